From an optimization exercise on the open Yosys and OpenROAD flow, aimed at small area; shortcuts taken in it are not production practice. Only simulation tests tie the RTL to the original design; equivalence was not proved. Order is by start time. A run may have started before the one above it ended, and the first run may already hold edits. The series may have gaps, and a smaller design here may also do less where the tests do not look. Power is estimated from default activity; no workload was simulated.

## flow/design.v

```verilog
package db_pkg;
    localparam int PIX_W      = 8;         
    localparam int PIX4_W     = 4*PIX_W;   
    localparam int MV_W       = 10;        
    localparam int QP_W       = 6;
    localparam int LCU_X_W    = 4;         
    localparam int BS_W       = 2;
    localparam int TC_W       = 5;         
    localparam int TC_IDX_MAX = 53;
    localparam int MV_THRESH  = 4;         
    localparam int SAO_W      = 19;
    localparam logic [1:0] SAO_OFF  = 2'd0;
    localparam logic [1:0] SAO_BAND = 2'd1;
    localparam logic [1:0] SAO_EDGE = 2'd2;   
endpackage
`timescale 1ns/1ps
import db_pkg::*;
module db_bs_calc (
    input  logic                        clk,
    input  logic                        rst_n,
    input  logic                        seg_valid_i,
    input  logic                        intra_i,
    input  logic                        tu_edge_i,
    input  logic                        pu_edge_i,
    input  logic                        cbf_p_i,
    input  logic                        cbf_q_i,
    input  logic [2*db_pkg::MV_W-1:0]   mv_p_i,      
    input  logic [2*db_pkg::MV_W-1:0]   mv_q_i,
    input  logic [db_pkg::QP_W-1:0]     qp_i,
    input  logic [db_pkg::PIX4_W-1:0]   pix_p_i,
    input  logic [db_pkg::PIX4_W-1:0]   pix_q_i,
    output logic                        seg_valid,
    output logic [db_pkg::BS_W-1:0]     seg_bs,
    output logic [db_pkg::TC_W-1:0]     seg_tc,      
    output logic [db_pkg::PIX4_W-1:0]   seg_pix_p,
    output logic [db_pkg::PIX4_W-1:0]   seg_pix_q
);
    function automatic logic [4:0] tc_lookup(input logic [5:0] idx);
        case (idx)
            6'd18: tc_lookup = 5'd1;
            6'd19: tc_lookup = 5'd1;
            6'd20: tc_lookup = 5'd1;
            6'd21: tc_lookup = 5'd1;
            6'd22: tc_lookup = 5'd1;
            6'd23: tc_lookup = 5'd1;
            6'd24: tc_lookup = 5'd1;
            6'd25: tc_lookup = 5'd1;
            6'd26: tc_lookup = 5'd1;
            6'd27: tc_lookup = 5'd2;
            6'd28: tc_lookup = 5'd2;
            6'd29: tc_lookup = 5'd2;
            6'd30: tc_lookup = 5'd2;
            6'd31: tc_lookup = 5'd3;
            6'd32: tc_lookup = 5'd3;
            6'd33: tc_lookup = 5'd3;
            6'd34: tc_lookup = 5'd3;
            6'd35: tc_lookup = 5'd4;
            6'd36: tc_lookup = 5'd4;
            6'd37: tc_lookup = 5'd4;
            6'd38: tc_lookup = 5'd5;
            6'd39: tc_lookup = 5'd5;
            6'd40: tc_lookup = 5'd6;
            6'd41: tc_lookup = 5'd6;
            6'd42: tc_lookup = 5'd7;
            6'd43: tc_lookup = 5'd8;
            6'd44: tc_lookup = 5'd9;
            6'd45: tc_lookup = 5'd10;
            6'd46: tc_lookup = 5'd11;
            6'd47: tc_lookup = 5'd13;
            6'd48: tc_lookup = 5'd14;
            6'd49: tc_lookup = 5'd16;
            6'd50: tc_lookup = 5'd18;
            6'd51: tc_lookup = 5'd20;
            6'd52: tc_lookup = 5'd22;
            6'd53: tc_lookup = 5'd24;
            default: tc_lookup = 5'd0;
        endcase
    endfunction
    logic signed [MV_W:0] dx_w, dy_w;    
    logic [MV_W:0]        ax_w, ay_w;
    logic                 mv_big_w;
    logic [BS_W-1:0]      bs_w;
    logic [QP_W:0]        idx_w;         
    assign dx_w = $signed({mv_p_i[MV_W-1], mv_p_i[MV_W-1:0]})
                - $signed({mv_q_i[MV_W-1], mv_q_i[MV_W-1:0]});
    assign dy_w = $signed({mv_p_i[2*MV_W-1], mv_p_i[2*MV_W-1:MV_W]})
                - $signed({mv_q_i[2*MV_W-1], mv_q_i[2*MV_W-1:MV_W]});
    assign ax_w = dx_w[MV_W] ? -dx_w : dx_w;
    assign ay_w = dy_w[MV_W] ? -dy_w : dy_w;
    assign mv_big_w = (ax_w >= 11'd4) || (ay_w >= 11'd4);
    always_comb begin
        if (intra_i && (tu_edge_i || pu_edge_i))
            bs_w = 2'd2;                         
        else if (tu_edge_i && (cbf_p_i || cbf_q_i))
            bs_w = 2'd1;                         
        else if (pu_edge_i && mv_big_w)
            bs_w = 2'd1;                         
        else
            bs_w = 2'd0;
        idx_w = {1'b0, qp_i} + ((bs_w == 2'd2) ? 7'd2 : 7'd0);
        if (idx_w > 7'd53)
            idx_w = 7'd53;                       
    end
    always_ff @(posedge clk or negedge rst_n) begin
        if (!rst_n)
            seg_valid <= 1'b0;
        else
            seg_valid <= seg_valid_i;
    end
    always_ff @(posedge clk) begin
        if (seg_valid_i) begin
            seg_bs    <= bs_w;
            seg_tc    <= tc_lookup(idx_w[5:0]);
            seg_pix_p <= pix_p_i;
            seg_pix_q <= pix_q_i;
        end
    end
endmodule
`timescale 1ns/1ps
import db_pkg::*;
module db_sao_select (
    input  logic                         clk,
    input  logic                         rst_n,
    input  logic                         lcu_start_i,
    input  logic [db_pkg::LCU_X_W-1:0]   lcu_x_i,
    input  logic [db_pkg::SAO_W-1:0]     lcu_sao_i,
    input  logic                         seg_valid_i,
    input  logic                         seg_ver_i,       
    input  logic                         seg_lcu_edge_i,
    output logic [db_pkg::SAO_W-1:0]     sao_p_o,
    output logic [db_pkg::SAO_W-1:0]     sao_q_o
);
    localparam int TOP_N = 1 << LCU_X_W;
    logic [SAO_W-1:0] cur_r;
    logic [SAO_W-1:0] left_r;
    logic [SAO_W-1:0] top_r;
    logic [SAO_W-1:0] top_mem [TOP_N];   
    logic [SAO_W-1:0] sel_p_w;
    always_ff @(posedge clk or negedge rst_n) begin
        if (!rst_n) begin
            cur_r  <= '0;                        
            left_r <= '0;
            top_r  <= '0;
        end else if (lcu_start_i) begin
            left_r <= cur_r;
            cur_r  <= lcu_sao_i;
            top_r  <= top_mem[lcu_x_i];          
        end
    end
    for (genvar i = 0; i < TOP_N; i++) begin : g_top
        always_ff @(posedge clk or negedge rst_n) begin
            if (!rst_n)
                top_mem[i] <= '0;                
            else if (lcu_start_i && (lcu_x_i == i))
                top_mem[i] <= lcu_sao_i;
        end
    end
    always_comb begin
        if (!seg_lcu_edge_i)
            sel_p_w = cur_r;                     
        else if (seg_ver_i)
            sel_p_w = left_r;
        else
            sel_p_w = top_r;
    end
    always_ff @(posedge clk) begin
        if (seg_valid_i) begin
            sao_p_o <= sel_p_w;
            sao_q_o <= cur_r;
        end
    end
endmodule
`timescale 1ns/1ps
import db_pkg::*;
module db_luma_filter (
    input  logic                       clk,
    input  logic                       rst_n,
    input  logic                       seg_valid,
    input  logic [db_pkg::BS_W-1:0]    seg_bs,
    input  logic [db_pkg::TC_W-1:0]    seg_tc,
    input  logic [db_pkg::PIX4_W-1:0]  seg_pix_p,
    input  logic [db_pkg::PIX4_W-1:0]  seg_pix_q,
    input  logic [db_pkg::SAO_W-1:0]   sao_p_i,
    input  logic [db_pkg::SAO_W-1:0]   sao_q_i,
    output logic                       pix_valid,
    output logic [db_pkg::BS_W-1:0]    pix_bs,
    output logic [db_pkg::PIX4_W-1:0]  pix_pix_p,   
    output logic [db_pkg::PIX4_W-1:0]  pix_pix_q,
    output logic [db_pkg::SAO_W-1:0]   pix_sao_p,
    output logic [db_pkg::SAO_W-1:0]   pix_sao_q
);
    function automatic logic [7:0] clip_pix(input logic signed [9:0] v);
        if (v < 0)
            clip_pix = 8'h00;
        else if (v > 10'sd255)
            clip_pix = 8'hff;
        else
            clip_pix = v[7:0];
    endfunction
    logic [PIX_W-1:0]   p0_w, p1_w, q0_w, q1_w;
    logic signed [12:0] delta_w;         
    logic signed [12:0] dclip_w;
    logic signed [12:0] tc_x_w;
    logic [12:0]        dabs_w;
    logic [8:0]         tc10_w;
    logic               on_w;
    logic [PIX_W-1:0]   p0f_w, q0f_w;
    assign p0_w = seg_pix_p[PIX_W-1:0];
    assign p1_w = seg_pix_p[2*PIX_W-1:PIX_W];
    assign q0_w = seg_pix_q[PIX_W-1:0];
    assign q1_w = seg_pix_q[2*PIX_W-1:PIX_W];
    always_comb begin
        delta_w = (13'sd9 * ($signed({5'b0, q0_w}) - $signed({5'b0, p0_w}))
                 - 13'sd3 * ($signed({5'b0, q1_w}) - $signed({5'b0, p1_w}))
                 + 13'sd8) >>> 4;
        dabs_w  = delta_w[12] ? 13'(-delta_w) : 13'(delta_w);
        tc10_w  = {4'b0, seg_tc} * 9'd10;
        tc_x_w  = $signed({8'b0, seg_tc});
        on_w    = (seg_bs != '0) && (dabs_w < {4'b0, tc10_w});
        if (delta_w > tc_x_w)
            dclip_w = tc_x_w;
        else if (delta_w < -tc_x_w)
            dclip_w = -tc_x_w;
        else
            dclip_w = delta_w;
        if (on_w) begin
            p0f_w = clip_pix($signed({2'b00, p0_w}) + $signed(dclip_w[9:0]));
            q0f_w = clip_pix($signed({2'b00, q0_w}) - $signed(dclip_w[9:0]));
        end else begin
            p0f_w = p0_w;                        
            q0f_w = q0_w;
        end
    end
    always_ff @(posedge clk or negedge rst_n) begin
        if (!rst_n)
            pix_valid <= 1'b0;
        else
            pix_valid <= seg_valid;
    end
    always_ff @(posedge clk) begin
        if (seg_valid) begin
            pix_bs    <= seg_bs;
            pix_pix_p <= {seg_pix_p[PIX4_W-1:PIX_W], p0f_w};
            pix_pix_q <= {seg_pix_q[PIX4_W-1:PIX_W], q0f_w};
            pix_sao_p <= sao_p_i;
            pix_sao_q <= sao_q_i;
        end
    end
endmodule
`timescale 1ns/1ps
import db_pkg::*;
module db_sao_offset (
    input  logic                        clk,
    input  logic                        rst_n,
    input  logic                        pix_valid,
    input  logic [db_pkg::BS_W-1:0]     pix_bs,
    input  logic [db_pkg::PIX4_W-1:0]   pix_pix_p,
    input  logic [db_pkg::PIX4_W-1:0]   pix_pix_q,
    input  logic [db_pkg::SAO_W-1:0]    pix_sao_p,
    input  logic [db_pkg::SAO_W-1:0]    pix_sao_q,
    output logic                        out_valid_o,
    output logic [db_pkg::BS_W-1:0]     out_bs_o,
    output logic [db_pkg::PIX4_W-1:0]   out_p_o,
    output logic [db_pkg::PIX4_W-1:0]   out_q_o
);
    function automatic logic [7:0] sao_pix(
        input logic [18:0] w,
        input logic [7:0]  c,
        input logic [7:0]  a,
        input logic [7:0]  b,
        input logic        eo_ok             
    );
        logic [4:0]        k;
        logic [1:0]        lt, gt;
        logic signed [4:0] off;
        logic signed [9:0] sum;
        off = 5'sd0;
        k   = 5'd0;
        lt  = 2'd0;
        gt  = 2'd0;
        if (w[18:17] == SAO_BAND) begin
            k = c[7:3] - w[16:12];               
            if (k < 5'd4) begin
                case (k[1:0])
                    2'd0: off = {{2{w[2]}},  w[2:0]};
                    2'd1: off = {{2{w[5]}},  w[5:3]};
                    2'd2: off = {{2{w[8]}},  w[8:6]};
                    default: off = {{2{w[11]}}, w[11:9]};
                endcase
            end
        end else if (w[18:17] == SAO_EDGE && eo_ok) begin
            lt = {1'b0, (c < a)} + {1'b0, (c < b)};
            gt = {1'b0, (c > a)} + {1'b0, (c > b)};
            if (lt == 2'd2)
                off = $signed({1'b0, w[4:1]});           
            else if (lt == 2'd1 && gt == 2'd0)
                off = $signed({1'b0, w[8:5]});
            else if (gt == 2'd1 && lt == 2'd0)
                off = -$signed({1'b0, w[12:9]});
            else if (gt == 2'd2)
                off = -$signed({1'b0, w[16:13]});        
        end
        sum = $signed({2'b00, c}) + off;
        if (sum < 0)
            sao_pix = 8'h00;
        else if (sum > 10'sd255)
            sao_pix = 8'hff;
        else
            sao_pix = sum[7:0];
    endfunction
    logic [8*PIX_W-1:0] row_w;           
    logic [8*PIX_W-1:0] res_w;
    always_comb begin
        for (int i = 0; i < 4; i++) begin
            row_w[PIX_W*(3-i) +: PIX_W] = pix_pix_p[PIX_W*i +: PIX_W];    
            row_w[PIX_W*(4+i) +: PIX_W] = pix_pix_q[PIX_W*i +: PIX_W];    
        end
    end
    for (genvar i = 0; i < 8; i++) begin : g_pix
        assign res_w[PIX_W*i +: PIX_W] =
            sao_pix((i < 4) ? pix_sao_p : pix_sao_q,
                    row_w[PIX_W*i +: PIX_W],
                    row_w[PIX_W*((i == 0) ? 0 : i-1) +: PIX_W],
                    row_w[PIX_W*((i == 7) ? 7 : i+1) +: PIX_W],
                    (i != 0) && (i != 7));
    end
    always_ff @(posedge clk or negedge rst_n) begin
        if (!rst_n)
            out_valid_o <= 1'b0;
        else
            out_valid_o <= pix_valid;
    end
    always_ff @(posedge clk) begin
        if (pix_valid) begin
            out_bs_o <= pix_bs;
            for (int i = 0; i < 4; i++) begin
                out_p_o[PIX_W*i +: PIX_W] <= res_w[PIX_W*(3-i) +: PIX_W];
                out_q_o[PIX_W*i +: PIX_W] <= res_w[PIX_W*(4+i) +: PIX_W];
            end
        end
    end
endmodule
`timescale 1ns/1ps
import db_pkg::*;
module db_top (
    input  logic                         clk,
    input  logic                         rst_n,
    input  logic                         lcu_start_i,
    input  logic [db_pkg::LCU_X_W-1:0]   lcu_x_i,
    input  logic [db_pkg::SAO_W-1:0]     lcu_sao_i,
    input  logic                         seg_valid_i,
    input  logic                         seg_ver_i,
    input  logic                         seg_lcu_edge_i,
    input  logic                         intra_i,
    input  logic                         tu_edge_i,
    input  logic                         pu_edge_i,
    input  logic                         cbf_p_i,
    input  logic                         cbf_q_i,
    input  logic [2*db_pkg::MV_W-1:0]    mv_p_i,
    input  logic [2*db_pkg::MV_W-1:0]    mv_q_i,
    input  logic [db_pkg::QP_W-1:0]      qp_i,
    input  logic [db_pkg::PIX4_W-1:0]    pix_p_i,
    input  logic [db_pkg::PIX4_W-1:0]    pix_q_i,
    output logic                         out_valid_o,
    output logic [db_pkg::BS_W-1:0]      out_bs_o,
    output logic [db_pkg::PIX4_W-1:0]    out_p_o,
    output logic [db_pkg::PIX4_W-1:0]    out_q_o
);
    logic [db_pkg::SAO_W-1:0] sao_p_w;      
    logic [db_pkg::SAO_W-1:0] sao_q_w;
    logic              seg_valid;
    logic [BS_W-1:0]   seg_bs;
    logic [TC_W-1:0]   seg_tc;
    logic [PIX4_W-1:0] seg_pix_p;
    logic [PIX4_W-1:0] seg_pix_q;
    logic              pix_valid;
    logic [BS_W-1:0]   pix_bs;
    logic [PIX4_W-1:0] pix_pix_p;
    logic [PIX4_W-1:0] pix_pix_q;
    logic [db_pkg::SAO_W-1:0]         pix_sao_p;
    logic [db_pkg::SAO_W-1:0]         pix_sao_q;
    db_bs_calc u_bs (
        .clk         (clk),
        .rst_n       (rst_n),
        .seg_valid_i (seg_valid_i),
        .intra_i     (intra_i),
        .tu_edge_i   (tu_edge_i),
        .pu_edge_i   (pu_edge_i),
        .cbf_p_i     (cbf_p_i),
        .cbf_q_i     (cbf_q_i),
        .mv_p_i      (mv_p_i),
        .mv_q_i      (mv_q_i),
        .qp_i        (qp_i),
        .pix_p_i     (pix_p_i),
        .pix_q_i     (pix_q_i),
        .seg_valid   (seg_valid),
        .seg_bs      (seg_bs),
        .seg_tc      (seg_tc),
        .seg_pix_p   (seg_pix_p),
        .seg_pix_q   (seg_pix_q)
    );
    db_sao_select u_sel (
        .clk            (clk),
        .rst_n          (rst_n),
        .lcu_start_i    (lcu_start_i),
        .lcu_x_i        (lcu_x_i),
        .lcu_sao_i      (lcu_sao_i),
        .seg_valid_i    (seg_valid_i),
        .seg_ver_i      (seg_ver_i),
        .seg_lcu_edge_i (seg_lcu_edge_i),
        .sao_p_o        (sao_p_w),
        .sao_q_o        (sao_q_w)
    );
    db_luma_filter u_flt (
        .clk     (clk),
        .rst_n   (rst_n),
        .seg_valid   (seg_valid),
        .seg_bs      (seg_bs),
        .seg_tc      (seg_tc),
        .seg_pix_p   (seg_pix_p),
        .seg_pix_q   (seg_pix_q),
        .sao_p_i (sao_p_w),
        .sao_q_i (sao_q_w),
        .pix_valid   (pix_valid),
        .pix_bs      (pix_bs),
        .pix_pix_p   (pix_pix_p),
        .pix_pix_q   (pix_pix_q),
        .pix_sao_p   (pix_sao_p),
        .pix_sao_q   (pix_sao_q)
    );
    db_sao_offset u_sao (
        .clk         (clk),
        .rst_n       (rst_n),
        .pix_valid   (pix_valid),
        .pix_bs      (pix_bs),
        .pix_pix_p   (pix_pix_p),
        .pix_pix_q   (pix_pix_q),
        .pix_sao_p   (pix_sao_p),
        .pix_sao_q   (pix_sao_q),
        .out_valid_o (out_valid_o),
        .out_bs_o    (out_bs_o),
        .out_p_o     (out_p_o),
        .out_q_o     (out_q_o)
    );
endmodule
```

## flow/run.sh

```bash
#!/bin/bash
# synth_recipe.tcl (not shown) runs the flow's synth.tcl, then flattens the netlist and writes it again
# the make line also repeats each setting of config.mk as NAME=value (left out here)
make -C /OpenROAD-flow-scripts/flow DESIGN_CONFIG=/design/flow/config.mk WORK_HOME=/design/flow/orfs CLKGATE_MAP_FILE= SYNTH_SCRIPT=/design/flow/synth_recipe.tcl finish
```

## flow/config.mk

```make
export PLATFORM = sky130hd
export DESIGN_NAME = db_top
export DESIGN_NICKNAME = db_top
export VERILOG_FILES = /design/flow/design.v
export SDC_FILE = /design/flow/constraint.sdc
export NUM_CORES = 4
export LEC_CHECK = 0
export CAP_MARGIN = 20
export CORE_MARGIN = 2
export CORE_UTILIZATION = 40
export SLEW_MARGIN = 20
```

## flow/constraint.sdc

```tcl
create_clock -name core_clock -period 12.0 [get_ports {clk}]
set_input_delay 2.4000 -clock core_clock [delete_from_list [all_inputs] [get_ports {clk}]]
set_output_delay 2.4000 -clock core_clock [all_outputs]
set_load 0.01 [all_outputs]
```

==> qor.yml, run 1 <==
critical_path:
  regToRegEndpoint: "u_flt.pix_pix_p[0]"
  timing.critical_path.mode_cell: "sky130_fd_sc_hd__ha_1"
  startpoint_type: "flop"
  timing.critical_path.required_ns: 12.46
  cp_slowest_cell: "sky130_fd_sc_hd__fa_1"
  r2r_slack_ns: 1.63
  cp_max_fo: 15
  worst_setup_path_endpoint: "u_flt.pix_pix_p[0]"
  critPathLaunch: "u_bs.seg_pix_q[8]"
  timing.setup.critical_path_class: "reg2reg"
  critPathArrivalTime_ns: 10.83
  rr_startpoint: "u_bs.seg_pix_q[8]"
  worstSetupEndpointType: "flop"
  timing.critical_path.slowest_cell_delay_ns: 0.50
  reg2regPathDepth: 43
cts:
  clkLatencyLatePin_ns: 0.63
  cts_buffers: 74
  clock_tree.htree_level_count: 3
  clkSinkCount: 643
  cts_setup_buffers: 0
  post_cts_sizing: 0
  cts_tree: "built"
  number_of_hold_repair_buffers_added_at_the_cts_stage: 0
  clock_pin_slew_worst_setup_and_hold_paths_ns: 0.06
  clock_path_buffers: 3
  root_buffer: "sky130_fd_sc_hd__clkbuf_16"
sta:
  finalCritPeriodShare: 0.864
  finalMaxSlewViolations: 0
  maxSlewHeadroom: 0.315
  hold_slack_ns: 0.413
  setup_viol_count_final: 0
  worst_pin_slew_ns: 1.02
  timing.clock.skew_ns: 0.0163
  grt_setup_unrepaired: "false"
  period_minus_slack_ns: 10.37
  fmax_ghz: 0.0964
  hold_violations: 0
  setup_total_negative_slack_ns: 0
flow_run:
  cap_viol_max_count: 0
yosys:
  synth_area_per_cell_um2: 11.6
  synthDistinctLibCells: 85
  post_synth_top_flop: "sky130_fd_sc_hd__dfrtp_1"
  ys_ff_latch: 643
  yosysWarnings: 5
  synthCells: 3258
  synthesis.nets: 3770
  synth_sequential_area_ratio: 0.465
  postSynth.asyncResetShare: 0.566
  synth_enable_flop_cells: 279
  syn_area_um2: 37600
die:
  num_io_pins: 211
  core_region_area_um2: 93300
  die_area_um2: 96600
  die_width_um: 311
  dieHeight_um: 311
  row_count: 112
  initial_core_util: 0.403
global_route:
  grt_start_max_net_pins: 103
  grt-ovfl-total: 0
  grt_pass1_vias: 26140
  grt_antenna_before_repair: 4
  grt_pass1_wl_mm: 154
  grtUsageTotal: 0.204
outcome:
  outcome: "timing/DRC/antenna clean"
place:
  place.port_buffers: 210
  place_hpwl_mm: 68.6
  dpl_cell_area_um2: 41200
  place_inst: 4654
  gpl.final_weighted_congestion: 0.934
finish:
  finish.instance_area_um2: 43800
  fin_nets: 3988
  most_used_cells_in_the_layout_excluding_fill_and_tap_cells: "362 x sky130_fd_sc_hd__dfrtp_1, 346 x sky130_fd_sc_hd__mux2_2, 328 x sky130_fd_sc_hd__ha_1"
  drive_above_1_share: 0.160
  post_layout_nonfiller_instances: 4791
  area_growth_syn_to_layout_pct: 16.3
  final.fill_count: 8587
  layout_commonest_cell: "sky130_fd_sc_hd__dfrtp_1"
detailed_routing:
  routed_via_density: 5.44
  post-route-drc-count: 0
  drt-wirelength-per-cell_um: 20.7
  dr.first_iter.drc_count: 1823
  vias: 26070
  drtAntennaViolNets: 0
  postRouteWirelength_mm: 99.2
  detailedRoute.firstPassIterationCount: 5
hold_path:
  timing.hold.worst.class: "reg2reg"
==> state kept, by name, summed over array words and instances, names as in the netlist, 5 cells and up <==
register	cells
u_sel.top_mem	304
u_sel.left_r	19
u_sel.top_r	19
u_flt.pix_pix_q	32
u_bs.seg_pix_q	32
u_sel.sao_p_o	19
u_sao.out_q_o	32
u_sao.out_p_o	32
u_flt.pix_sao_p	19
u_bs.seg_tc	5
u_sel.cur_r	19
u_bs.seg_pix_p	32
u_flt.pix_pix_p	32
u_flt.pix_sao_q	19
u_sel.sao_q_o	19
==> metrics by stage <==
step | utilization | setup slack (ns)
after global placement | 0.442 | 1.91
after detailed placement | 0.442 | 1.70
after global routing | 0.469 | 0.710
final | 0.469 | 1.63
after CTS | 0.469 | 1.65
after floorplan | - | 2.72
==> critical path: cells and delay by family, from the launching register on <==
family                   cells  cell delay, ns
flip-flops                   1            0.38
AND/OR/NAND/NOR              6            0.68
multiplexers                 2            0.51
XOR/XNOR                     3            1.03
AO/OA/AOI/OAI               17            3.70
buffers and inverters        5            0.30
adder cells (fa/ha/maj)     10            3.62
==> how the worst min path moves through the flow <==
stage | slack, ns | cells past startpoint | startpoint | to
finish | 0.41 | 0 | u_sel.sao_q_o[4] | u_flt.pix_sao_q[4]
global route | 0.42 | 0 | u_flt.pix_bs[1] | u_sao.out_bs_o[1]
CTS | 0.41 | 0 | u_sel.sao_q_o[4] | u_flt.pix_sao_q[4]
detailed placement | 0.40 | 0 | u_bs.seg_pix_q[23] | u_flt.pix_pix_q[23]
global placement | 0.40 | 0 | u_bs.seg_pix_q[18] | u_flt.pix_pix_q[18]
floorplan | 0.40 | 0 | u_bs.seg_pix_p[16] | u_flt.pix_pix_p[16]
==> final cells by class <==
class                      count  area (um^2)  area share
timing repair buffer         254         2430      0.0555
antenna                        4         10.0    0.000229
multi-input combinational   2235        18700       0.428
clock inverter                34          450      0.0103
clock buffer                  99         2070      0.0473
tap                         1254         1570      0.0359
inverter                     268         1010      0.0230
sequential                   643        17500       0.400
==> metal layers <==
metal | vias to the layer above | global-route usage | wire (um)
met4 | 2 | 0.0626 | 2750
met3 | 176 | 0.0316 | 4530
met1 | 12794 | 0.269 | 43900
li1 | 12448 | - | -
met5 | - | 0 | 13
met2 | 650 | 0.345 | 48000
==> synthesized netlist by cell type (all sizes together) (7+ instances only) <==
cell    count  area (um^2)
clkbuf     99          372
o211ai      7         52.6
o21a       34          255
nor2      178          668
inv       268         1010
nand2b     29          181
o21bai     22          165
a211oi     11         87.6
o22ai      50          319
or3         9         56.3
nor3       34          170
nand2     100          380
ha        328         4100
xor2       65          569
a22o       20          175
a31oi      12         90.1
a21o       75          563
o221ai     13          114
xnor2      97          850
dfrtp     364         9110
a221oi     21          190
nand4      41          257
fa         40          801
nor2b      40          250
o21ai     102          510
a311oi     14          123
a22oi      96          721
edfxtp    279         8380
mux4       21          473
mux2i      28          280
a21oi     227         1140
mux2      348         3920
nand3      72          360
buf        13         73.8
==> logic make-up (layout without fill, tap and decap cells) <==
kind of cell | after synthesis | after routing | share of synthesized area
xor gates and xnor gates | 164 | 164 | 0.0389
other | 0 | 4 | 0
adders and majority gates | 368 | 368 | 0.130
and+or+nand+nor | 545 | 545 | 0.0698
muxes | 397 | 397 | 0.124
AOI/OAI and AO/OA | 761 | 761 | 0.134
DFF | 643 | 643 | 0.465
buffers and inverters | 380 | 655 | 0.0386
Power of run 1 is not shown: default switching activity piles up to over one toggle a cycle in this logic, so the estimate is an artifact.
==> inputs of run 2 (changes only) <==
==> flow/design.v (replaced) <==
package db_pkg;
    localparam int PIX_W      = 8;         
    localparam int PIX4_W     = 4*PIX_W;   
    localparam int MV_W       = 10;        
    localparam int QP_W       = 6;
    localparam int LCU_X_W    = 4;         
    localparam int BS_W       = 2;
    localparam int TC_W       = 5;         
    localparam int SAO_W      = 19;
    localparam int SAOE_W     = 18;        
    localparam logic [1:0] SAO_OFF  = 2'd0;
    localparam logic [1:0] SAO_BAND = 2'd1;
    localparam logic [1:0] SAO_EDGE = 2'd2;   
endpackage
`timescale 1ns/1ps
import db_pkg::*;
module db_bs_calc (
    input  logic                        intra_i,
    input  logic                        tu_edge_i,
    input  logic                        pu_edge_i,
    input  logic                        cbf_p_i,
    input  logic                        cbf_q_i,
    input  logic [2*db_pkg::MV_W-1:0]   mv_p_i,      
    input  logic [2*db_pkg::MV_W-1:0]   mv_q_i,
    input  logic [db_pkg::QP_W-1:0]     qp_i,
    output logic [db_pkg::BS_W-1:0]     bs_o,
    output logic [db_pkg::TC_W-1:0]     tc_o,
    output logic [7:0]                  t_o
);
    function automatic logic [4:0] tc_lookup(input logic [5:0] idx);
        case (idx)
            6'd18, 6'd19, 6'd20, 6'd21, 6'd22, 6'd23, 6'd24, 6'd25, 6'd26: tc_lookup = 5'd1;
            6'd27, 6'd28, 6'd29, 6'd30: tc_lookup = 5'd2;
            6'd31, 6'd32, 6'd33, 6'd34: tc_lookup = 5'd3;
            6'd35, 6'd36, 6'd37: tc_lookup = 5'd4;
            6'd38, 6'd39: tc_lookup = 5'd5;
            6'd40, 6'd41: tc_lookup = 5'd6;
            6'd42: tc_lookup = 5'd7;
            6'd43: tc_lookup = 5'd8;
            6'd44: tc_lookup = 5'd9;
            6'd45: tc_lookup = 5'd10;
            6'd46: tc_lookup = 5'd11;
            6'd47: tc_lookup = 5'd13;
            6'd48: tc_lookup = 5'd14;
            6'd49: tc_lookup = 5'd16;
            6'd50: tc_lookup = 5'd18;
            6'd51: tc_lookup = 5'd20;
            6'd52: tc_lookup = 5'd22;
            6'd53, 6'd54, 6'd55, 6'd56, 6'd57, 6'd58, 6'd59, 6'd60, 6'd61, 6'd62, 6'd63: tc_lookup = 5'd24;
            default: tc_lookup = 5'd0;
        endcase
    endfunction
    function automatic logic [7:0] tc10m1_lookup(input logic [5:0] idx);
        case (idx)
            6'd18, 6'd19, 6'd20, 6'd21, 6'd22, 6'd23, 6'd24, 6'd25, 6'd26: tc10m1_lookup = 8'd9;
            6'd27, 6'd28, 6'd29, 6'd30: tc10m1_lookup = 8'd19;
            6'd31, 6'd32, 6'd33, 6'd34: tc10m1_lookup = 8'd29;
            6'd35, 6'd36, 6'd37: tc10m1_lookup = 8'd39;
            6'd38, 6'd39: tc10m1_lookup = 8'd49;
            6'd40, 6'd41: tc10m1_lookup = 8'd59;
            6'd42: tc10m1_lookup = 8'd69;
            6'd43: tc10m1_lookup = 8'd79;
            6'd44: tc10m1_lookup = 8'd89;
            6'd45: tc10m1_lookup = 8'd99;
            6'd46: tc10m1_lookup = 8'd109;
            6'd47: tc10m1_lookup = 8'd129;
            6'd48: tc10m1_lookup = 8'd139;
            6'd49: tc10m1_lookup = 8'd159;
            6'd50: tc10m1_lookup = 8'd179;
            6'd51: tc10m1_lookup = 8'd199;
            6'd52: tc10m1_lookup = 8'd219;
            6'd53, 6'd54, 6'd55, 6'd56, 6'd57, 6'd58, 6'd59, 6'd60, 6'd61, 6'd62, 6'd63: tc10m1_lookup = 8'd239;
            default: tc10m1_lookup = 8'd0;
        endcase
    endfunction
    logic signed [MV_W:0] dx_w, dy_w;    
    logic                 small_x_w, small_y_w;
    logic                 intra_w;
    logic [QP_W-1:0]      idx_w;
    assign dx_w = $signed({mv_p_i[MV_W-1], mv_p_i[MV_W-1:0]})
                - $signed({mv_q_i[MV_W-1], mv_q_i[MV_W-1:0]});
    assign dy_w = $signed({mv_p_i[2*MV_W-1], mv_p_i[2*MV_W-1:MV_W]})
                - $signed({mv_q_i[2*MV_W-1], mv_q_i[2*MV_W-1:MV_W]});
    assign small_x_w = (dx_w[MV_W:2] == '0) || ((dx_w[MV_W:2] == '1) && (dx_w[1:0] != 2'b00));
    assign small_y_w = (dy_w[MV_W:2] == '0) || ((dy_w[MV_W:2] == '1) && (dy_w[1:0] != 2'b00));
    assign intra_w = intra_i && (tu_edge_i || pu_edge_i);
    always_comb begin
        if (intra_w)
            bs_o = 2'd2;
        else if ((tu_edge_i && (cbf_p_i || cbf_q_i)) || (pu_edge_i && !(small_x_w && small_y_w)))
            bs_o = 2'd1;
        else
            bs_o = 2'd0;
        idx_w = intra_w ? ((qp_i >= 6'd62) ? 6'd63 : qp_i + 6'd2) : qp_i;
        tc_o  = (bs_o == 2'd0) ? 5'd0 : tc_lookup(idx_w);
        t_o   = tc10m1_lookup(idx_w);
    end
endmodule
`timescale 1ns/1ps
import db_pkg::*;
module db_sao_select (
    input  logic                         clk,
    input  logic                         rst_n,
    input  logic                         lcu_start_i,
    input  logic [db_pkg::LCU_X_W-1:0]   lcu_x_i,
    input  logic [db_pkg::SAO_W-1:0]     lcu_sao_i,
    input  logic                         seg_ver_i,       
    input  logic                         seg_lcu_edge_i,  
    output logic [db_pkg::SAOE_W-1:0]    sao_p_o,         
    output logic [db_pkg::SAOE_W-1:0]    sao_q_o
);
    localparam int TOP_N = 1 << LCU_X_W;
    logic [SAOE_W-1:0]  cur_r;
    logic [LCU_X_W-1:0] x_cur_r;         
    logic [LCU_X_W-1:0] x_prev_r;        
    logic [SAOE_W-1:0]  row_r [TOP_N];
    logic [SAOE_W-1:0]  enc_w;
    logic [LCU_X_W-1:0] rd_x_w;
    logic               start_r;         
    logic [LCU_X_W-1:0] x_r;
    logic [SAOE_W-1:0]  enc_r;
    logic band_w;
    assign band_w = (lcu_sao_i[18:17] == SAO_BAND);
    assign enc_w[SAOE_W-1] = band_w;
    assign enc_w[0]        = band_w ? lcu_sao_i[16] : (lcu_sao_i[18:17] == SAO_EDGE);
    for (genvar k = 0; k < 4; k++) begin : g_enc
        assign enc_w[4*k+4:4*k+1] = band_w ? {lcu_sao_i[12+k], lcu_sao_i[3*k+2:3*k]}
                                           : lcu_sao_i[4*k+4:4*k+1];
    end
    always_ff @(posedge clk or negedge rst_n) begin
        if (!rst_n)
            start_r <= 1'b0;
        else
            start_r <= lcu_start_i;
    end
    always_ff @(posedge clk) begin
        x_r   <= lcu_x_i;
        enc_r <= enc_w;
    end
    always_ff @(posedge clk or negedge rst_n) begin
        if (!rst_n) begin
            cur_r[SAOE_W-1] <= 1'b0;             
            cur_r[0]        <= 1'b0;
            x_cur_r         <= '0;
            x_prev_r        <= '0;
        end else if (start_r) begin
            cur_r[SAOE_W-1] <= enc_r[SAOE_W-1];
            cur_r[0]        <= enc_r[0];
            x_cur_r         <= x_r;
            x_prev_r        <= x_cur_r;
        end
    end
    always_ff @(posedge clk) begin
        if (start_r)
            cur_r[SAOE_W-2:1] <= enc_r[SAOE_W-2:1];
    end
    for (genvar i = 0; i < TOP_N; i++) begin : g_row
        always_ff @(posedge clk or negedge rst_n) begin
            if (!rst_n) begin
                row_r[i][SAOE_W-1] <= 1'b0;      
                row_r[i][0]        <= 1'b0;
            end else if (start_r && (x_cur_r == i)) begin
                row_r[i][SAOE_W-1] <= cur_r[SAOE_W-1];
                row_r[i][0]        <= cur_r[0];
            end
        end
        always_ff @(posedge clk) begin
            if (start_r && (x_cur_r == i))
                row_r[i][SAOE_W-2:1] <= cur_r[SAOE_W-2:1];
        end
    end
    assign rd_x_w  = seg_ver_i ? x_prev_r : x_cur_r;
    assign sao_p_o = seg_lcu_edge_i ? row_r[rd_x_w] : cur_r;
    assign sao_q_o = cur_r;
endmodule
`timescale 1ns/1ps
import db_pkg::*;
module db_luma_filter (
    input  logic [db_pkg::TC_W-1:0]    tc_i,
    input  logic [7:0]                 t_i,          
    input  logic [db_pkg::PIX_W-1:0]   p0_i,
    input  logic [db_pkg::PIX_W-1:0]   p1_i,
    input  logic [db_pkg::PIX_W-1:0]   q0_i,
    input  logic [db_pkg::PIX_W-1:0]   q1_i,
    output logic [db_pkg::PIX_W-1:0]   p0_o,
    output logic [db_pkg::PIX_W-1:0]   q0_o
);
    logic signed [12:0] sum_w;
    logic [8:0]         delta_w;         
    logic               neg_w;
    logic [7:0]         x_w;
    logic               on_w, in_w;
    logic [5:0]         dclip_w;
    logic [9:0]         p0s_w, q0s_w;
    always_comb begin
        sum_w   = 13'sd9 * ($signed({5'b0, q0_i}) - $signed({5'b0, p0_i}))
                - 13'sd3 * ($signed({5'b0, q1_i}) - $signed({5'b0, p1_i}))
                + 13'sd8;
        delta_w = sum_w[12:4];
        neg_w   = delta_w[8];
        x_w     = delta_w[7:0] ^ {8{neg_w}};
        on_w    = {x_w, neg_w} < {t_i, 1'b1};            
        in_w    = {x_w, neg_w} < {3'b000, tc_i, 1'b1};   
        if (!on_w)
            dclip_w = 6'd0;
        else if (in_w)
            dclip_w = delta_w[5:0];
        else if (neg_w)
            dclip_w = 6'd0 - {1'b0, tc_i};
        else
            dclip_w = {1'b0, tc_i};
        p0s_w = {2'b00, p0_i} + {{4{dclip_w[5]}}, dclip_w};
        q0s_w = {2'b00, q0_i} - {{4{dclip_w[5]}}, dclip_w};
        p0_o  = p0s_w[9] ? 8'h00 : (p0s_w[8] ? 8'hff : p0s_w[7:0]);
        q0_o  = q0s_w[9] ? 8'h00 : (q0s_w[8] ? 8'hff : q0s_w[7:0]);
    end
endmodule
`timescale 1ns/1ps
import db_pkg::*;
module db_sao_offset (
    input  logic [8*db_pkg::PIX_W-1:0]  row_i,       
    input  logic [db_pkg::SAOE_W-1:0]   sao_p_i,
    input  logic [db_pkg::SAOE_W-1:0]   sao_q_i,
    output logic [8*db_pkg::PIX_W-1:0]  row_o
);
    logic [6:0] lt_w, gt_w;              
    for (genvar j = 0; j < 7; j++) begin : g_cmp
        assign lt_w[j] = row_i[PIX_W*j +: PIX_W] < row_i[PIX_W*(j+1) +: PIX_W];
        assign gt_w[j] = row_i[PIX_W*(j+1) +: PIX_W] < row_i[PIX_W*j +: PIX_W];
    end
    for (genvar i = 0; i < 8; i++) begin : g_pix
        logic [SAOE_W-1:0] w;
        logic [7:0]        c;
        logic [4:0]        bp, k;
        logic              band, edge_on;
        logic              la, lb, ga, gb;   
        logic [1:0]        sel;
        logic              neg, apply;
        logic [3:0]        slot;
        logic [4:0]        b5;
        logic [9:0]        sum;
        logic [7:0]        res;
        assign w    = (i < 4) ? sao_p_i : sao_q_i;
        assign c    = row_i[PIX_W*i +: PIX_W];
        assign band = w[SAOE_W-1];
        assign bp   = {w[0], w[16], w[12], w[8], w[4]};
        assign k    = c[7:3] - bp;       
        if (i == 0 || i == 7) begin : g_end
            assign la = 1'b0;
            assign lb = 1'b0;
            assign ga = 1'b0;
            assign gb = 1'b0;
        end else begin : g_mid
            assign la = gt_w[i-1];
            assign ga = lt_w[i-1];
            assign lb = lt_w[i];
            assign gb = gt_w[i];
        end
        always_comb begin
            neg     = (ga && !lb) || (gb && !la);
            edge_on = !band && w[0] && (la || lb || ga || gb) && !(la && gb) && !(ga && lb);
            sel[1]  = band ? k[1] : neg;
            sel[0]  = band ? k[0] : ((ga && gb) || ((la ^ lb) && !ga && !gb));
            apply   = band ? (k[4:2] == 3'd0) : edge_on;
            case (sel)
                2'd0: slot = w[4:1];
                2'd1: slot = w[8:5];
                2'd2: slot = w[12:9];
                default: slot = w[16:13];
            endcase
            if (!apply)
                b5 = 5'd0;
            else if (band)
                b5 = {{2{slot[2]}}, slot[2:0]};
            else if (neg)
                b5 = ~{1'b0, slot};
            else
                b5 = {1'b0, slot};
            sum = {2'b00, c} + {{5{b5[4]}}, b5} + {9'd0, apply && !band && neg};
            res = sum[9] ? 8'h00 : (sum[8] ? 8'hff : sum[7:0]);
        end
        assign row_o[PIX_W*i +: PIX_W] = res;
    end
endmodule
`timescale 1ns/1ps
import db_pkg::*;
module db_top (
    input  logic                         clk,
    input  logic                         rst_n,
    input  logic                         lcu_start_i,
    input  logic [db_pkg::LCU_X_W-1:0]   lcu_x_i,
    input  logic [db_pkg::SAO_W-1:0]     lcu_sao_i,
    input  logic                         seg_valid_i,
    input  logic                         seg_ver_i,
    input  logic                         seg_lcu_edge_i,
    input  logic                         intra_i,
    input  logic                         tu_edge_i,
    input  logic                         pu_edge_i,
    input  logic                         cbf_p_i,
    input  logic                         cbf_q_i,
    input  logic [2*db_pkg::MV_W-1:0]    mv_p_i,
    input  logic [2*db_pkg::MV_W-1:0]    mv_q_i,
    input  logic [db_pkg::QP_W-1:0]      qp_i,
    input  logic [db_pkg::PIX4_W-1:0]    pix_p_i,
    input  logic [db_pkg::PIX4_W-1:0]    pix_q_i,
    output logic                         out_valid_o,
    output logic [db_pkg::BS_W-1:0]      out_bs_o,
    output logic [db_pkg::PIX4_W-1:0]    out_p_o,
    output logic [db_pkg::PIX4_W-1:0]    out_q_o
);
    localparam int RES_W = BS_W + 2*PIX4_W;
    logic [SAOE_W-1:0] sao_p_w, sao_q_w;
    logic [BS_W-1:0]   bs_w;
    logic [TC_W-1:0]   tc_w;
    logic [7:0]        t_w;
    logic [PIX_W-1:0]  p0f_w, q0f_w;
    logic [8*PIX_W-1:0] row_w;           
    logic [8*PIX_W-1:0] sao_w;
    logic [RES_W-1:0]  res_w;
    logic [2:0]        vld_r;
    logic [BS_W-1:0]   bs1_r;
    logic [8*PIX_W-1:0] row1_r;
    logic              ver1_r, edge1_r;
    logic [RES_W-1:0]  res2_r, res3_r;
    db_sao_select u_sel (
        .clk            (clk),
        .rst_n          (rst_n),
        .lcu_start_i    (lcu_start_i),
        .lcu_x_i        (lcu_x_i),
        .lcu_sao_i      (lcu_sao_i),
        .seg_ver_i      (ver1_r),
        .seg_lcu_edge_i (edge1_r),
        .sao_p_o        (sao_p_w),
        .sao_q_o        (sao_q_w)
    );
    db_bs_calc u_bs (
        .intra_i     (intra_i),
        .tu_edge_i   (tu_edge_i),
        .pu_edge_i   (pu_edge_i),
        .cbf_p_i     (cbf_p_i),
        .cbf_q_i     (cbf_q_i),
        .mv_p_i      (mv_p_i),
        .mv_q_i      (mv_q_i),
        .qp_i        (qp_i),
        .bs_o        (bs_w),
        .tc_o        (tc_w),
        .t_o         (t_w)
    );
    db_luma_filter u_flt (
        .tc_i   (tc_w),
        .t_i    (t_w),
        .p0_i   (pix_p_i[PIX_W-1:0]),
        .p1_i   (pix_p_i[2*PIX_W-1:PIX_W]),
        .q0_i   (pix_q_i[PIX_W-1:0]),
        .q1_i   (pix_q_i[2*PIX_W-1:PIX_W]),
        .p0_o   (p0f_w),
        .q0_o   (q0f_w)
    );
    assign row_w = {pix_q_i[4*PIX_W-1:PIX_W], q0f_w,
                    p0f_w, pix_p_i[2*PIX_W-1:PIX_W], pix_p_i[3*PIX_W-1:2*PIX_W],
                    pix_p_i[4*PIX_W-1:3*PIX_W]};
    db_sao_offset u_sao (
        .row_i   (row1_r),
        .sao_p_i (sao_p_w),
        .sao_q_i (sao_q_w),
        .row_o   (sao_w)
    );
    assign res_w = {bs1_r,
                    sao_w[PIX_W*0 +: PIX_W], sao_w[PIX_W*1 +: PIX_W],
                    sao_w[PIX_W*2 +: PIX_W], sao_w[PIX_W*3 +: PIX_W],
                    sao_w[PIX_W*7 +: PIX_W], sao_w[PIX_W*6 +: PIX_W],
                    sao_w[PIX_W*5 +: PIX_W], sao_w[PIX_W*4 +: PIX_W]};
    always_ff @(posedge clk or negedge rst_n) begin
        if (!rst_n)
            vld_r <= '0;
        else
            vld_r <= {vld_r[1:0], seg_valid_i};
    end
    always_ff @(posedge clk) begin
        bs1_r   <= bs_w;
        row1_r  <= row_w;
        ver1_r  <= seg_ver_i;
        edge1_r <= seg_lcu_edge_i;
        res2_r  <= res_w;
        res3_r <= res2_r;
    end
    assign out_valid_o = vld_r[2];
    assign {out_bs_o, out_p_o, out_q_o} = res3_r;
endmodule
==> qor.yml, run 2 <==
outcome:
  outcome: "timing/DRC/antenna clean"  # unchanged
critical_path:
  cp_max_fo: 7  # was 15
  rr_startpoint: "ver1_r"  # was u_bs.seg_pix_q[8]
  regToRegEndpoint: "res2_r[47]"  # was u_flt.pix_pix_p[0]
  timing.critical_path.slowest_cell_delay_ns: 0.54  # was 0.50 ns
  timing.setup.critical_path_class: "in2reg"  # was reg2reg
  reg2regPathDepth: 31  # was 43
  r2r_slack_ns: 4.37  # was 1.63 ns
  worstSetupEndpointType: "flop"  # unchanged
  startpoint_type: "primary input"  # was flop
  cp_slowest_cell: "sky130_fd_sc_hd__clkdlybuf4s50_1"  # was sky130_fd_sc_hd__fa_1
  timing.critical_path.required_ns: 12.50  # was 12.46 ns
  critPathArrivalTime_ns: 11.93  # was 10.83 ns
sta:
  worst_setup_slack_final_ns: 0.566  # was 1.63 ns
  period_minus_slack_ns: 11.43  # was 10.37 ns
  setup_viol_count_final: 0  # unchanged
  maxSlewHeadroom: 0.220  # was 0.315
  finalMaxSlewViolations: 0  # unchanged
  hold_violations: 0  # unchanged
  hold_slack_ns: 0.316  # was 0.413 ns
  fmax_ghz: 0.0875  # was 0.0964 GHz
  timing.clock.skew_ns: 0.0531  # was 0.0163 ns
  worst_pin_slew_ns: 1.17  # was 1.02 ns
  finalCritPeriodShare: 0.953  # was 0.864
yosys:
  synth_largest_type_area_fraction: 0.264  # was 0.242
  ys_ff_latch: 540  # was 643
  netlist_top_cells_area: "sky130_fd_sc_hd__edfxtp_1 26%, sky130_fd_sc_hd__dfxtp_1 14%, sky130_fd_sc_hd__ha_1 12%"  # was sky130_fd_sc_hd__dfrtp_1 24%, sky130_fd_sc_hd__edfxtp_1 22%, sky130_fd_sc_hd__ha_1 11%
  synthesis.nets: 3367  # was 3770
  postSynth.asyncResetShare: 0.0852  # was 0.566
  synthCells: 2892  # was 3258
  synth_area_per_cell_um2: 10.7  # was 11.6 um^2
  post_synth_top_flop: "sky130_fd_sc_hd__edfxtp_1"  # was sky130_fd_sc_hd__dfrtp_1
  post-synth-top-area-cell: "sky130_fd_sc_hd__edfxtp_1"  # was sky130_fd_sc_hd__dfrtp_1
  synth_enable_flop_cells: 272  # was 279
  netlist_top_cells_count: "286 x sky130_fd_sc_hd__ha_1, 272 x sky130_fd_sc_hd__edfxtp_1, 265 x sky130_fd_sc_hd__inv_1, 230 x sky130_fd_sc_hd__a21oi_1, 222 x sky130_fd_sc_hd__dfxtp_1"  # was 364 x sky130_fd_sc_hd__dfrtp_1, 346 x sky130_fd_sc_hd__mux2_2, 328 x sky130_fd_sc_hd__ha_1, 279 x sky130_fd_sc_hd__edfxtp_1, 268 x sky130_fd_sc_hd__inv_1
  yosysWarnings: 6  # was 5
  synth_sequential_area_ratio: 0.446  # was 0.465
  synthDistinctLibCells: 103  # was 85
  yosys.cell_count.top_type: "sky130_fd_sc_hd__ha_1"  # was sky130_fd_sc_hd__dfrtp_1
  syn_area_um2: 30900  # was 37600 um^2
detailed_routing:
  routed_via_density: 5.45  # was 5.44
  vias: 22912  # was 26070
  dr.first_iter.drc_count: 1386  # was 1823
  detailedRoute.firstPassIterationCount: 5  # unchanged
  drt-wirelength-per-cell_um: 20.6  # was 20.7 um
  post-route-drc-count: 0  # unchanged
  drtAntennaViolNets: 0  # unchanged
  postRouteWirelength_mm: 86.7  # was 99.2 mm
global_route:
  grt_pass1_wl_mm: 133  # was 154 mm
  grt_pass1_vias: 23518  # was 26140
  grt-ovfl-total: 0  # unchanged
  grt_start_max_net_pins: 54  # was 103
  grt_antenna_before_repair: 3  # was 4
  grtUsageTotal: 0.217  # was 0.204
place:
  gpl.final_weighted_congestion: 0.881  # was 0.934
  preCtsSetupSlack_ns: -0.131  # was 1.70 ns
  place.port_buffers: 210  # unchanged
  place_hpwl_mm: 62.8  # was 68.6 mm
die:
  row_count: 101  # was 112
  core_region_area_um2: 76200  # was 93300 um^2
  num_io_pins: 211  # unchanged
  dieHeight_um: 282  # was 311 um
  die_area_um2: 79500  # was 96600 um^2
  initial_core_util: 0.405  # was 0.403
  die_width_um: 282  # was 311 um
cts:
  clock_pin_slew_worst_setup_and_hold_paths_ns: 0.07  # was 0.06 ns
  clock_path_buffers: 3  # unchanged
  clkLatencyLatePin_ns: 0.64  # was 0.63 ns
  clkSinkCount: 540  # was 643
  clock_tree.htree_level_count: 2  # was 3
  cts_buffers: 54  # was 74
  root_buffer: "sky130_fd_sc_hd__clkbuf_16"  # unchanged
  cts_tree: "built"  # unchanged
flow_run:
  cap_viol_max_count: 0  # unchanged
hold_path:
  hold_path_end: "res3_r[47]"  # was u_flt.pix_sao_q[4]
  min_path_cells: 0  # unchanged
  timing.hold.worst.class: "reg2reg"  # unchanged
  worstHoldStart: "res2_r[47]"  # was u_sel.sao_q_o[4]
finish:
  largest_reg_flops: 288  # was 304
  final.fill_count: 6829  # was 8587
  fin_nets: 3605  # was 3988
  area_growth_syn_to_layout_pct: 17.8  # was 16.3%
  drive_above_1_share: 0.101  # was 0.160
  reg.largest.list: "u_sel.row_r (288), res2_r (66), res3_r (66)"
  regMostFlops: "u_sel.row_r"  # was u_sel.top_mem
  most_used_cells_in_the_layout_excluding_fill_and_tap_cells: "286 x sky130_fd_sc_hd__ha_1, 272 x sky130_fd_sc_hd__edfxtp_1, 265 x sky130_fd_sc_hd__inv_1"  # was 362 x sky130_fd_sc_hd__dfrtp_1, 346 x sky130_fd_sc_hd__mux2_2, 328 x sky130_fd_sc_hd__ha_1
  layout_commonest_cell: "sky130_fd_sc_hd__ha_1"  # was sky130_fd_sc_hd__dfrtp_1
-- run 2: cell type report --
type	instances	area [um^2]	share of cell area
diodes	1	2.50	0.0000688
flip-flops and latches	540	13800	0.378
clock inverters	34	395	0.0109
inverters	267	1000	0.0275
clock buffers	66	1500	0.0413
repair buffers	263	2490	0.0685
well taps	1030	1290	0.0354
multi-input cells	2004	15900	0.438
-- run 2: cell families after synthesis --
kind of cell | Yosys count | synth area share
AOI/OAI and AO/OA | 759 | 0.165
xor gates and xnor gates | 177 | 0.0518
buffers and inverters | 348 | 0.0438
and+or+nand+nor | 601 | 0.0976
adders and majority gates | 331 | 0.145
muxes | 136 | 0.0509
DFF | 540 | 0.446
-- run 2: through the flow --
step                      setup TNS (ns)  instances  utilization  cell area, um^2
after floorplan                        0       2892            -            30900
after global placement                 0       4100        0.451            34400
after detailed placement          -0.851       4100        0.451            34400
after CTS                              0       4200        0.476            36300
after global routing             -0.0304       4204        0.478            36400
final                                  0       4205        0.478            36400
-- run 2: critical path: cells and delay by family --
kind                       cells  cell delay, ns
adders and majority gates      9            3.35
AOI/OAI and AO/OA             15            2.46
buffers and inverters          7            1.11
and+or+nand+nor                8            1.19
xor gates and xnor gates       4            0.84
muxes                          3            0.56
-- run 2: how the worst max path moves through the flow --
stage / startpoint / to / slack (ns) / depth (start not counted)
2_1_floorplan: pix_q_i[0] / row1_r[31] / 0.58 / 44
3_3_place_gp: pix_p_i[9] / row1_r[31] / 0.08 / 54
3_5_place_dp: pix_p_i[0] / row1_r[31] / -0.13 / 48
4_1_cts: pix_p_i[0] / row1_r[29] / 0.47 / 42
5_1_grt: pix_q_i[0] / row1_r[31] / -0.03 / 48
6_report: pix_p_i[1] / row1_r[31] / 0.57 / 46
-- run 2: layer usage --
| metal | wire (um) | GRT usage | up-vias |
|---|---|---|---|
| met5 | 42 | 0 | - |
| met4 | 2940 | 0.0762 | 6 |
| met3 | 5060 | 0.0404 | 157 |
| met2 | 42200 | 0.378 | 625 |
| met1 | 36500 | 0.267 | 11123 |
| li1 | - | - | 11001 |
-- run 2: timing repair --
item	in CTS	in global routing
gates resized for setup	0	13
endpoints found under the hold margin	0	0
endpoints found under the setup margin	0	16
setup buffers	0	4
hold buffers	0	0
Power of run 2 is left out for the same reason.
==> inputs of run 3 (changes only) <==
--- a/flow/design.v
+++ b/flow/design.v
@@ -94,3 +94,3 @@
         idx_w = intra_w ? ((qp_i >= 6'd62) ? 6'd63 : qp_i + 6'd2) : qp_i;
-        tc_o  = (bs_o == 2'd0) ? 5'd0 : tc_lookup(idx_w);
+        tc_o  = tc_lookup(idx_w);
         t_o   = tc10m1_lookup(idx_w);
@@ -127,3 +127,3 @@
         assign enc_w[4*k+4:4*k+1] = band_w ? {lcu_sao_i[12+k], lcu_sao_i[3*k+2:3*k]}
-                                           : lcu_sao_i[4*k+4:4*k+1];
+                                           : (lcu_sao_i[4*k+4:4*k+1] ^ {4{k >= 2}});
     end
@@ -178,2 +178,3 @@
 module db_luma_filter (
+    input  logic                       bs_nz_i,      
     input  logic [db_pkg::TC_W-1:0]    tc_i,
@@ -195,4 +196,4 @@
     always_comb begin
-        sum_w   = 13'sd9 * ($signed({5'b0, q0_i}) - $signed({5'b0, p0_i}))
-                - 13'sd3 * ($signed({5'b0, q1_i}) - $signed({5'b0, p1_i}))
+        sum_w   = $signed({5'b0, q0_i, 3'b0}) + $signed({5'b0, q0_i}) + $signed({4'b0, p1_i, 1'b0}) + $signed({5'b0, p1_i})
+                - $signed({5'b0, p0_i, 3'b0}) - $signed({5'b0, p0_i}) - $signed({4'b0, q1_i, 1'b0}) - $signed({5'b0, q1_i})
                 + 13'sd8;
@@ -203,3 +204,3 @@
         in_w    = {x_w, neg_w} < {3'b000, tc_i, 1'b1};   
-        if (!on_w)
+        if (!on_w || !bs_nz_i)
             dclip_w = 6'd0;
@@ -227,5 +228,20 @@
     for (genvar j = 0; j < 7; j++) begin : g_cmp
-        assign lt_w[j] = row_i[PIX_W*j +: PIX_W] < row_i[PIX_W*(j+1) +: PIX_W];
-        assign gt_w[j] = row_i[PIX_W*(j+1) +: PIX_W] < row_i[PIX_W*j +: PIX_W];
+        logic [7:0] a, b;
+        logic [8:0] l, e;
+        assign a = row_i[PIX_W*j +: PIX_W];
+        assign b = row_i[PIX_W*(j+1) +: PIX_W];
+        always_comb begin
+            l[8] = 1'b0;
+            e[8] = 1'b1;
+            for (int n = 7; n >= 0; n--) begin
+                l[n] = l[n+1] | (e[n+1] & ~a[n] & b[n]);
+                e[n] = e[n+1] & ~(a[n] ^ b[n]);
+            end
+        end
+        assign lt_w[j] = l[0];
+        assign gt_w[j] = ~l[0] & ~e[0];
     end
+    logic [4:0] nbp_p, nbp_q;
+    assign nbp_p = ~{sao_p_i[0], sao_p_i[16], sao_p_i[12], sao_p_i[8], sao_p_i[4]};
+    assign nbp_q = ~{sao_q_i[0], sao_q_i[16], sao_q_i[12], sao_q_i[8], sao_q_i[4]};
     for (genvar i = 0; i < 8; i++) begin : g_pix
@@ -233,11 +249,11 @@
         logic [7:0]        c;
-        logic [4:0]        bp, k;
-        logic              band, edge_on;
+        logic [4:0]        nbp, k;
+        logic              band, apply;
         logic              la, lb, ga, gb;   
+        logic              neg, cat_on;
         logic [1:0]        sel;
-        logic              neg, apply;
         logic [3:0]        slot;
         logic [4:0]        b5;
-        logic [9:0]        sum;
-        logic [7:0]        res;
+        logic [8:0]        cy;
+        logic [7:0]        s8, b8, res;
         assign w    = (i < 4) ? sao_p_i : sao_q_i;
@@ -245,4 +261,11 @@
         assign band = w[SAOE_W-1];
-        assign bp   = {w[0], w[16], w[12], w[8], w[4]};
-        assign k    = c[7:3] - bp;       
+        assign nbp  = (i < 4) ? nbp_p : nbp_q;
+        always_comb begin
+            logic [5:0] kc;
+            kc[0] = 1'b1;
+            for (int n = 0; n < 5; n++) begin
+                k[n]    = c[3+n] ^ nbp[n] ^ kc[n];
+                kc[n+1] = (c[3+n] & nbp[n]) | (kc[n] & (c[3+n] ^ nbp[n]));
+            end
+        end
         if (i == 0 || i == 7) begin : g_end
@@ -259,7 +282,7 @@
         always_comb begin
-            neg     = (ga && !lb) || (gb && !la);
-            edge_on = !band && w[0] && (la || lb || ga || gb) && !(la && gb) && !(ga && lb);
-            sel[1]  = band ? k[1] : neg;
-            sel[0]  = band ? k[0] : ((ga && gb) || ((la ^ lb) && !ga && !gb));
-            apply   = band ? (k[4:2] == 3'd0) : edge_on;
+            neg    = (ga && !lb) || (gb && !la);
+            cat_on = (la || lb || ga || gb) && !(la && gb) && !(ga && lb);
+            sel[1] = band ? k[1] : neg;
+            sel[0] = band ? k[0] : ((ga && gb) || ((la ^ lb) && !ga && !gb));
+            apply  = band ? (k[4:2] == 3'd0) : (w[0] && cat_on);
             case (sel)
@@ -270,12 +293,12 @@
             endcase
+            b5 = {band ? slot[2] : neg, band ? slot[2] : slot[3], slot[2:0]};
             if (!apply)
                 b5 = 5'd0;
-            else if (band)
-                b5 = {{2{slot[2]}}, slot[2:0]};
-            else if (neg)
-                b5 = ~{1'b0, slot};
-            else
-                b5 = {1'b0, slot};
-            sum = {2'b00, c} + {{5{b5[4]}}, b5} + {9'd0, apply && !band && neg};
-            res = sum[9] ? 8'h00 : (sum[8] ? 8'hff : sum[7:0]);
+            cy[0] = apply && !band && neg;
+            b8    = {{3{b5[4]}}, b5};
+            for (int n = 0; n < 8; n++) begin
+                s8[n]   = c[n] ^ b8[n] ^ cy[n];
+                cy[n+1] = (c[n] & b8[n]) | (cy[n] & (c[n] ^ b8[n]));
+            end
+            res = (cy[8] ^ b5[4]) ? {8{~b5[4]}} : s8;
         end
@@ -349,2 +372,3 @@
     db_luma_filter u_flt (
+        .bs_nz_i (bs_w != 2'd0),
         .tc_i   (tc_w),
==> flow/flow/run.sh (new file) <==
#!/bin/bash
set -euo pipefail
bash standard.sh \
    BUFFER_PORTS_ARGS="-buffer_cell sky130_fd_sc_hd__buf_1" \
    RECOVER_POWER=100 \
    finish > make.log 2>&1
==> flow/standard.sh (new file) <==
#!/bin/bash
# synth_recipe.tcl (not shown) runs the flow's synth.tcl, then flattens the netlist and writes it again
# the make line also repeats each setting of config.mk as NAME=value (left out here)
make -C /OpenROAD-flow-scripts/flow DESIGN_CONFIG=/design/flow/config.mk WORK_HOME=/design/flow/orfs CLKGATE_MAP_FILE= SYNTH_SCRIPT=/design/flow/synth_recipe.tcl "${@:-finish}"
--- a/flow/config.mk
+++ b/flow/config.mk
@@ -10,2 +10,5 @@
 export CORE_UTILIZATION = 40
+export CTS_BUF_LIST = sky130_fd_sc_hd__clkbuf_8
+export CTS_CLUSTER_DIAMETER = 60
+export CTS_CLUSTER_SIZE = 16
 export SLEW_MARGIN = 20
removed: flow/run.sh
==> qor.yml, run 3 <==
outcome:
  outcome: "failed layout checks"  # was timing/DRC/antenna clean
  so_faults: "capacitance limit, slew limit"
detailed_routing:
  detailedRoute.firstPassIterationCount: 5  # unchanged
  dr.first_iter.drc_count: 1641  # was 1386
  vias: 20832  # was 22912
  postRouteWirelength_mm: 81.6  # was 86.7 mm
  post-route-drc-count: 0  # unchanged
  routed_via_density: 5.54  # was 5.45
  drtAntennaViolNets: 0  # unchanged
  drt-wirelength-per-cell_um: 21.7  # was 20.6 um
pwr:
  total_power_density_per_cell_area_nw_per_um2: 252
  net-switching-power_mw: 3.43
  seq_power_share: 0.310
  vdd.ir_drop.worst_mv: 0.474
  power_switching_share: 0.429
  internal_power_mw: 4.57
  power.static_leakage_nw: 12.4
  power.clock.fraction: 0.135
  comb_power_share: 0.554
die:
  die_area_um2: 74700  # was 79500 um^2
  initial_core_util: 0.405  # about the same
  dieHeight_um: 273  # was 282 um
  num_io_pins: 211  # unchanged
  row_count: 98  # was 101
  die_width_um: 273  # was 282 um
  core_region_area_um2: 71600  # was 76200 um^2
place:
  place.port_buffers: 210  # unchanged
  preCtsSetupSlack_ns: 0.0864  # was -0.131 ns
  place_inst: 3678  # was 4100
  gpl.final_weighted_congestion: 0.909  # was 0.881
  place_hpwl_mm: 58.7  # was 62.8 mm
sta:
  fmax_ghz: 0.0900  # was 0.0875 GHz
  timing.clock.skew_ns: 0.0853  # was 0.0531 ns
  hold_violations: 0  # unchanged
  worst_pin_slew_ns: 2.93  # was 1.17 ns
  period_minus_slack_ns: 11.12  # was 11.43 ns
  hold_slack_ns: 0.325  # was 0.316 ns
  grt_setup_unrepaired: "false"
  finalMaxSlewViolations: 205  # was 0
  setup_viol_count_final: 0  # unchanged
  maxSlewHeadroom: -0.961  # was 0.220
  worst_setup_slack_final_ns: 0.883  # was 0.566 ns
  finalCritPeriodShare: 0.926  # was 0.953
  setup_total_negative_slack_ns: 0  # unchanged
yosys:
  synth_enable_flop_cells: 272  # unchanged
  syn_area_um2: 29000  # was 30900 um^2
  yosysWarnings: 6  # unchanged
  ys_ff_latch: 540  # unchanged
  synth_sequential_area_ratio: 0.474  # was 0.446
  netlist_top_cells_area: "sky130_fd_sc_hd__edfxtp_1 28%, sky130_fd_sc_hd__dfxtp_1 15%, sky130_fd_sc_hd__fa_1 9.5%"  # was sky130_fd_sc_hd__edfxtp_1 26%, sky130_fd_sc_hd__dfxtp_1 14%, sky130_fd_sc_hd__ha_1 12%
  yosys.cell_count.top_type: "sky130_fd_sc_hd__inv_1"  # was sky130_fd_sc_hd__ha_1
  synthCells: 2564  # was 2892
  synth_area_per_cell_um2: 11.3  # was 10.7 um^2
  synthesis.nets: 2958  # was 3367
  post-synth-top-area-cell: "sky130_fd_sc_hd__edfxtp_1"  # unchanged
  synth_largest_type_area_fraction: 0.282  # was 0.264
  netlist_top_cells_count: "299 x sky130_fd_sc_hd__inv_1, 272 x sky130_fd_sc_hd__edfxtp_1, 222 x sky130_fd_sc_hd__dfxtp_1, 145 x sky130_fd_sc_hd__nand2_1, 137 x sky130_fd_sc_hd__fa_1"  # was 286 x sky130_fd_sc_hd__ha_1, 272 x sky130_fd_sc_hd__edfxtp_1, 265 x sky130_fd_sc_hd__inv_1, 230 x sky130_fd_sc_hd__a21oi_1, 222 x sky130_fd_sc_hd__dfxtp_1
  synthDistinctLibCells: 114  # was 103
  post_synth_top_flop: "sky130_fd_sc_hd__edfxtp_1"  # unchanged
  postSynth.asyncResetShare: 0.0852  # unchanged
cts:
  cts_setup_buffers: 0  # unchanged
  clock_pin_slew_worst_setup_and_hold_paths_ns: 0.09  # was 0.07 ns
  clkLatencyLatePin_ns: 0.72  # was 0.64 ns
  root_buffer: "sky130_fd_sc_hd__clkbuf_8"  # was sky130_fd_sc_hd__clkbuf_16
  cts_buffers: 45  # was 54
  clock_path_buffers: 3  # unchanged
  cts_tree: "built"  # unchanged
  clock_tree.htree_level_count: 2  # unchanged
  clkSinkCount: 540  # unchanged
finish:
  largest_reg_flops: 288  # unchanged
  final.fill_count: 6742  # was 6829
  regMostFlops: "u_sel.row_r"  # unchanged
  fin_nets: 3169  # was 3605
  area_growth_syn_to_layout_pct: 9.59  # was 17.8%
  layout_commonest_cell: "sky130_fd_sc_hd__inv_1"  # was sky130_fd_sc_hd__ha_1
  most_used_cells_in_the_layout_excluding_fill_and_tap_cells: "317 x sky130_fd_sc_hd__inv_1, 272 x sky130_fd_sc_hd__edfxtp_1, 222 x sky130_fd_sc_hd__dfxtp_1"  # was 286 x sky130_fd_sc_hd__ha_1, 272 x sky130_fd_sc_hd__edfxtp_1, 265 x sky130_fd_sc_hd__inv_1
  reg.largest.list: "u_sel.row_r (288), res2_r (66), res3_r (66)"  # unchanged
  multi_input_area_um2: 13800  # was 15900 um^2
  seq_area_um2: 13800  # unchanged
  post_layout_nonfiller_instances: 3759  # was 4205
  drive_above_1_share: 0.0762  # was 0.101
global_route:
  grt_antenna_before_repair: 6  # was 3
  grt_pass1_vias: 21259  # was 23518
  grtUsageTotal: 0.217  # about the same
  grt_start_max_net_pins: 37  # was 54
  grt_pass1_wl_mm: 125  # was 133 mm
  grt-ovfl-total: 0  # unchanged
critical_path:
  cp_max_fo: 11  # was 7
  critPathArrivalTime_ns: 11.62  # was 11.93 ns
  timing.critical_path.required_ns: 12.51  # was 12.50 ns
  startpoint_type: "primary input"  # unchanged
  timing.setup.critical_path_class: "in2reg"  # unchanged
  cp_slowest_cell: "sky130_fd_sc_hd__fa_1"  # was sky130_fd_sc_hd__clkdlybuf4s50_1
  r2r_slack_ns: 1.65  # was 4.37 ns
  timing.critical_path.slowest_cell_delay_ns: 0.55  # was 0.54 ns
  worstSetupEndpointType: "flop"  # unchanged
hold_path:
  timing.hold.worst.class: "reg2reg"  # unchanged
flow_run:
  cap_viol_max_count: 10  # was 0
[run 3: cell count changes after synthesis, sizes merged, moves of 23 or more]
cell,previous run,this run
nor2,148,120
a21o,82,23
a21oi,231,107
inv,267,303
xnor2,123,71
ha,286,113
maj3,0,51
a22oi,107,71
fa,45,137
xor2,54,31
mux2,76,47
[run 3: critical path: cells and delay by family]
family,cells,cell delay (ns)
adders and majority gates,9,3.47
buffers and inverters,5,0.54
xor gates and xnor gates,4,1.07
and+or+nand+nor,7,0.91
AOI/OAI and AO/OA,15,2.94
muxes,1,0.30
[run 3: final timing paths]
check                           depth (start not counted)  startpoint            endpoint
worst max-delay path                                   41  pix_q_i[3]          row1_r[25]
worst min-delay path                                    0  res2_r[26]          res3_r[26]
worst max register to register                         26      ver1_r          res2_r[62]
worst min register to register                          0  res2_r[26]          res3_r[26]
max in group asynchronous                               2       rst_n  u_sel.row_r[1][17]
min in group asynchronous                               1       rst_n  u_sel.row_r[8][17]
[run 3: final cells by class]
cell class / instances / area share
Multi-Input combinational cell: 1640 / 0.433
Sequential cell: 540 / 0.433
Tap cell: 950 / 0.0374
Inverter: 304 / 0.0359
Timing Repair Buffer: 244 / 0.0312
Clock buffer: 45 / 0.0195
Clock inverter: 35 / 0.00964
Antenna cell: 1 / 0.0000787
[run 3: through the flow]
step | total power, mW | util | instance area (um^2)
floorplan | 5.79 | - | 29000
CTS | 8.05 | 0.446 | 31900
global route | 8.67 | 0.444 | 31800
detailed placement | 6.94 | 0.433 | 31000
finish | 8.00 | 0.444 | 31800
global placement | 6.79 | 0.433 | 31000
[run 3: cell families (layout without fill, tap and decap cells)]
kind of cell / Yosys count / count (layout) / synth area share
AO/OA/AOI/OAI: 561 / 561 / 0.138
XOR/XNOR: 102 / 102 / 0.0308
adder cells (fa/ha/maj): 301 / 301 / 0.161
buffers and inverters: 384 / 628 / 0.0513
flip-flops: 540 / 540 / 0.474
multiplexers: 111 / 111 / 0.0438
other: 0 / 1 / 0
AND/OR/NAND/NOR: 565 / 565 / 0.100
[run 3: layer usage]
layer  vias up  GRT usage  wire length [um]
met1     10360      0.270             32700
met2       740      0.384             40900
met3       164     0.0349              5430
met4         8     0.0670              2420
met5         -          0                53
li1       9560          -                 -
[run 3: power groups by stage]
stage	sequential [mW]	clock, mW	combinational (mW)
2_1_floorplan	2.49	0	3.30
3_3_place_gp	2.52	0	4.27
3_5_place_dp	2.52	0	4.42
5_1_grt	2.52	1.18	4.97
4_1_cts	2.48	1.11	4.45
6_report	2.48	1.08	4.43
[run 3: timing repair]
item,4_1_cts,5_1_grt
setup endpoints to repair,0,7
gates resized for setup,0,2
hold buffers,0,0
==> inputs of run 4 (changes only) <==
--- a/flow/design.v
+++ b/flow/design.v
@@ -75,3 +75,3 @@
     endfunction
-    logic signed [MV_W:0] dx_w, dy_w;    
+    logic [MV_W:0] dx_w, dy_w;    
     logic                 small_x_w, small_y_w;
@@ -79,6 +79,15 @@
     logic [QP_W-1:0]      idx_w;
-    assign dx_w = $signed({mv_p_i[MV_W-1], mv_p_i[MV_W-1:0]})
-                - $signed({mv_q_i[MV_W-1], mv_q_i[MV_W-1:0]});
-    assign dy_w = $signed({mv_p_i[2*MV_W-1], mv_p_i[2*MV_W-1:MV_W]})
-                - $signed({mv_q_i[2*MV_W-1], mv_q_i[2*MV_W-1:MV_W]});
+    function automatic logic [MV_W:0] sub_mv(input logic [MV_W-1:0] a, input logic [MV_W-1:0] b);
+        logic [MV_W:0] ae, be;
+        logic          cy;
+        ae = {a[MV_W-1], a};
+        be = ~{b[MV_W-1], b};
+        cy = 1'b1;
+        for (int n = 0; n <= MV_W; n++) begin
+            sub_mv[n] = ae[n] ^ be[n] ^ cy;
+            cy        = (ae[n] & be[n]) | (cy & (ae[n] ^ be[n]));
+        end
+    endfunction
+    assign dx_w = sub_mv(mv_p_i[MV_W-1:0], mv_q_i[MV_W-1:0]);
+    assign dy_w = sub_mv(mv_p_i[2*MV_W-1:MV_W], mv_q_i[2*MV_W-1:MV_W]);
     assign small_x_w = (dx_w[MV_W:2] == '0) || ((dx_w[MV_W:2] == '1) && (dx_w[1:0] != 2'b00));
@@ -172,3 +181,12 @@
     assign rd_x_w  = seg_ver_i ? x_prev_r : x_cur_r;
-    assign sao_p_o = seg_lcu_edge_i ? row_r[rd_x_w] : cur_r;
+    logic [TOP_N-1:0]  rd_hot_w;
+    logic [SAOE_W-1:0] rd_w;
+    always_comb begin
+        rd_w = '0;
+        for (int n = 0; n < TOP_N; n++) begin
+            rd_hot_w[n] = (rd_x_w == n);
+            rd_w = rd_w | (row_r[n] & {SAOE_W{rd_hot_w[n]}});
+        end
+    end
+    assign sao_p_o = seg_lcu_edge_i ? rd_w : cur_r;
     assign sao_q_o = cur_r;
==> qor.yml, run 4 <==
yosys:
  ys_ff_latch: 540  # unchanged
  netlist_top_cells_count: "294 x sky130_fd_sc_hd__inv_1, 272 x sky130_fd_sc_hd__edfxtp_1, 222 x sky130_fd_sc_hd__dfxtp_1, 156 x sky130_fd_sc_hd__nand2_1, 155 x sky130_fd_sc_hd__fa_1"  # was 299 x sky130_fd_sc_hd__inv_1, 272 x sky130_fd_sc_hd__edfxtp_1, 222 x sky130_fd_sc_hd__dfxtp_1, 145 x sky130_fd_sc_hd__nand2_1, 137 x sky130_fd_sc_hd__fa_1
  post_synth_top_flop: "sky130_fd_sc_hd__edfxtp_1"  # unchanged
  synth_area_per_cell_um2: 11.9  # was 11.3 um^2
  synthCells: 2354  # was 2564
  yosys.area_share.simple: 0.0838  # was 0.100
  synth-adder-area-share: 0.178  # was 0.161
  postSynth.asyncResetShare: 0.0852  # unchanged
  compound_gate_portion_of_the_synthesized_area: 0.119  # was 0.138
  synthesis.nets: 2748  # was 2958
  synth_sequential_area_ratio: 0.491  # was 0.474
  yosys.cell_count.top_type: "sky130_fd_sc_hd__inv_1"  # unchanged
  yosys-mux-area-fraction: 0.0476  # was 0.0438
  post-synth-top-area-cell: "sky130_fd_sc_hd__edfxtp_1"  # unchanged
  netlist_top_cells_area: "sky130_fd_sc_hd__edfxtp_1 29%, sky130_fd_sc_hd__dfxtp_1 16%, sky130_fd_sc_hd__fa_1 11%"  # was sky130_fd_sc_hd__edfxtp_1 28%, sky130_fd_sc_hd__dfxtp_1 15%, sky130_fd_sc_hd__fa_1 9.5%
  synth_enable_flop_cells: 272  # unchanged
  yosysWarnings: 6  # unchanged
  synthDistinctLibCells: 105  # was 114
  synth_largest_type_area_fraction: 0.291  # was 0.282
  combinational_family_with_the_most_area_after_synthesis: "adder cells"  # unchanged
  post_synth_xor_area_fraction: 0.0303  # was 0.0308
  syn_area_um2: 28000  # was 29000 um^2
finish:
  post_layout_nonfiller_instances: 3570  # was 3759
  reg.largest.list: "u_sel.row_r (288), res2_r (66), res3_r (66)"  # unchanged
  area_growth_syn_to_layout_pct: 10.6  # was 9.59%
  layout_commonest_cell: "sky130_fd_sc_hd__inv_1"  # unchanged
  fin_nets: 2989  # was 3169
  final_core_utilization: 0.445  # was 0.444
  regMostFlops: "u_sel.row_r"  # unchanged
  most_used_cells_in_the_layout_excluding_fill_and_tap_cells: "307 x sky130_fd_sc_hd__inv_1, 272 x sky130_fd_sc_hd__edfxtp_1, 222 x sky130_fd_sc_hd__dfxtp_1"  # was 317 x sky130_fd_sc_hd__inv_1, 272 x sky130_fd_sc_hd__edfxtp_1, 222 x sky130_fd_sc_hd__dfxtp_1
  largest_reg_flops: 288  # unchanged
  drive_above_1_share: 0.0784  # was 0.0762
sta:
  hold_slack_ns: 0.312  # was 0.325 ns
  setup_viol_count_final: 0  # unchanged
  period_minus_slack_ns: 11.28  # was 11.12 ns
  finalCritPeriodShare: 0.940  # was 0.926
  maxSlewHeadroom: -0.849  # was -0.961
  finalMaxSlewViolations: 210  # was 205
  worst_pin_slew_ns: 2.76  # was 2.93 ns
  timing.clock.skew_ns: 0.0638  # was 0.0853 ns
  grt_setup_unrepaired: "false"  # unchanged
  worst_setup_slack_final_ns: 0.722  # was 0.883 ns
  hold_violations: 0  # unchanged
  fmax_ghz: 0.0887  # was 0.0900 GHz
pwr:
  seq_power_share: 0.303  # was 0.310
  power.clock.fraction: 0.139  # was 0.135
  power_switching_share: 0.425  # was 0.429
  total_power_density_per_cell_area_nw_per_um2: 263  # was 252 nW/um^2
  vdd.ir_drop.worst_mv: 0.212  # was 0.474 mV
  net-switching-power_mw: 3.46  # was 3.43 mW
  power.static_leakage_nw: 12.2  # was 12.4 nW
  comb_power_share: 0.559  # was 0.554
  internal_power_mw: 4.69  # was 4.57 mW
critical_path:
  rr_startpoint: "ver1_r"  # unchanged
  startpoint_type: "primary input"  # unchanged
  worstSetupEndpointType: "flop"  # unchanged
  timing.critical_path.slowest_cell_delay_ns: 0.50  # was 0.55 ns
  cp_slowest_cell: "sky130_fd_sc_hd__fa_1"  # unchanged
  cp_max_fo: 11  # unchanged
  regToRegEndpoint: "res2_r[60]"  # was res2_r[62]
  r2r_slack_ns: 2.44  # was 1.65 ns
  timing.critical_path.required_ns: 12.50  # was 12.51 ns
  timing.setup.critical_path_class: "in2reg"  # unchanged
  reg2regPathDepth: 27  # was 26
  critPathArrivalTime_ns: 11.78  # was 11.62 ns
cts:
  clkLatencyLatePin_ns: 0.69  # was 0.72 ns
  clock_pin_slew_worst_setup_and_hold_paths_ns: 0.09  # about the same
  root_buffer: "sky130_fd_sc_hd__clkbuf_8"  # unchanged
  cts_tree: "built"  # unchanged
  clock_tree.htree_level_count: 2  # unchanged
  cts_buffers: 48  # was 45
  clkSinkCount: 540  # unchanged
  clock_path_buffers: 3  # unchanged
place:
  place_hpwl_mm: 54.0  # was 58.7 mm
  gpl.final_weighted_congestion: 0.853  # was 0.909
  preCtsSetupSlack_ns: -0.111  # was 0.0864 ns
  place.port_buffers: 210  # unchanged
  place_inst: 3485  # was 3678
hold_path:
  timing.hold.worst.class: "reg2reg"  # unchanged
  min_path_cells: 0  # unchanged
  hold_path_end: "res3_r[38]"  # was res3_r[26]
  worstHoldStart: "res2_r[38]"  # was res2_r[26]
die:
  initial_core_util: 0.403  # was 0.405
  dieHeight_um: 269  # was 273 um
  num_io_pins: 211  # unchanged
  core_region_area_um2: 69700  # was 71600 um^2
  row_count: 97  # was 98
  die_width_um: 269  # was 273 um
  die_area_um2: 72200  # was 74700 um^2
detailed_routing:
  vias: 19301  # was 20832
  postRouteWirelength_mm: 76.1  # was 81.6 mm
  detailedRoute.firstPassIterationCount: 6  # was 5
  drt-wirelength-per-cell_um: 21.3  # was 21.7 um
  post-route-drc-count: 0  # unchanged
  routed_via_density: 5.41  # was 5.54
  drtAntennaViolNets: 0  # unchanged
  dr.first_iter.drc_count: 1604  # was 1641
global_route:
  grtUsageTotal: 0.210  # was 0.217
  grt_start_max_net_pins: 47  # was 37
  grt-ovfl-total: 0  # unchanged
  grt_pass1_vias: 19578  # was 21259
  grt_pass1_wl_mm: 115  # was 125 mm
  grt_antenna_before_repair: 5  # was 6
flow_run:
  cap_viol_max_count: 9  # was 10
outcome:
  outcome: "failed layout checks"  # unchanged
  so_faults: "capacitance limit, slew limit"  # unchanged
-- run 4: kinds of logic (layout without fill, tap and decap cells) --
family,after synthesis,after routing
compound gates,450,450
xor+xnor,97,97
fa+ha+maj,320,320
buf+inv,363,638
flops,540,540
mux,113,113
other cells,0,1
simple gates,471,471
-- run 4: stage by stage --
stage	instance area, um^2	power (mW)	TNS, ns
3_3_place_gp	30100	6.87	0
6_report	31000	8.15	0
3_5_place_dp	30100	7.00	-0.948
4_1_cts	31100	8.16	0
5_1_grt	31000	8.84	0
2_1_floorplan	28000	5.79	0
-- run 4: power by group through the flow --
stage | combinational (mW) | sequential (mW) | clock [mW]
after floorplan | 3.30 | 2.49 | 0
after global placement | 4.36 | 2.51 | 0
after detailed placement | 4.49 | 2.51 | 0
after CTS | 4.53 | 2.47 | 1.16
after global routing | 5.12 | 2.50 | 1.23
final | 4.55 | 2.47 | 1.13
-- run 4: worst max-delay path by stage --
| stage | from | endpoint |
|---|---|---|
| 6_report | pix_q_i[3] | row1_r[28] |
| 2_1_floorplan | pix_q_i[0] | row1_r[32] |
| 3_5_place_dp | pix_q_i[3] | row1_r[37] |
| 5_1_grt | pix_q_i[3] | row1_r[28] |
| 4_1_cts | pix_q_i[3] | row1_r[37] |
| 3_3_place_gp | pix_q_i[3] | row1_r[35] |
-- run 4: what timing repair did --
| action | 4_1_cts | 5_1_grt |
|---|---|---|
| hold buffers | 0 | 0 |
| setup buffers | 0 | 0 |
| resized for setup | 0 | 2 |
| setup endpoints to repair | 0 | 16 |
-- run 4: area by class of cell --
cell class / instances / area (um^2)
fillers: 6564 / 38600
flip-flops and latches: 540 / 13800
multi-input cells: 1451 / 12900
well taps: 940 / 1180
inverters: 299 / 1120
repair buffers: 255 / 1050
clock buffers: 51 / 702
clock inverters: 33 / 313
diodes: 1 / 2.50
-- run 4: metal layers --
metal | vias to the layer above | wire length (um) | track usage
met4 | 2 | 1720 | 0.0565
met3 | 93 | 5330 | 0.0333
li1 | 8830 | - | -
met2 | 711 | 37000 | 0.356
met1 | 9665 | 32100 | 0.279
met5 | - | 16 | 0
-- run 4: critical path: cells and delay by family --
kind	cells	cell delay [ns]
buffers and inverters	4	0.50
XOR/XNOR	4	0.83
AND/OR/NAND/NOR	4	0.73
adder cells (fa/ha/maj)	9	3.45
AO/OA/AOI/OAI	18	3.86
==> inputs of run 5 (changes only) <==
==> flow/flow/run.sh (replaced) <==
#!/bin/bash
set -euo pipefail
W=$(pwd)
sed "/^  log_cmd abc {\*}\$abc_args\$/i\\  set abc_args [lreplace \$abc_args 1 1 $W/flow/abc_area.script]" \
    "$FLOW_HOME/scripts/synth.tcl" > "$W/synth_area.tcl"
grep -q "abc_area.script" "$W/synth_area.tcl"
sed "s#source \$::env(SCRIPTS_DIR)/synth.tcl#source $W/synth_area.tcl#" synth_recipe.tcl > "$W/synth_recipe_area.tcl"
grep -q "synth_area.tcl" "$W/synth_recipe_area.tcl"
bash standard.sh \
    SYNTH_SCRIPT="$W/synth_recipe_area.tcl" \
    ADDER_MAP_FILE= \
    BUFFER_PORTS_ARGS="-buffer_cell sky130_fd_sc_hd__buf_1" \
    finish > make.log 2>&1
==> flow/flow/abc_area.script (new file) <==
strash
&get -n
&fraig -x
&put
scorr
dc2
strash
dch -f
amap -m
topo
stime -c
==> qor.yml, run 5 <==
yosys:
  synth_sequential_area_ratio: 0.561  # was 0.491
  yosys.cell_count.top_type: "sky130_fd_sc_hd__nor2_1"  # was sky130_fd_sc_hd__inv_1
  synth_largest_type_area_fraction: 0.333  # was 0.291
  ys_ff_latch: 540  # unchanged
  yosysWarnings: 6  # unchanged
  postSynth.asyncResetShare: 0.0852  # unchanged
  syn_area_um2: 24500  # was 28000 um^2
  netlist_top_cells_count: "431 x sky130_fd_sc_hd__nor2_1, 313 x sky130_fd_sc_hd__o21ai_0, 272 x sky130_fd_sc_hd__edfxtp_1, 270 x sky130_fd_sc_hd__nand2_1, 247 x sky130_fd_sc_hd__clkinv_1"  # was 294 x sky130_fd_sc_hd__inv_1, 272 x sky130_fd_sc_hd__edfxtp_1, 222 x sky130_fd_sc_hd__dfxtp_1, 156 x sky130_fd_sc_hd__nand2_1, 155 x sky130_fd_sc_hd__fa_1
  netlist_top_cells_area: "sky130_fd_sc_hd__edfxtp_1 33%, sky130_fd_sc_hd__dfxtp_1 18%, sky130_fd_sc_hd__nor2_1 6.6%"  # was sky130_fd_sc_hd__edfxtp_1 29%, sky130_fd_sc_hd__dfxtp_1 16%, sky130_fd_sc_hd__fa_1 11%
  post-synth-top-area-cell: "sky130_fd_sc_hd__edfxtp_1"  # unchanged
  synthCells: 2643  # was 2354
  synthDistinctLibCells: 48  # was 105
  post_synth_top_flop: "sky130_fd_sc_hd__edfxtp_1"  # unchanged
  synth_enable_flop_cells: 272  # unchanged
  synthesis.nets: 2787  # was 2748
  synth_area_per_cell_um2: 9.28  # was 11.9 um^2
cts:
  clkLatencyLatePin_ns: 0.68  # was 0.69 ns
  cts_setup_buffers: 0  # unchanged
  cts_tree: "built"  # unchanged
  clock_tree.htree_level_count: 2  # unchanged
  clock_path_buffers: 3  # unchanged
  clkSinkCount: 540  # unchanged
  root_buffer: "sky130_fd_sc_hd__clkbuf_8"  # unchanged
  cts_buffers: 47  # was 48
  clock_pin_slew_worst_setup_and_hold_paths_ns: 0.09  # about the same
  post_cts_sizing: 0  # unchanged
  number_of_hold_repair_buffers_added_at_the_cts_stage: 0  # unchanged
critical_path:
  worst_setup_path_endpoint: "row1_r[36]"  # was row1_r[28]
  worstSetupEndpointType: "flop"  # unchanged
  reg2regPathDepth: 34  # was 27
  timing.critical_path.mode_cell: "sky130_fd_sc_hd__nor2_1"
  regToRegEndpoint: "res2_r[62]"  # was res2_r[60]
  timing.critical_path.required_ns: 12.60  # was 12.50 ns
  critPathArrivalTime_ns: 11.29  # was 11.78 ns
  critPathLaunch: "pix_q_i[3]"  # unchanged
  timing.setup.critical_path_class: "in2reg"  # unchanged
  cp_slowest_cell: "sky130_fd_sc_hd__a21oi_1"  # was sky130_fd_sc_hd__fa_1
  startpoint_type: "primary input"  # unchanged
  rr_startpoint: "ver1_r"  # unchanged
  timing.critical_path.slowest_cell_delay_ns: 0.27  # was 0.50 ns
  cp_max_fo: 8  # was 11
  r2r_slack_ns: 3.58  # was 2.44 ns
finish:
  final.fill_count: 5737  # was 6564
  multi_input_area_um2: 9860  # was 12900 um^2
  final_core_utilization: 0.457  # was 0.445
  antennaDiodeCount: 0  # was 1
  regMostFlops: "u_sel.row_r"  # unchanged
  fin_nets: 3096  # was 2989
  area_growth_syn_to_layout_pct: 12.8  # was 10.6%
  seq_area_um2: 13800  # unchanged
  drive_above_1_share: 0.0425  # was 0.0784
  most_used_cells_in_the_layout_excluding_fill_and_tap_cells: "422 x sky130_fd_sc_hd__nor2_1, 313 x sky130_fd_sc_hd__o21ai_0, 272 x sky130_fd_sc_hd__edfxtp_1"  # was 307 x sky130_fd_sc_hd__inv_1, 272 x sky130_fd_sc_hd__edfxtp_1, 222 x sky130_fd_sc_hd__dfxtp_1
  largest_reg_flops: 288  # unchanged
  reg.largest.list: "u_sel.row_r (288), res2_r (66), res3_r (66)"  # unchanged
  layout_commonest_cell: "sky130_fd_sc_hd__nor2_1"  # was sky130_fd_sc_hd__inv_1
detailed_routing:
  post-route-drc-count: 0  # unchanged
  dr.first_iter.drc_count: 2410  # was 1604
  detailedRoute.firstPassIterationCount: 6  # unchanged
  vias: 21879  # was 19301
  drtAntennaViolNets: 0  # unchanged
  drt-wirelength-per-cell_um: 20.5  # was 21.3 um
  postRouteWirelength_mm: 77.3  # was 76.1 mm
  routed_via_density: 5.81  # was 5.41
flow_run:
  cap_viol_max_count: 0  # was 9
pwr:
  total_power_density_per_cell_area_nw_per_um2: 194  # was 263 nW/um^2
  power.static_leakage_nw: 9.62  # was 12.2 nW
  vdd.ir_drop.worst_mv: 0.104  # was 0.212 mV
  finalPower_mw: 5.36  # was 8.15 mW
sta:
  worst_pin_slew_ns: 1.16  # was 2.76 ns
  finalCritPeriodShare: 0.891  # was 0.940
  setup_total_negative_slack_ns: 0  # unchanged
  finalMaxSlewViolations: 0  # was 210
  hold_violations: 0  # unchanged
  fmax_ghz: 0.0935  # was 0.0887 GHz
  timing.clock.skew_ns: 0.0331  # was 0.0638 ns
  maxSlewHeadroom: 0.224  # was -0.849
  period_minus_slack_ns: 10.69  # was 11.28 ns
  setup_viol_count_final: 0  # unchanged
  grt_setup_unrepaired: "false"  # unchanged
place:
  place.port_buffers: 210  # unchanged
  gpl.final_weighted_congestion: 0.910  # was 0.853
  place_hpwl_mm: 52.7  # was 54.0 mm
global_route:
  grt_pass1_vias: 20823  # was 19578
  grt-ovfl-total: 0  # unchanged
  grt_start_max_net_pins: 47  # unchanged
  grtUsageTotal: 0.238  # was 0.210
  grt_antenna_before_repair: 1  # was 5
  grt_pass1_wl_mm: 117  # was 115 mm
die:
  die_width_um: 252  # was 269 um
  row_count: 90  # was 97
  core_region_area_um2: 60500  # was 69700 um^2
  initial_core_util: 0.405  # was 0.403
  dieHeight_um: 252  # was 269 um
  num_io_pins: 211  # unchanged
  die_area_um2: 63300  # was 72200 um^2
hold_path:
  timing.hold.worst.class: "reg2reg"  # unchanged
outcome:
  outcome: "timing/DRC/antenna clean"  # was failed layout checks
-- run 5: cell types whose count changed in the layout (fill, tap and decap cells not counted), moves of 95 or more --
cell / change
sky130_fd_sc_hd__a21oi_1: +133
sky130_fd_sc_hd__clkinv_1: +244
sky130_fd_sc_hd__fa_1: -155
sky130_fd_sc_hd__ha_1: -95
sky130_fd_sc_hd__inv_1: -289
sky130_fd_sc_hd__nand2_1: +114
sky130_fd_sc_hd__nor2_1: +336
sky130_fd_sc_hd__o21ai_0: +259
-- run 5: report_power, final --
group          total [mW]  leakage, nW  internal (mW)  switching, mW
sequential           2.39         4.89           2.22          0.168
combinational        1.87         4.18          0.611           1.26
clock                1.09        0.549          0.431          0.659
total                5.36         9.62           3.27           2.09
-- run 5: how the worst min path moves through the flow --
| stage | startpoint | end | slack (ns) | cells after the start |
|---|---|---|---|---|
| 2_1_floorplan | bs1_r[0] | res2_r[64] | 0.31 | 0 |
| 4_1_cts | res2_r[23] | res3_r[23] | 0.32 | 0 |
| 5_1_grt | bs1_r[1] | res2_r[65] | 0.34 | 0 |
| 3_3_place_gp | res2_r[59] | res3_r[59] | 0.31 | 0 |
| 6_report | res2_r[23] | res3_r[23] | 0.32 | 0 |
| 3_5_place_dp | res2_r[18] | res3_r[18] | 0.31 | 0 |
-- run 5: critical path, delay by kind of cell --
family | cells | cell delay [ns]
AOI/OAI and AO/OA | 28 | 4.52
buffers and inverters | 7 | 1.26
and+or+nand+nor | 30 | 3.12
-- run 5: routing by layer --
layer,part of all wire,track usage,vias up
li1,-,-,10478
met1,0.42,0.319,10355
met2,0.48,0.403,914
met3,0.079,0.0356,132
met4,0.022,0.0587,0
met5,0,0,-
-- run 5: cell type report --
type                       count  share of cell area
sequential                   540               0.498
multi-input combinational   1856               0.357
timing repair buffer         260              0.0421
tap                          782              0.0354
inverter                     247              0.0335
clock buffer                  49              0.0244
clock inverter                34              0.0100
-- run 5: stage by stage --
step / worst slack (ns) / hold slack (ns) / instance area [um^2] / std cells
6_report: 1.31 / 0.323 / 27600 / 3768
5_1_grt: 0.0181 / 0.338 / 27600 / 3768
4_1_cts: 1.17 / 0.321 / 27600 / 3768
3_5_place_dp: 0.494 / 0.312 / 26700 / 3685
3_3_place_gp: 0.783 / 0.313 / 26700 / 3685
2_1_floorplan: 1.16 / 0.310 / 24500 / 2643
-- run 5: cells by family (layout without fill, tap and decap cells) --
family	after synthesis	count (layout)	synth area share
and+or+nand+nor	860	860	0.145
DFF	540	540	0.561
AOI/OAI and AO/OA	996	996	0.256
buffers and inverters	247	590	0.0378
==> inputs of run 6 (changes only) <==
==> flow/flow/run.sh (replaced) <==
#!/bin/bash
set -euo pipefail
bash standard.sh \
    BUFFER_PORTS_ARGS="-buffer_cell sky130_fd_sc_hd__buf_1" \
    finish > make.log 2>&1
removed: flow/flow/abc_area.script
==> qor.yml, run 6 <==
critical_path:
  timing.critical_path.required_ns: 12.51  # was 12.60 ns
  cp_slowest_cell: "sky130_fd_sc_hd__fa_1"  # was sky130_fd_sc_hd__a21oi_1
  worstSetupEndpointType: "flop"  # unchanged
  critPathArrivalTime_ns: 11.79  # was 11.29 ns
  timing.setup.critical_path_class: "in2reg"  # unchanged
  r2r_slack_ns: 3.04  # was 3.58 ns
  startpoint_type: "primary input"  # unchanged
  cp_max_fo: 11  # was 8
  timing.critical_path.slowest_cell_delay_ns: 0.50  # was 0.27 ns
finish:
  layout_commonest_cell: "sky130_fd_sc_hd__inv_1"  # was sky130_fd_sc_hd__nor2_1
  final.fill_count: 6539  # was 5737
  most_used_cells_in_the_layout_excluding_fill_and_tap_cells: "307 x sky130_fd_sc_hd__inv_1, 272 x sky130_fd_sc_hd__edfxtp_1, 222 x sky130_fd_sc_hd__dfxtp_1"  # was 422 x sky130_fd_sc_hd__nor2_1, 313 x sky130_fd_sc_hd__o21ai_0, 272 x sky130_fd_sc_hd__edfxtp_1
  drive_above_1_share: 0.0894  # was 0.0425
  final_core_utilization: 0.447  # was 0.457
  largest_reg_flops: 288  # unchanged
  regMostFlops: "u_sel.row_r"  # unchanged
  fin_nets: 2989  # was 3096
  area_growth_syn_to_layout_pct: 11.0  # was 12.8%
  post_layout_nonfiller_instances: 3570  # was 3768
  reg.largest.list: "u_sel.row_r (288), res2_r (66), res3_r (66)"  # unchanged
cts:
  root_buffer: "sky130_fd_sc_hd__clkbuf_8"  # unchanged
  clkLatencyLatePin_ns: 0.69  # was 0.68 ns
  cts_buffers: 48  # was 47
  cts_setup_buffers: 0  # unchanged
  clock_pin_slew_worst_setup_and_hold_paths_ns: 0.09  # about the same
  clock_path_buffers: 3  # unchanged
  clkSinkCount: 540  # unchanged
  cts_tree: "built"  # unchanged
  clock_tree.htree_level_count: 2  # unchanged
yosys:
  synth_enable_flop_cells: 272  # unchanged
  netlist_top_cells_area: "sky130_fd_sc_hd__edfxtp_1 29%, sky130_fd_sc_hd__dfxtp_1 16%, sky130_fd_sc_hd__fa_1 11%"  # was sky130_fd_sc_hd__edfxtp_1 33%, sky130_fd_sc_hd__dfxtp_1 18%, sky130_fd_sc_hd__nor2_1 6.6%
  yosysWarnings: 6  # unchanged
  synth_sequential_area_ratio: 0.491  # was 0.561
  synthDistinctLibCells: 105  # was 48
  syn_area_um2: 28000  # was 24500 um^2
  synthCells: 2354  # was 2643
  synth_largest_type_area_fraction: 0.291  # was 0.333
  synthesis.nets: 2748  # was 2787
  yosys.cell_count.top_type: "sky130_fd_sc_hd__inv_1"  # was sky130_fd_sc_hd__nor2_1
  postSynth.asyncResetShare: 0.0852  # unchanged
  synth_area_per_cell_um2: 11.9  # was 9.28 um^2
  netlist_top_cells_count: "294 x sky130_fd_sc_hd__inv_1, 272 x sky130_fd_sc_hd__edfxtp_1, 222 x sky130_fd_sc_hd__dfxtp_1, 156 x sky130_fd_sc_hd__nand2_1, 155 x sky130_fd_sc_hd__fa_1"  # was 431 x sky130_fd_sc_hd__nor2_1, 313 x sky130_fd_sc_hd__o21ai_0, 272 x sky130_fd_sc_hd__edfxtp_1, 270 x sky130_fd_sc_hd__nand2_1, 247 x sky130_fd_sc_hd__clkinv_1
  ys_ff_latch: 540  # unchanged
  post-synth-top-area-cell: "sky130_fd_sc_hd__edfxtp_1"  # unchanged
  post_synth_top_flop: "sky130_fd_sc_hd__edfxtp_1"  # unchanged
detailed_routing:
  routed_via_density: 5.40  # was 5.81
  dr_wl_met2_mm: 36.9  # about the same
  vias: 19265  # was 21879
  drtAntennaViolNets: 0  # unchanged
  met1_wl_mm: 32.1  # was 32.7 mm
  drt-wirelength-per-cell_um: 21.3  # was 20.5 um
  top_routing_layer_used: "met5"  # was met4
  postRouteWirelength_mm: 76.1  # was 77.3 mm
  detailedRoute.firstPassIterationCount: 5  # was 6
  met3WireLength_mm: 5.36  # was 6.12 mm
  post-route-drc-count: 0  # unchanged
  dr.first_iter.drc_count: 1687  # was 2410
global_route:
  grt_pass1_wl_mm: 115  # was 117 mm
  grt-ovfl-total: 0  # unchanged
  grt_start_max_net_pins: 47  # unchanged
  grt_antenna_before_repair: 4  # was 1
  grtUsageTotal: 0.210  # was 0.238
  grt_pass1_vias: 19578  # was 20823
sta:
  period_minus_slack_ns: 11.28  # was 10.69 ns
  maxSlewHeadroom: 0.213  # was 0.224
  worst_pin_slew_ns: 1.18  # was 1.16 ns
  hold_violations: 0  # unchanged
  setup_viol_count_final: 0  # unchanged
  fmax_ghz: 0.0886  # was 0.0935 GHz
  finalCritPeriodShare: 0.940  # was 0.891
  timing.clock.skew_ns: 0.0602  # was 0.0331 ns
  finalMaxSlewViolations: 0  # unchanged
  grt_setup_unrepaired: "false"  # unchanged
flow_run:
  cap_viol_max_count: 0  # unchanged
die:
  die_area_um2: 72200  # was 63300 um^2
  row_count: 97  # was 90
  die_width_um: 269  # was 252 um
  num_io_pins: 211  # unchanged
  dieHeight_um: 269  # was 252 um
  initial_core_util: 0.403  # was 0.405
  core_region_area_um2: 69700  # was 60500 um^2
pwr:
  total_power_density_per_cell_area_nw_per_um2: 262  # was 194 nW/um^2
  vdd.ir_drop.worst_mv: 0.215  # was 0.104 mV
  finalPower_mw: 8.16  # was 5.36 mW
  power.static_leakage_nw: 12.3  # was 9.62 nW
outcome:
  outcome: "timing/DRC/antenna clean"  # unchanged
place:
  gpl.final_weighted_congestion: 0.853  # was 0.910
  place_inst: 3485  # was 3685
  place.port_buffers: 210  # unchanged
  place_hpwl_mm: 54.0  # was 52.7 mm
hold_path:
  timing.hold.worst.class: "reg2reg"  # unchanged
run 6: cell types whose count changed after synthesis, sizes merged, moves of 114 or more:
cell / delta
a21oi: -131
clkinv: -244
fa: +155
inv: +296
nand2: -114
nor2: -338
o21ai: -254
run 6: where the power goes:
| part | internal [mW] | total, mW | switching (mW) |
|---|---|---|---|
| registers | 2.29 | 2.46 | 0.177 |
| logic | 1.94 | 4.56 | 2.63 |
| clock network | 0.465 | 1.13 | 0.666 |
run 6: through the flow:
stage          worst slack, ns  TNS, ns  hold slack, ns  instance area (um^2)
2_1_floorplan            0.478        0           0.310                 28000
3_3_place_gp             0.232        0           0.312                 30100
3_5_place_dp            -0.111   -0.948           0.313                 30100
4_1_cts                  0.581        0           0.317                 31100
5_1_grt                 0.0618        0           0.320                 31100
6_report                 0.716        0           0.310                 31100
run 6: worst max-delay path, delay by kind of cell:
| kind | cells | cell delay [ns] |
|---|---|---|
| AO/OA/AOI/OAI | 18 | 3.88 |
| adder cells (fa/ha/maj) | 9 | 3.45 |
| XOR/XNOR | 4 | 0.84 |
| AND/OR/NAND/NOR | 4 | 0.73 |
| buffers and inverters | 4 | 0.50 |
run 6: final timing paths:
path / end / depth (start not counted) / start
max in group asynchronous: u_sel.row_r[9][0] / 2 / rst_n
max: row1_r[28] / 39 / pix_q_i[3]
min: res3_r[38] / 0 / res2_r[38]
min in group asynchronous: u_sel.start_r / 2 / rst_n
max reg2reg: res2_r[60] / 28 / ver1_r
min reg2reg: res3_r[38] / 0 / res2_r[38]
run 6: kinds of logic (layout without fill, tap and decap cells):
family | Yosys count | count (layout) | share of synthesized area
adders and majority gates | 320 | 320 | 0.178
xor gates and xnor gates | 97 | 97 | 0.0303
DFF | 540 | 540 | 0.491
other | 0 | 1 | 0
and+or+nand+nor | 471 | 471 | 0.0838
muxes | 113 | 113 | 0.0476
AOI/OAI and AO/OA | 450 | 450 | 0.119
buffers and inverters | 363 | 638 | 0.0501
run 6: repair_timing:
action / in CTS / in global routing
endpoints found under the setup margin: 0 / 16
hold buffers: 0 / 0
gates resized for setup: 0 / 2
run 6: layer usage:
metal / vias up / track usage
met1: 9653 / 0.279
li1: 8819 / -
met5: - / 0
met2: 696 / 0.356
met3: 95 / 0.0333
met4: 2 / 0.0565
run 6: area by class of cell:
class | instances | area (um^2) | share of cell area
tap | 940 | 1180 | 0.0378
inverter | 299 | 1120 | 0.0360
clock buffer | 51 | 702 | 0.0225
antenna | 1 | 2.50 | 0.0000804
multi-input combinational | 1451 | 12900 | 0.415
clock inverter | 33 | 313 | 0.0100
sequential | 540 | 13800 | 0.442
timing repair buffer | 255 | 1130 | 0.0362
==> inputs of run 7 (changes only) <==
--- a/flow/design.v
+++ b/flow/design.v
@@ -276,2 +276,3 @@
         logic [7:0]        s8, b8, res;
+        logic              inc, dec, one, zero;
         assign w    = (i < 4) ? sao_p_i : sao_q_i;
@@ -315,8 +316,21 @@
             cy[0] = apply && !band && neg;
-            b8    = {{3{b5[4]}}, b5};
-            for (int n = 0; n < 8; n++) begin
-                s8[n]   = c[n] ^ b8[n] ^ cy[n];
-                cy[n+1] = (c[n] & b8[n]) | (cy[n] & (c[n] ^ b8[n]));
+            for (int n = 0; n < 4; n++) begin
+                s8[n]   = c[n] ^ b5[n] ^ cy[n];
+                cy[n+1] = (c[n] & b5[n]) | (cy[n] & (c[n] ^ b5[n]));
             end
-            res = (cy[8] ^ b5[4]) ? {8{~b5[4]}} : s8;
+            inc = cy[4] & ~b5[4];
+            dec = ~cy[4] & b5[4];
+            one = 1'b1;
+            zero = 1'b1;
+            for (int n = 4; n < 8; n++) begin
+                s8[n] = c[n] ^ ((inc & one) | (dec & zero));
+                one   = one & c[n];
+                zero  = zero & ~c[n];
+            end
+            if (inc & one)
+                res = 8'hff;
+            else if (dec & zero)
+                res = 8'h00;
+            else
+                res = s8;
         end
==> flow/flow/run.sh (replaced) <==
#!/bin/bash
set -euo pipefail
W=$(pwd)
sed "/^  log_cmd abc {\*}\$abc_args\$/i\\  set abc_args [lreplace \$abc_args 1 1 $W/flow/abc_area.script]" \
    "$FLOW_HOME/scripts/synth.tcl" > "$W/synth_area.tcl"
grep -q "abc_area.script" "$W/synth_area.tcl"
sed "s#source \$::env(SCRIPTS_DIR)/synth.tcl#source $W/synth_area.tcl#" synth_recipe.tcl > "$W/synth_recipe_area.tcl"
grep -q "synth_area.tcl" "$W/synth_recipe_area.tcl"
bash standard.sh \
    SYNTH_SCRIPT="$W/synth_recipe_area.tcl" \
    ADDER_MAP_FILE= \
    BUFFER_PORTS_ARGS="-buffer_cell sky130_fd_sc_hd__buf_1" \
    CTS_ARGS="-sink_clustering_enable -repair_clock_nets -dont_use_dummy_load -buf_list sky130_fd_sc_hd__clkbuf_8 -sink_clustering_size 16 -sink_clustering_max_diameter 60" \
    finish > make.log 2>&1
==> flow/flow/abc_area.script (new file) <==
strash
&get -n
&fraig -x
&put
scorr
dc2
strash
dch -f
amap -m -F 2 -A 8
topo
stime -c
==> qor.yml, run 7 <==
finish:
  fin_nets: 3054  # was 2989
  drive_above_1_share: 0.0444  # was 0.0894
  antennaDiodeCount: 0  # was 1
  reg.largest.list: "u_sel.row_r (288), res2_r (66), res3_r (66)"  # unchanged
  regMostFlops: "u_sel.row_r"  # unchanged
  largest_reg_flops: 288  # unchanged
  most_used_cells_in_the_layout_excluding_fill_and_tap_cells: "378 x sky130_fd_sc_hd__nor2_1, 307 x sky130_fd_sc_hd__o21ai_0, 272 x sky130_fd_sc_hd__edfxtp_1"  # was 307 x sky130_fd_sc_hd__inv_1, 272 x sky130_fd_sc_hd__edfxtp_1, 222 x sky130_fd_sc_hd__dfxtp_1
  layout_commonest_cell: "sky130_fd_sc_hd__nor2_1"  # was sky130_fd_sc_hd__inv_1
  area_growth_syn_to_layout_pct: 12.0  # was 11.0%
detailed_routing:
  routed_via_density: 5.89  # was 5.40
  detailedRoute.firstPassIterationCount: 6  # was 5
  postRouteWirelength_mm: 75.2  # was 76.1 mm
  dr.first_iter.drc_count: 2317  # was 1687
  drt-wirelength-per-cell_um: 20.4  # was 21.3 um
  post-route-drc-count: 0  # unchanged
  drtAntennaViolNets: 0  # unchanged
  vias: 21718  # was 19265
critical_path:
  cp_max_fo: 8  # was 11
  critPathArrivalTime_ns: 11.16  # was 11.79 ns
  regToRegEndpoint: "res2_r[42]"  # was res2_r[60]
  critPathLaunch: "pix_q_i[1]"  # was pix_q_i[3]
  timing.critical_path.slowest_cell_delay_ns: 0.52  # was 0.50 ns
  worstSetupEndpointType: "flop"  # unchanged
  reg2regPathDepth: 29  # was 28
  timing.setup.critical_path_class: "in2reg"  # unchanged
  timing.critical_path.required_ns: 12.45  # was 12.51 ns
  rr_startpoint: "u_sel.x_cur_r[0]"  # was ver1_r
  r2r_slack_ns: 4.51  # was 3.04 ns
  worst_setup_path_endpoint: "row1_r[36]"  # was row1_r[28]
  startpoint_type: "primary input"  # unchanged
  cp_slowest_cell: "sky130_fd_sc_hd__nor3_1"  # was sky130_fd_sc_hd__fa_1
pwr:
  total_power_density_per_cell_area_nw_per_um2: 189  # was 262 nW/um^2
  vdd.ir_drop.worst_mv: 0.0969  # was 0.215 mV
  power.static_leakage_nw: 9.25  # was 12.3 nW
sta:
  period_minus_slack_ns: 10.71  # was 11.28 ns
  setup_total_negative_slack_ns: 0  # unchanged
  grt_setup_unrepaired: "false"  # unchanged
  timing.clock.skew_ns: 0.0708  # was 0.0602 ns
  hold_violations: 0  # unchanged
  fmax_ghz: 0.0934  # was 0.0886 GHz
  hold_slack_ns: 0.309  # was 0.310 ns
  setup_viol_count_final: 0  # unchanged
  worst_pin_slew_ns: 1.10  # was 1.18 ns
  maxSlewHeadroom: 0.264  # was 0.213
  finalCritPeriodShare: 0.892  # was 0.940
  finalMaxSlewViolations: 0  # unchanged
outcome:
  outcome: "timing/DRC/antenna clean"  # unchanged
yosys:
  synthDistinctLibCells: 44  # was 105
  postSynth.asyncResetShare: 0.0852  # unchanged
  netlist_top_cells_area: "sky130_fd_sc_hd__edfxtp_1 34%, sky130_fd_sc_hd__dfxtp_1 18%, sky130_fd_sc_hd__o21ai_0 6.6%"  # was sky130_fd_sc_hd__edfxtp_1 29%, sky130_fd_sc_hd__dfxtp_1 16%, sky130_fd_sc_hd__fa_1 11%
  yosys.cell_count.top_type: "sky130_fd_sc_hd__nor2_1"  # was sky130_fd_sc_hd__inv_1
  synth_sequential_area_ratio: 0.566  # was 0.491
  ys_ff_latch: 540  # unchanged
  synth_enable_flop_cells: 272  # unchanged
  synth_largest_type_area_fraction: 0.336  # was 0.291
  post-synth-top-area-cell: "sky130_fd_sc_hd__edfxtp_1"  # unchanged
  netlist_top_cells_count: "394 x sky130_fd_sc_hd__nor2_1, 320 x sky130_fd_sc_hd__o21ai_0, 272 x sky130_fd_sc_hd__edfxtp_1, 256 x sky130_fd_sc_hd__nand2_1, 236 x sky130_fd_sc_hd__clkinv_1"  # was 294 x sky130_fd_sc_hd__inv_1, 272 x sky130_fd_sc_hd__edfxtp_1, 222 x sky130_fd_sc_hd__dfxtp_1, 156 x sky130_fd_sc_hd__nand2_1, 155 x sky130_fd_sc_hd__fa_1
  synth_area_per_cell_um2: 9.38  # was 11.9 um^2
  synthCells: 2592  # was 2354
  post_synth_top_flop: "sky130_fd_sc_hd__edfxtp_1"  # unchanged
  synthesis.nets: 2736  # was 2748
  yosysWarnings: 6  # unchanged
  syn_area_um2: 24300  # was 28000 um^2
place:
  place_hpwl_mm: 51.6  # was 54.0 mm
  gpl.final_weighted_congestion: 0.887  # was 0.853
  place.port_buffers: 210  # unchanged
global_route:
  grt-ovfl-total: 0  # unchanged
  grt_antenna_before_repair: 1  # was 4
  grtUsageTotal: 0.232  # was 0.210
  grt_start_max_net_pins: 42  # was 47
  grt_pass1_wl_mm: 113  # was 115 mm
  grt_pass1_vias: 19914  # was 19578
die:
  row_count: 90  # was 97
  dieHeight_um: 251  # was 269 um
  die_area_um2: 62800  # was 72200 um^2
  core_region_area_um2: 60200  # was 69700 um^2
  initial_core_util: 0.404  # was 0.403
  num_io_pins: 211  # unchanged
  die_width_um: 251  # was 269 um
cts:
  clock_path_buffers: 3  # unchanged
  clkLatencyLatePin_ns: 0.66  # was 0.69 ns
  root_buffer: "sky130_fd_sc_hd__clkbuf_8"  # unchanged
  clock_tree.htree_level_count: 2  # unchanged
  clkSinkCount: 540  # unchanged
  cts_tree: "built"  # unchanged
  clock_pin_slew_worst_setup_and_hold_paths_ns: 0.09  # about the same
  cts_buffers: 46  # was 48
hold_path:
  timing.hold.worst.class: "reg2reg"  # unchanged
flow_run:
  cap_viol_max_count: 0  # unchanged
[run 7: cell types whose count changed in the layout (fill, tap and decap cells not counted), sizes merged, moves of 42 or more]
| cell | change |
|---|---|
| a21oi | +141 |
| a222oi | +42 |
| clkinv | +223 |
| fa | -155 |
| ha | -95 |
| inv | -315 |
| maj3 | -70 |
| mux2 | -50 |
| mux2i | -53 |
| nand2 | +100 |
| nor2 | +301 |
| o21ai | +261 |
| o22ai | +130 |
| xnor2 | -64 |
[run 7: what timing repair did]
item,in CTS,in global routing
hold buffers,0,0
setup buffers,0,2
endpoints found under the setup margin,0,16
resized for setup,0,19
[run 7: area by class of cell]
| type | instances | area (um^2) |
|---|---|---|
| Sequential cell | 540 | 13800 |
| Inverter | 236 | 890 |
| Multi-Input combinational cell | 1816 | 9740 |
| Timing Repair Buffer | 269 | 1230 |
| Tap cell | 782 | 978 |
| Timing Repair inverter | 1 | 5.00 |
| Fill cell | 5815 | 33000 |
| Clock buffer | 46 | 633 |
[run 7: cell families (layout without fill, tap and decap cells)]
family                 count (synthesis)  in the layout  synth area share
multiplexers                           1              1          0.000412
AND/OR/NAND/NOR                      804            804             0.136
flip-flops                           540            540             0.566
buffers and inverters                236            552            0.0364
AO/OA/AOI/OAI                       1011           1011             0.261
[run 7: per-stage QoR]
stage | instance area (um^2) | cells | utilization | total power, mW | worst slack (ns)
2_1_floorplan | 24300 | 2592 | - | 3.62 | 1.61
5_1_grt | 27200 | 3690 | 0.452 | 5.48 | 0.00163
3_3_place_gp | 26600 | 3641 | 0.441 | 4.19 | 0.538
4_1_cts | 27200 | 3687 | 0.451 | 5.12 | 0.952
6_report | 27200 | 3690 | 0.452 | 5.14 | 1.29
3_5_place_dp | 26600 | 3641 | 0.441 | 4.23 | 0.305
[run 7: layer usage]
metal	vias up	wire [um]	GRT usage
li1	10403	-	-
met1	10181	31900	0.314
met2	976	34500	0.383
met3	158	6570	0.0343
met4	0	2170	0.0731
met5	-	0	0
[run 7: power by group]
part	leakage, nW	switching (mW)	internal (mW)	total [mW]
Combinational	4.03	1.27	0.623	1.89
Clock	0.331	0.547	0.341	0.889
Sequential	4.89	0.161	2.20	2.36
Total	9.25	1.98	3.16	5.14
[run 7: worst min path at each step]
stage                           from          to  slack [ns]  cells past startpoint
final                     res2_r[37]  res3_r[37]        0.31                      0
after global routing      res2_r[38]  res3_r[38]        0.32                      0
after CTS                 res2_r[38]  res3_r[38]        0.31                      0
after detailed placement  res2_r[11]  res3_r[11]        0.31                      0
after global placement     res2_r[6]   res3_r[6]        0.31                      0
after floorplan             bs1_r[0]  res2_r[64]        0.31                      0
[run 7: critical path: cells and delay by family]
kind	cells	cell delay, ns
AOI/OAI and AO/OA	31	5.44
buffers and inverters	6	1.15
and+or+nand+nor	16	2.18
==> inputs of run 8 (changes only) <==
--- a/flow/config.mk
+++ b/flow/config.mk
@@ -9,3 +9,3 @@
 export CORE_MARGIN = 2
-export CORE_UTILIZATION = 40
+export CORE_UTILIZATION = 60
 export CTS_BUF_LIST = sky130_fd_sc_hd__clkbuf_8
@@ -13,2 +13,3 @@
 export CTS_CLUSTER_SIZE = 16
+export GPL_TIMING_DRIVEN = 0
 export SLEW_MARGIN = 20
==> qor.yml, run 8 <==
place:
  place.port_buffers: 210  # unchanged
  gpl.final_weighted_congestion: 0.939  # was 0.887
  place_hpwl_mm: 48.3  # was 51.6 mm
pwr:
  comb_power_share: 0.362  # was 0.368
  internal_power_mw: 3.14  # was 3.16 mW
  finalPower_mw: 5.06  # was 5.14 mW
  seq_power_share: 0.471  # was 0.459
  power.clock.fraction: 0.167  # was 0.173
  power_switching_share: 0.381  # was 0.385
  vdd.ir_drop.worst_mv: 0.139  # was 0.0969 mV
  total_power_density_per_cell_area_nw_per_um2: 188  # was 189 nW/um^2
  power.static_leakage_nw: 9.10  # was 9.25 nW
  net-switching-power_mw: 1.93  # was 1.98 mW
finish:
  drive_above_1_share: 0.0380  # was 0.0444
  regMostFlops: "u_sel.row_r"  # unchanged
  final.fill_count: 3114  # was 5815
  most_used_cells_in_the_layout_excluding_fill_and_tap_cells: "362 x sky130_fd_sc_hd__nor2_1, 310 x sky130_fd_sc_hd__o21ai_0, 272 x sky130_fd_sc_hd__edfxtp_1"  # was 378 x sky130_fd_sc_hd__nor2_1, 307 x sky130_fd_sc_hd__o21ai_0, 272 x sky130_fd_sc_hd__edfxtp_1
  largest_reg_flops: 288  # unchanged
  reg.largest.list: "u_sel.row_r (288), res2_r (66), res3_r (66)"  # unchanged
  fin_nets: 3013  # was 3054
  area_growth_syn_to_layout_pct: 10.9  # was 12.0%
  layout_commonest_cell: "sky130_fd_sc_hd__nor2_1"  # unchanged
  antennaDiodeCount: 0  # unchanged
  seq_area_um2: 13800  # about the same
  multi_input_area_um2: 9930  # was 9740 um^2
sta:
  finalCritPeriodShare: 0.919  # was 0.892
  worst_pin_slew_ns: 1.15  # was 1.10 ns
  setup_total_negative_slack_ns: 0  # unchanged
  period_minus_slack_ns: 11.03  # was 10.71 ns
  grt_setup_unrepaired: "false"  # unchanged
  setup_viol_count_final: 0  # unchanged
  timing.clock.skew_ns: 0.0847  # was 0.0708 ns
  fmax_ghz: 0.0906  # was 0.0934 GHz
  finalMaxSlewViolations: 0  # unchanged
  maxSlewHeadroom: 0.233  # was 0.264
  hold_violations: 0  # unchanged
die:
  initial_core_util: 0.609  # was 0.404
  die_width_um: 205  # was 251 um
  die_area_um2: 42200  # was 62800 um^2
  core_region_area_um2: 39900  # was 60200 um^2
  row_count: 73  # was 90
  dieHeight_um: 205  # was 251 um
  num_io_pins: 211  # unchanged
global_route:
  grt-ovfl-total: 0  # unchanged
  grt_pass1_wl_mm: 105  # was 113 mm
  grt_antenna_before_repair: 0  # was 1
  grtUsageTotal: 0.325  # was 0.232
  grt_start_max_net_pins: 42  # unchanged
  grt_pass1_vias: 19611  # was 19914
yosys:
  synth_enable_flop_cells: 272  # unchanged
  netlist_top_cells_count: "394 x sky130_fd_sc_hd__nor2_1, 320 x sky130_fd_sc_hd__o21ai_0, 272 x sky130_fd_sc_hd__edfxtp_1, 256 x sky130_fd_sc_hd__nand2_1, 236 x sky130_fd_sc_hd__clkinv_1"  # unchanged
  synth_area_per_cell_um2: 9.38  # unchanged
  yosysWarnings: 6  # unchanged
  synthesis.nets: 2736  # unchanged
  yosys.cell_count.top_type: "sky130_fd_sc_hd__nor2_1"  # unchanged
  synthCells: 2592  # unchanged
  syn_area_um2: 24300  # unchanged
  synth_sequential_area_ratio: 0.566  # unchanged
  post_synth_top_flop: "sky130_fd_sc_hd__edfxtp_1"  # unchanged
  post-synth-top-area-cell: "sky130_fd_sc_hd__edfxtp_1"  # unchanged
  netlist_top_cells_area: "sky130_fd_sc_hd__edfxtp_1 34%, sky130_fd_sc_hd__dfxtp_1 18%, sky130_fd_sc_hd__o21ai_0 6.6%"  # unchanged
  ys_ff_latch: 540  # unchanged
  synthDistinctLibCells: 44  # unchanged
  synth_largest_type_area_fraction: 0.336  # unchanged
  postSynth.asyncResetShare: 0.0852  # unchanged
critical_path:
  worstSetupEndpointType: "flop"  # unchanged
  critPathArrivalTime_ns: 11.49  # was 11.16 ns
  timing.critical_path.required_ns: 12.46  # was 12.45 ns
  timing.critical_path.slowest_cell_delay_ns: 0.57  # was 0.52 ns
  cp_max_fo: 9  # was 8
  cp_slowest_cell: "sky130_fd_sc_hd__a221oi_1"  # was sky130_fd_sc_hd__nor3_1
  startpoint_type: "primary input"  # unchanged
  timing.critical_path.mode_cell: "sky130_fd_sc_hd__nor2_1"
  timing.setup.critical_path_class: "in2reg"  # unchanged
cts:
  cts_buffers: 42  # was 46
  cts_tree: "built"  # unchanged
  clock_path_buffers: 3  # unchanged
  clkSinkCount: 540  # unchanged
  number_of_hold_repair_buffers_added_at_the_cts_stage: 0  # unchanged
  clock_pin_slew_worst_setup_and_hold_paths_ns: 0.09  # about the same
  clkLatencyLatePin_ns: 0.65  # was 0.66 ns
  clock_tree.htree_level_count: 2  # unchanged
  root_buffer: "sky130_fd_sc_hd__clkbuf_8"  # unchanged
detailed_routing:
  detailedRoute.firstPassIterationCount: 6  # unchanged
  dr.first_iter.drc_count: 2399  # was 2317
  routed_via_density: 6.31  # was 5.89
  postRouteWirelength_mm: 69.0  # was 75.2 mm
  vias: 21404  # was 21718
  drt-wirelength-per-cell_um: 20.3  # was 20.4 um
  drtAntennaViolNets: 0  # unchanged
  post-route-drc-count: 0  # unchanged
outcome:
  outcome: "timing/DRC/antenna clean"  # unchanged
flow_run:
  cap_viol_max_count: 0  # unchanged
hold_path:
  timing.hold.worst.class: "reg2reg"  # unchanged
## run 8: cell counts after synthesis
No cell type changed its count.
## run 8: path summary, 6_finish.rpt
check	from	end	slack, ns	cells after the start
setup / recovery	pix_q_i[3]	row1_r[32]	0.97	54
setup reg to reg	u_sel.x_cur_r[0]	res2_r[33]	4.33	29
min in group asynchronous	rst_n	u_sel.row_r[2][17]	1.70	1
hold reg to reg	res2_r[65]	res3_r[65]	0.29	0
hold / removal	res2_r[65]	res3_r[65]	0.29	0
max in group asynchronous	rst_n	u_sel.row_r[0][17]	9.72	2
## run 8: power by group through the flow
stage | combinational [mW] | sequential (mW) | clock, mW
2_1_floorplan | 1.25 | 2.38 | 0
3_3_place_gp | 1.67 | 2.41 | 0
3_5_place_dp | 1.74 | 2.42 | 0
4_1_cts | 1.75 | 2.38 | 0.861
5_1_grt | 2.04 | 2.41 | 0.923
6_report | 1.83 | 2.38 | 0.847
## run 8: final cells by class
class,instances,share of cell area
inverter,236,0.0330
clock buffer,42,0.0214
timing repair buffer,233,0.0423
multi-input combinational,1816,0.368
tap,525,0.0244
sequential,540,0.510
## run 8: logic make-up after synthesis
kind of cell	synth area share
simple gates	0.136
compound gates	0.261
mux	0.000412
buf+inv	0.0364
flops	0.566
## run 8: repair_timing
item,CTS,global route
setup endpoints to repair,10,16
pin swaps,0,2
setup buffers,0,6
gates resized for setup,1,21
## run 8: routing by layer
layer | share of wire | up-vias | GRT usage
li1 | - | 10310 | -
met1 | 0.41 | 9799 | 0.447
met2 | 0.46 | 1131 | 0.522
met3 | 0.10 | 164 | 0.0489
met4 | 0.032 | 0 | 0.123
met5 | 0 | - | 0
## run 8: per-stage QoR
stage          instances  instance area [um^2]  hold WS, ns  utilization  setup WS [ns]
2_1_floorplan       2592                 24300        0.310            -           1.61
3_3_place_gp        3327                 25800        0.309        0.646         -0.422
3_5_place_dp        3344                 26300        0.312        0.658         -0.761
4_1_cts             3386                 26900        0.286        0.673          0.264
5_1_grt             3392                 27000        0.297        0.676        0.00126
6_report            3392                 27000        0.287        0.676          0.968
## run 8: critical path, delay by kind of cell
family | cells | cell delay (ns)
AOI/OAI and AO/OA | 29 | 5.72
and+or+nand+nor | 18 | 1.86
buffers and inverters | 7 | 1.49
==> inputs of run 9 (changes only) <==
--- a/flow/design.v
+++ b/flow/design.v
@@ -211,4 +211,29 @@
     logic               on_w, in_w;
-    logic [5:0]         dclip_w;
-    logic [9:0]         p0s_w, q0s_w;
+    logic [5:0]         b_w;
+    logic               ci_w;
+    function automatic logic [7:0] sat_add(input logic [7:0] c, input logic [5:0] b, input logic ci);
+        logic [8:0] cy;
+        logic [7:0] s;
+        logic       inc, dec, one, zero;
+        cy[0] = ci;
+        for (int n = 0; n < 5; n++) begin
+            s[n]    = c[n] ^ b[n] ^ cy[n];
+            cy[n+1] = (c[n] & b[n]) | (cy[n] & (c[n] ^ b[n]));
+        end
+        inc  = cy[5] & ~b[5];
+        dec  = ~cy[5] & b[5];
+        one  = 1'b1;
+        zero = 1'b1;
+        for (int n = 5; n < 8; n++) begin
+            s[n] = c[n] ^ ((inc & one) | (dec & zero));
+            one  = one & c[n];
+            zero = zero & ~c[n];
+        end
+        if (inc & one)
+            sat_add = 8'hff;
+        else if (dec & zero)
+            sat_add = 8'h00;
+        else
+            sat_add = s;
+    endfunction
     always_comb begin
@@ -222,14 +247,15 @@
         in_w    = {x_w, neg_w} < {3'b000, tc_i, 1'b1};   
-        if (!on_w || !bs_nz_i)
-            dclip_w = 6'd0;
-        else if (in_w)
-            dclip_w = delta_w[5:0];
-        else if (neg_w)
-            dclip_w = 6'd0 - {1'b0, tc_i};
-        else
-            dclip_w = {1'b0, tc_i};
-        p0s_w = {2'b00, p0_i} + {{4{dclip_w[5]}}, dclip_w};
-        q0s_w = {2'b00, q0_i} - {{4{dclip_w[5]}}, dclip_w};
-        p0_o  = p0s_w[9] ? 8'h00 : (p0s_w[8] ? 8'hff : p0s_w[7:0]);
-        q0_o  = q0s_w[9] ? 8'h00 : (q0s_w[8] ? 8'hff : q0s_w[7:0]);
+        if (in_w) begin
+            b_w  = delta_w[5:0];
+            ci_w = 1'b0;
+        end else begin
+            b_w  = {1'b0, tc_i} ^ {6{neg_w}};
+            ci_w = neg_w;
+        end
+        if (!on_w || !bs_nz_i) begin
+            b_w  = 6'd0;
+            ci_w = 1'b0;
+        end
+        p0_o = sat_add(p0_i, b_w, ci_w);
+        q0_o = sat_add(q0_i, ~b_w, ~ci_w);
     end
==> flow/flow/abc_area.script (replaced) <==
strash
&get -n
&fraig -x
&put
scorr
dc2
strash
&get -n
&deepsyn -T 300
&put
dch -f
amap -m -F 2 -A 8
topo
stime -c
--- a/flow/config.mk
+++ b/flow/config.mk
@@ -7,5 +7,5 @@
 export LEC_CHECK = 0
-export CAP_MARGIN = 20
+export CAP_MARGIN = 5
 export CORE_MARGIN = 2
-export CORE_UTILIZATION = 60
+export CORE_UTILIZATION = 40
 export CTS_BUF_LIST = sky130_fd_sc_hd__clkbuf_8
@@ -13,3 +13,2 @@
 export CTS_CLUSTER_SIZE = 16
-export GPL_TIMING_DRIVEN = 0
-export SLEW_MARGIN = 20
+export SLEW_MARGIN = 5
==> qor.yml, run 9 <==
global_route:
  grt-ovfl-total: 0  # unchanged
  grt_pass1_vias: 19457  # was 19611
  grt_antenna_before_repair: 3  # was 0
  grt_pass1_wl_mm: 111  # was 105 mm
  grtUsageTotal: 0.235  # was 0.325
  grt_start_max_net_pins: 43  # was 42
cts:
  cts_setup_buffers: 0  # unchanged
  clock_path_buffers: 3  # unchanged
  clkSinkCount: 540  # unchanged
  clkLatencyLatePin_ns: 0.67  # was 0.65 ns
  clock_pin_slew_worst_setup_and_hold_paths_ns: 0.09  # about the same
  root_buffer: "sky130_fd_sc_hd__clkbuf_8"  # unchanged
  clock_tree.htree_level_count: 2  # unchanged
  number_of_hold_repair_buffers_added_at_the_cts_stage: 0  # unchanged
  cts_buffers: 47  # was 42
  post_cts_sizing: 0  # was 1
  cts_tree: "built"  # unchanged
die:
  die_area_um2: 61500  # was 42200 um^2
  row_count: 89  # was 73
  dieHeight_um: 248  # was 205 um
  num_io_pins: 211  # unchanged
  initial_core_util: 0.404  # was 0.609
  die_width_um: 248  # was 205 um
  core_region_area_um2: 58900  # was 39900 um^2
yosys:
  ys_ff_latch: 540  # unchanged
  synth-adder-area-share: 0  # unchanged
  post-synth-top-area-cell: "sky130_fd_sc_hd__edfxtp_1"  # unchanged
  post_synth_top_flop: "sky130_fd_sc_hd__edfxtp_1"  # unchanged
  synth_largest_type_area_fraction: 0.343  # was 0.336
  yosys.cell_count.top_type: "sky130_fd_sc_hd__nor2_1"  # unchanged
  yosysWarnings: 6  # unchanged
  netlist_top_cells_area: "sky130_fd_sc_hd__edfxtp_1 34%, sky130_fd_sc_hd__dfxtp_1 19%, sky130_fd_sc_hd__nor2_1 6.7%"  # was sky130_fd_sc_hd__edfxtp_1 34%, sky130_fd_sc_hd__dfxtp_1 18%, sky130_fd_sc_hd__o21ai_0 6.6%
  synth_sequential_area_ratio: 0.578  # was 0.566
  synthDistinctLibCells: 46  # was 44
  yosys-mux-area-fraction: 0  # was 0.000412
  yosys.area_share.simple: 0.131  # was 0.136
  netlist_top_cells_count: "424 x sky130_fd_sc_hd__nor2_1, 272 x sky130_fd_sc_hd__edfxtp_1, 255 x sky130_fd_sc_hd__o21ai_0, 237 x sky130_fd_sc_hd__clkinv_1, 225 x sky130_fd_sc_hd__a21oi_1"  # was 394 x sky130_fd_sc_hd__nor2_1, 320 x sky130_fd_sc_hd__o21ai_0, 272 x sky130_fd_sc_hd__edfxtp_1, 256 x sky130_fd_sc_hd__nand2_1, 236 x sky130_fd_sc_hd__clkinv_1
  compound_gate_portion_of_the_synthesized_area: 0.253  # was 0.261
  postSynth.asyncResetShare: 0.0852  # unchanged
  combinational_family_with_the_most_area_after_synthesis: "compound AO/OA/AOI/OAI gates"  # unchanged
  synthCells: 2493  # was 2592
  post_synth_xor_area_fraction: 0.00110  # was 0
  syn_area_um2: 23800  # was 24300 um^2
  synthesis.nets: 2637  # was 2736
  synth_enable_flop_cells: 272  # unchanged
  synth_area_per_cell_um2: 9.55  # was 9.38 um^2
place:
  place.port_buffers: 210  # unchanged
  place_hpwl_mm: 51.0  # was 48.3 mm
  gpl.final_weighted_congestion: 0.894  # was 0.939
detailed_routing:
  dr.first_iter.drc_count: 2315  # was 2399
  vias: 20998  # was 21404
  detailedRoute.firstPassIterationCount: 7  # was 6
  postRouteWirelength_mm: 74.1  # was 69.0 mm
  met3WireLength_mm: 6.66  # was 6.99 mm
  top_routing_layer_used: "met4"  # unchanged
  drt-wirelength-per-cell_um: 20.7  # was 20.3 um
  routed_via_density: 5.87  # was 6.31
  drtAntennaViolNets: 0  # unchanged
  post-route-drc-count: 0  # unchanged
  dr_wl_met2_mm: 33.3  # was 31.6 mm
  met1_wl_mm: 32.1  # was 28.2 mm
sta:
  setup_total_negative_slack_ns: 0  # unchanged
  period_minus_slack_ns: 10.62  # was 11.03 ns
  grt_setup_unrepaired: "false"  # unchanged
  hold_violations: 0  # unchanged
  fmax_ghz: 0.0942  # was 0.0906 GHz
  finalCritPeriodShare: 0.885  # was 0.919
  worst_pin_slew_ns: 1.13  # was 1.15 ns
  setup_viol_count_final: 0  # unchanged
  finalMaxSlewViolations: 0  # unchanged
  timing.clock.skew_ns: 0.119  # was 0.0847 ns
  maxSlewHeadroom: 0.249  # was 0.233
pwr:
  vdd.ir_drop.worst_mv: 0.0985  # was 0.139 mV
  total_power_density_per_cell_area_nw_per_um2: 187  # was 188 nW/um^2
  power.static_leakage_nw: 9.21  # was 9.10 nW
finish:
  most_used_cells_in_the_layout_excluding_fill_and_tap_cells: "408 x sky130_fd_sc_hd__nor2_1, 272 x sky130_fd_sc_hd__edfxtp_1, 254 x sky130_fd_sc_hd__o21ai_0"  # was 362 x sky130_fd_sc_hd__nor2_1, 310 x sky130_fd_sc_hd__o21ai_0, 272 x sky130_fd_sc_hd__edfxtp_1
  area_growth_syn_to_layout_pct: 12.1  # was 10.9%
  layout_commonest_cell: "sky130_fd_sc_hd__nor2_1"  # unchanged
  final_core_utilization: 0.453  # was 0.676
  fin_nets: 2952  # was 3013
  drive_above_1_share: 0.0435  # was 0.0380
  largest_reg_flops: 288  # unchanged
  regMostFlops: "u_sel.row_r"  # unchanged
  reg.largest.list: "u_sel.row_r (288), res2_r (66), res3_r (66)"  # unchanged
outcome:
  outcome: "timing/DRC/antenna clean"  # unchanged
critical_path:
  critPathArrivalTime_ns: 11.12  # was 11.49 ns
  timing.critical_path.mode_cell: "sky130_fd_sc_hd__o21ai_0"  # was sky130_fd_sc_hd__nor2_1
  cp_max_fo: 8  # was 9
  timing.setup.critical_path_class: "in2reg"  # unchanged
  timing.critical_path.required_ns: 12.50  # was 12.46 ns
  worstSetupEndpointType: "flop"  # unchanged
  timing.critical_path.slowest_cell_delay_ns: 0.44  # was 0.57 ns
  startpoint_type: "primary input"  # unchanged
  cp_slowest_cell: "sky130_fd_sc_hd__or3_1"  # was sky130_fd_sc_hd__a221oi_1
flow_run:
  cap_viol_max_count: 0  # unchanged
hold_path:
  timing.hold.worst.class: "reg2reg"  # unchanged
run 9: cell types whose count changed in the layout (fill, tap and decap cells not counted), sizes merged, moves of 12 or more:
cell	delta
nor3	-25
o221ai	-17
nor2	+30
a221oi	-19
a222oi	+16
a22oi	+12
buf	+32
nand2	-34
o21ai	-65
run 9: worst max-delay path: cells and delay by family:
kind | cells | cell delay, ns
and+or+nand+nor | 15 | 1.72
AOI/OAI and AO/OA | 32 | 5.81
buffers and inverters | 6 | 1.18
run 9: final timing paths:
path | startpoint | end | slack (ns) | cells past startpoint
worst min register to register | res2_r[21] | res3_r[21] | 0.28 | 0
worst max-delay path | pix_q_i[1] | row1_r[34] | 1.38 | 53
worst min-delay path | res2_r[21] | res3_r[21] | 0.28 | 0
worst max register to register | ver1_r | res2_r[40] | 4.79 | 28
min in group asynchronous | rst_n | vld_r[1] | 1.52 | 1
max in group asynchronous | rst_n | u_sel.row_r[11][17] | 9.70 | 2
run 9: area by class of cell:
cell class,instances,area (um^2)
flip-flops and latches,540,13800
well taps,773,967
repair buffers,266,1210
clock buffers,47,647
multi-input cells,1716,9190
fillers,5641,32200
diodes,1,2.50
inverters,237,890
run 9: report_power, final:
| group | total [mW] | leakage, nW | switching [mW] | internal [mW] |
|---|---|---|---|---|
| clock | 0.913 | 0.338 | 0.564 | 0.348 |
| sequential | 2.36 | 4.89 | 0.159 | 2.20 |
| combinational | 1.71 | 3.98 | 1.14 | 0.569 |
run 9: metrics by stage:
| step | std cells | setup slack [ns] | power (mW) | cell area, um^2 | hold WS, ns |
|---|---|---|---|---|---|
| CTS | 3579 | 1.27 | 4.98 | 26700 | 0.272 |
| detailed placement | 3532 | 0.664 | 4.06 | 26000 | 0.312 |
| global placement | 3532 | 0.945 | 4.01 | 26000 | 0.311 |
| global route | 3580 | 0.0791 | 5.29 | 26700 | 0.266 |
| finish | 3580 | 1.38 | 4.98 | 26700 | 0.276 |
| floorplan | 2493 | 1.89 | 3.50 | 23800 | 0.310 |
run 9: kinds of logic after synthesis:
group	Yosys count
xor gates and xnor gates	3
buffers and inverters	237
DFF	540
and+or+nand+nor	766
AOI/OAI and AO/OA	947
run 9: metal layers:
| metal | up-vias | global-route usage |
|---|---|---|
| met3 | 123 | 0.0383 |
| met4 | 0 | 0.0738 |
| li1 | 9999 | - |
| met5 | - | 0 |
| met1 | 9892 | 0.330 |
| met2 | 984 | 0.372 |
==> inputs of run 10 (changes only) <==
--- a/flow/flow/run.sh
+++ b/flow/flow/run.sh
@@ -12,3 +12,3 @@
     BUFFER_PORTS_ARGS="-buffer_cell sky130_fd_sc_hd__buf_1" \
-    CTS_ARGS="-sink_clustering_enable -repair_clock_nets -dont_use_dummy_load -buf_list sky130_fd_sc_hd__clkbuf_8 -sink_clustering_size 16 -sink_clustering_max_diameter 60" \
+    CTS_ARGS="-sink_clustering_enable -repair_clock_nets -dont_use_dummy_load -buf_list sky130_fd_sc_hd__clkbuf_16 -sink_clustering_size 30 -sink_clustering_max_diameter 100" \
     finish > make.log 2>&1
==> flow/config.mk (replaced) <==
export PLATFORM = sky130hd
export DESIGN_NAME = db_top
export DESIGN_NICKNAME = db_top
export VERILOG_FILES = /design/flow/design.v
export SDC_FILE = /design/flow/constraint.sdc
export NUM_CORES = 4
export LEC_CHECK = 0
export CAP_MARGIN = 20
export CORE_MARGIN = 2
export CORE_UTILIZATION = 40
export CTS_BUF_LIST = sky130_fd_sc_hd__clkbuf_16
export CTS_CLUSTER_DIAMETER = 100
export CTS_CLUSTER_SIZE = 30
export SLEW_MARGIN = 20
==> qor.yml, run 10 <==
finish:
  reg.largest.list: "u_sel.row_r (288), res2_r (66), res3_r (66)"  # unchanged
  antennaDiodeCount: 0  # was 1
  regMostFlops: "u_sel.row_r"  # unchanged
  seq_area_um2: 13800  # about the same
  largest_reg_flops: 288  # unchanged
  fin_nets: 2930  # was 2952
  multi_input_area_um2: 9190  # unchanged
  layout_commonest_cell: "sky130_fd_sc_hd__nor2_1"  # unchanged
  final.fill_count: 5637  # was 5641
  most_used_cells_in_the_layout_excluding_fill_and_tap_cells: "408 x sky130_fd_sc_hd__nor2_1, 272 x sky130_fd_sc_hd__edfxtp_1, 254 x sky130_fd_sc_hd__o21ai_0"  # unchanged
  drive_above_1_share: 0.0363  # was 0.0435
  area_growth_syn_to_layout_pct: 12.0  # was 12.1%
  post_layout_nonfiller_instances: 3557  # was 3580
detailed_routing:
  postRouteWirelength_mm: 73.5  # was 74.1 mm
  dr.first_iter.drc_count: 2172  # was 2315
  top_routing_layer_used: "met4"  # unchanged
  dr_wl_met2_mm: 33.4  # was 33.3 mm
  routed_via_density: 5.90  # was 5.87
  met1_wl_mm: 32.0  # was 32.1 mm
  drtAntennaViolNets: 0  # unchanged
  post-route-drc-count: 0  # unchanged
  detailedRoute.firstPassIterationCount: 6  # was 7
  drt-wirelength-per-cell_um: 20.7  # about the same
  vias: 20988  # was 20998
  met3WireLength_mm: 6.43  # was 6.66 mm
sta:
  maxSlewHeadroom: 0.233  # was 0.249
  finalCritPeriodShare: 0.891  # was 0.885
  worst_pin_slew_ns: 1.15  # was 1.13 ns
  period_minus_slack_ns: 10.69  # was 10.62 ns
  timing.clock.skew_ns: 0.0732  # was 0.119 ns
  setup_viol_count_final: 0  # unchanged
  finalMaxSlewViolations: 0  # unchanged
  hold_violations: 0  # unchanged
  grt_setup_unrepaired: "false"  # unchanged
  setup_total_negative_slack_ns: 0  # unchanged
  fmax_ghz: 0.0936  # was 0.0942 GHz
global_route:
  grt_pass1_vias: 19291  # was 19457
  grt_pass1_wl_mm: 110  # was 111 mm
  grt_start_max_net_pins: 43  # unchanged
  grt-ovfl-total: 0  # unchanged
  grt_antenna_before_repair: 1  # was 3
  grtUsageTotal: 0.232  # was 0.235
pwr:
  total_power_density_per_cell_area_nw_per_um2: 187  # about the same
  power.static_leakage_nw: 9.18  # was 9.21 nW
  internal_power_mw: 3.14  # was 3.11 mW
  vdd.ir_drop.worst_mv: 0.124  # was 0.0985 mV
  power.clock.fraction: 0.184  # was 0.183
  power_switching_share: 0.369  # was 0.374
  net-switching-power_mw: 1.84  # was 1.86 mW
  seq_power_share: 0.473  # was 0.474
  comb_power_share: 0.343  # about the same
critical_path:
  worstSetupEndpointType: "flop"  # unchanged
  critPathArrivalTime_ns: 11.13  # was 11.12 ns
  r2r_slack_ns: 4.80  # was 4.79 ns
  timing.setup.critical_path_class: "in2reg"  # unchanged
  regToRegEndpoint: "res2_r[40]"  # unchanged
  startpoint_type: "primary input"  # unchanged
  reg2regPathDepth: 28  # unchanged
  timing.critical_path.mode_cell: "sky130_fd_sc_hd__o21ai_0"  # unchanged
  timing.critical_path.required_ns: 12.44  # was 12.50 ns
  cp_max_fo: 8  # unchanged
  timing.critical_path.slowest_cell_delay_ns: 0.45  # was 0.44 ns
  rr_startpoint: "ver1_r"  # unchanged
  cp_slowest_cell: "sky130_fd_sc_hd__or3_1"  # unchanged
cts:
  clock_tree.htree_level_count: 1  # was 2
  cts_buffers: 25  # was 47
  cts_setup_buffers: 0  # unchanged
  post_cts_sizing: 0  # unchanged
  root_buffer: "sky130_fd_sc_hd__clkbuf_16"  # was sky130_fd_sc_hd__clkbuf_8
  clkSinkCount: 540  # unchanged
  clock_pin_slew_worst_setup_and_hold_paths_ns: 0.10  # was 0.09 ns
  number_of_hold_repair_buffers_added_at_the_cts_stage: 0  # unchanged
  clkLatencyLatePin_ns: 0.62  # was 0.67 ns
  cts_tree: "built"  # unchanged
  clock_path_buffers: 3  # unchanged
yosys:
  post_synth_top_flop: "sky130_fd_sc_hd__edfxtp_1"  # unchanged
  ys_ff_latch: 540  # unchanged
  postSynth.asyncResetShare: 0.0852  # unchanged
  post-synth-top-area-cell: "sky130_fd_sc_hd__edfxtp_1"  # unchanged
  combinational_family_with_the_most_area_after_synthesis: "compound AO/OA/AOI/OAI gates"  # unchanged
  yosys.area_share.simple: 0.131  # unchanged
  netlist_top_cells_area: "sky130_fd_sc_hd__edfxtp_1 34%, sky130_fd_sc_hd__dfxtp_1 19%, sky130_fd_sc_hd__nor2_1 6.7%"  # unchanged
  synth_sequential_area_ratio: 0.578  # unchanged
  synthDistinctLibCells: 46  # unchanged
  netlist_top_cells_count: "424 x sky130_fd_sc_hd__nor2_1, 272 x sky130_fd_sc_hd__edfxtp_1, 255 x sky130_fd_sc_hd__o21ai_0, 237 x sky130_fd_sc_hd__clkinv_1, 225 x sky130_fd_sc_hd__a21oi_1"  # unchanged
  synth-adder-area-share: 0  # unchanged
  synthCells: 2493  # unchanged
  yosys-mux-area-fraction: 0  # unchanged
  synth_area_per_cell_um2: 9.55  # unchanged
  post_synth_xor_area_fraction: 0.00110  # unchanged
  synth_enable_flop_cells: 272  # unchanged
  synthesis.nets: 2637  # unchanged
  yosys.cell_count.top_type: "sky130_fd_sc_hd__nor2_1"  # unchanged
  compound_gate_portion_of_the_synthesized_area: 0.253  # unchanged
  syn_area_um2: 23800  # unchanged
  synth_largest_type_area_fraction: 0.343  # unchanged
  yosysWarnings: 6  # unchanged
die:
  core_region_area_um2: 58900  # unchanged
  num_io_pins: 211  # unchanged
  die_area_um2: 61500  # unchanged
  die_width_um: 248  # unchanged
  dieHeight_um: 248  # unchanged
  initial_core_util: 0.404  # unchanged
  row_count: 89  # unchanged
place:
  gpl.final_weighted_congestion: 0.894  # unchanged
  place_hpwl_mm: 51.0  # unchanged
  place_inst: 3532  # unchanged
  place.port_buffers: 210  # unchanged
hold_path:
  worstHoldStart: "res2_r[46]"  # was res2_r[21]
  hold_path_end: "res3_r[46]"  # was res3_r[21]
  timing.hold.worst.class: "reg2reg"  # unchanged
  min_path_cells: 0  # unchanged
flow_run:
  cap_viol_max_count: 0  # unchanged
outcome:
  outcome: "timing/DRC/antenna clean"  # unchanged
run 10: critical path: cells and delay by family:
family,cells,cell delay (ns)
AOI/OAI and AO/OA,32,5.83
buffers and inverters,6,1.19
and+or+nand+nor,15,1.74
run 10: power by group through the flow:
stage	clock (mW)	sequential, mW	combinational (mW)
3_3_place_gp	0	2.39	1.62
2_1_floorplan	0	2.38	1.13
5_1_grt	1.00	2.38	1.90
3_5_place_dp	0	2.39	1.67
6_report	0.916	2.36	1.70
4_1_cts	0.937	2.36	1.68
run 10: layout make-up:
| type | count | area share |
|---|---|---|
| Clock buffer | 25 | 0.0235 |
| Inverter | 237 | 0.0334 |
| Multi-Input combinational cell | 1716 | 0.345 |
| Sequential cell | 540 | 0.517 |
| Tap cell | 773 | 0.0363 |
| Timing Repair Buffer | 266 | 0.0454 |
run 10: worst max path at each step:
stage,from,to,slack [ns],depth (start not counted)
global route,pix_q_i[1],row1_r[38],0.01,53
detailed placement,pix_q_i[1],row1_r[35],0.66,53
floorplan,pix_q_i[1],row1_r[32],1.89,52
finish,pix_q_i[1],row1_r[38],1.31,53
CTS,pix_q_i[1],row1_r[38],1.20,53
global placement,pix_q_i[1],row1_r[33],0.94,53
run 10: kinds of logic after synthesis:
| logic type | count (synthesis) |
|---|---|
| flip-flops | 540 |
| buffers and inverters | 237 |
| XOR/XNOR | 3 |
| AND/OR/NAND/NOR | 766 |
| AO/OA/AOI/OAI | 947 |
run 10: layer usage:
metal,track usage,up-vias
met2,0.373,951
met1,0.330,9971
met5,0,-
met3,0.0310,104
met4,0.0623,0
li1,-,9962
run 10: through the flow:
step | area [um^2] | setup WS [ns] | util | hold slack [ns] | power [mW]
after floorplan | 23800 | 1.89 | - | 0.310 | 3.50
after global routing | 26600 | 0.0137 | 0.452 | 0.305 | 5.28
final | 26600 | 1.31 | 0.452 | 0.310 | 4.98
after global placement | 26000 | 0.945 | 0.442 | 0.311 | 4.01
after detailed placement | 26000 | 0.664 | 0.442 | 0.312 | 4.06
after CTS | 26600 | 1.20 | 0.452 | 0.304 | 4.97

port drivers added, routing unchanged:
The flow's constraints put no driver on any port. The routed layouts listed below were extracted and timed again, unchanged, in two steps. Step 1: set_driving_cell puts a clkbuf_16 on clk and a buf_2 on each other input, an assumption about the parent block. Step 2 also shifts input and output timing later by t, the mid clock arrival at the registers, as if the neighbouring blocks saw the same clock. a / b / c = no drivers / after step 1 / after step 2; a / b = the first two.
run	t (ns)	slack for setup (ns)	pins driven straight from the clock port
run 1	0.683	1.628 / 1.628 / 1.628	1
run 2	0.672	0.566 / 0.589 / -0.083	1
run 3	0.727	0.883 / 0.913 / 0.186	1
run 4	0.724	0.722 / 0.763 / 0.038	1
run 5	0.718	1.306 / 1.319 / 0.601	1
run 6	0.720	0.716 / 0.750 / 0.030	1
run 7	0.678	1.294 / 1.318 / 0.639	1
run 8	0.657	0.968 / 0.994 / 0.337	1
run 9	0.671	1.381 / 1.408 / 0.737	1
run 10	0.631	1.313 / 1.346 / 0.715	1
With both steps, setup timing fails in run 2, where it was met with ideal ports. For run 5, which loses most, drivers alone change the setup slack by +0.013 ns; drivers and shift together by -0.705 ns.
